From an optimization exercise on the open Yosys and OpenROAD flow, aimed at small area and a short achievable clock period; shortcuts taken in it are not production practice.
RTL that was checked went through simulation tests only; none was proved equivalent to the original.
The runs stand in the order in which they began. Some may have run side by side, so a run need not build on the results above it, and the first need not be the original design.
Some runs may be left out. An edit can pass the tests and still lose a function that they never use.
Function not checked in runs 2, 3 and 6: the RTL went through the layout flow alone.
The clock cells of runs 4 and 6 to 10 come from the design's own scripts or RTL, not from TritonCTS.
The clock input has no modelled driver; a real chip could not lean on it and would need a root buffer or a full tree.
Power and IR drop assume default switching activity.

**run.sh**
```bash
#!/bin/bash
# synth_recipe.tcl (not shown) runs the flow's synth.tcl, then flattens the netlist and writes it again
# the make line also repeats each setting of config.mk as NAME=value (left out here)
make -C /OpenROAD-flow-scripts/flow DESIGN_CONFIG=/design/flow/config.mk WORK_HOME=/design/flow/orfs CLKGATE_MAP_FILE= SYNTH_SCRIPT=/design/flow/synth_recipe.tcl finish
```
**config.mk**
```make
export PLATFORM = sky130hd
export DESIGN_NAME = hdmi_frame_loop_top
export DESIGN_NICKNAME = hdmi_frame_loop_top
export VERILOG_FILES = /design/flow/design.v
export SDC_FILE = /design/flow/constraint.sdc
export NUM_CORES = 4
export LEC_CHECK = 0
export CAP_MARGIN = 20
export CORE_MARGIN = 2
export CORE_UTILIZATION = 40
export SLEW_MARGIN = 20
```
**constraint.sdc**
```tcl
create_clock -name core_clock -period 4.0 [get_ports {core_clk}]
set_input_delay 0.8000 -clock core_clock [delete_from_list [all_inputs] [get_ports {core_clk}]]
set_output_delay 0.8000 -clock core_clock [all_outputs]
set_load 0.01 [all_outputs]
```
**design.v**
```verilog
`default_nettype none
package hdmi_loop_pkg;
  localparam int H_ACT   = 16;   
  localparam int H_FP    = 2;    
  localparam int H_SYNC  = 3;    
  localparam int H_BP    = 3;    
  localparam int H_TOTAL = 24;   
  localparam int V_ACT   = 8;    
  localparam int V_FP    = 1;
  localparam int V_SYNC  = 2;    
  localparam int V_BP    = 2;
  localparam int V_TOTAL = 13;   
  localparam int X_BITS = 5;   
  localparam int Y_BITS = 4;   
  localparam int COLOR_BITS   = 8;               
  localparam int PIX565_BITS  = 16;              
  localparam int FRAME_PIXELS = H_ACT * V_ACT;   
  localparam int ADDR_BITS    = 7;               
  typedef enum logic
  {
    WR_WAIT_SYNC,   
    WR_FILL         
  } wr_state_t;
  typedef enum logic
  {
    RD_BLANK,   
    RD_SHOW     
  } rd_state_t;
endpackage
`default_nettype wire
`timescale 1ns/1ps
`default_nettype none
import hdmi_loop_pkg::*;
module video_timing_gen (
  input  logic core_clk,
  input  logic rst_in,
  output logic raw_hs,
  output logic raw_vs,
  output logic rd_req
);
  logic [X_BITS-1:0] h_cnt;   
  logic [Y_BITS-1:0] v_cnt;   
  logic              h_last;
  logic              v_last;
  assign h_last = (h_cnt == X_BITS'(H_TOTAL - 1));   
  assign v_last = (v_cnt == Y_BITS'(V_TOTAL - 1));   
  always_ff @(posedge core_clk)
  begin
    if (!rst_in)
    begin
      h_cnt <= '0;   
      v_cnt <= '0;
    end
    else
    begin
      if (h_last)
      begin
        h_cnt <= '0;
        if (v_last)
          v_cnt <= '0;   
        else
          v_cnt <= v_cnt + 1'b1;
      end
      else
      begin
        h_cnt <= h_cnt + 1'b1;
      end
    end
  end
  always_ff @(posedge core_clk)
  begin
    if (!rst_in)
    begin
      raw_hs <= 1'b0;
      raw_vs <= 1'b0;
      rd_req <= 1'b0;
    end
    else
    begin
      rd_req <= (h_cnt < X_BITS'(H_ACT)) && (v_cnt < Y_BITS'(V_ACT));   
      raw_hs <= (h_cnt >= X_BITS'(H_ACT + H_FP)) &&
                (h_cnt <  X_BITS'(H_ACT + H_FP + H_SYNC));   
      raw_vs <= (v_cnt >= Y_BITS'(V_ACT + V_FP)) &&
                (v_cnt <  Y_BITS'(V_ACT + V_FP + V_SYNC));   
    end
  end
endmodule
`default_nettype wire
`timescale 1ns/1ps
`default_nettype none
import hdmi_loop_pkg::*;
module fb_write_ctrl (
  input  logic                                  core_clk,
  input  logic                                  rst_in,
  input  logic                                  vs_in,
  input  logic                                  de_in,
  input  logic [hdmi_loop_pkg::COLOR_BITS-1:0]  r_in,
  input  logic [hdmi_loop_pkg::COLOR_BITS-1:0]  g_in,
  input  logic [hdmi_loop_pkg::COLOR_BITS-1:0]  b_in,
  output logic                                  wr_en,
  output logic [hdmi_loop_pkg::ADDR_BITS-1:0]   wr_addr,
  output logic [hdmi_loop_pkg::PIX565_BITS-1:0] wr_data,
  output logic                                  frame_valid
);
  hdmi_loop_pkg::wr_state_t             state;
  logic [ADDR_BITS-1:0]   addr_cnt;     
  logic                   frame_full;   
  logic [PIX565_BITS-1:0] pix565;
  assign pix565 = {r_in[COLOR_BITS-1 -: 5], g_in[COLOR_BITS-1 -: 6], b_in[COLOR_BITS-1 -: 5]};
  always_ff @(posedge core_clk)
  begin
    if (!rst_in)
    begin
      state       <= WR_WAIT_SYNC;
      addr_cnt    <= '0;
      frame_full  <= 1'b0;
      wr_en       <= 1'b0;
      frame_valid <= 1'b0;
    end
    else
    begin
      wr_en <= 1'b0;   
      case (state)
        WR_WAIT_SYNC:
          if (vs_in)
            state <= WR_FILL;   
        WR_FILL:
          if (vs_in)
          begin
            addr_cnt   <= '0;   
            frame_full <= 1'b0;
          end
          else if (de_in && !frame_full)
          begin
            wr_en    <= 1'b1;
            addr_cnt <= addr_cnt + 1'b1;
            if (addr_cnt == ADDR_BITS'(FRAME_PIXELS - 1))
              frame_full <= 1'b1;   
          end
      endcase
      if (wr_en && wr_addr == ADDR_BITS'(FRAME_PIXELS - 1))
        frame_valid <= 1'b1;   
    end
  end
  always_ff @(posedge core_clk)
  begin
    wr_addr <= addr_cnt;
    wr_data <= pix565;
  end
endmodule
`default_nettype wire
`timescale 1ns/1ps
`default_nettype none
import hdmi_loop_pkg::*;
module fb_mem (
  input  logic                                  core_clk,
  input  logic                                  wr_en,
  input  logic [hdmi_loop_pkg::ADDR_BITS-1:0]   wr_addr,
  input  logic [hdmi_loop_pkg::PIX565_BITS-1:0] wr_data,
  input  logic [hdmi_loop_pkg::ADDR_BITS-1:0]   rd_addr,
  output logic [hdmi_loop_pkg::PIX565_BITS-1:0] rd_data
);
  logic [PIX565_BITS-1:0] mem [FRAME_PIXELS];   
  always_ff @(posedge core_clk)
  begin
    if (wr_en)
      mem[wr_addr] <= wr_data;   
    rd_data <= mem[rd_addr];     
  end
endmodule
`default_nettype wire
`timescale 1ns/1ps
`default_nettype none
import hdmi_loop_pkg::*;
module fb_read_ctrl (
  input  logic                                  core_clk,
  input  logic                                  rst_in,
  input  logic                                  raw_hs,
  input  logic                                  raw_vs,
  input  logic                                  rd_req,
  input  logic                                  frame_valid,
  output logic [hdmi_loop_pkg::ADDR_BITS-1:0]   rd_addr,
  input  logic [hdmi_loop_pkg::PIX565_BITS-1:0] rd_data,
  output logic                                  hs_out,
  output logic                                  vs_out,
  output logic                                  de_out,
  output logic [hdmi_loop_pkg::COLOR_BITS-1:0]  r_out,
  output logic [hdmi_loop_pkg::COLOR_BITS-1:0]  g_out,
  output logic [hdmi_loop_pkg::COLOR_BITS-1:0]  b_out
);
  hdmi_loop_pkg::rd_state_t state;
  logic      hs_d1;   
  logic      vs_d1;
  logic      de_d1;   
  logic      pix_on;
  assign pix_on = de_d1 && (state == RD_SHOW);
  always_ff @(posedge core_clk)
  begin
    if (!rst_in)
    begin
      rd_addr <= '0;
      state   <= RD_BLANK;
    end
    else
    begin
      if (raw_vs)
        rd_addr <= '0;   
      else if (rd_req)
        rd_addr <= rd_addr + 1'b1;
      if (state == RD_BLANK && raw_vs && frame_valid)
        state <= RD_SHOW;   
    end
  end
  always_ff @(posedge core_clk)
  begin
    if (!rst_in)
    begin
      hs_d1  <= 1'b0;
      vs_d1  <= 1'b0;
      de_d1  <= 1'b0;
      hs_out <= 1'b0;
      vs_out <= 1'b0;
      de_out <= 1'b0;
      r_out  <= '0;
      g_out  <= '0;
      b_out  <= '0;
    end
    else
    begin
      hs_d1  <= raw_hs;   
      vs_d1  <= raw_vs;
      de_d1  <= rd_req;
      hs_out <= hs_d1;
      vs_out <= vs_d1;
      de_out <= de_d1;
      r_out  <= pix_on ? {rd_data[15:11], 3'b000} : '0;
      g_out  <= pix_on ? {rd_data[10:5], 2'b00}   : '0;
      b_out  <= pix_on ? {rd_data[4:0], 3'b000}   : '0;
    end
  end
endmodule
`default_nettype wire
`timescale 1ns/1ps
`default_nettype none
import hdmi_loop_pkg::*;
module hdmi_frame_loop_top (
  input  logic                                 core_clk,
  input  logic                                 rst_in,
  input  logic                                 vs_in,
  input  logic                                 de_in,
  input  logic [hdmi_loop_pkg::COLOR_BITS-1:0] r_in,
  input  logic [hdmi_loop_pkg::COLOR_BITS-1:0] g_in,
  input  logic [hdmi_loop_pkg::COLOR_BITS-1:0] b_in,
  output logic                                 hs_out,
  output logic                                 vs_out,
  output logic                                 de_out,
  output logic [hdmi_loop_pkg::COLOR_BITS-1:0] r_out,
  output logic [hdmi_loop_pkg::COLOR_BITS-1:0] g_out,
  output logic [hdmi_loop_pkg::COLOR_BITS-1:0] b_out,
  output logic                                 frame_valid
);
  logic                   raw_hs;
  logic                   raw_vs;
  logic                   rd_req;    
  logic                   wr_en;
  logic [ADDR_BITS-1:0]   wr_addr;
  logic [PIX565_BITS-1:0] wr_data;
  logic [ADDR_BITS-1:0]   rd_addr;
  logic [PIX565_BITS-1:0] rd_data;
  fb_write_ctrl u_wr (
    .core_clk    (core_clk),
    .rst_in      (rst_in),
    .vs_in       (vs_in),
    .de_in       (de_in),
    .r_in        (r_in),
    .g_in        (g_in),
    .b_in        (b_in),
    .wr_en       (wr_en),
    .wr_addr     (wr_addr),
    .wr_data     (wr_data),
    .frame_valid (frame_valid)
  );
  fb_mem u_mem (
    .core_clk (core_clk),
    .wr_en    (wr_en),
    .wr_addr  (wr_addr),
    .wr_data  (wr_data),
    .rd_addr  (rd_addr),
    .rd_data  (rd_data)
  );
  video_timing_gen u_tg (
    .core_clk (core_clk),
    .rst_in   (rst_in),
    .raw_hs   (raw_hs),
    .raw_vs   (raw_vs),
    .rd_req   (rd_req)
  );
  fb_read_ctrl u_rd (
    .core_clk    (core_clk),
    .rst_in      (rst_in),
    .raw_hs      (raw_hs),
    .raw_vs      (raw_vs),
    .rd_req      (rd_req),
    .frame_valid (frame_valid),
    .rd_addr     (rd_addr),
    .rd_data     (rd_data),
    .hs_out      (hs_out),
    .vs_out      (vs_out),
    .de_out      (de_out),
    .r_out       (r_out),
    .g_out       (g_out),
    .b_out       (b_out)
  );
endmodule
`default_nettype wire
```
==> results of run 1 <==
cell type report:
cell class                 count  area, um2
clock inverter               101        931
antenna                        3       7.51
fill                       16900     108000
clock buffer                 299       5900
timing repair buffer         367       3390
tap                         2672       3340
sequential                  2140      63400
inverter                       7       26.3
multi-input combinational   1476      17300
report_power, final:
| group | internal (W) | switching (W) |
|---|---|---|
| Sequential | 0.0246 | 0.000230 |
| Combinational | 0.00110 | 0.00133 |
| Clock | 0.0111 | 0.00850 |
| Total | 0.0367 | 0.0101 |
kinds of logic after synthesis:
logic type               Yosys count
XOR/XNOR                           9
multiplexers                     663
AND/OR/NAND/NOR                  468
buffers and inverters            223
AO/OA/AOI/OAI                    320
other                              1
adder cells (fa/ha/maj)            8
flip-flops                      2140
per-layer routing:
metal | vias up | share of wire (%)
met4 | 0 | 3.1
met2 | 1600 | 48
met3 | 310 | 7.0
met5 | - | 0
met1 | 21800 | 42
li1 | 16800 | -
Yosys cell counts (7+ instances only):
master        n  area share, %
edfxtp_1   2048             75
mux4_2      441             12
nor2_1      181           0.83
mux2i_1     173            2.1
dfxtp_1      92            2.3
a22oi_1      83           0.76
nand2_1      78           0.36
buf_2        66           0.40
buf_4        66           0.61
clkbuf_1     54           0.25
o22ai_1      54           0.41
nor2b_1      47           0.36
mux2_2       43           0.59
nand3_1      32           0.20
o21ai_0      31           0.19
nor3_1       30           0.18
a211oi_1     29           0.27
and2_1       28           0.21
buf_6        23           0.32
a21oi_1      22           0.13
a22o_1       20           0.21
nor4_1       18           0.14
o221ai_1     12           0.13
a221oi_1     10           0.11
nand2b_1     10          0.077
a41o_1        8          0.098
ha_1          8           0.12
nand4_1       8          0.061
a2111oi_0     7          0.075
inv_1         7          0.032
or3_1         7          0.054
xor2_1        7          0.075
stage by stage:
step                      instances  setup WS [ps]  hold WS [ps]  instance area, um2
after CTS                      7059            439           306               94200
after global routing           7062            394           351               94300
after floorplan                3839           1510           363               81800
after detailed placement       6659            433           376               87400
final                          7065            426           370               94300
after global placement         6659            401           376               87400
flip-flops by register name (all words and copies together), names as in the netlist, 6 cells and up:
name           cells
u_mem.rd_data     16
u_wr.wr_data      16
u_rd.g_out         6
u_mem.mem       2048
u_rd.rd_addr       7
u_wr.addr_cnt      7
u_wr.wr_addr       7
worst min path at each step:
stage                         endpoint  slack, ps  cells past startpoint
2_1_floorplan  u_wr.wr_addr[4]$_DFF_P_        360                      0
3_3_place_gp   u_wr.wr_addr[4]$_DFF_P_        380                      0
3_5_place_dp   u_wr.wr_addr[4]$_DFF_P_        380                      0
4_1_cts        u_wr.wr_data[1]$_DFF_P_        310                      1
5_1_grt        u_wr.wr_data[0]$_DFF_P_        350                      1
6_report       u_wr.wr_data[1]$_DFF_P_        370                      1
critical path: cells and delay by family (launching register included):
kind | cells | cell delay, ps
muxes | 1 | 360
AOI/OAI and AO/OA | 2 | 500
DFF | 1 | 940
and+or+nand+nor | 2 | 730
buffers and inverters | 3 | 810
==> out/qor.yml, run 1 <==
die:
  rows: 165
  core-area_mm2: 0.203
  start_util_pct: 40.3
  die_w_um: 456
  die_h_um: 456
  ios: 56
  dieArea_mm2: 0.208
synth:
  synthMuxAreaShare_pct: 15.0
  synth_compound_area_share_pct: 2.84
  syn_inst: 3832
  ys_types: 68
  syn_avg_cell_area_um2: 21.3
  ys_seq_elements: 2140
  post_synth_xor_area_fraction_pct: 0.0964
  yosys.area_share.simple_pct: 2.76
  synth_comb_area_leader: "multiplexers"
  synth-seq-area-share_pct: 77.5
  synth_area_mm2: 0.0818
  synth_edf_count: 2048
  synth_fa_ha_area_share_pct: 0.122
  ys_warn_count: 4
  ys_async_sr_fraction_pct: 0
  synth-main-ff-cell: "edfxtp_1"
setup_path:
  crit_type: "flop to flop"
  crit_path_end: "u_mem.rd_data[12]$_DFF_P_"
  cp_max_fo: 52
  critPathCaptureType: "flop"
  max_stage_delay_ps: 940
  worstPathArrival_ps: 4280
  cp-start-kind: "flop"
  r2r_setup_slack_ps: 430
  crit_chain: "buf_12 > buf_12 > mux4_2 > a22oi_1 > nand2_1 > nor3_1 > buf_4 > a22oi_1"
  worstPathRequired_ps: 4710
  cp-startpoint: "u_rd.rd_addr[1]$_SDFFE_PP0P_"
  worst-r2r-cell-count: 8
  r2r_end: "u_mem.rd_data[12]$_DFF_P_"
  slowest_stage: "dfxtp_4"
  rr_startpoint: "u_rd.rd_addr[1]$_SDFFE_PP0P_"
sta:
  timing_hold_violations_final: 0
  min_period_over_period_pct: 89.4
  period_needed_ps: 3570
  max_freq_ghz: 0.280
  tightest_slew_ps: 1080
  drv_slew: 0
  clock_skew_ps: 40.3
  setup_viol_count_final: 0
  max_slew_margin_pct: 27.0
  rsz0062_at_grt: "false"
  finalSetupTns_ps: 0
grt:
  grtUsageMet2_pct: 32.1
  grt_start_max_net_pins: 91
  track_usage_pct: 20.3
  grt_pass1_vias: 39900
  met1_usage_pct: 29.2
  grt_busiest_layer: "met2"
  grt_pass1_wl_um: 303000
  use_met3_pct: 3.20
  grt_overflow_total: 0
  antenna_found_initial: 8
job:
  maxCapViolations: 0
cells_and_area:
  mostFrequentLayoutCell: "edfxtp_1"
  final_cell_mix: "2048 x edfxtp_1, 441 x mux4_2, 287 x buf_4, 216 x clkbuf_16, 173 x mux2i_1"
  synthToLayoutAreaGrowth_pct: 15.3
  final_nets: 4242
  post-route-util_pct: 46.5
  drive_gt1_share_pct: 27.2
power:
  leakagePower_nw: 29.0
  ir_worst_vdd_uv: 410
  cellPowerDensity_mw_per_mm2: 496
  p_total_w: 0.0468
clocking:
  clockBufferDepth: 3
  cts_made_buffers: 214
  ctsHoldBuffers: 0
  cts_sinks: 2140
  postCtsSetupBuffers: 0
  root_buffer: "clkbuf_16"
  clkTransAtPathRegs_ps: 60
  cts_tree: "done"
  clk_latency_ps: 860
  htreeDepth: 4
  post_cts_resized: 0
route:
  wire_per_inst_um: 30.4
  vias: 40400
  detail-route-antenna-nets: 0
  wl_um: 215000
  drtPass1Iterations: 5
  routed_via_density: 5.72
  first_iter_violations: 5232
  drc: 0
placement:
  place.gp.congestion: 0.818
  hpwl_um: 131000
  portBuffers: 39
min_path:
  hold_class: "input pin to flop"
  hp-start: "b_in[4]"
outcome:
  outcome: "no timing/DRC/antenna violations"
==> run 2: changes to the inputs <==
==> design.v (replaced) <==
`default_nettype none
package hdmi_loop_pkg;
  localparam int H_ACT   = 16;   
  localparam int H_FP    = 2;    
  localparam int H_SYNC  = 3;    
  localparam int H_BP    = 3;    
  localparam int H_TOTAL = 24;   
  localparam int V_ACT   = 8;    
  localparam int V_FP    = 1;
  localparam int V_SYNC  = 2;    
  localparam int V_BP    = 2;
  localparam int V_TOTAL = 13;   
  localparam int X_BITS = 5;   
  localparam int Y_BITS = 4;   
  localparam int COLOR_BITS   = 8;               
  localparam int PIX565_BITS  = 16;              
  localparam int FRAME_PIXELS = H_ACT * V_ACT;   
  localparam int ADDR_BITS    = 7;               
  typedef enum logic
  {
    WR_WAIT_SYNC,   
    WR_FILL         
  } wr_state_t;
  typedef enum logic
  {
    RD_BLANK,   
    RD_SHOW     
  } rd_state_t;
endpackage
`default_nettype wire
`timescale 1ns/1ps
`default_nettype none
import hdmi_loop_pkg::*;
module video_timing_gen (
  input  logic           core_clk,
  input  logic           rst_in,
  output logic           hs_d1,     
  output logic           vs_d1,
  output logic           de_d1,
  output logic [H_ACT-1:0] col_sel,   
  output logic [V_ACT-1:0] row_sel    
);
  logic [H_TOTAL-1:0] h_pos;
  logic [V_TOTAL-1:0] v_pos;
  assign col_sel = h_pos[H_ACT-1:0];
  assign row_sel = v_pos[V_ACT-1:0];
  always_ff @(posedge core_clk)
  begin
    if (!rst_in)
    begin
      h_pos <= H_TOTAL'(1) << (H_TOTAL - 1);
      v_pos <= V_TOTAL'(1) << (V_TOTAL - 1);
      hs_d1 <= 1'b0;
      vs_d1 <= 1'b0;
      de_d1 <= 1'b0;
    end
    else
    begin
      h_pos <= {h_pos[H_TOTAL-2:0], h_pos[H_TOTAL-1]};
      if (h_pos[H_TOTAL-1])
        v_pos <= {v_pos[V_TOTAL-2:0], v_pos[V_TOTAL-1]};
      de_d1 <= (|h_pos[H_ACT-1:0]) && (|v_pos[V_ACT-1:0]);
      hs_d1 <= |h_pos[H_ACT+H_FP +: H_SYNC];
      vs_d1 <= |v_pos[V_ACT+V_FP +: V_SYNC];
    end
  end
endmodule
`default_nettype wire
`timescale 1ns/1ps
`default_nettype none
import hdmi_loop_pkg::*;
module fb_write_ctrl (
  input  logic                   core_clk,
  input  logic                   rst_in,
  input  logic                   vs_in,
  input  logic                   de_in,
  input  logic [COLOR_BITS-1:0]  r_in,
  input  logic [COLOR_BITS-1:0]  g_in,
  input  logic [COLOR_BITS-1:0]  b_in,
  output logic [7:0]             wr_row_n,
  output logic [15:0]            wr_col_n,
  output logic [PIX565_BITS-1:0] wr_data,
  output logic                   frame_valid
);
  logic [ADDR_BITS-1:0] addr_cnt;
  logic                 frame_full;
  logic                 take;
  assign take = !vs_in && de_in && !frame_full;
  always_ff @(posedge core_clk)
  begin
    if (!rst_in)
    begin
      frame_full  <= 1'b1;
      wr_row_n    <= '1;
      frame_valid <= 1'b0;
    end
    else
    begin
      if (vs_in)
        frame_full <= 1'b0;
      else if (take && addr_cnt == ADDR_BITS'(FRAME_PIXELS - 1))
        frame_full <= 1'b1;
      wr_row_n <= ~({7'b0, take} << addr_cnt[6:4]);
      if (!wr_row_n[7] && !wr_col_n[15])
        frame_valid <= 1'b1;
    end
  end
  always_ff @(posedge core_clk)
  begin
    if (vs_in)
      addr_cnt <= '0;
    else if (take)
      addr_cnt <= addr_cnt + 1'b1;
    wr_col_n <= ~(16'b1 << addr_cnt[3:0]);
    wr_data  <= {r_in[7:3], g_in[7:2], b_in[7:3]};
  end
endmodule
`default_nettype wire
`timescale 1ns/1ps
`default_nettype none
import hdmi_loop_pkg::*;
module fb_mem (
  input  logic                   core_clk,
  input  logic [7:0]             wr_row_n,
  input  logic [15:0]            wr_col_n,
  input  logic [PIX565_BITS-1:0] wr_data,
  input  logic [H_ACT-1:0]       col_sel,
  input  logic [V_ACT-1:0]       row_sel,
  output logic [1:0][PIX565_BITS-1:0] rd_half
);
  logic [PIX565_BITS-1:0] mem [FRAME_PIXELS];
  logic [PIX565_BITS-1:0] row_word [V_ACT];
  always_comb
  begin
    for (int r = 0; r < V_ACT; r++)
    begin
      row_word[r] = '0;
      for (int c = 0; c < H_ACT; c++)
        row_word[r] = row_word[r] | (mem[r*H_ACT + c] & {PIX565_BITS{col_sel[c]}});
    end
  end
  always_ff @(posedge core_clk)
  begin
    for (int w = 0; w < FRAME_PIXELS; w++)
      if (!wr_row_n[w / H_ACT] && !wr_col_n[w % H_ACT])
        mem[w] <= wr_data;
    for (int h = 0; h < 2; h++)
    begin
      rd_half[h] <= '0;   
      for (int r = 4*h; r < 4*h + 4; r++)
        if (row_sel[r])
          rd_half[h] <= row_word[r];
    end
  end
endmodule
`default_nettype wire
`timescale 1ns/1ps
`default_nettype none
import hdmi_loop_pkg::*;
module fb_read_ctrl (
  input  logic                   core_clk,
  input  logic                   rst_in,
  input  logic                   hs_d1,
  input  logic                   vs_d1,
  input  logic                   de_d1,
  input  logic                   frame_valid,
  input  logic [1:0][PIX565_BITS-1:0] rd_half,
  output logic                   hs_out,
  output logic                   vs_out,
  output logic                   de_out,
  output logic [COLOR_BITS-1:0]  r_out,
  output logic [COLOR_BITS-1:0]  g_out,
  output logic [COLOR_BITS-1:0]  b_out
);
  logic show;   
  logic pix_on;
  logic [PIX565_BITS-1:0] rd_data;
  assign rd_data = rd_half[0] | rd_half[1];
  assign pix_on = de_d1 && show;
  always_ff @(posedge core_clk)
  begin
    if (!rst_in)
    begin
      show   <= 1'b0;
      hs_out <= 1'b0;
      vs_out <= 1'b0;
      de_out <= 1'b0;
      r_out  <= '0;
      g_out  <= '0;
      b_out  <= '0;
    end
    else
    begin
      if (vs_d1 && frame_valid)
        show <= 1'b1;
      hs_out <= hs_d1;
      vs_out <= vs_d1;
      de_out <= de_d1;
      r_out  <= pix_on ? {rd_data[15:11], 3'b000} : '0;
      g_out  <= pix_on ? {rd_data[10:5], 2'b00}   : '0;
      b_out  <= pix_on ? {rd_data[4:0], 3'b000}   : '0;
    end
  end
endmodule
`default_nettype wire
`timescale 1ns/1ps
`default_nettype none
import hdmi_loop_pkg::*;
module hdmi_frame_loop_top (
  input  logic                                 core_clk,
  input  logic                                 rst_in,
  input  logic                                 vs_in,
  input  logic                                 de_in,
  input  logic [hdmi_loop_pkg::COLOR_BITS-1:0] r_in,
  input  logic [hdmi_loop_pkg::COLOR_BITS-1:0] g_in,
  input  logic [hdmi_loop_pkg::COLOR_BITS-1:0] b_in,
  output logic                                 hs_out,
  output logic                                 vs_out,
  output logic                                 de_out,
  output logic [hdmi_loop_pkg::COLOR_BITS-1:0] r_out,
  output logic [hdmi_loop_pkg::COLOR_BITS-1:0] g_out,
  output logic [hdmi_loop_pkg::COLOR_BITS-1:0] b_out,
  output logic                                 frame_valid
);
  logic [7:0]             wr_row_n;
  logic [15:0]            wr_col_n;
  logic [PIX565_BITS-1:0] wr_data;
  logic [H_ACT-1:0]       col_sel;
  logic [V_ACT-1:0]       row_sel;
  logic [1:0][PIX565_BITS-1:0] rd_half;
  logic                   hs_d1;
  logic                   vs_d1;
  logic                   de_d1;
  fb_write_ctrl u_wr (
    .core_clk    (core_clk),
    .rst_in      (rst_in),
    .vs_in       (vs_in),
    .de_in       (de_in),
    .r_in        (r_in),
    .g_in        (g_in),
    .b_in        (b_in),
    .wr_row_n    (wr_row_n),
    .wr_col_n    (wr_col_n),
    .wr_data     (wr_data),
    .frame_valid (frame_valid)
  );
  fb_mem u_mem (
    .core_clk (core_clk),
    .wr_row_n (wr_row_n),
    .wr_col_n (wr_col_n),
    .wr_data  (wr_data),
    .col_sel  (col_sel),
    .row_sel  (row_sel),
    .rd_half  (rd_half)
  );
  video_timing_gen u_tg (
    .core_clk (core_clk),
    .rst_in   (rst_in),
    .hs_d1    (hs_d1),
    .vs_d1    (vs_d1),
    .de_d1    (de_d1),
    .col_sel  (col_sel),
    .row_sel  (row_sel)
  );
  fb_read_ctrl u_rd (
    .core_clk    (core_clk),
    .rst_in      (rst_in),
    .hs_d1       (hs_d1),
    .vs_d1       (vs_d1),
    .de_d1       (de_d1),
    .frame_valid (frame_valid),
    .rd_half     (rd_half),
    .hs_out      (hs_out),
    .vs_out      (vs_out),
    .de_out      (de_out),
    .r_out       (r_out),
    .g_out       (g_out),
    .b_out       (b_out)
  );
endmodule
`default_nettype wire
--- a/config.mk
+++ b/config.mk
@@ -7,5 +7,5 @@
 export LEC_CHECK = 0
 export CAP_MARGIN = 20
 export CORE_MARGIN = 2
-export CORE_UTILIZATION = 40
+export CORE_UTILIZATION = 70
 export SLEW_MARGIN = 20
==> run 2 against run 1 <==
Area after synthesis is 5.3% lower. Non-clock buffer count shrank 132. Critical endpoint is now u_mem.rd_half[8]$_DFF_P_. Register-to-register slack better by 650 ps.
==> out/qor.yml, run 2 <==
die:
  core-area_mm2: 0.110
  start_util_pct: 70.3
  rows: 122
  die_h_um: 337
  ios: 56
  die_w_um: 337
  dieArea_mm2: 0.113
cells_and_area:
  multi_input_area_mm2: 0.0121
  drive_gt1_share_pct: 12.4
  regMostFlops: "u_mem.mem"
  mostFrequentLayoutCell: "edfxtp_1"
  largest_register_ffs: 2048
  synthToLayoutAreaGrowth_pct: 11.9
  fillers: 5816
  stdcell_area_mm2: 0.0867
  final_cell_mix: "2048 x edfxtp_1, 416 x a22oi_1, 320 x a22o_1, 319 x a221oi_1, 211 x clkbuf_16"
  final_nets: 4314
  regArea_mm2: 0.0644
  top_regs: "u_mem.mem (2048), u_mem.rd_half (32), u_tg.h_pos (24)"
power:
  cellPowerDensity_mw_per_mm2: 507
  ir_worst_vdd_uv: 446
  leakagePower_nw: 27.1
setup_path:
  crit_chain: "buf_4 > buf_4 > a22oi_1 > nand4_1 > o21ai_1 > nand3_1"
  crit_family: "buffers and inverters"
  max_stage_delay_ps: 960
  worstPathRequired_ps: 4730
  r2r_setup_slack_ps: 1080
  critPathCaptureType: "flop"
  cp_max_fo: 47
  cp-start-kind: "flop"
  slowest_stage: "dfxtp_4"
  crit_top_cell: "buf_4"
  crit_type: "flop to flop"
  path_buf_inv: 2
  worstPathArrival_ps: 3660
synth:
  syn_inst: 4124
  yosys-top-cells-count: "2048 x edfxtp_1, 416 x a22oi_1, 320 x a22o_1, 319 x a221oi_1, 170 x nor2_1"
  synth.top_cell.area_share_pct: 79.4
  synth_top_area_cell: "edfxtp_1"
  ys_types: 41
  synth_area_mm2: 0.0774
  synth_edf_count: 2048
  yosysMostFrequentCell: "edfxtp_1"
  ys_async_sr_fraction_pct: 0
  synth-main-ff-cell: "edfxtp_1"
  syn_avg_cell_area_um2: 18.8
  ys_seq_elements: 2189
  synth-seq-area-share_pct: 83.1
  ys_warn_count: 6
  yosys-top-cells-area: "edfxtp_1 79%, a22oi_1 4.0%, dfxtp_1 3.6%, a22o_1 3.6%, a221oi_1 3.6%"
grt:
  antenna_found_initial: 4
  grt_pass1_vias: 42100
  grt_pass1_wl_um: 296000
  grt_overflow_total: 0
  track_usage_pct: 37.4
  grt_start_max_net_pins: 97
clocking:
  postCtsSetupBuffers: 0
  cts_tree: "done"
  cts_made_buffers: 200
  clkTransAtPathRegs_ps: 60
  post_cts_resized: 0
  clk_latency_ps: 810
  cts_sinks: 2189
  htreeDepth: 4
  root_buffer: "clkbuf_16"
  clockBufferDepth: 3
  ctsHoldBuffers: 0
sta:
  setup_viol_count_final: 0
  timing_hold_violations_final: 0
  period_needed_ps: 2920
  min_period_over_period_pct: 73.1
  rsz0062_at_grt: "false"
  clock_skew_ps: 22.1
  max_freq_ghz: 0.342
  tightest_slew_ps: 1260
  max_slew_margin_pct: 15.6
  timing.hold.ws_ps: 431
  finalSetupTns_ps: 0
  drv_slew: 0
placement:
  place.gp.congestion: 0.872
  hpwl_um: 113000
  portBuffers: 39
  dpl_cell_area_mm2: 0.0804
route:
  detail-route-antenna-nets: 0
  drtPass1Iterations: 6
  wl_um: 210000
  wire_per_inst_um: 35.3
  drc: 0
  routed_via_density: 7.35
  vias: 43700
  first_iter_violations: 7108
outcome:
  outcome: "no timing/DRC/antenna violations"
job:
  maxCapViolations: 0
min_path:
  hold_class: "input pin to flop"
-- run 2: cell count changes after synthesis, sizes merged, moves of 34 or more --
cell    change
a221oi    +310
o21ai      +34
nand4     +122
o22ai      -54
mux4      -447
clkbuf     +97
dfxtp      +49
mux2       -43
a22o      +300
mux2i     -160
nand2      -54
a22oi     +333
nand3      +71
-- run 2: cells by family after synthesis --
group                    synth area share, %
multiplexers                           0.168
other                                0.00484
AND/OR/NAND/NOR                         3.21
AO/OA/AOI/OAI                           11.8
flip-flops                              83.1
XOR/XNOR                              0.0453
adder cells (fa/ha/maj)               0.0969
buffers and inverters                   1.64
-- run 2: final cells by class --
cell class	instances	share of cell area [%]
Tap cell	1488	2.15
Multi-Input combinational cell	1651	14.0
Antenna cell	1	0.00289
Inverter	3	0.0130
Timing Repair Buffer	235	2.32
Sequential cell	2189	74.4
Clock buffer	308	6.66
Clock inverter	65	0.518
-- run 2: path summary, 6_finish.rpt --
kind,startpoint,end,depth (start not counted)
worst max-delay path,u_tg.h_pos[1]$_SDFF_PN0_,u_mem.rd_half[8]$_DFF_P_,6
worst min-delay path,r_in[6],u_wr.wr_data[14]$_DFF_P_,1
worst max register to register,u_tg.h_pos[1]$_SDFF_PN0_,u_mem.rd_half[8]$_DFF_P_,6
worst min register to register,u_tg.h_pos[22]$_SDFF_PN0_,u_tg.h_pos[23]$_SDFF_PN1_,1
-- run 2: power breakdown --
part | switching, W | total [W] | internal (W)
Sequential | 0.000269 | 0.0253 | 0.0250
Combinational | 0.000400 | 0.000573 | 0.000173
Clock | 0.00783 | 0.0181 | 0.0103
-- run 2: metrics by stage --
| step | cells | utilization (%) | power, W | worst slack, ps |
|---|---|---|---|---|
| after CTS | 5938 | 78.6 | 0.0440 | 1250 |
| final | 5940 | 78.6 | 0.0440 | 1080 |
| after detailed placement | 5565 | 72.9 | 0.0263 | 1250 |
| after global placement | 5564 | 72.9 | 0.0263 | 1320 |
| after floorplan | 4131 | - | 0.0260 | 1650 |
| after global routing | 5939 | 78.6 | 0.0450 | 1090 |
-- run 2: layer usage --
metal | vias to the layer above | global-route usage (%) | wire [um]
li1 | 17600 | - | -
met1 | 22300 | 54.2 | 76500
met2 | 3333 | 57.2 | 98300
met4 | 0 | 15.8 | 9030
met3 | 469 | 6.94 | 26200
met5 | - | 0 | 0
==> run 3: changes to the inputs <==
--- a/config.mk
+++ b/config.mk
@@ -8,4 +8,5 @@
 export CAP_MARGIN = 20
 export CORE_MARGIN = 2
 export CORE_UTILIZATION = 70
+export SETUP_SLACK_MARGIN = 2.0
 export SLEW_MARGIN = 20
==> run 3 against run 2 <==
Power up 3.6%. Area after synthesis unchanged. First-iteration DRC count up 21%. Sequential share of layout area down 4.5 points. Synthesized cell count unchanged. Clock power up 7%. Largest cell class unchanged. Highest routed layer is now met5.
==> out/qor.yml, run 3 <==
placement:
  dpl_cell_area_mm2: 0.0805
  portBuffers: 39
  hpwl_um: 111000
  place_ws_ps: 1340
  place.gp.congestion: 0.919
grt:
  grt_start_max_net_pins: 92
  grt_overflow_total: 0
  antenna_found_initial: 11
  track_usage_pct: 42.9
  grt_pass1_vias: 44500
  grt_pass1_wl_um: 332000
setup_path:
  r2r_setup_slack_ps: 1680
  cp-start-kind: "flop"
  r2r_end: "u_mem.rd_half[29]$_DFF_P_"
  crit_type: "flop to flop"
  worstPathArrival_ps: 2980
  cp_max_fo: 5
  critPathCaptureType: "flop"
  worstPathRequired_ps: 4660
  rr_startpoint: "u_tg.h_pos[0]$_SDFF_PN0_"
  worst-r2r-cell-count: 7
sta:
  max_slew_margin_pct: 14.1
  finalSetupTns_ps: 0
  setup_ws_ps: 1680
  max_freq_ghz: 0.431
  timing_hold_violations_final: 0
  period_needed_ps: 2320
  setup_viol_count_final: 0
  min_period_over_period_pct: 58.0
  rsz0062_at_grt: "true"
  drv_slew: 0
  tightest_slew_ps: 1290
  clock_skew_ps: 37.5
cells_and_area:
  drive_gt1_share_pct: 23.1
  post-route-util_pct: 83.8
  final_cell_mix: "2048 x edfxtp_1, 382 x a22oi_1, 317 x a22o_1, 226 x buf_4, 220 x clkbuf_16"
  regMostFlops: "u_mem.mem"
  final_nets: 4513
  stdcell_area_mm2: 0.0923
  mostFrequentLayoutCell: "edfxtp_1"
  synthToLayoutAreaGrowth_pct: 19.2
  largest_register_ffs: 2048
  fillers: 4959
  top_regs: "u_mem.mem (2048), u_mem.rd_half (32), u_tg.h_pos (24)"
power:
  ir_worst_vdd_uv: 391
  p_total_w: 0.0455
  leakagePower_nw: 29.7
  netSwitchingFraction_pct: 19.7
  power_frac_comb_pct: 1.9
  p_int_w: 0.0366
  p_clk_share_pct: 42.7
  p_switching_w: 0.00899
  p_seq_share_pct: 55.4
  cellPowerDensity_mw_per_mm2: 493
clocking:
  clkTransAtPathRegs_ps: 70
  cts_sinks: 2189
  cts_tree: "done"
  cts_made_buffers: 203
  clk_latency_ps: 820
  root_buffer: "clkbuf_16"
  ctsHoldBuffers: 0
  htreeDepth: 4
  clockBufferDepth: 3
synth:
  yosys-top-cells-area: "edfxtp_1 79%, a22oi_1 4.0%, dfxtp_1 3.6%, a22o_1 3.6%, a221oi_1 3.6%"
  synth_area_mm2: 0.0774
  yosys.area_share.simple_pct: 3.21
  ys_seq_elements: 2189
  syn_avg_cell_area_um2: 18.8
  syn_inst: 4124
  synth_comb_area_leader: "compound AO/OA/AOI/OAI gates"
  synth-main-ff-cell: "edfxtp_1"
  synth_compound_area_share_pct: 11.8
  synth.top_cell.area_share_pct: 79.4
  ys_warn_count: 6
  synth_top_area_cell: "edfxtp_1"
  ys_types: 41
  yosysMostFrequentCell: "edfxtp_1"
  ys_async_sr_fraction_pct: 0
  synth-seq-area-share_pct: 83.1
  post_synth_xor_area_fraction_pct: 0.0452
  synthMuxAreaShare_pct: 0.168
  synth_edf_count: 2048
  synth_fa_ha_area_share_pct: 0.0969
  yosys-top-cells-count: "2048 x edfxtp_1, 416 x a22oi_1, 320 x a22o_1, 319 x a221oi_1, 170 x nor2_1"
die:
  ios: 56
  die_w_um: 337
  start_util_pct: 70.3
  die_h_um: 337
  core-area_mm2: 0.110
  rows: 122
  dieArea_mm2: 0.113
min_path:
  hp-start: "r_in[7]"
  whs_endpoint: "u_wr.wr_data[15]$_DFF_P_"
  hold_class: "input pin to flop"
  hold_depth: 1
route:
  detail-route-antenna-nets: 0
  routed_via_density: 7.61
  vias: 46800
  drc: 0
  drtPass1Iterations: 6
  wl_um: 249000
  first_iter_violations: 8601
  wire_per_inst_um: 40.5
outcome:
  outcome: "no timing/DRC/antenna violations"
job:
  maxCapViolations: 0
## run 3: how the worst max path moves through the flow
stage                                         start  cells past startpoint                       endpoint
final                      u_tg.h_pos[0]$_SDFF_PN0_                      7      u_mem.rd_half[29]$_DFF_P_
after global routing       u_tg.h_pos[1]$_SDFF_PN0_                      7      u_mem.rd_half[22]$_DFF_P_
after CTS                  u_tg.h_pos[0]$_SDFF_PN0_                      7       u_mem.rd_half[3]$_DFF_P_
after detailed placement                      de_in                      5  u_wr.addr_cnt[5]$_SDFFE_PP0P_
after global placement    u_tg.h_pos[13]$_SDFF_PN0_                      5      u_mem.rd_half[23]$_DFF_P_
after floorplan                               vs_in                      5  u_wr.addr_cnt[5]$_SDFFE_PP0P_
## run 3: area by class of cell
cell class / count / area, um2 / share of cell area, %
flip-flops and latches: 2189 / 64500 / 69.8
multi-input cells: 1651 / 13600 / 14.7
clock buffers: 288 / 5810 / 6.29
repair buffers: 431 / 5640 / 6.10
well taps: 1488 / 1860 / 2.02
clock inverters: 95 / 913 / 0.989
inverters: 3 / 11.3 / 0.0122
diodes: 3 / 7.51 / 0.00813
## run 3: repair_timing
item / in CTS / in global routing
setup buffers: 113 / 43
cloned: 30 / 7
pin swaps: 122 / 114
gates resized for setup: 409 / 93
setup endpoints to repair: 83 / 180
hold endpoints to repair: 0 / 0
## run 3: cells by family after synthesis
| logic type | count (synthesis) |
|---|---|
| AND/OR/NAND/NOR | 492 |
| buffers and inverters | 291 |
| other | 1 |
| multiplexers | 13 |
| flip-flops | 2189 |
| AO/OA/AOI/OAI | 1128 |
| adder cells (fa/ha/maj) | 6 |
| XOR/XNOR | 4 |
## run 3: metrics by stage
step	cells	hold slack, ps
after floorplan	4131	386
after global placement	5566	408
after detailed placement	5568	416
after CTS	6094	403
after global routing	6145	412
final	6148	427
## run 3: power groups by stage
stage	Combinational (W)	Sequential, W	Clock [W]
floorplan	0.000267	0.0257	0
global placement	0.000517	0.0258	0
detailed placement	0.000543	0.0258	0
CTS	0.000741	0.0253	0.0193
global route	0.000868	0.0252	0.0203
finish	0.000851	0.0253	0.0194
## run 3: routing by layer
layer	global-route usage (%)	wire length, um	vias to the layer above
li1	-	-	18100
met1	59.3	82100	23300
met2	62.0	111000	4543
met3	12.9	40200	820
met4	24.6	15800	8
met5	0	51	-
## run 3: worst max-delay path: stages, from the launching register on
cell and delay, ps:
dfxtp_4 380, buf_12 180, buf_8 150, a22o_1 220, a221oi_2 220, nand4_1 300, a22oi_2 550, nand3_1 140
==> run 4: changes to the inputs <==
--- a/design.v
+++ b/design.v
@@ -125,8 +125,7 @@
   input  logic [15:0]            wr_col_n,
   input  logic [PIX565_BITS-1:0] wr_data,
   input  logic [H_ACT-1:0]       col_sel,
-  input  logic [V_ACT-1:0]       row_sel,
-  output logic [1:0][PIX565_BITS-1:0] rd_half
+  output logic [V_ACT-1:0][PIX565_BITS-1:0] rd_row
 );
   logic [PIX565_BITS-1:0] mem [FRAME_PIXELS];
   logic [PIX565_BITS-1:0] row_word [V_ACT];
@@ -144,13 +143,8 @@
     for (int w = 0; w < FRAME_PIXELS; w++)
       if (!wr_row_n[w / H_ACT] && !wr_col_n[w % H_ACT])
         mem[w] <= wr_data;
-    for (int h = 0; h < 2; h++)
-    begin
-      rd_half[h] <= '0;   
-      for (int r = 4*h; r < 4*h + 4; r++)
-        if (row_sel[r])
-          rd_half[h] <= row_word[r];
-    end
+    for (int r = 0; r < V_ACT; r++)
+      rd_row[r] <= row_word[r];   
   end
 endmodule
 `default_nettype wire
@@ -164,7 +158,8 @@
   input  logic                   vs_d1,
   input  logic                   de_d1,
   input  logic                   frame_valid,
-  input  logic [1:0][PIX565_BITS-1:0] rd_half,
+  input  logic [V_ACT-1:0]       row_sel,   
+  input  logic [V_ACT-1:0][PIX565_BITS-1:0] rd_row,
   output logic                   hs_out,
   output logic                   vs_out,
   output logic                   de_out,
@@ -175,7 +170,12 @@
   logic show;   
   logic pix_on;
   logic [PIX565_BITS-1:0] rd_data;
-  assign rd_data = rd_half[0] | rd_half[1];
+  always_comb
+  begin
+    rd_data = '0;
+    for (int r = 0; r < V_ACT; r++)
+      rd_data = rd_data | (rd_row[r] & {PIX565_BITS{row_sel[r]}});
+  end
   assign pix_on = de_d1 && show;
   always_ff @(posedge core_clk)
   begin
@@ -227,7 +227,7 @@
   logic [PIX565_BITS-1:0] wr_data;
   logic [H_ACT-1:0]       col_sel;
   logic [V_ACT-1:0]       row_sel;
-  logic [1:0][PIX565_BITS-1:0] rd_half;
+  logic [V_ACT-1:0][PIX565_BITS-1:0] rd_row;
   logic                   hs_d1;
   logic                   vs_d1;
   logic                   de_d1;
@@ -250,8 +250,7 @@
     .wr_col_n (wr_col_n),
     .wr_data  (wr_data),
     .col_sel  (col_sel),
-    .row_sel  (row_sel),
-    .rd_half  (rd_half)
+    .rd_row   (rd_row)
   );
   video_timing_gen u_tg (
     .core_clk (core_clk),
@@ -269,7 +268,8 @@
     .vs_d1       (vs_d1),
     .de_d1       (de_d1),
     .frame_valid (frame_valid),
-    .rd_half     (rd_half),
+    .row_sel     (row_sel),
+    .rd_row      (rd_row),
     .hs_out      (hs_out),
     .vs_out      (vs_out),
     .de_out      (de_out),
==> flow/run.sh (new file) <==
#!/bin/bash
set -o pipefail
export PRE_CTS_TCL="$PWD/flow/ctree.tcl"
bash standard.sh finish > standard.log 2>&1
==> flow/ctree.tcl (new file) <==
# Clock tree for this design, used in place of TritonCTS (loaded through
# ORFS's PRE_CTS_TCL hook; it replaces the clock_tree_synthesis command).
#
# The clock port drives CT_NROOT (4) root buffers placed beside its pin. The
# clock sinks are split by recursive bisection into one group per root, each
# group into CT_NMID (4) parts with a buffer at the centre of each, and each
# part into leaf clusters of at most CT_LEAF_MAX (20) sinks with a buffer at
# the centre of each. Every sink sees the same three buffer stages, so the
# tree is balanced.
proc ct_bisect {pts nmax dmax {k 0}} {
  # pts: list of {x y obj}; split into k clusters (k = ceil(n/nmax) when 0)
  # by proportional recursive bisection across the longer side; a cluster
  # whose bounding box half-perimeter exceeds dmax is split again
  set n [llength $pts]
  if {$k == 0} { set k [expr {($n + $nmax - 1) / $nmax}] }
  set xs [lsort -integer [lmap p $pts {lindex $p 0}]]
  set ys [lsort -integer [lmap p $pts {lindex $p 1}]]
  set w [expr {[lindex $xs end]-[lindex $xs 0]}]
  set h [expr {[lindex $ys end]-[lindex $ys 0]}]
  if {$k <= 1 && ($w + $h <= $dmax || $n < 2)} { return [list $pts] }
  if {$k <= 1} { set k 2 }
  set idx [expr {$w >= $h ? 0 : 1}]
  set s [lsort -integer -index $idx $pts]
  set kl [expr {$k / 2}]
  set cut [expr {($n * $kl + $k / 2) / $k}]
  return [concat [ct_bisect [lrange $s 0 [expr {$cut-1}]] $nmax $dmax $kl] [ct_bisect [lrange $s $cut end] $nmax $dmax [expr {$k - $kl}]]]
}
proc ct_centroid {pts} {
  set sx 0; set sy 0
  foreach p $pts { set sx [expr {$sx + [lindex $p 0]}]; set sy [expr {$sy + [lindex $p 1]}] }
  set n [llength $pts]
  return [list [expr {$sx / $n}] [expr {$sy / $n}]]
}
proc ct_split {pts k} {
  # split into k (power of 2) balanced groups
  set groups [list $pts]
  while {[llength $groups] < $k} {
    set ng {}
    foreach g $groups {
      set xs [lsort -integer [lmap p $g {lindex $p 0}]]
      set ys [lsort -integer [lmap p $g {lindex $p 1}]]
      set idx [expr {([lindex $xs end]-[lindex $xs 0]) >= ([lindex $ys end]-[lindex $ys 0]) ? 0 : 1}]
      set s [lsort -integer -index $idx $g]
      set h [expr {[llength $s] / 2}]
      lappend ng [lrange $s 0 [expr {$h-1}]] [lrange $s $h end]
    }
    set groups $ng
  }
  return $groups
}
proc ct_build {} {
  set NROOT [expr {[info exists ::env(CT_NROOT)] ? $::env(CT_NROOT) : 4}]
  set LEAF_MAX [expr {[info exists ::env(CT_LEAF_MAX)] ? $::env(CT_LEAF_MAX) : 20}]
  set ROOTBUF [expr {[info exists ::env(CT_ROOTBUF)] ? $::env(CT_ROOTBUF) : "sky130_fd_sc_hd__clkbuf_16"}]
  set DMAX [expr {[info exists ::env(CT_DMAX)] ? int($::env(CT_DMAX) * 1000) : 1000000}]
  set NMID [expr {[info exists ::env(CT_NMID)] ? $::env(CT_NMID) : 4}]
  set MIDBUF [expr {[info exists ::env(CT_MIDBUF)] ? $::env(CT_MIDBUF) : "sky130_fd_sc_hd__clkbuf_16"}]
  set FR [expr {[info exists ::env(CT_FR)] ? $::env(CT_FR) : 0.3}]
  set LEAFBUF [expr {[info exists ::env(CT_LEAFBUF)] ? $::env(CT_LEAFBUF) : "sky130_fd_sc_hd__clkbuf_16"}]
  set db [ord::get_db]
  set block [ord::get_db_block]
  set clk [$block findNet core_clk]
  set bt [$block findBTerm core_clk]
  set bb [$bt getBBox]
  set px [expr {([$bb xMin] + [$bb xMax]) / 2}]
  set py [expr {([$bb yMin] + [$bb yMax]) / 2}]
  set core [$block getCoreArea]
  set pts {}
  foreach it [$clk getITerms] {
    set inst [$it getInst]
    set b [$inst getBBox]
    lappend pts [list [expr {([$b xMin]+[$b xMax])/2}] [expr {([$b yMin]+[$b yMax])/2}] $it]
  }
  puts "CT: [llength $pts] sinks, port at $px $py"
  set rmaster [$db findMaster $ROOTBUF]
  set lmaster [$db findMaster $LEAFBUF]
  set mmaster [$db findMaster $MIDBUF]
  set groups [ct_split $pts $NROOT]
  set gi 0; set li 0
  foreach g $groups {
    # root buffer beside the port pin, pulled a little toward its group
    lassign [ct_centroid $g] gx gy
    set rx [expr {$px + int(($gx - $px) * $FR)}]
    set ry [expr {$py + int(($gy - $py) * $FR)}]
    set rx [expr {max([$core xMin], min([$core xMax] - 20000, $rx))}]
    set ry [expr {max([$core yMin], min([$core yMax] - 3000, $ry))}]
    set rinst [odb::dbInst_create $block $rmaster "ctroot_$gi"]
    $rinst setLocation $rx $ry
    $rinst setPlacementStatus PLACED
    set rnet [odb::dbNet_create $block "ctnet_root_$gi"]
    $rnet setSigType CLOCK
    [$rinst findITerm A] connect $clk
    [$rinst findITerm X] connect $rnet
    set subs [list $g]
    if {$NMID > 1} { set subs [ct_split $g $NMID] }
    set mi 0
    foreach sg $subs {
      set dnet $rnet
      if {$NMID > 1} {
        lassign [ct_centroid $sg] mx my
        set minst [odb::dbInst_create $block $mmaster "ctmid_${gi}_$mi"]
        $minst setLocation [expr {$mx - 5000}] $my
        $minst setPlacementStatus PLACED
        set dnet [odb::dbNet_create $block "ctnet_mid_${gi}_$mi"]
        $dnet setSigType CLOCK
        [$minst findITerm A] connect $rnet
        [$minst findITerm X] connect $dnet
        incr mi
      }
      foreach c [ct_bisect $sg $LEAF_MAX $DMAX] {
        lassign [ct_centroid $c] cx cy
        set linst [odb::dbInst_create $block $lmaster "ctleaf_$li"]
        $linst setLocation [expr {$cx - 5000}] $cy
        $linst setPlacementStatus PLACED
        set lnet [odb::dbNet_create $block "ctnet_leaf_$li"]
        $lnet setSigType CLOCK
        [$linst findITerm A] connect $dnet
        foreach p $c {
          set it [lindex $p 2]
          $it disconnect
          $it connect $lnet
        }
        [$linst findITerm X] connect $lnet
        incr li
      }
    }
    incr gi
  }
  puts "CT: $gi roots, $li leaves"
}

rename clock_tree_synthesis my_orig_clock_tree_synthesis
proc clock_tree_synthesis {args} {
  ct_build
  set_propagated_clock [all_clocks]
}
==> standard.sh (new file) <==
#!/bin/bash
# synth_recipe.tcl (not shown) runs the flow's synth.tcl, then flattens the netlist and writes it again
# the make line also repeats each setting of config.mk as NAME=value (left out here)
make -C /OpenROAD-flow-scripts/flow DESIGN_CONFIG=/design/flow/config.mk WORK_HOME=/design/flow/orfs CLKGATE_MAP_FILE= SYNTH_SCRIPT=/design/flow/synth_recipe.tcl "${@:-finish}"
--- a/config.mk
+++ b/config.mk
@@ -8,5 +8,5 @@
 export CAP_MARGIN = 20
 export CORE_MARGIN = 2
 export CORE_UTILIZATION = 70
-export SETUP_SLACK_MARGIN = 2.0
-export SLEW_MARGIN = 20
+export SETUP_SLACK_MARGIN = 2.2
+export SLEW_MARGIN = 60
removed: run.sh
==> run 4 against run 3 <==
Clock power decreased by 29%. Critical path depth down 6. Hold slack improved by 19 ps. Clock skew is 28 ps higher. Synthesized cell count down 1.1%. Area after synthesis is 2.2% higher. Combinational power rose by 6.8%. Register-to-register slack gained 420 ps. Global-route usage is 2.3 points lower. Final area shrank 2.0%. First-iteration DRC count decreased by 3.6%. Still clean. Largest power group unchanged.
==> out/qor.yml, run 4 <==
sta:
  max_freq_ghz: 0.521
  max_slew_margin_pct: 54.5
  setup_viol_count_final: 0
  finalSetupTns_ps: 0
  clock_skew_ps: 65.3
  drv_slew: 0
  tightest_slew_ps: 683
  min_period_over_period_pct: 48.0
  rsz0062_at_grt: "true"
  timing_hold_violations_final: 0
  timing.hold.ws_ps: 446
  period_needed_ps: 1920
synth:
  synthMuxAreaShare_pct: 0.164
  synth_edf_count: 2048
  yosys-top-cells-count: "2048 x edfxtp_1, 528 x a221oi_1, 528 x a22o_1, 249 x clkbuf_1, 237 x dfxtp_1"
  synth-seq-area-share_pct: 83.7
  yosys.area_share.simple_pct: 2.31
  yosysMostFrequentCell: "edfxtp_1"
  ys_async_sr_fraction_pct: 0
  ys_warn_count: 6
  synth_top_area_cell: "edfxtp_1"
  synth-main-ff-cell: "edfxtp_1"
  syn_avg_cell_area_um2: 19.4
  yosys-top-cells-area: "edfxtp_1 78%, dfxtp_1 6.0%, a221oi_1 5.8%, a22o_1 5.8%, clkbuf_1 1.2%"
  synth_area_mm2: 0.0791
  synth.top_cell.area_share_pct: 77.7
  synth_compound_area_share_pct: 12.2
  ys_types: 34
  synth_fa_ha_area_share_pct: 0.0949
  ys_seq_elements: 2285
  post_synth_xor_area_fraction_pct: 0
  synth_comb_area_leader: "compound AO/OA/AOI/OAI gates"
  syn_inst: 4078
cells_and_area:
  regMostFlops: "u_mem.mem"
  drive_gt1_share_pct: 19.4
  final_cell_mix: "2048 x edfxtp_1, 524 x a22o_1, 440 x a221oi_1, 181 x buf_4, 165 x dfxtp_1"
  fillers: 5461
  synthToLayoutAreaGrowth_pct: 14.3
  top_regs: "u_mem.mem (2048), u_mem.rd_row (128), u_tg.h_pos (24)"
  largest_register_ffs: 2048
  final_nets: 4393
  stdcell_area_mm2: 0.0905
  mostFrequentLayoutCell: "edfxtp_1"
power:
  ir_worst_vdd_uv: 463
  p_total_w: 0.0409
  leakagePower_nw: 28.5
  cellPowerDensity_mw_per_mm2: 452
route:
  wire_per_inst_um: 40.8
  first_iter_violations: 8293
  wl_um: 239000
  top_layer_used: "met5"
  wl_met2_um: 108000
  dr_wl_met3_um: 38300
  vias: 45900
  detail-route-antenna-nets: 0
  routed_via_density: 7.83
  drc: 0
  met1_length_um: 80900
  drtPass1Iterations: 6
die:
  rows: 123
  die_h_um: 340
  die_w_um: 340
  core-area_mm2: 0.112
  dieArea_mm2: 0.116
  ios: 56
  start_util_pct: 70.4
grt:
  grt_pass1_wl_um: 327000
  grt_overflow_total: 0
  grt_pass1_vias: 43500
  grt_start_max_net_pins: 66
  antenna_found_initial: 4
  track_usage_pct: 40.6
setup_path:
  path_buf_inv: 1
  cp-start-kind: "flop"
  crit_family: "flip-flops"
  slowest_stage: "dfxtp_4"
  critPathCaptureType: "primary output"
  cp_max_fo: 1
  crit_type: "flop to primary output"
  max_stage_delay_ps: 420
  worstPathArrival_ps: 1120
  crit_chain: "buf_6"
  worstPathRequired_ps: 3200
  rr_startpoint: "u_tg.h_pos[4]$_SDFF_PN0_"
  cp-startpoint: "u_rd.b_out[7]$_SDFF_PN0_"
job:
  maxCapViolations: 0
placement:
  hpwl_um: 134000
  dpl_cell_area_mm2: 0.0847
  place.gp.congestion: 0.941
  portBuffers: 39
min_path:
  hp-start: "u_tg.hs_d1$_SDFF_PN0_"
  hold_class: "flop to flop"
outcome:
  outcome: "no timing/DRC/antenna violations"
clocking:
  clk_latency_ps: 610
  ctsHoldBuffers: 0
  clkTransAtPathRegs_ps: 70
## run 4: per-stage QoR
stage	util [%]	setup WS [ps]	std cells
3_3_place_gp	73.2	1230	5504
5_1_grt	80.5	2070	5857
6_report	80.5	2080	5859
2_1_floorplan	-	1940	4085
4_1_cts	79.8	2070	5833
3_5_place_dp	75.4	1140	5629
## run 4: final cells by class
cell class,count,area (um2),area share (%)
well taps,1500,1880,2.07
diodes,2,5.00,0.00553
repair buffers,417,5450,6.02
flip-flops and latches,2285,66500,73.5
plain buffers,148,3700,4.09
inverters,4,15.0,0.0166
multi-input cells,1503,13000,14.3
## run 4: cells by family after synthesis
logic type               count (synthesis)
buffers and inverters                  297
multiplexers                            13
other                                    1
adder cells (fa/ha/maj)                  6
AO/OA/AOI/OAI                         1120
AND/OR/NAND/NOR                        356
flip-flops                            2285
## run 4: metal layers
metal  global-route usage (%)  up-vias
li1                         -    17800
met1                     58.2    23200
met2                     60.8     4175
met3                     10.9      696
met4                     16.5        2
met5                        0        -
## run 4: power by group
group / total [W] / internal (W) / switching [W]
clock network: 0.0137 / 0.00658 / 0.00716
registers: 0.0262 / 0.0260 / 0.000199
logic: 0.000909 / 0.000296 / 0.000613
## run 4: worst paths after layout
kind	slack, ps	cells after the start	to
worst max-delay path	2080	1	b_out[7]
worst min-delay path	450	1	u_rd.hs_out$_SDFF_PN0_
worst max register to register	2100	6	u_mem.rd_row[41]$_DFF_P_
worst min register to register	450	1	u_rd.hs_out$_SDFF_PN0_
## run 4: repair_timing
item	CTS	global route
setup buffers	39	10
pin swaps	13	22
endpoints found under the hold margin	0	0
gates resized for setup	187	79
endpoints found under the setup margin	147	94
cloned	17	6
==> run 5: changes to the inputs <==
==> run.sh (new file) <==
#!/bin/bash
# synth_recipe.tcl (not shown) runs the flow's synth.tcl, then flattens the netlist and writes it again
# the make line also repeats each setting of config.mk as NAME=value (left out here)
make -C /OpenROAD-flow-scripts/flow DESIGN_CONFIG=/design/flow/config.mk WORK_HOME=/design/flow/orfs CLKGATE_MAP_FILE= SYNTH_SCRIPT=/design/flow/synth_recipe.tcl finish
--- a/config.mk
+++ b/config.mk
@@ -8,5 +8,7 @@
 export CAP_MARGIN = 20
 export CORE_MARGIN = 2
 export CORE_UTILIZATION = 70
-export SETUP_SLACK_MARGIN = 2.2
+export CTS_CLUSTER_DIAMETER = 80
+export CTS_CLUSTER_SIZE = 24
+export SETUP_SLACK_MARGIN = 2.1
 export SLEW_MARGIN = 60
removed: flow/run.sh
removed: flow/ctree.tcl
removed: standard.sh
==> run 5 against run 4 <==
Critical path depth stayed put. Global-route usage decreased by 1.2 points. Sequential share of layout area is 1.7 points higher. Worst setup slack got worse by 170 ps. Area after synthesis unchanged. Power down 4.1%. Largest cell class unchanged.
==> out/qor.yml, run 5 <==
clocking:
  cts_tree: "done"
  ctsHoldBuffers: 0
  cts_made_buffers: 105
  clockBufferDepth: 3
  root_buffer: "clkbuf_16"
  cts_sinks: 2285
  clkTransAtPathRegs_ps: 100
  htreeDepth: 3
  clk_latency_ps: 740
synth:
  yosys-top-cells-area: "edfxtp_1 78%, dfxtp_1 6.0%, a221oi_1 5.8%, a22o_1 5.8%, clkbuf_1 1.2%"
  ys_types: 34
  synth_comb_area_leader: "compound AO/OA/AOI/OAI gates"
  ys_seq_elements: 2285
  synth.top_cell.area_share_pct: 77.7
  synth_compound_area_share_pct: 12.2
  yosys-top-cells-count: "2048 x edfxtp_1, 528 x a221oi_1, 528 x a22o_1, 249 x clkbuf_1, 237 x dfxtp_1"
  synth_top_area_cell: "edfxtp_1"
  yosys.area_share.simple_pct: 2.31
  ys_warn_count: 6
  syn_avg_cell_area_um2: 19.4
  synth-main-ff-cell: "edfxtp_1"
  syn_inst: 4078
  yosysMostFrequentCell: "edfxtp_1"
  ys_async_sr_fraction_pct: 0
  synth-seq-area-share_pct: 83.7
  synth_area_mm2: 0.0791
  post_synth_xor_area_fraction_pct: 0
  synthMuxAreaShare_pct: 0.164
  synth_edf_count: 2048
  synth_fa_ha_area_share_pct: 0.0949
route:
  wl_um: 229000
  routed_via_density: 7.65
  vias: 44800
  detail-route-antenna-nets: 0
  drc: 0
  wire_per_inst_um: 39.1
  drtPass1Iterations: 5
  first_iter_violations: 7252
die:
  ios: 56
  dieArea_mm2: 0.116
  core-area_mm2: 0.112
  die_h_um: 340
  die_w_um: 340
  start_util_pct: 70.4
  rows: 123
grt:
  grt_pass1_wl_um: 317000
  grt_busiest_layer: "met2"
  grt_pass1_vias: 42800
  grt_overflow_total: 0
  antenna_found_initial: 3
  track_usage_pct: 39.4
  grtUsageMet2_pct: 60.1
  use_met3_pct: 9.39
  met1_usage_pct: 56.7
  grt_start_max_net_pins: 69
placement:
  portBuffers: 39
  hpwl_um: 134000
  dpl_cell_area_mm2: 0.0848
  place.gp.congestion: 0.935
setup_path:
  max_stage_delay_ps: 420
  critPathCaptureType: "primary output"
  worstPathArrival_ps: 1280
  crit_chain: "buf_6"
  cp-startpoint: "u_rd.r_out[7]$_SDFF_PN0_"
  slowest_stage: "dfxtp_4"
  cp_max_fo: 1
  cp-start-kind: "flop"
  crit_path_end: "r_out[7]"
  r2r_setup_slack_ps: 2050
  rr_startpoint: "u_tg.v_pos[3]$_SDFFE_PN0P_"
  crit_type: "flop to primary output"
  worstPathRequired_ps: 3200
  r2r_end: "u_rd.r_out[4]$_SDFF_PN0_"
  worst-r2r-cell-count: 4
  cp.depth: 1
  path_buf_inv: 1
  crit_family: "flip-flops"
sta:
  clock_skew_ps: 34.6
  setup_viol_count_final: 0
  timing_hold_violations_final: 0
  rsz0062_at_grt: "true"
  finalSetupTns_ps: 0
  timing.hold.ws_ps: 426
  max_slew_margin_pct: 54.1
  drv_slew: 0
  min_period_over_period_pct: 52.1
  max_freq_ghz: 0.480
  period_needed_ps: 2080
  tightest_slew_ps: 688
cells_and_area:
  final_cell_mix: "2048 x edfxtp_1, 528 x a22o_1, 507 x a221oi_1, 174 x buf_4, 164 x dfxtp_1"
  top_regs: "u_mem.mem (2048), u_mem.rd_row (128), u_tg.h_pos (24)"
  largest_register_ffs: 2048
  drive_gt1_share_pct: 15.8
  regArea_mm2: 0.0665
  fillers: 5765
  multi_input_area_mm2: 0.0124
  regMostFlops: "u_mem.mem"
  final_nets: 4303
  mostFrequentLayoutCell: "edfxtp_1"
  synthToLayoutAreaGrowth_pct: 11.8
  stdcell_area_mm2: 0.0885
power:
  ir_worst_vdd_uv: 400
  cellPowerDensity_mw_per_mm2: 443
  leakagePower_nw: 27.6
outcome:
  outcome: "no timing/DRC/antenna violations"
min_path:
  hold_class: "flop to flop"
job:
  maxCapViolations: 0
[run 5: cell counts after synthesis]
No cell type changed its count.
[run 5: stage by stage]
step,cells,setup WS (ps),utilization [%],power [W]
final,5858,1920,78.8,0.0392
after global routing,5857,1900,78.8,0.0400
after CTS,5835,1910,78.5,0.0391
after detailed placement,5633,1290,75.5,0.0276
after global placement,5511,1330,73.2,0.0274
after floorplan,4085,1940,-,0.0270
[run 5: per-layer routing]
metal	share of wire (%)	routed length, um
met5	0.0052	12
met4	4.3	9770
met3	14	33100
met2	46	106000
met1	35	80400
[run 5: power breakdown]
| part | switching (W) | internal, W | leakage, nW | total [W] |
|---|---|---|---|---|
| Clock | 0.00693 | 0.00518 | 1.46 | 0.0121 |
| Combinational | 0.000562 | 0.000282 | 5.71 | 0.000844 |
| Sequential | 0.000228 | 0.0260 | 20.4 | 0.0262 |
[run 5: worst min path at each step]
stage,startpoint,endpoint,slack [ps],cells after the start
2_1_floorplan,u_tg.h_pos[22]$_SDFF_PN0_,u_tg.h_pos[23]$_SDFF_PN1_,390,1
3_3_place_gp,u_tg.h_pos[22]$_SDFF_PN0_,u_tg.h_pos[23]$_SDFF_PN1_,400,1
3_5_place_dp,u_tg.h_pos[22]$_SDFF_PN0_,u_tg.h_pos[23]$_SDFF_PN1_,400,1
4_1_cts,u_tg.h_pos[22]$_SDFF_PN0_,u_tg.h_pos[23]$_SDFF_PN1_,430,1
5_1_grt,u_tg.h_pos[22]$_SDFF_PN0_,u_tg.h_pos[23]$_SDFF_PN1_,440,1
6_report,u_tg.h_pos[22]$_SDFF_PN0_,u_tg.h_pos[23]$_SDFF_PN1_,430,1
[run 5: cells by family (layout without fill, tap and decap cells)]
kind of cell	after synthesis	in the layout
AOI/OAI and AO/OA	1120	1120
buffers and inverters	297	568
other	1	10
DFF	2285	2285
adders and majority gates	6	6
muxes	13	13
and+or+nand+nor	356	356
[run 5: layout make-up]
type | count | area share, %
clock buffers | 191 | 3.43
flip-flops and latches | 2285 | 75.1
multi-input cells | 1503 | 14.1
inverters | 4 | 0.0170
well taps | 1500 | 2.12
repair buffers | 370 | 5.18
clock inverters | 3 | 0.0424
diodes | 2 | 0.00566
[run 5: timing repair]
item	CTS	global route
gates resized for setup	154	11
cloned	3	2
setup buffers	5	15
setup endpoints to repair	56	45
pin swaps	9	8
==> run 6: changes to the inputs <==
--- a/design.v
+++ b/design.v
@@ -77,6 +77,7 @@
   input  logic [COLOR_BITS-1:0]  r_in,
   input  logic [COLOR_BITS-1:0]  g_in,
   input  logic [COLOR_BITS-1:0]  b_in,
+  input  logic                   phase,
   output logic [7:0]             wr_row_n,
   output logic [15:0]            wr_col_n,
   output logic [PIX565_BITS-1:0] wr_data,
@@ -112,7 +113,7 @@
     else if (take)
       addr_cnt <= addr_cnt + 1'b1;
     wr_col_n <= ~(16'b1 << addr_cnt[3:0]);
-    wr_data  <= {r_in[7:3], g_in[7:2], b_in[7:3]};
+    wr_data  <= {r_in[7:3], g_in[7:2], b_in[7:3]} ^ {PIX565_BITS{phase}};
   end
 endmodule
 `default_nettype wire
@@ -125,7 +126,8 @@
   input  logic [15:0]            wr_col_n,
   input  logic [PIX565_BITS-1:0] wr_data,
   input  logic [H_ACT-1:0]       col_sel,
-  output logic [V_ACT-1:0][PIX565_BITS-1:0] rd_row
+  output logic [V_ACT-1:0][PIX565_BITS-1:0] rd_row,
+  output logic                   phase
 );
   logic [PIX565_BITS-1:0] mem [FRAME_PIXELS];
   logic [PIX565_BITS-1:0] row_word [V_ACT];
@@ -141,8 +143,8 @@
   always_ff @(posedge core_clk)
   begin
     for (int w = 0; w < FRAME_PIXELS; w++)
-      if (!wr_row_n[w / H_ACT] && !wr_col_n[w % H_ACT])
-        mem[w] <= wr_data;
+      mem[w] <= (!wr_row_n[w / H_ACT] && !wr_col_n[w % H_ACT]) ? wr_data : ~mem[w];
+    phase <= !phase;
     for (int r = 0; r < V_ACT; r++)
       rd_row[r] <= row_word[r];   
   end
@@ -160,6 +162,7 @@
   input  logic                   frame_valid,
   input  logic [V_ACT-1:0]       row_sel,   
   input  logic [V_ACT-1:0][PIX565_BITS-1:0] rd_row,
+  input  logic                   phase,
   output logic                   hs_out,
   output logic                   vs_out,
   output logic                   de_out,
@@ -175,6 +178,7 @@
     rd_data = '0;
     for (int r = 0; r < V_ACT; r++)
       rd_data = rd_data | (rd_row[r] & {PIX565_BITS{row_sel[r]}});
+    rd_data = rd_data ^ {PIX565_BITS{!phase}};
   end
   assign pix_on = de_d1 && show;
   always_ff @(posedge core_clk)
@@ -231,6 +235,7 @@
   logic                   hs_d1;
   logic                   vs_d1;
   logic                   de_d1;
+  logic                   phase;
   fb_write_ctrl u_wr (
     .core_clk    (core_clk),
     .rst_in      (rst_in),
@@ -239,6 +244,7 @@
     .r_in        (r_in),
     .g_in        (g_in),
     .b_in        (b_in),
+    .phase       (phase),
     .wr_row_n    (wr_row_n),
     .wr_col_n    (wr_col_n),
     .wr_data     (wr_data),
@@ -250,7 +256,8 @@
     .wr_col_n (wr_col_n),
     .wr_data  (wr_data),
     .col_sel  (col_sel),
-    .rd_row   (rd_row)
+    .rd_row   (rd_row),
+    .phase    (phase)
   );
   video_timing_gen u_tg (
     .core_clk (core_clk),
@@ -270,6 +277,7 @@
     .frame_valid (frame_valid),
     .row_sel     (row_sel),
     .rd_row      (rd_row),
+    .phase       (phase),
     .hs_out      (hs_out),
     .vs_out      (vs_out),
     .de_out      (de_out),
==> flow/run.sh (new file) <==
#!/bin/bash
set -o pipefail
export PRE_CTS_TCL="$PWD/flow/ctree.tcl"
bash standard.sh finish > standard.log 2>&1
==> flow/ctree.tcl (new file) <==
# Clock tree for this design, used in place of TritonCTS (loaded through
# ORFS's PRE_CTS_TCL hook; it replaces the clock_tree_synthesis command).
#
# The clock port drives CT_NROOT (4) root buffers placed beside its pin. The
# clock sinks are split by recursive bisection into one group per root, each
# group into CT_NMID (4) parts with a buffer at the centre of each, and each
# part into leaf clusters of at most CT_LEAF_MAX (24) sinks with a buffer at
# the centre of each. Every sink sees the same three buffer stages, so the
# tree is balanced.
proc ct_bisect {pts nmax dmax {k 0}} {
  # pts: list of {x y obj}; split into k clusters (k = ceil(n/nmax) when 0)
  # by proportional recursive bisection across the longer side; a cluster
  # whose bounding box half-perimeter exceeds dmax is split again
  set n [llength $pts]
  if {$k == 0} { set k [expr {($n + $nmax - 1) / $nmax}] }
  set xs [lsort -integer [lmap p $pts {lindex $p 0}]]
  set ys [lsort -integer [lmap p $pts {lindex $p 1}]]
  set w [expr {[lindex $xs end]-[lindex $xs 0]}]
  set h [expr {[lindex $ys end]-[lindex $ys 0]}]
  if {$k <= 1 && ($w + $h <= $dmax || $n < 2)} { return [list $pts] }
  if {$k <= 1} { set k 2 }
  set idx [expr {$w >= $h ? 0 : 1}]
  set s [lsort -integer -index $idx $pts]
  set kl [expr {$k / 2}]
  set cut [expr {($n * $kl + $k / 2) / $k}]
  return [concat [ct_bisect [lrange $s 0 [expr {$cut-1}]] $nmax $dmax $kl] [ct_bisect [lrange $s $cut end] $nmax $dmax [expr {$k - $kl}]]]
}
proc ct_centroid {pts} {
  set sx 0; set sy 0
  foreach p $pts { set sx [expr {$sx + [lindex $p 0]}]; set sy [expr {$sy + [lindex $p 1]}] }
  set n [llength $pts]
  return [list [expr {$sx / $n}] [expr {$sy / $n}]]
}
proc ct_split {pts k} {
  # split into k (power of 2) balanced groups
  set groups [list $pts]
  while {[llength $groups] < $k} {
    set ng {}
    foreach g $groups {
      set xs [lsort -integer [lmap p $g {lindex $p 0}]]
      set ys [lsort -integer [lmap p $g {lindex $p 1}]]
      set idx [expr {([lindex $xs end]-[lindex $xs 0]) >= ([lindex $ys end]-[lindex $ys 0]) ? 0 : 1}]
      set s [lsort -integer -index $idx $g]
      set h [expr {[llength $s] / 2}]
      lappend ng [lrange $s 0 [expr {$h-1}]] [lrange $s $h end]
    }
    set groups $ng
  }
  return $groups
}
proc ct_build {} {
  set NROOT [expr {[info exists ::env(CT_NROOT)] ? $::env(CT_NROOT) : 4}]
  set LEAF_MAX [expr {[info exists ::env(CT_LEAF_MAX)] ? $::env(CT_LEAF_MAX) : 24}]
  set ROOTBUF [expr {[info exists ::env(CT_ROOTBUF)] ? $::env(CT_ROOTBUF) : "sky130_fd_sc_hd__clkbuf_16"}]
  set DMAX [expr {[info exists ::env(CT_DMAX)] ? int($::env(CT_DMAX) * 1000) : 1000000}]
  set NMID [expr {[info exists ::env(CT_NMID)] ? $::env(CT_NMID) : 4}]
  set MIDBUF [expr {[info exists ::env(CT_MIDBUF)] ? $::env(CT_MIDBUF) : "sky130_fd_sc_hd__clkbuf_16"}]
  set FR [expr {[info exists ::env(CT_FR)] ? $::env(CT_FR) : 0.3}]
  set LEAFBUF [expr {[info exists ::env(CT_LEAFBUF)] ? $::env(CT_LEAFBUF) : "sky130_fd_sc_hd__clkbuf_16"}]
  set db [ord::get_db]
  set block [ord::get_db_block]
  set clk [$block findNet core_clk]
  set bt [$block findBTerm core_clk]
  set bb [$bt getBBox]
  set px [expr {([$bb xMin] + [$bb xMax]) / 2}]
  set py [expr {([$bb yMin] + [$bb yMax]) / 2}]
  set core [$block getCoreArea]
  set pts {}
  foreach it [$clk getITerms] {
    set inst [$it getInst]
    set b [$inst getBBox]
    lappend pts [list [expr {([$b xMin]+[$b xMax])/2}] [expr {([$b yMin]+[$b yMax])/2}] $it]
  }
  puts "CT: [llength $pts] sinks, port at $px $py"
  set rmaster [$db findMaster $ROOTBUF]
  set lmaster [$db findMaster $LEAFBUF]
  set mmaster [$db findMaster $MIDBUF]
  set groups [ct_split $pts $NROOT]
  set gi 0; set li 0
  foreach g $groups {
    # root buffer beside the port pin, pulled a little toward its group
    lassign [ct_centroid $g] gx gy
    set rx [expr {$px + int(($gx - $px) * $FR)}]
    set ry [expr {$py + int(($gy - $py) * $FR)}]
    set rx [expr {max([$core xMin], min([$core xMax] - 20000, $rx))}]
    set ry [expr {max([$core yMin], min([$core yMax] - 3000, $ry))}]
    set rinst [odb::dbInst_create $block $rmaster "ctroot_$gi"]
    $rinst setLocation $rx $ry
    $rinst setPlacementStatus PLACED
    set rnet [odb::dbNet_create $block "ctnet_root_$gi"]
    $rnet setSigType CLOCK
    [$rinst findITerm A] connect $clk
    [$rinst findITerm X] connect $rnet
    set subs [list $g]
    if {$NMID > 1} { set subs [ct_split $g $NMID] }
    set mi 0
    foreach sg $subs {
      set dnet $rnet
      if {$NMID > 1} {
        lassign [ct_centroid $sg] mx my
        set minst [odb::dbInst_create $block $mmaster "ctmid_${gi}_$mi"]
        $minst setLocation [expr {$mx - 5000}] $my
        $minst setPlacementStatus PLACED
        set dnet [odb::dbNet_create $block "ctnet_mid_${gi}_$mi"]
        $dnet setSigType CLOCK
        [$minst findITerm A] connect $rnet
        [$minst findITerm X] connect $dnet
        incr mi
      }
      foreach c [ct_bisect $sg $LEAF_MAX $DMAX] {
        lassign [ct_centroid $c] cx cy
        set linst [odb::dbInst_create $block $lmaster "ctleaf_$li"]
        $linst setLocation [expr {$cx - 5000}] $cy
        $linst setPlacementStatus PLACED
        set lnet [odb::dbNet_create $block "ctnet_leaf_$li"]
        $lnet setSigType CLOCK
        [$linst findITerm A] connect $dnet
        foreach p $c {
          set it [lindex $p 2]
          $it disconnect
          $it connect $lnet
        }
        [$linst findITerm X] connect $lnet
        incr li
      }
    }
    incr gi
  }
  puts "CT: $gi roots, $li leaves"
}

# The port buffers that ORFS inserts are delay cells (clkdlybuf4s50_1);
# make each output port's buffer a plain buf_6, as the resizer's footprint
# matching would not.
proc ct_size_output_buffers {} {
  set block [ord::get_db_block]
  set n 0
  foreach bt [$block getBTerms] {
    if {[$bt getIoType] != "OUTPUT"} { continue }
    set net [$bt getNet]
    foreach it [$net getITerms] {
      if {![$it isOutputSignal]} { continue }
      set inst [$it getInst]
      set m [[$inst getMaster] getName]
      if {[regexp {^sky130_fd_sc_hd__(clkdlybuf|dlygate|dlymetal|buf_|clkbuf_)} $m]} {
        replace_cell [$inst getName] sky130_fd_sc_hd__buf_6
        incr n
      }
    }
  }
  puts "CT: $n output port buffers set to buf_6"
}

rename clock_tree_synthesis my_orig_clock_tree_synthesis
proc clock_tree_synthesis {args} {
  ct_build
  ct_size_output_buffers
  set_propagated_clock [all_clocks]
}
==> standard.sh (new file) <==
#!/bin/bash
# synth_recipe.tcl (not shown) runs the flow's synth.tcl, then flattens the netlist and writes it again
# the make line also repeats each setting of config.mk as NAME=value (left out here)
make -C /OpenROAD-flow-scripts/flow DESIGN_CONFIG=/design/flow/config.mk WORK_HOME=/design/flow/orfs CLKGATE_MAP_FILE= SYNTH_SCRIPT=/design/flow/synth_recipe.tcl "${@:-finish}"
--- a/config.mk
+++ b/config.mk
@@ -8,7 +8,5 @@
 export CAP_MARGIN = 20
 export CORE_MARGIN = 2
 export CORE_UTILIZATION = 70
-export CTS_CLUSTER_DIAMETER = 80
-export CTS_CLUSTER_SIZE = 24
-export SETUP_SLACK_MARGIN = 2.1
-export SLEW_MARGIN = 60
+export SETUP_SLACK_MARGIN = 2.2
+export SLEW_MARGIN = 30
removed: run.sh
==> run 6 against run 5 <==
Via count increased by 50%. Still clean on timing, DRC and antenna. Clock power about the same. Highest routed layer unchanged. Largest power group unchanged. Die area increased by 1.2%.
==> out/qor.yml, run 6 <==
job:
  maxCapViolations: 0
grt:
  grt_pass1_vias: 61100
  met1_usage_pct: 57.2
  grt_pass1_wl_um: 380000
  track_usage_pct: 42.6
  antenna_found_initial: 10
  grt_overflow_total: 0
  grt_busiest_layer: "met2"
  grt_start_max_net_pins: 131
  grtUsageMet2_pct: 66.2
  use_met3_pct: 9.05
sta:
  setup_ws_ps: 2000
  setup_viol_count_final: 0
  period_needed_ps: 2000
  max_freq_ghz: 0.499
  min_period_over_period_pct: 50.1
  clock_skew_ps: 68.7
  max_slew_margin_pct: 26.7
  finalSetupTns_ps: 0
  tightest_slew_ps: 1100
  timing_hold_violations_final: 0
  rsz0062_at_grt: "true"
  drv_slew: 0
setup_path:
  path_buf_inv: 1
  cp-start-kind: "flop"
  crit_family: "flip-flops"
  r2r_setup_slack_ps: 2000
  max_stage_delay_ps: 510
  worst-r2r-cell-count: 4
  cp_max_fo: 11
  cp.depth: 4
  slowest_stage: "dfxtp_1"
  worstPathArrival_ps: 2510
  crit_chain: "buf_4 > a22oi_2 > nand4_1 > mux2i_1"
  worstPathRequired_ps: 4500
  crit_type: "flop to flop"
  critPathCaptureType: "flop"
route:
  routed_via_density: 6.92
  wl_um: 267000
  first_iter_violations: 9830
  detail-route-antenna-nets: 0
  drc: 0
  wire_per_inst_um: 27.5
  drtPass1Iterations: 6
  vias: 67200
cells_and_area:
  final_nets: 8235
  mostFrequentLayoutCell: "dfxtp_1"
  top_regs: "u_mem.mem (2048), u_mem.rd_row (128), u_tg.h_pos (24)"
  drive_gt1_share_pct: 5.92
  largest_register_ffs: 2048
  final_cell_mix: "2214 x dfxtp_1, 2052 x nor2_1, 2052 x a21oi_1, 512 x a22o_1, 509 x a221oi_1"
  synthToLayoutAreaGrowth_pct: 4.50
  regMostFlops: "u_mem.mem"
min_path:
  hold_depth: 1
  hold_class: "flop to flop"
synth:
  ys_warn_count: 6
  ys_async_sr_fraction_pct: 0
  syn_avg_cell_area_um2: 8.97
  syn_inst: 8926
  synth_top_area_cell: "dfxtp_1"
  synth_area_mm2: 0.0801
  yosys-top-cells-count: "2286 x dfxtp_1, 2053 x nor2_1, 2052 x a21oi_1, 783 x clkbuf_1"
  synth.top_cell.area_share_pct: 57.1
  synth_edf_count: 0
  synth-main-ff-cell: "dfxtp_1"
  synth-seq-area-share_pct: 57.1
  ys_seq_elements: 2286
  ys_types: 40
  yosys-top-cells-area: "dfxtp_1 57%, a21oi_1 13%, nor2_1 9.6%, a221oi_1 5.6%, a22o_1 5.6%"
  yosysMostFrequentCell: "dfxtp_1"
die:
  dieArea_mm2: 0.117
  die_w_um: 342
  start_util_pct: 70.3
  core-area_mm2: 0.114
  rows: 124
  die_h_um: 342
  ios: 56
placement:
  place.gp.congestion: 0.907
  place_ws_ps: 1450
  hpwl_um: 137000
  portBuffers: 39
clocking:
  clk_latency_ps: 610
  ctsHoldBuffers: 0
  clkTransAtPathRegs_ps: 100
power:
  ir_worst_vdd_uv: 478
  cellPowerDensity_mw_per_mm2: 437
  p_total_w: 0.0366
  leakagePower_nw: 35.6
outcome:
  outcome: "no timing/DRC/antenna violations"
## run 6: cell count changes after synthesis, sizes merged, moves of 16 or more
cell    delta
a21oi   +2046
clkbuf   +534
nor2    +1921
nand4     +18
or2      +128
a31oi     -16
buf      +182
a221oi    -16
mux2i     +16
a22o      -16
a22oi     +32
dfxtp   +2049
edfxtp  -2048
xor2      +16
## run 6: worst paths after layout
check                                  start                       end
setup reg to reg  u_tg.v_pos[6]$_SDFFE_PN0P_  u_rd.r_out[7]$_SDFF_PN0_
hold / removal         u_tg.hs_d1$_SDFF_PN0_    u_rd.hs_out$_SDFF_PN0_
setup / recovery  u_tg.v_pos[6]$_SDFFE_PN0P_  u_rd.r_out[7]$_SDFF_PN0_
hold reg to reg        u_tg.hs_d1$_SDFF_PN0_    u_rd.hs_out$_SDFF_PN0_
## run 6: power breakdown
group	switching [W]	internal (W)
clock network	0.00707	0.00523
logic	0.000652	0.000415
registers	0.000294	0.0229
## run 6: area by class of cell
| cell class | count | area [um2] |
|---|---|---|
| fillers | 8591 | 30200 |
| inverters | 7 | 26.3 |
| well taps | 1512 | 1890 |
| plain buffers | 116 | 2900 |
| flip-flops and latches | 2286 | 46000 |
| multi-input cells | 5632 | 30800 |
| repair buffers | 158 | 2150 |
| diodes | 1 | 2.50 |
## run 6: per-stage QoR
stage | hold slack (ps) | utilization (%) | instance area (um2) | cells
2_1_floorplan | 386 | - | 80100 | 8933
3_3_place_gp | 414 | 69.8 | 79500 | 9560
3_5_place_dp | 420 | 69.9 | 79600 | 9563
4_1_cts | 432 | 73.1 | 83300 | 9695
5_1_grt | 441 | 73.5 | 83700 | 9711
6_report | 424 | 73.5 | 83700 | 9712
## run 6: routing by layer
metal	wire [um]	vias to the layer above
met5	108	-
met2	116000	4332
met4	14900	18
met1	100000	32400
met3	36300	816
li1	-	29600
## run 6: repair_timing
item / in CTS / in global routing
pin swaps: 0 / 2
endpoints found under the setup margin: 1705 / 829
setup buffers: 16 / 11
cloned: 0 / 4
gates resized for setup: 166 / 53
## run 6: cells by family after synthesis
family,after synthesis,synth area share (%)
mux,29,0.362
xor+xnor,16,0.175
simple gates,2420,12.4
flops,2286,57.1
other cells,1,0.00468
compound gates,3152,24.7
buf+inv,1016,5.09
fa+ha+maj,6,0.0937
## run 6: worst register-to-register path: stages (launching register included)
cell     delay, ps
dfxtp_1        510
buf_4          310
a22oi_2        380
nand4_1        430
mux2i_1        310
==> run 7: changes to the inputs <==
==> design.v: back to that of run 4 <==
--- a/flow/ctree.tcl
+++ b/flow/ctree.tcl
@@ -129,31 +129,8 @@
   puts "CT: $gi roots, $li leaves"
 }
 
-# The port buffers that ORFS inserts are delay cells (clkdlybuf4s50_1);
-# make each output port's buffer a plain buf_6, as the resizer's footprint
-# matching would not.
-proc ct_size_output_buffers {} {
-  set block [ord::get_db_block]
-  set n 0
-  foreach bt [$block getBTerms] {
-    if {[$bt getIoType] != "OUTPUT"} { continue }
-    set net [$bt getNet]
-    foreach it [$net getITerms] {
-      if {![$it isOutputSignal]} { continue }
-      set inst [$it getInst]
-      set m [[$inst getMaster] getName]
-      if {[regexp {^sky130_fd_sc_hd__(clkdlybuf|dlygate|dlymetal|buf_|clkbuf_)} $m]} {
-        replace_cell [$inst getName] sky130_fd_sc_hd__buf_6
-        incr n
-      }
-    }
-  }
-  puts "CT: $n output port buffers set to buf_6"
-}
-
 rename clock_tree_synthesis my_orig_clock_tree_synthesis
 proc clock_tree_synthesis {args} {
   ct_build
-  ct_size_output_buffers
   set_propagated_clock [all_clocks]
 }
==> run 7 against run 6 <==
Still clean. Die area fell by 1.2%. Critical path depth decreased by 3. Hold slack better by 29 ps. Area after synthesis is 1.2% lower. Core utilization grew 4.1 points. Sequential cell count shrank 1. Critical endpoint is now r_out[7]. Highest routed layer unchanged.
==> out/qor.yml, run 7 <==
min_path:
  hp-start: "u_mem.mem[95][13]$_DFFE_PP_"
  hold_depth: 2
  hold_class: "flop to flop"
  whs_endpoint: "u_mem.rd_row[93]$_DFF_P_"
power:
  ir_worst_vdd_uv: 500
  cellPowerDensity_mw_per_mm2: 449
  leakagePower_nw: 26.9
synth:
  yosysMostFrequentCell: "edfxtp_1"
  ys_async_sr_fraction_pct: 0
  ys_seq_elements: 2285
  synth-seq-area-share_pct: 83.7
  synth.top_cell.area_share_pct: 77.7
  synth_edf_count: 2048
  syn_avg_cell_area_um2: 19.4
  yosys-top-cells-count: "2048 x edfxtp_1, 528 x a221oi_1, 528 x a22o_1, 249 x clkbuf_1, 237 x dfxtp_1"
  ys_warn_count: 6
  yosys-top-cells-area: "edfxtp_1 78%, dfxtp_1 6.0%, a221oi_1 5.8%, a22o_1 5.8%, clkbuf_1 1.2%"
  synth_top_area_cell: "edfxtp_1"
  synth-main-ff-cell: "edfxtp_1"
  syn_inst: 4078
  ys_types: 34
  synth_area_mm2: 0.0791
setup_path:
  worstPathRequired_ps: 3200
  worstPathArrival_ps: 1120
  crit_family: "flip-flops"
  rr_startpoint: "u_tg.v_pos[4]$_SDFFE_PN0P_"
  worst-r2r-cell-count: 4
  slowest_stage: "dfxtp_4"
  cp_max_fo: 1
  crit_type: "flop to primary output"
  critPathCaptureType: "primary output"
  crit_chain: "buf_6"
  path_buf_inv: 1
  max_stage_delay_ps: 440
  r2r_setup_slack_ps: 2110
  r2r_end: "u_rd.r_out[3]$_SDFF_PN0_"
  cp-start-kind: "flop"
grt:
  grt_start_max_net_pins: 95
  antenna_found_initial: 9
  grt_pass1_vias: 42100
  track_usage_pct: 40.8
  grt_overflow_total: 0
  grt_pass1_wl_um: 326000
sta:
  max_freq_ghz: 0.520
  period_needed_ps: 1920
  rsz0062_at_grt: "true"
  setup_viol_count_final: 0
  clock_skew_ps: 82.2
  setup_ws_ps: 2080
  timing_hold_violations_final: 0
  tightest_slew_ps: 993
  drv_slew: 0
  max_slew_margin_pct: 33.8
  min_period_over_period_pct: 48.1
  finalSetupTns_ps: 0
cells_and_area:
  drive_gt1_share_pct: 14.9
  regMostFlops: "u_mem.mem"
  largest_register_ffs: 2048
  final_cell_mix: "2048 x edfxtp_1, 523 x a22o_1, 505 x a221oi_1, 169 x buf_4, 163 x dfxtp_1"
  final_nets: 4239
  mostFrequentLayoutCell: "edfxtp_1"
  synthToLayoutAreaGrowth_pct: 10.2
  top_regs: "u_mem.mem (2048), u_mem.rd_row (128), u_tg.h_pos (24)"
  post-route-util_pct: 77.6
route:
  drc: 0
  first_iter_violations: 8907
  vias: 45100
  detail-route-antenna-nets: 0
  wl_um: 242000
  routed_via_density: 7.91
  drtPass1Iterations: 6
  wire_per_inst_um: 42.5
outcome:
  outcome: "no timing/DRC/antenna violations"
die:
  rows: 123
  die_h_um: 340
  start_util_pct: 70.4
  die_w_um: 340
  ios: 56
  dieArea_mm2: 0.116
  core-area_mm2: 0.112
clocking:
  clkTransAtPathRegs_ps: 90
  clk_latency_ps: 610
placement:
  place.gp.congestion: 0.941
  portBuffers: 39
  hpwl_um: 121000
  place_ws_ps: 1200
job:
  maxCapViolations: 0
==> run 7: changes by cell type after synthesis, sizes merged, moves of 18 or more <==
| cell | previous run | this run |
|---|---|---|
| buf | 226 | 44 |
| a21oi | 2052 | 6 |
| nand4 | 147 | 129 |
| a22oi | 64 | 32 |
| clkbuf | 783 | 249 |
| edfxtp | 0 | 2048 |
| dfxtp | 2286 | 237 |
| or2 | 128 | 0 |
| nor2 | 2053 | 132 |
==> run 7: worst max-delay path by stage <==
stage | startpoint | end | cells after the start
after floorplan | vs_in | u_wr.addr_cnt[5]$_SDFFE_PP0P_ | 5
after global placement | vs_in | u_wr.addr_cnt[5]$_SDFFE_PP0P_ | 4
after detailed placement | vs_in | u_wr.wr_row_n[3]$_SDFF_PN1_ | 4
after CTS | u_rd.r_out[7]$_SDFF_PN0_ | r_out[7] | 1
after global routing | u_rd.r_out[7]$_SDFF_PN0_ | r_out[7] | 1
final | u_rd.r_out[7]$_SDFF_PN0_ | r_out[7] | 1
==> run 7: final cells by class <==
cell class	count	area [um2]
buffer	116	2900
sequential	2285	66400
antenna	1	2.50
tap	1500	1880
multi-input combinational	1503	12500
inverter	4	15.0
timing repair buffer	295	3450
fill	5901	25100
==> run 7: power by group <==
group / total [W] / switching [W] / internal (W)
Combinational: 0.000770 / 0.000530 / 0.000240
Sequential: 0.0263 / 0.000299 / 0.0260
Clock: 0.0120 / 0.00682 / 0.00522
==> run 7: repair_timing <==
action,4_1_cts,5_1_grt
pin swaps,5,4
endpoints found under the setup margin,416,331
cloned,2,1
setup buffers,59,16
hold buffers,0,0
resized for setup,159,35
==> run 7: routing by layer <==
metal | wire, um | share of wire [%] | GRT usage, % | up-vias
li1 | - | - | - | 17400
met1 | 81200 | 34 | 58.2 | 23000
met2 | 109000 | 45 | 60.2 | 4122
met3 | 39900 | 16 | 12.4 | 633
met4 | 12100 | 5.0 | 16.5 | 8
met5 | 54 | 0.022 | 0 | -
==> run 7: kinds of logic after synthesis <==
| logic type | Yosys count | synth area share, % |
|---|---|---|
| compound gates | 1120 | 12.2 |
| fa+ha+maj | 6 | 0.0949 |
| buf+inv | 297 | 1.46 |
| flops | 2285 | 83.7 |
| mux | 13 | 0.164 |
| other cells | 1 | 0.00474 |
| simple gates | 356 | 2.31 |
==> run 7: worst min-delay path, delay by kind of cell, from the launching register on <==
| family | cells | cell delay (ps) |
|---|---|---|
| AOI/OAI and AO/OA | 1 | 80 |
| DFF | 1 | 330 |
| and+or+nand+nor | 1 | 60 |
==> run 7: metrics by stage <==
step	total power (W)	hold slack [ps]	instance area, um2	instances
finish	0.0391	453	87200	5704
global route	0.0398	456	87200	5703
CTS	0.0389	436	86700	5684
detailed placement	0.0275	397	82600	5507
global placement	0.0274	414	82300	5504
floorplan	0.0270	386	79200	4085
==> run 8: changes to the inputs <==
--- a/design.v
+++ b/design.v
@@ -36,7 +36,9 @@
   input  logic           rst_in,
   output logic           hs_d1,     
   output logic           vs_d1,
+  output logic           vs_next,   
   output logic           de_d1,
+  output logic           de_next,   
   output logic [H_ACT-1:0] col_sel,   
   output logic [V_ACT-1:0] row_sel    
 );
@@ -44,6 +46,8 @@
   logic [V_TOTAL-1:0] v_pos;
   assign col_sel = h_pos[H_ACT-1:0];
   assign row_sel = v_pos[V_ACT-1:0];
+  assign vs_next = |v_pos[V_ACT+V_FP +: V_SYNC];
+  assign de_next = (|h_pos[H_ACT-1:0]) && (|v_pos[V_ACT-1:0]);
   always_ff @(posedge core_clk)
   begin
     if (!rst_in)
@@ -59,9 +63,9 @@
       h_pos <= {h_pos[H_TOTAL-2:0], h_pos[H_TOTAL-1]};
       if (h_pos[H_TOTAL-1])
         v_pos <= {v_pos[V_TOTAL-2:0], v_pos[V_TOTAL-1]};
-      de_d1 <= (|h_pos[H_ACT-1:0]) && (|v_pos[V_ACT-1:0]);
+      de_d1 <= de_next;
       hs_d1 <= |h_pos[H_ACT+H_FP +: H_SYNC];
-      vs_d1 <= |v_pos[V_ACT+V_FP +: V_SYNC];
+      vs_d1 <= vs_next;
     end
   end
 endmodule
@@ -77,6 +81,7 @@
   input  logic [COLOR_BITS-1:0]  r_in,
   input  logic [COLOR_BITS-1:0]  g_in,
   input  logic [COLOR_BITS-1:0]  b_in,
+  input  logic                   phase,
   output logic [7:0]             wr_row_n,
   output logic [15:0]            wr_col_n,
   output logic [PIX565_BITS-1:0] wr_data,
@@ -112,7 +117,7 @@
     else if (take)
       addr_cnt <= addr_cnt + 1'b1;
     wr_col_n <= ~(16'b1 << addr_cnt[3:0]);
-    wr_data  <= {r_in[7:3], g_in[7:2], b_in[7:3]};
+    wr_data  <= {r_in[7:3], g_in[7:2], b_in[7:3]} ^ {PIX565_BITS{phase}};
   end
 endmodule
 `default_nettype wire
@@ -125,7 +130,8 @@
   input  logic [15:0]            wr_col_n,
   input  logic [PIX565_BITS-1:0] wr_data,
   input  logic [H_ACT-1:0]       col_sel,
-  output logic [V_ACT-1:0][PIX565_BITS-1:0] rd_row
+  output logic [V_ACT-1:0][PIX565_BITS-1:0] rd_row,
+  output logic                   phase
 );
   logic [PIX565_BITS-1:0] mem [FRAME_PIXELS];
   logic [PIX565_BITS-1:0] row_word [V_ACT];
@@ -141,8 +147,8 @@
   always_ff @(posedge core_clk)
   begin
     for (int w = 0; w < FRAME_PIXELS; w++)
-      if (!wr_row_n[w / H_ACT] && !wr_col_n[w % H_ACT])
-        mem[w] <= wr_data;
+      mem[w] <= (!wr_row_n[w / H_ACT] && !wr_col_n[w % H_ACT]) ? wr_data : ~mem[w];
+    phase <= !phase;
     for (int r = 0; r < V_ACT; r++)
       rd_row[r] <= row_word[r];   
   end
@@ -156,10 +162,13 @@
   input  logic                   rst_in,
   input  logic                   hs_d1,
   input  logic                   vs_d1,
+  input  logic                   vs_next,
   input  logic                   de_d1,
+  input  logic                   de_next,
   input  logic                   frame_valid,
   input  logic [V_ACT-1:0]       row_sel,   
   input  logic [V_ACT-1:0][PIX565_BITS-1:0] rd_row,
+  input  logic                   phase,
   output logic                   hs_out,
   output logic                   vs_out,
   output logic                   de_out,
@@ -167,38 +176,46 @@
   output logic [COLOR_BITS-1:0]  g_out,
   output logic [COLOR_BITS-1:0]  b_out
 );
-  logic show;   
-  logic pix_on;
+  logic                   show;        
+  logic                   show_next;
+  logic                   pix_next;    
+  logic [V_ACT-1:0]       pix_row;     
+  logic                   pix_flip;    
   logic [PIX565_BITS-1:0] rd_data;
+  assign show_next = show || (vs_next && frame_valid);
+  assign pix_next  = de_next && show_next;
   always_comb
   begin
     rd_data = '0;
     for (int r = 0; r < V_ACT; r++)
-      rd_data = rd_data | (rd_row[r] & {PIX565_BITS{row_sel[r]}});
-  end
-  assign pix_on = de_d1 && show;
+      rd_data = rd_data | (rd_row[r] & {PIX565_BITS{pix_row[r]}});
+    rd_data = rd_data ^ {PIX565_BITS{pix_flip}};
+  end
   always_ff @(posedge core_clk)
   begin
     if (!rst_in)
     begin
-      show   <= 1'b0;
-      hs_out <= 1'b0;
-      vs_out <= 1'b0;
-      de_out <= 1'b0;
-      r_out  <= '0;
-      g_out  <= '0;
-      b_out  <= '0;
+      show     <= 1'b0;
+      pix_row  <= '0;
+      pix_flip <= 1'b0;
+      hs_out   <= 1'b0;
+      vs_out   <= 1'b0;
+      de_out   <= 1'b0;
+      r_out    <= '0;
+      g_out    <= '0;
+      b_out    <= '0;
     end
     else
     begin
-      if (vs_d1 && frame_valid)
-        show <= 1'b1;
-      hs_out <= hs_d1;
-      vs_out <= vs_d1;
-      de_out <= de_d1;
-      r_out  <= pix_on ? {rd_data[15:11], 3'b000} : '0;
-      g_out  <= pix_on ? {rd_data[10:5], 2'b00}   : '0;
-      b_out  <= pix_on ? {rd_data[4:0], 3'b000}   : '0;
+      show     <= show_next;
+      pix_row  <= row_sel & {V_ACT{pix_next}};
+      pix_flip <= phase && pix_next;
+      hs_out   <= hs_d1;
+      vs_out   <= vs_d1;
+      de_out   <= de_d1;
+      r_out    <= {rd_data[15:11], 3'b000};
+      g_out    <= {rd_data[10:5], 2'b00};
+      b_out    <= {rd_data[4:0], 3'b000};
     end
   end
 endmodule
@@ -230,7 +247,10 @@
   logic [V_ACT-1:0][PIX565_BITS-1:0] rd_row;
   logic                   hs_d1;
   logic                   vs_d1;
+  logic                   vs_next;
   logic                   de_d1;
+  logic                   de_next;
+  logic                   phase;
   fb_write_ctrl u_wr (
     .core_clk    (core_clk),
     .rst_in      (rst_in),
@@ -239,6 +259,7 @@
     .r_in        (r_in),
     .g_in        (g_in),
     .b_in        (b_in),
+    .phase       (phase),
     .wr_row_n    (wr_row_n),
     .wr_col_n    (wr_col_n),
     .wr_data     (wr_data),
@@ -250,14 +271,17 @@
     .wr_col_n (wr_col_n),
     .wr_data  (wr_data),
     .col_sel  (col_sel),
-    .rd_row   (rd_row)
+    .rd_row   (rd_row),
+    .phase    (phase)
   );
   video_timing_gen u_tg (
     .core_clk (core_clk),
     .rst_in   (rst_in),
     .hs_d1    (hs_d1),
     .vs_d1    (vs_d1),
+    .vs_next  (vs_next),
     .de_d1    (de_d1),
+    .de_next  (de_next),
     .col_sel  (col_sel),
     .row_sel  (row_sel)
   );
@@ -266,10 +290,13 @@
     .rst_in      (rst_in),
     .hs_d1       (hs_d1),
     .vs_d1       (vs_d1),
+    .vs_next     (vs_next),
     .de_d1       (de_d1),
+    .de_next     (de_next),
     .frame_valid (frame_valid),
     .row_sel     (row_sel),
     .rd_row      (rd_row),
+    .phase       (phase),
     .hs_out      (hs_out),
     .vs_out      (vs_out),
     .de_out      (de_out),
--- a/flow/ctree.tcl
+++ b/flow/ctree.tcl
@@ -129,8 +129,31 @@
   puts "CT: $gi roots, $li leaves"
 }
 
+# The port buffers that ORFS inserts are delay cells (clkdlybuf4s50_1);
+# make each output port's buffer a plain buf_6, as the resizer's footprint
+# matching would not.
+proc ct_size_output_buffers {} {
+  set block [ord::get_db_block]
+  set n 0
+  foreach bt [$block getBTerms] {
+    if {[$bt getIoType] != "OUTPUT"} { continue }
+    set net [$bt getNet]
+    foreach it [$net getITerms] {
+      if {![$it isOutputSignal]} { continue }
+      set inst [$it getInst]
+      set m [[$inst getMaster] getName]
+      if {[regexp {^sky130_fd_sc_hd__(clkdlybuf|dlygate|dlymetal|buf_|clkbuf_)} $m]} {
+        replace_cell [$inst getName] sky130_fd_sc_hd__buf_6
+        incr n
+      }
+    }
+  }
+  puts "CT: $n output port buffers set to buf_6"
+}
+
 rename clock_tree_synthesis my_orig_clock_tree_synthesis
 proc clock_tree_synthesis {args} {
   ct_build
+  ct_size_output_buffers
   set_propagated_clock [all_clocks]
 }
==> run 8 against run 7 <==
Critical path depth grew 2. Register-to-register slack got worse by 40 ps. Clock skew hardly changed. Hold slack worse by 22 ps. Clock power increased by 3%. Sequential power shrank 11%. Global-route usage grew 2.3 points. Critical endpoint is now u_mem.mem[34][0]$_DFF_P_. Largest cell class unchanged.
==> out/qor.yml, run 8 <==
grt:
  grt_overflow_total: 0
  grt_start_max_net_pins: 113
  antenna_found_initial: 11
  grt_busiest_layer: "met2"
  grt_pass1_vias: 61700
  track_usage_pct: 43.1
  use_met3_pct: 9.90
  met1_usage_pct: 55.9
  grtUsageMet2_pct: 67.0
  grt_pass1_wl_um: 384000
placement:
  place_inst: 9576
  portBuffers: 39
  hpwl_um: 142000
  place.gp.congestion: 0.874
synth:
  ys_types: 41
  synth_area_mm2: 0.0804
  syn_avg_cell_area_um2: 8.98
  ys_seq_elements: 2295
  synth_top_area_cell: "dfxtp_1"
  yosys-top-cells-area: "dfxtp_1 57%, a21oi_1 13%, nor2_1 9.6%, a221oi_1 5.6%, a22o_1 5.6%"
  yosysMostFrequentCell: "dfxtp_1"
  synth-seq-area-share_pct: 57.2
  ys_async_sr_fraction_pct: 0
  syn_inst: 8947
  synth_edf_count: 0
  ys_warn_count: 6
  synth.top_cell.area_share_pct: 57.2
  yosys-top-cells-count: "2295 x dfxtp_1, 2055 x nor2_1, 2051 x a21oi_1, 787 x clkbuf_1"
  synth-main-ff-cell: "dfxtp_1"
setup_path:
  r2r_end: "u_mem.mem[34][0]$_DFF_P_"
  worstPathRequired_ps: 4500
  slowest_stage: "or2_2"
  r2r_setup_slack_ps: 2070
  worstPathArrival_ps: 2430
  rr_startpoint: "u_wr.wr_row_n[2]$_SDFF_PN1_"
  cp-start-kind: "flop"
  max_stage_delay_ps: 830
  crit_chain: "or2_2 > nor2_1 > a21oi_1"
  path_buf_inv: 0
  worst-r2r-cell-count: 3
  critPathCaptureType: "flop"
  crit_type: "flop to flop"
  cp_max_fo: 32
  crit_family: "simple AND/OR/NAND/NOR gates"
clocking:
  clk_latency_ps: 620
  clkTransAtPathRegs_ps: 90
power:
  netSwitchingFraction_pct: 22.0
  power_frac_comb_pct: 3.0
  p_seq_share_pct: 63.5
  p_switching_w: 0.00812
  p_clk_share_pct: 33.5
  p_total_w: 0.0369
  cellPowerDensity_mw_per_mm2: 440
  ir_worst_vdd_uv: 476
  leakagePower_nw: 35.7
  p_int_w: 0.0288
job:
  maxCapViolations: 0
route:
  wire_per_inst_um: 27.8
  drc: 0
  routed_via_density: 6.93
  detail-route-antenna-nets: 0
  vias: 67500
  first_iter_violations: 10500
  drtPass1Iterations: 9
  wl_um: 270000
min_path:
  hold_class: "flop to flop"
  hold_depth: 1
  whs_endpoint: "u_mem.mem[31][14]$_DFF_P_"
  hp-start: "u_mem.mem[31][14]$_DFF_P_"
sta:
  min_period_over_period_pct: 48.3
  drv_slew: 0
  max_slew_margin_pct: 38.8
  period_needed_ps: 1930
  max_freq_ghz: 0.518
  rsz0062_at_grt: "true"
  setup_viol_count_final: 0
  finalSetupTns_ps: 0
  clock_skew_ps: 82.7
  timing_hold_violations_final: 0
  tightest_slew_ps: 919
die:
  dieArea_mm2: 0.118
  core-area_mm2: 0.114
  ios: 56
  start_util_pct: 70.5
  rows: 124
  die_h_um: 343
  die_w_um: 343
cells_and_area:
  post-route-util_pct: 73.5
  multi_input_area_mm2: 0.0307
  fillers: 8481
  final_nets: 8263
  instances_no_fill: 9743
  mostFrequentLayoutCell: "dfxtp_1"
  final_cell_mix: "2221 x dfxtp_1, 2055 x nor2_1, 2051 x a21oi_1, 512 x a22o_1, 509 x a221oi_1"
  regArea_mm2: 0.0462
  synthToLayoutAreaGrowth_pct: 4.37
  regMostFlops: "u_mem.mem"
  drive_gt1_share_pct: 5.77
  largest_register_ffs: 2048
  top_regs: "u_mem.mem (2048), u_mem.rd_row (128), u_tg.h_pos (24)"
outcome:
  outcome: "no timing/DRC/antenna violations"
## run 8: changes by cell type after synthesis, sizes merged, moves of 32 or more
cell and change:
buf +178, dfxtp +2058, a22oi +32, edfxtp -2048, clkbuf +538, nor2 +1923, or2 +128, a21oi +2045
## run 8: worst register-to-register path, delay by kind of cell (launching register included)
| kind | cells | cell delay [ps] |
|---|---|---|
| simple gates | 2 | 960 |
| flops | 1 | 730 |
| compound gates | 1 | 160 |
## run 8: per-layer routing
| layer | routed length (um) | up-vias |
|---|---|---|
| li1 | - | 29700 |
| met1 | 99800 | 32600 |
| met2 | 118000 | 4316 |
| met3 | 35800 | 879 |
| met4 | 16600 | 6 |
| met5 | 34 | - |
## run 8: cell type report
type | count | area share (%)
repair buffers | 165 | 2.61
well taps | 1512 | 2.26
inverters | 7 | 0.0313
multi-input cells | 5644 | 36.6
flip-flops and latches | 2295 | 55.0
diodes | 4 | 0.0119
plain buffers | 116 | 3.46
## run 8: worst max-delay path by stage
stage | cells past startpoint | end | from | slack, ps
6_report | 3 | u_mem.mem[34][0]$_DFF_P_ | u_wr.wr_row_n[2]$_SDFF_PN1_ | 2070
5_1_grt | 3 | u_mem.mem[37][0]$_DFF_P_ | u_wr.wr_row_n[2]$_SDFF_PN1_ | 2020
4_1_cts | 3 | u_mem.mem[91][6]$_DFF_P_ | u_wr.wr_col_n[11]$_DFF_P_ | 1980
3_5_place_dp | 4 | u_wr.addr_cnt[4]$_SDFFE_PP0P_ | vs_in | 1510
3_3_place_gp | 4 | u_wr.addr_cnt[4]$_SDFFE_PP0P_ | vs_in | 1500
2_1_floorplan | 5 | u_wr.addr_cnt[3]$_SDFFE_PP0P_ | vs_in | 2110
## run 8: power by group through the flow
| stage | clock [W] | sequential [W] | combinational [W] |
|---|---|---|---|
| 2_1_floorplan | 0 | 0.0238 | 0.000807 |
| 3_3_place_gp | 0 | 0.0240 | 0.000911 |
| 3_5_place_dp | 0 | 0.0240 | 0.000938 |
| 4_1_cts | 0.0123 | 0.0234 | 0.00101 |
| 5_1_grt | 0.0131 | 0.0234 | 0.00116 |
| 6_report | 0.0124 | 0.0234 | 0.00109 |
## run 8: what timing repair did
item / 4_1_cts / 5_1_grt
hold buffers: 0 / 0
setup buffers: 21 / 23
cloned: 0 / 3
resized for setup: 134 / 60
setup endpoints to repair: 2222 / 1144
## run 8: through the flow
| stage | cell area, um2 | hold WS, ps | worst slack, ps |
|---|---|---|---|
| 5_1_grt | 83900 | 440 | 2020 |
| 6_report | 83900 | 431 | 2070 |
| 4_1_cts | 83300 | 432 | 1980 |
| 2_1_floorplan | 80400 | 386 | 2110 |
| 3_3_place_gp | 79600 | 414 | 1500 |
| 3_5_place_dp | 79600 | 419 | 1510 |
## run 8: kinds of logic (layout without fill, tap and decap cells)
kind of cell             Yosys count  in the layout  share of synthesized area (%)
multiplexers                      29             29                          0.361
adder cells (fa/ha/maj)            6              6                         0.0934
AO/OA/AOI/OAI                   3154           3154                           24.7
XOR/XNOR                          16             16                          0.174
other                              1             12                        0.00467
buffers and inverters           1016            288                           5.06
AND/OR/NAND/NOR                 2430           2431                           12.5
flip-flops                      2295           2295                           57.2
==> run 9: changes to the inputs <==
--- a/design.v
+++ b/design.v
@@ -38,7 +38,6 @@
   output logic           vs_d1,
   output logic           vs_next,   
   output logic           de_d1,
-  output logic           de_next,   
   output logic [H_ACT-1:0] col_sel,   
   output logic [V_ACT-1:0] row_sel    
 );
@@ -47,7 +46,6 @@
   assign col_sel = h_pos[H_ACT-1:0];
   assign row_sel = v_pos[V_ACT-1:0];
   assign vs_next = |v_pos[V_ACT+V_FP +: V_SYNC];
-  assign de_next = (|h_pos[H_ACT-1:0]) && (|v_pos[V_ACT-1:0]);
   always_ff @(posedge core_clk)
   begin
     if (!rst_in)
@@ -63,7 +61,7 @@
       h_pos <= {h_pos[H_TOTAL-2:0], h_pos[H_TOTAL-1]};
       if (h_pos[H_TOTAL-1])
         v_pos <= {v_pos[V_TOTAL-2:0], v_pos[V_TOTAL-1]};
-      de_d1 <= de_next;
+      de_d1 <= (|h_pos[H_ACT-1:0]) && (|v_pos[V_ACT-1:0]);
       hs_d1 <= |h_pos[H_ACT+H_FP +: H_SYNC];
       vs_d1 <= vs_next;
     end
@@ -81,7 +79,6 @@
   input  logic [COLOR_BITS-1:0]  r_in,
   input  logic [COLOR_BITS-1:0]  g_in,
   input  logic [COLOR_BITS-1:0]  b_in,
-  input  logic                   phase,
   output logic [7:0]             wr_row_n,
   output logic [15:0]            wr_col_n,
   output logic [PIX565_BITS-1:0] wr_data,
@@ -117,7 +114,7 @@
     else if (take)
       addr_cnt <= addr_cnt + 1'b1;
     wr_col_n <= ~(16'b1 << addr_cnt[3:0]);
-    wr_data  <= {r_in[7:3], g_in[7:2], b_in[7:3]} ^ {PIX565_BITS{phase}};
+    wr_data  <= {r_in[7:3], g_in[7:2], b_in[7:3]};
   end
 endmodule
 `default_nettype wire
@@ -130,8 +127,7 @@
   input  logic [15:0]            wr_col_n,
   input  logic [PIX565_BITS-1:0] wr_data,
   input  logic [H_ACT-1:0]       col_sel,
-  output logic [V_ACT-1:0][PIX565_BITS-1:0] rd_row,
-  output logic                   phase
+  output logic [V_ACT-1:0][PIX565_BITS-1:0] rd_row
 );
   logic [PIX565_BITS-1:0] mem [FRAME_PIXELS];
   logic [PIX565_BITS-1:0] row_word [V_ACT];
@@ -147,8 +143,8 @@
   always_ff @(posedge core_clk)
   begin
     for (int w = 0; w < FRAME_PIXELS; w++)
-      mem[w] <= (!wr_row_n[w / H_ACT] && !wr_col_n[w % H_ACT]) ? wr_data : ~mem[w];
-    phase <= !phase;
+      if (!wr_row_n[w / H_ACT] && !wr_col_n[w % H_ACT])
+        mem[w] <= wr_data;
     for (int r = 0; r < V_ACT; r++)
       rd_row[r] <= row_word[r];   
   end
@@ -164,11 +160,9 @@
   input  logic                   vs_d1,
   input  logic                   vs_next,
   input  logic                   de_d1,
-  input  logic                   de_next,
   input  logic                   frame_valid,
   input  logic [V_ACT-1:0]       row_sel,   
   input  logic [V_ACT-1:0][PIX565_BITS-1:0] rd_row,
-  input  logic                   phase,
   output logic                   hs_out,
   output logic                   vs_out,
   output logic                   de_out,
@@ -176,46 +170,38 @@
   output logic [COLOR_BITS-1:0]  g_out,
   output logic [COLOR_BITS-1:0]  b_out
 );
-  logic                   show;        
-  logic                   show_next;
-  logic                   pix_next;    
-  logic [V_ACT-1:0]       pix_row;     
-  logic                   pix_flip;    
+  logic show;   
+  logic pix_on;
   logic [PIX565_BITS-1:0] rd_data;
-  assign show_next = show || (vs_next && frame_valid);
-  assign pix_next  = de_next && show_next;
   always_comb
   begin
     rd_data = '0;
     for (int r = 0; r < V_ACT; r++)
-      rd_data = rd_data | (rd_row[r] & {PIX565_BITS{pix_row[r]}});
-    rd_data = rd_data ^ {PIX565_BITS{pix_flip}};
-  end
+      rd_data = rd_data | (rd_row[r] & {PIX565_BITS{row_sel[r]}});
+  end
+  assign pix_on = de_d1 && show;
   always_ff @(posedge core_clk)
   begin
     if (!rst_in)
     begin
-      show     <= 1'b0;
-      pix_row  <= '0;
-      pix_flip <= 1'b0;
-      hs_out   <= 1'b0;
-      vs_out   <= 1'b0;
-      de_out   <= 1'b0;
-      r_out    <= '0;
-      g_out    <= '0;
-      b_out    <= '0;
+      show   <= 1'b0;
+      hs_out <= 1'b0;
+      vs_out <= 1'b0;
+      de_out <= 1'b0;
+      r_out  <= '0;
+      g_out  <= '0;
+      b_out  <= '0;
     end
     else
     begin
-      show     <= show_next;
-      pix_row  <= row_sel & {V_ACT{pix_next}};
-      pix_flip <= phase && pix_next;
-      hs_out   <= hs_d1;
-      vs_out   <= vs_d1;
-      de_out   <= de_d1;
-      r_out    <= {rd_data[15:11], 3'b000};
-      g_out    <= {rd_data[10:5], 2'b00};
-      b_out    <= {rd_data[4:0], 3'b000};
+      if (vs_next && frame_valid)
+        show <= 1'b1;
+      hs_out <= hs_d1;
+      vs_out <= vs_d1;
+      de_out <= de_d1;
+      r_out  <= pix_on ? {rd_data[15:11], 3'b000} : '0;
+      g_out  <= pix_on ? {rd_data[10:5], 2'b00}   : '0;
+      b_out  <= pix_on ? {rd_data[4:0], 3'b000}   : '0;
     end
   end
 endmodule
@@ -249,8 +235,6 @@
   logic                   vs_d1;
   logic                   vs_next;
   logic                   de_d1;
-  logic                   de_next;
-  logic                   phase;
   fb_write_ctrl u_wr (
     .core_clk    (core_clk),
     .rst_in      (rst_in),
@@ -259,7 +243,6 @@
     .r_in        (r_in),
     .g_in        (g_in),
     .b_in        (b_in),
-    .phase       (phase),
     .wr_row_n    (wr_row_n),
     .wr_col_n    (wr_col_n),
     .wr_data     (wr_data),
@@ -271,8 +254,7 @@
     .wr_col_n (wr_col_n),
     .wr_data  (wr_data),
     .col_sel  (col_sel),
-    .rd_row   (rd_row),
-    .phase    (phase)
+    .rd_row   (rd_row)
   );
   video_timing_gen u_tg (
     .core_clk (core_clk),
@@ -281,7 +263,6 @@
     .vs_d1    (vs_d1),
     .vs_next  (vs_next),
     .de_d1    (de_d1),
-    .de_next  (de_next),
     .col_sel  (col_sel),
     .row_sel  (row_sel)
   );
@@ -292,11 +273,9 @@
     .vs_d1       (vs_d1),
     .vs_next     (vs_next),
     .de_d1       (de_d1),
-    .de_next     (de_next),
     .frame_valid (frame_valid),
     .row_sel     (row_sel),
     .rd_row      (rd_row),
-    .phase       (phase),
     .hs_out      (hs_out),
     .vs_out      (vs_out),
     .de_out      (de_out),
--- a/flow/ctree.tcl
+++ b/flow/ctree.tcl
@@ -129,31 +129,8 @@
   puts "CT: $gi roots, $li leaves"
 }
 
-# The port buffers that ORFS inserts are delay cells (clkdlybuf4s50_1);
-# make each output port's buffer a plain buf_6, as the resizer's footprint
-# matching would not.
-proc ct_size_output_buffers {} {
-  set block [ord::get_db_block]
-  set n 0
-  foreach bt [$block getBTerms] {
-    if {[$bt getIoType] != "OUTPUT"} { continue }
-    set net [$bt getNet]
-    foreach it [$net getITerms] {
-      if {![$it isOutputSignal]} { continue }
-      set inst [$it getInst]
-      set m [[$inst getMaster] getName]
-      if {[regexp {^sky130_fd_sc_hd__(clkdlybuf|dlygate|dlymetal|buf_|clkbuf_)} $m]} {
-        replace_cell [$inst getName] sky130_fd_sc_hd__buf_6
-        incr n
-      }
-    }
-  }
-  puts "CT: $n output port buffers set to buf_6"
-}
-
 rename clock_tree_synthesis my_orig_clock_tree_synthesis
 proc clock_tree_synthesis {args} {
   ct_build
-  ct_size_output_buffers
   set_propagated_clock [all_clocks]
 }
==> run 9 against run 8 <==
Critical path type unchanged. Wire length shrank 11%. Sequential cell count shrank 10. Maximum frequency is essentially flat. Critical path depth is the same. Highest routed layer unchanged. Synthesized cell count shrank 54%. Hold slack gained 7.8 ps. Global-route usage shrank 2.7 points. Clock skew grew 0.81 ps.
==> out/qor.yml, run 9 <==
placement:
  portBuffers: 39
  place_inst: 5502
  hpwl_um: 118000
  dpl_cell_area_mm2: 0.0825
  place.gp.congestion: 0.890
sta:
  clock_skew_ps: 83.5
  timing_hold_violations_final: 0
  drv_slew: 0
  max_freq_ghz: 0.518
  tightest_slew_ps: 1200
  min_period_over_period_pct: 48.3
  setup_viol_count_final: 0
  max_slew_margin_pct: 19.6
  timing.hold.ws_ps: 439
  finalSetupTns_ps: 0
  rsz0062_at_grt: "true"
  period_needed_ps: 1930
grt:
  track_usage_pct: 40.4
  grt_pass1_wl_um: 324000
  antenna_found_initial: 15
  grt_pass1_vias: 42100
  grt_overflow_total: 0
  grt_start_max_net_pins: 99
setup_path:
  worst-r2r-cell-count: 3
  cp_max_fo: 15
  crit_path_end: "u_rd.b_out[5]$_SDFF_PN0_"
  critPathCaptureType: "flop"
  max_stage_delay_ps: 730
  cp-start-kind: "flop"
  r2r_end: "u_rd.b_out[5]$_SDFF_PN0_"
  r2r_setup_slack_ps: 2070
  crit_type: "flop to flop"
  worstPathRequired_ps: 4410
  rr_startpoint: "u_tg.v_pos[1]$_SDFFE_PN0P_"
  slowest_stage: "a221oi_2"
  crit_family: "compound AO/OA/AOI/OAI gates"
  path_buf_inv: 1
  cp.depth: 3
  worstPathArrival_ps: 2340
  crit_chain: "buf_4 > a221oi_2 > a31oi_1"
  cp-startpoint: "u_tg.v_pos[1]$_SDFFE_PN0P_"
synth:
  synth_top_area_cell: "edfxtp_1"
  synth_area_mm2: 0.0791
  synth-main-ff-cell: "edfxtp_1"
  syn_inst: 4078
  synth-seq-area-share_pct: 83.7
  ys_warn_count: 6
  yosys-top-cells-count: "2048 x edfxtp_1, 528 x a221oi_1, 528 x a22o_1, 241 x clkbuf_1, 237 x dfxtp_1"
  yosysMostFrequentCell: "edfxtp_1"
  yosys-top-cells-area: "edfxtp_1 78%, dfxtp_1 6.0%, a221oi_1 5.8%, a22o_1 5.8%, clkbuf_1 1.1%"
  ys_seq_elements: 2285
  ys_types: 34
  synth_edf_count: 2048
  synth.top_cell.area_share_pct: 77.7
  syn_avg_cell_area_um2: 19.4
  ys_async_sr_fraction_pct: 0
die:
  core-area_mm2: 0.112
  dieArea_mm2: 0.116
  die_w_um: 340
  ios: 56
  rows: 123
  start_util_pct: 70.4
  die_h_um: 340
cells_and_area:
  mostFrequentLayoutCell: "edfxtp_1"
  final_nets: 4230
  stdcell_area_mm2: 0.0870
  final_cell_mix: "2048 x edfxtp_1, 528 x a22o_1, 517 x a221oi_1, 171 x dfxtp_1, 164 x buf_4"
  regMostFlops: "u_mem.mem"
  multi_input_area_mm2: 0.0124
  synthToLayoutAreaGrowth_pct: 9.93
  fillers: 5913
  largest_register_ffs: 2048
  instances_no_fill: 5696
  regArea_mm2: 0.0664
  drive_gt1_share_pct: 14.1
  top_regs: "u_mem.mem (2048), u_mem.rd_row (128), u_tg.h_pos (24)"
min_path:
  hold_class: "flop to flop"
  hp-start: "u_tg.h_pos[16]$_SDFF_PN0_"
power:
  p_seq_share_pct: 67.3
  cellPowerDensity_mw_per_mm2: 449
  p_switching_w: 0.00760
  p_total_w: 0.0391
  netSwitchingFraction_pct: 19.5
  power_frac_comb_pct: 1.9
  p_int_w: 0.0315
  ir_worst_vdd_uv: 503
  leakagePower_nw: 26.9
  p_clk_share_pct: 30.8
job:
  maxCapViolations: 0
route:
  drtPass1Iterations: 12
  drc: 0
  detail-route-antenna-nets: 0
  first_iter_violations: 8155
  vias: 45200
  routed_via_density: 7.93
  wl_um: 240000
  wire_per_inst_um: 42.1
clocking:
  clk_latency_ps: 600
  clkTransAtPathRegs_ps: 100
outcome:
  outcome: "no timing/DRC/antenna violations"
-- run 9: worst min-delay path by stage --
stage          depth (start not counted)  slack [ps]                         to
3_3_place_gp                           1         410  u_tg.h_pos[23]$_SDFF_PN1_
4_1_cts                                2         430   u_mem.rd_row[27]$_DFF_P_
5_1_grt                                2         450   u_mem.rd_row[27]$_DFF_P_
6_report                               1         440  u_tg.h_pos[17]$_SDFF_PN0_
2_1_floorplan                          1         390  u_tg.h_pos[23]$_SDFF_PN1_
3_5_place_dp                           1         400  u_tg.h_pos[23]$_SDFF_PN1_
-- run 9: kinds of logic (layout without fill, tap and decap cells) --
| group | count (synthesis) | after routing | synth area share, % |
|---|---|---|---|
| buffers and inverters | 297 | 406 | 1.46 |
| and+or+nand+nor | 355 | 355 | 2.30 |
| muxes | 13 | 13 | 0.164 |
| DFF | 2285 | 2285 | 83.7 |
| AOI/OAI and AO/OA | 1121 | 1121 | 12.3 |
| adders and majority gates | 6 | 6 | 0.0949 |
| other | 1 | 10 | 0.00474 |
-- run 9: cell type report --
class / count / area share [%]
Multi-Input combinational cell: 1503 / 14.2
Inverter: 4 / 0.0173
Antenna cell: 2 / 0.00575
Buffer: 116 / 3.34
Tap cell: 1500 / 2.16
Sequential cell: 2285 / 76.4
Timing Repair Buffer: 286 / 3.86
-- run 9: power by group through the flow --
stage | clock [W] | combinational [W] | sequential [W]
2_1_floorplan | 0 | 0.000274 | 0.0268
3_3_place_gp | 0 | 0.000495 | 0.0269
3_5_place_dp | 0 | 0.000552 | 0.0269
4_1_cts | 0.0120 | 0.000614 | 0.0263
5_1_grt | 0.0127 | 0.000781 | 0.0263
6_report | 0.0120 | 0.000754 | 0.0263
-- run 9: stage by stage --
stage	util (%)	setup slack (ps)
after global routing	77.4	2080
after detailed placement	73.4	1070
final	77.4	2070
after global placement	73.2	1100
after CTS	76.9	1980
after floorplan	-	1940
-- run 9: timing repair --
action / in CTS / in global routing
endpoints found under the hold margin: 0 / 0
gates resized for setup: 164 / 28
endpoints found under the setup margin: 464 / 198
pin swaps: 3 / 2
hold buffers: 0 / 0
cloned: 6 / 2
setup buffers: 31 / 31
-- run 9: per-layer routing --
layer | up-vias | global-route usage (%) | routed length (um)
met5 | - | 0 | 64
met4 | 10 | 16.6 | 12200
met3 | 664 | 10.8 | 38700
met2 | 4106 | 60.6 | 108000
met1 | 23000 | 57.8 | 81200
li1 | 17400 | - | -
==> run 10: changes to the inputs <==
--- a/design.v
+++ b/design.v
@@ -38,6 +38,7 @@
   output logic           vs_d1,
   output logic           vs_next,   
   output logic           de_d1,
+  output logic           de_next,   
   output logic [H_ACT-1:0] col_sel,   
   output logic [V_ACT-1:0] row_sel    
 );
@@ -46,6 +47,7 @@
   assign col_sel = h_pos[H_ACT-1:0];
   assign row_sel = v_pos[V_ACT-1:0];
   assign vs_next = |v_pos[V_ACT+V_FP +: V_SYNC];
+  assign de_next = (|h_pos[H_ACT-1:0]) && (|v_pos[V_ACT-1:0]);
   always_ff @(posedge core_clk)
   begin
     if (!rst_in)
@@ -61,7 +63,7 @@
       h_pos <= {h_pos[H_TOTAL-2:0], h_pos[H_TOTAL-1]};
       if (h_pos[H_TOTAL-1])
         v_pos <= {v_pos[V_TOTAL-2:0], v_pos[V_TOTAL-1]};
-      de_d1 <= (|h_pos[H_ACT-1:0]) && (|v_pos[V_ACT-1:0]);
+      de_d1 <= de_next;
       hs_d1 <= |h_pos[H_ACT+H_FP +: H_SYNC];
       vs_d1 <= vs_next;
     end
@@ -79,8 +81,9 @@
   input  logic [COLOR_BITS-1:0]  r_in,
   input  logic [COLOR_BITS-1:0]  g_in,
   input  logic [COLOR_BITS-1:0]  b_in,
+  input  logic                   phase,
   output logic [7:0]             wr_row_n,
-  output logic [15:0]            wr_col_n,
+  output logic [1:0][15:0]       wr_col_n,
   output logic [PIX565_BITS-1:0] wr_data,
   output logic                   frame_valid
 );
@@ -103,7 +106,7 @@
       else if (take && addr_cnt == ADDR_BITS'(FRAME_PIXELS - 1))
         frame_full <= 1'b1;
       wr_row_n <= ~({7'b0, take} << addr_cnt[6:4]);
-      if (!wr_row_n[7] && !wr_col_n[15])
+      if (!wr_row_n[7] && !wr_col_n[1][15])
         frame_valid <= 1'b1;
     end
   end
@@ -113,8 +116,9 @@
       addr_cnt <= '0;
     else if (take)
       addr_cnt <= addr_cnt + 1'b1;
-    wr_col_n <= ~(16'b1 << addr_cnt[3:0]);
-    wr_data  <= {r_in[7:3], g_in[7:2], b_in[7:3]};
+    for (int h = 0; h < 2; h++)
+      wr_col_n[h] <= ~((16'b1 << addr_cnt[3:0]) & {16{addr_cnt[6] == h[0]}});
+    wr_data  <= {r_in[7:3], g_in[7:2], b_in[7:3]} ^ {PIX565_BITS{phase}};
   end
 endmodule
 `default_nettype wire
@@ -124,10 +128,11 @@
 module fb_mem (
   input  logic                   core_clk,
   input  logic [7:0]             wr_row_n,
-  input  logic [15:0]            wr_col_n,
+  input  logic [1:0][15:0]       wr_col_n,
   input  logic [PIX565_BITS-1:0] wr_data,
   input  logic [H_ACT-1:0]       col_sel,
-  output logic [V_ACT-1:0][PIX565_BITS-1:0] rd_row
+  output logic [V_ACT-1:0][PIX565_BITS-1:0] rd_row,
+  output logic                   phase
 );
   logic [PIX565_BITS-1:0] mem [FRAME_PIXELS];
   logic [PIX565_BITS-1:0] row_word [V_ACT];
@@ -143,8 +148,9 @@
   always_ff @(posedge core_clk)
   begin
     for (int w = 0; w < FRAME_PIXELS; w++)
-      if (!wr_row_n[w / H_ACT] && !wr_col_n[w % H_ACT])
-        mem[w] <= wr_data;
+      mem[w] <= (!wr_row_n[w / H_ACT] && !wr_col_n[w / (FRAME_PIXELS / 2)][w % H_ACT]) ?
+                wr_data : ~mem[w];
+    phase <= !phase;
     for (int r = 0; r < V_ACT; r++)
       rd_row[r] <= row_word[r];   
   end
@@ -160,9 +166,11 @@
   input  logic                   vs_d1,
   input  logic                   vs_next,
   input  logic                   de_d1,
+  input  logic                   de_next,
   input  logic                   frame_valid,
   input  logic [V_ACT-1:0]       row_sel,   
   input  logic [V_ACT-1:0][PIX565_BITS-1:0] rd_row,
+  input  logic                   phase,
   output logic                   hs_out,
   output logic                   vs_out,
   output logic                   de_out,
@@ -170,38 +178,46 @@
   output logic [COLOR_BITS-1:0]  g_out,
   output logic [COLOR_BITS-1:0]  b_out
 );
-  logic show;   
-  logic pix_on;
+  logic                   show;        
+  logic                   show_next;
+  logic                   pix_next;    
+  logic [V_ACT-1:0]       pix_row;     
+  logic                   pix_flip;    
   logic [PIX565_BITS-1:0] rd_data;
+  assign show_next = show || (vs_next && frame_valid);
+  assign pix_next  = de_next && show_next;
   always_comb
   begin
     rd_data = '0;
     for (int r = 0; r < V_ACT; r++)
-      rd_data = rd_data | (rd_row[r] & {PIX565_BITS{row_sel[r]}});
-  end
-  assign pix_on = de_d1 && show;
+      rd_data = rd_data | (rd_row[r] & {PIX565_BITS{pix_row[r]}});
+    rd_data = rd_data ^ {PIX565_BITS{pix_flip}};
+  end
   always_ff @(posedge core_clk)
   begin
     if (!rst_in)
     begin
-      show   <= 1'b0;
-      hs_out <= 1'b0;
-      vs_out <= 1'b0;
-      de_out <= 1'b0;
-      r_out  <= '0;
-      g_out  <= '0;
-      b_out  <= '0;
+      show     <= 1'b0;
+      pix_row  <= '0;
+      pix_flip <= 1'b0;
+      hs_out   <= 1'b0;
+      vs_out   <= 1'b0;
+      de_out   <= 1'b0;
+      r_out    <= '0;
+      g_out    <= '0;
+      b_out    <= '0;
     end
     else
     begin
-      if (vs_next && frame_valid)
-        show <= 1'b1;
-      hs_out <= hs_d1;
-      vs_out <= vs_d1;
-      de_out <= de_d1;
-      r_out  <= pix_on ? {rd_data[15:11], 3'b000} : '0;
-      g_out  <= pix_on ? {rd_data[10:5], 2'b00}   : '0;
-      b_out  <= pix_on ? {rd_data[4:0], 3'b000}   : '0;
+      show     <= show_next;
+      pix_row  <= row_sel & {V_ACT{pix_next}};
+      pix_flip <= phase && pix_next;
+      hs_out   <= hs_d1;
+      vs_out   <= vs_d1;
+      de_out   <= de_d1;
+      r_out    <= {rd_data[15:11], 3'b000};
+      g_out    <= {rd_data[10:5], 2'b00};
+      b_out    <= {rd_data[4:0], 3'b000};
     end
   end
 endmodule
@@ -226,7 +242,7 @@
   output logic                                 frame_valid
 );
   logic [7:0]             wr_row_n;
-  logic [15:0]            wr_col_n;
+  logic [1:0][15:0]       wr_col_n;
   logic [PIX565_BITS-1:0] wr_data;
   logic [H_ACT-1:0]       col_sel;
   logic [V_ACT-1:0]       row_sel;
@@ -235,6 +251,8 @@
   logic                   vs_d1;
   logic                   vs_next;
   logic                   de_d1;
+  logic                   de_next;
+  logic                   phase;
   fb_write_ctrl u_wr (
     .core_clk    (core_clk),
     .rst_in      (rst_in),
@@ -243,6 +261,7 @@
     .r_in        (r_in),
     .g_in        (g_in),
     .b_in        (b_in),
+    .phase       (phase),
     .wr_row_n    (wr_row_n),
     .wr_col_n    (wr_col_n),
     .wr_data     (wr_data),
@@ -254,7 +273,8 @@
     .wr_col_n (wr_col_n),
     .wr_data  (wr_data),
     .col_sel  (col_sel),
-    .rd_row   (rd_row)
+    .rd_row   (rd_row),
+    .phase    (phase)
   );
   video_timing_gen u_tg (
     .core_clk (core_clk),
@@ -263,6 +283,7 @@
     .vs_d1    (vs_d1),
     .vs_next  (vs_next),
     .de_d1    (de_d1),
+    .de_next  (de_next),
     .col_sel  (col_sel),
     .row_sel  (row_sel)
   );
@@ -273,9 +294,11 @@
     .vs_d1       (vs_d1),
     .vs_next     (vs_next),
     .de_d1       (de_d1),
+    .de_next     (de_next),
     .frame_valid (frame_valid),
     .row_sel     (row_sel),
     .rd_row      (rd_row),
+    .phase       (phase),
     .hs_out      (hs_out),
     .vs_out      (vs_out),
     .de_out      (de_out),
--- a/flow/ctree.tcl
+++ b/flow/ctree.tcl
@@ -6,7 +6,7 @@
 # group into CT_NMID (4) parts with a buffer at the centre of each, and each
 # part into leaf clusters of at most CT_LEAF_MAX (24) sinks with a buffer at
 # the centre of each. Every sink sees the same three buffer stages, so the
-# tree is balanced.
+# tree is balanced. The output ports' buffers are made buf_6.
 proc ct_bisect {pts nmax dmax {k 0}} {
   # pts: list of {x y obj}; split into k clusters (k = ceil(n/nmax) when 0)
   # by proportional recursive bisection across the longer side; a cluster
@@ -129,8 +129,31 @@
   puts "CT: $gi roots, $li leaves"
 }
 
+# The port buffers that ORFS inserts are delay cells (clkdlybuf4s50_1);
+# make each output port's buffer a plain buf_6, as the resizer's footprint
+# matching would not.
+proc ct_size_output_buffers {} {
+  set block [ord::get_db_block]
+  set n 0
+  foreach bt [$block getBTerms] {
+    if {[$bt getIoType] != "OUTPUT"} { continue }
+    set net [$bt getNet]
+    foreach it [$net getITerms] {
+      if {![$it isOutputSignal]} { continue }
+      set inst [$it getInst]
+      set m [[$inst getMaster] getName]
+      if {[regexp {^sky130_fd_sc_hd__(clkdlybuf|dlygate|dlymetal|buf_|clkbuf_)} $m]} {
+        replace_cell [$inst getName] sky130_fd_sc_hd__buf_6
+        incr n
+      }
+    }
+  }
+  puts "CT: $n output port buffers set to buf_6"
+}
+
 rename clock_tree_synthesis my_orig_clock_tree_synthesis
 proc clock_tree_synthesis {args} {
   ct_build
+  ct_size_output_buffers
   set_propagated_clock [all_clocks]
 }
==> run 10 against run 9 <==
Still clean. Clock skew fell by 12 ps. Maximum frequency fell by 0.27%. Combinational power rose by 34%. Sequential power fell by 11%. Via count rose by 49%. Die area rose by 2.5%. Register-to-register slack improved by 50 ps. Wire length rose by 11%. Worst setup slack got worse by 5.3 ps. Global-route usage rose by 2.1 points. Critical endpoint is now b_out[4]. Largest cell class unchanged. Highest routed layer unchanged.
==> out/qor.yml, run 10 <==
route:
  wire_per_inst_um: 27.3
  drc: 0
  first_iter_violations: 9017
  vias: 67200
  drtPass1Iterations: 7
  detail-route-antenna-nets: 0
  wl_um: 266000
  routed_via_density: 6.88
sta:
  tightest_slew_ps: 1010
  drv_slew: 0
  timing.hold.ws_ps: 422
  clock_skew_ps: 71.9
  min_period_over_period_pct: 48.4
  finalSetupTns_ps: 0
  max_freq_ghz: 0.516
  timing_hold_violations_final: 0
  setup_viol_count_final: 0
  period_needed_ps: 1940
  max_slew_margin_pct: 32.8
  rsz0062_at_grt: "true"
setup_path:
  rr_startpoint: "u_rd.pix_row[7]$_SDFF_PN0_"
  critPathCaptureType: "primary output"
  worstPathRequired_ps: 3200
  crit_family: "flip-flops"
  crit_chain: "buf_6"
  worstPathArrival_ps: 1140
  slowest_stage: "dfxtp_4"
  worst-r2r-cell-count: 3
  crit_type: "flop to primary output"
  cp_max_fo: 1
  max_stage_delay_ps: 410
  cp-start-kind: "flop"
  r2r_setup_slack_ps: 2120
  path_buf_inv: 1
  r2r_end: "u_rd.g_out[2]$_SDFF_PN0_"
placement:
  portBuffers: 39
  place.gp.congestion: 0.930
  place_inst: 9614
  hpwl_um: 142000
  dpl_cell_area_mm2: 0.0802
die:
  ios: 56
  start_util_pct: 70.7
  die_w_um: 344
  dieArea_mm2: 0.119
  die_h_um: 344
  rows: 124
  core-area_mm2: 0.115
clocking:
  clkTransAtPathRegs_ps: 90
  clk_latency_ps: 610
  ctsHoldBuffers: 0
min_path:
  hp-start: "u_tg.h_pos[22]$_SDFF_PN0_"
  hold_class: "flop to flop"
  hold_depth: 1
  whs_endpoint: "u_tg.h_pos[23]$_SDFF_PN1_"
synth:
  syn_avg_cell_area_um2: 9.02
  synth_area_mm2: 0.0811
  synth_top_area_cell: "dfxtp_1"
  ys_warn_count: 6
  synth-seq-area-share_pct: 57.0
  ys_async_sr_fraction_pct: 0
  synth.top_cell.area_share_pct: 57.0
  ys_types: 44
  yosys-top-cells-area: "dfxtp_1 57%, a21oi_1 13%, nor2_1 9.5%, a221oi_1 5.5%, a22o_1 5.5%"
  ys_seq_elements: 2311
  syn_inst: 8988
  yosysMostFrequentCell: "dfxtp_1"
  synth-main-ff-cell: "dfxtp_1"
  yosys-top-cells-count: "2311 x dfxtp_1, 2057 x nor2_1, 2052 x a21oi_1, 512 x a221oi_1, 512 x a22o_1"
  synth_edf_count: 0
cells_and_area:
  fillers: 8644
  instances_no_fill: 9767
  final_cell_mix: "2251 x dfxtp_1, 2056 x nor2_1, 2052 x a21oi_1, 512 x a22o_1, 509 x a221oi_1"
  final_nets: 8289
  post-route-util_pct: 73.3
  largest_register_ffs: 2048
  synthToLayoutAreaGrowth_pct: 3.66
  multi_input_area_mm2: 0.0307
  regArea_mm2: 0.0465
  stdcell_area_mm2: 0.0841
  drive_gt1_share_pct: 5.66
  mostFrequentLayoutCell: "dfxtp_1"
  regMostFlops: "u_mem.mem"
  top_regs: "u_mem.mem (2048), u_mem.rd_row (128), u_wr.wr_col_n (32)"
grt:
  grt_overflow_total: 0
  antenna_found_initial: 9
  grt_pass1_vias: 61500
  grt_start_max_net_pins: 81
  grt_pass1_wl_um: 382000
  track_usage_pct: 42.5
power:
  cellPowerDensity_mw_per_mm2: 443
  ir_worst_vdd_uv: 452
  leakagePower_nw: 35.8
job:
  maxCapViolations: 0
outcome:
  outcome: "no timing/DRC/antenna violations"
## run 10: cell count changes in the layout (fill, tap and decap cells not counted), sizes merged, moves of 32 or more
| cell | change |
|---|---|
| a22oi | +32 |
| a21oi | +2047 |
| nor2 | +1925 |
| buf | -136 |
| edfxtp | -2048 |
| or2 | +128 |
| dfxtp | +2074 |
## run 10: repair_timing
action	CTS	global route
setup buffers	21	7
resized for setup	55	56
endpoints found under the setup margin	236	216
## run 10: cells by family (layout without fill, tap and decap cells)
kind of cell | Yosys count | after routing | synth area share, %
AO/OA/AOI/OAI | 3152 | 3152 | 24.4
AND/OR/NAND/NOR | 2455 | 2455 | 12.6
flip-flops | 2311 | 2311 | 57.0
buffers and inverters | 1017 | 275 | 5.30
multiplexers | 30 | 30 | 0.372
XOR/XNOR | 16 | 16 | 0.173
adder cells (fa/ha/maj) | 6 | 6 | 0.0926
other | 1 | 10 | 0.00462
## run 10: worst max path at each step
stage                              from                           to  slack (ps)  cells after the start
6_report       u_rd.b_out[4]$_SDFF_PN0_                     b_out[4]        2060                      1
5_1_grt        u_rd.g_out[7]$_SDFF_PN0_                     g_out[7]        2070                      1
4_1_cts        u_rd.b_out[7]$_SDFF_PN0_                     b_out[7]        2080                      1
3_5_place_dp                      vs_in  u_wr.wr_row_n[6]$_SDFF_PN1_        1440                      4
3_3_place_gp                      vs_in  u_wr.wr_row_n[6]$_SDFF_PN1_        1460                      4
2_1_floorplan                     vs_in  u_wr.wr_row_n[7]$_SDFF_PN1_        2290                      4
## run 10: routing by layer
metal / vias up / wire [um] / track usage (%)
li1: 29800 / - / -
met1: 32400 / 102000 / 55.8
met2: 4152 / 116000 / 66.4
met3: 819 / 32100 / 8.37
met4: 6 / 16500 / 23.1
met5: - / 55 / 0
## run 10: where the power goes
group	switching, W	leakage [nW]	total (W)	internal, W
combinational	0.000621	14.8	0.00101	0.000394
sequential	0.000299	19.5	0.0235	0.0232
clock	0.00719	1.52	0.0127	0.00553
total	0.00811	35.8	0.0372	0.0291
## run 10: area by class of cell
cell class | instances | share of cell area, %
multi-input combinational | 5667 | 36.5
inverter | 6 | 0.0268
buffer | 123 | 3.66
antenna | 2 | 0.00595
timing repair buffer | 146 | 2.23
sequential | 2311 | 55.3
tap | 1512 | 2.25
## run 10: metrics by stage
stage          power (W)  setup WS [ps]
2_1_floorplan     0.0246           2290
6_report          0.0372           2060
4_1_cts           0.0371           2080
3_3_place_gp      0.0249           1460
3_5_place_dp      0.0250           1440
5_1_grt           0.0380           2070
==> run 11: changes to the inputs <==
--- a/design.v
+++ b/design.v
@@ -83,7 +83,7 @@
   input  logic [COLOR_BITS-1:0]  b_in,
   input  logic                   phase,
   output logic [7:0]             wr_row_n,
-  output logic [1:0][15:0]       wr_col_n,
+  output logic [15:0]            wr_col_n,
   output logic [PIX565_BITS-1:0] wr_data,
   output logic                   frame_valid
 );
@@ -106,7 +106,7 @@
       else if (take && addr_cnt == ADDR_BITS'(FRAME_PIXELS - 1))
         frame_full <= 1'b1;
       wr_row_n <= ~({7'b0, take} << addr_cnt[6:4]);
-      if (!wr_row_n[7] && !wr_col_n[1][15])
+      if (!wr_row_n[7] && !wr_col_n[15])
         frame_valid <= 1'b1;
     end
   end
@@ -116,8 +116,7 @@
       addr_cnt <= '0;
     else if (take)
       addr_cnt <= addr_cnt + 1'b1;
-    for (int h = 0; h < 2; h++)
-      wr_col_n[h] <= ~((16'b1 << addr_cnt[3:0]) & {16{addr_cnt[6] == h[0]}});
+    wr_col_n <= ~(16'b1 << addr_cnt[3:0]);
     wr_data  <= {r_in[7:3], g_in[7:2], b_in[7:3]} ^ {PIX565_BITS{phase}};
   end
 endmodule
@@ -128,7 +127,7 @@
 module fb_mem (
   input  logic                   core_clk,
   input  logic [7:0]             wr_row_n,
-  input  logic [1:0][15:0]       wr_col_n,
+  input  logic [15:0]            wr_col_n,
   input  logic [PIX565_BITS-1:0] wr_data,
   input  logic [H_ACT-1:0]       col_sel,
   output logic [V_ACT-1:0][PIX565_BITS-1:0] rd_row,
@@ -148,8 +147,7 @@
   always_ff @(posedge core_clk)
   begin
     for (int w = 0; w < FRAME_PIXELS; w++)
-      mem[w] <= (!wr_row_n[w / H_ACT] && !wr_col_n[w / (FRAME_PIXELS / 2)][w % H_ACT]) ?
-                wr_data : ~mem[w];
+      mem[w] <= (!wr_row_n[w / H_ACT] && !wr_col_n[w % H_ACT]) ? wr_data : ~mem[w];
     phase <= !phase;
     for (int r = 0; r < V_ACT; r++)
       rd_row[r] <= row_word[r];   
@@ -242,7 +240,7 @@
   output logic                                 frame_valid
 );
   logic [7:0]             wr_row_n;
-  logic [1:0][15:0]       wr_col_n;
+  logic [15:0]            wr_col_n;
   logic [PIX565_BITS-1:0] wr_data;
   logic [H_ACT-1:0]       col_sel;
   logic [V_ACT-1:0]       row_sel;
==> run.sh (new file) <==
#!/bin/bash
# synth_recipe.tcl (not shown) runs the flow's synth.tcl, then flattens the netlist and writes it again
# the make line also repeats each setting of config.mk as NAME=value (left out here)
make -C /OpenROAD-flow-scripts/flow DESIGN_CONFIG=/design/flow/config.mk WORK_HOME=/design/flow/orfs CLKGATE_MAP_FILE= SYNTH_SCRIPT=/design/flow/synth_recipe.tcl finish
--- a/config.mk
+++ b/config.mk
@@ -8,5 +8,7 @@
 export CAP_MARGIN = 20
 export CORE_MARGIN = 2
 export CORE_UTILIZATION = 70
-export SETUP_SLACK_MARGIN = 2.2
+export CTS_CLUSTER_DIAMETER = 80
+export CTS_CLUSTER_SIZE = 24
+export SETUP_SLACK_MARGIN = 2.1
 export SLEW_MARGIN = 30
removed: flow/run.sh
removed: flow/ctree.tcl
removed: standard.sh
==> run 11 against run 10 <==
First-iteration DRC count is 1.4% lower. Hold slack improved by 9.9 ps. Worst setup slack worse by 150 ps. Sequential cell count decreased by 16. Area after synthesis shrank 0.91%. Critical endpoint is now b_out[6].
==> out/qor.yml, run 11 <==
setup_path:
  cp-start-kind: "flop"
  max_stage_delay_ps: 420
  path_buf_inv: 1
  worstPathRequired_ps: 3200
  r2r_end: "u_rd.b_out[6]$_SDFF_PN0_"
  cp_max_fo: 1
  rr_startpoint: "u_rd.pix_row[7]$_SDFF_PN0_"
  worstPathArrival_ps: 1280
  r2r_setup_slack_ps: 2070
  critPathCaptureType: "primary output"
  worst-r2r-cell-count: 3
  slowest_stage: "dfxtp_4"
  crit_family: "flip-flops"
  crit_type: "flop to primary output"
  crit_chain: "buf_6"
cells_and_area:
  drive_gt1_share_pct: 5.20
  final_nets: 8212
  mostFrequentLayoutCell: "dfxtp_1"
  synthToLayoutAreaGrowth_pct: 3.58
  instances_no_fill: 9716
  regMostFlops: "u_mem.mem"
  multi_input_area_mm2: 0.0307
  largest_register_ffs: 2048
  regArea_mm2: 0.0462
  top_regs: "u_mem.mem (2048), u_mem.rd_row (128), u_tg.h_pos (24)"
  final_cell_mix: "2224 x dfxtp_1, 2055 x nor2_1, 2051 x a21oi_1, 512 x a22o_1, 511 x a221oi_1"
  fillers: 8727
sta:
  clock_skew_ps: 27.8
  period_needed_ps: 2080
  rsz0062_at_grt: "true"
  max_slew_margin_pct: 31.5
  setup_viol_count_final: 0
  tightest_slew_ps: 1030
  finalSetupTns_ps: 0
  min_period_over_period_pct: 52.0
  drv_slew: 0
  max_freq_ghz: 0.480
  timing_hold_violations_final: 0
min_path:
  hold_class: "flop to flop"
  hp-start: "u_mem.mem[123][11]$_DFF_P_"
  hold_depth: 1
  whs_endpoint: "u_mem.mem[123][11]$_DFF_P_"
placement:
  portBuffers: 39
  place_inst: 9570
  place.gp.congestion: 0.878
  hpwl_um: 141000
route:
  wl_met2_um: 115000
  routed_via_density: 6.86
  drc: 0
  first_iter_violations: 8895
  drtPass1Iterations: 6
  detail-route-antenna-nets: 0
  vias: 66700
  dr_wl_met3_um: 31300
  wire_per_inst_um: 26.8
  met1_length_um: 98800
  wl_um: 260000
  top_layer_used: "met5"
grt:
  grt_start_max_net_pins: 81
  grt_pass1_vias: 61100
  antenna_found_initial: 9
  grt_overflow_total: 0
  grt_pass1_wl_um: 377000
  track_usage_pct: 42.4
clocking:
  cts_sinks: 2295
  htreeDepth: 3
  root_buffer: "clkbuf_16"
  cts_tree: "done"
  clk_latency_ps: 760
  clockBufferDepth: 3
  clkTransAtPathRegs_ps: 90
  cts_made_buffers: 106
synth:
  synth-main-ff-cell: "dfxtp_1"
  synth.top_cell.area_share_pct: 57.2
  ys_async_sr_fraction_pct: 0
  synth_area_mm2: 0.0804
  ys_seq_elements: 2295
  yosys-top-cells-area: "dfxtp_1 57%, a21oi_1 13%, nor2_1 9.6%, a221oi_1 5.6%, a22o_1 5.6%"
  syn_inst: 8947
  yosysMostFrequentCell: "dfxtp_1"
  synth-seq-area-share_pct: 57.2
  ys_warn_count: 6
  syn_avg_cell_area_um2: 8.98
  yosys-top-cells-count: "2295 x dfxtp_1, 2055 x nor2_1, 2051 x a21oi_1, 787 x clkbuf_1"
  synth_top_area_cell: "dfxtp_1"
  ys_types: 41
  synth_edf_count: 0
die:
  ios: 56
  core-area_mm2: 0.114
  die_w_um: 343
  start_util_pct: 70.5
  die_h_um: 343
  dieArea_mm2: 0.118
  rows: 124
power:
  ir_worst_vdd_uv: 455
  cellPowerDensity_mw_per_mm2: 441
  leakagePower_nw: 35.4
job:
  maxCapViolations: 0
outcome:
  outcome: "no timing/DRC/antenna violations"
==> run 11: kinds of logic (layout without fill, tap and decap cells) <==
| group | after synthesis | count (layout) | share of synthesized area (%) |
|---|---|---|---|
| xor+xnor | 16 | 16 | 0.174 |
| mux | 29 | 29 | 0.361 |
| other cells | 1 | 13 | 0.00467 |
| flops | 2295 | 2295 | 57.2 |
| compound gates | 3154 | 3154 | 24.7 |
| simple gates | 2430 | 2430 | 12.5 |
| fa+ha+maj | 6 | 6 | 0.0934 |
| buf+inv | 1016 | 261 | 5.06 |
==> run 11: through the flow <==
step	utilization [%]	area [um2]	hold slack [ps]	setup slack (ps)	power [W]
after detailed placement	69.8	79600	402	1460	0.0249
after global placement	69.8	79600	402	1450	0.0249
after CTS	72.8	83100	424	1920	0.0366
final	73.0	83200	432	1920	0.0367
after global routing	73.0	83200	434	1910	0.0375
after floorplan	-	80400	386	2080	0.0246
==> run 11: cell type report <==
class,instances,share of cell area [%]
Clock inverter,5,0.0812
Antenna cell,5,0.0150
Inverter,7,0.0316
Tap cell,1512,2.27
Sequential cell,2295,55.5
Multi-Input combinational cell,5643,36.9
Clock buffer,124,3.42
Timing Repair Buffer,125,1.87
==> run 11: worst max path at each step <==
stage,from,end,slack [ps],depth (start not counted)
after floorplan,vs_in,u_wr.addr_cnt[3]$_SDFFE_PP0P_,2080,5
after global placement,vs_in,u_wr.addr_cnt[3]$_SDFFE_PP0P_,1450,4
after detailed placement,vs_in,u_wr.addr_cnt[3]$_SDFFE_PP0P_,1460,4
after CTS,u_rd.g_out[5]$_SDFF_PN0_,g_out[5],1920,1
after global routing,u_rd.b_out[6]$_SDFF_PN0_,b_out[6],1910,1
final,u_rd.b_out[6]$_SDFF_PN0_,b_out[6],1920,1
==> run 11: what timing repair did <==
item                       in CTS  in global routing
hold buffers                    0                  0
pin swaps                       0                  0
setup endpoints to repair    1893                414
gates resized for setup       260                 20
setup buffers                   6                  6
==> run 11: layer usage <==
metal | track usage, % | vias up
met5 | 0 | -
met4 | 22.5 | 8
met3 | 8.62 | 828
met2 | 66.4 | 3972
met1 | 55.5 | 32200
li1 | - | 29700
==> run 11: power breakdown <==
| group | switching, W | internal (W) |
|---|---|---|
| Combinational | 0.000564 | 0.000400 |
| Sequential | 0.000381 | 0.0231 |
| Clock | 0.00717 | 0.00510 |

## static timing again, ports no longer ideal
The flow's constraints put no driver on any port. The routed layouts listed below were extracted and timed again, unchanged, in two steps. Step 1 (the two cells are an assumption about what drives the block):
set clk [get_ports {core_clk}]
set_driving_cell -lib_cell sky130_fd_sc_hd__clkbuf_16 $clk
set_driving_cell -lib_cell sky130_fd_sc_hd__buf_2 [delete_from_list [all_inputs] $clk]
Step 2, shift: input delay + t, output delay - t, t = (earliest + latest rising clock arrival at the registers) / 2. This alone moves slack from input paths to output paths. Slacks: no drivers / after step 1 / after step 2; pairs: no drivers / after step 1.
run	t, ns	slack for setup (ns)	worst setup path after step 2	slew at the worst register clock pin (ns)	worst data-port slew with drivers (ns)
run 1	0.920	0.426 / 0.426 / 0.426	register to register	0.07 / 0.07	0.12
run 2	0.878	1.075 / 1.075 / 1.075	register to register	0.07 / 0.07	0.15
run 3	0.871	1.680 / 1.680 / 1.246	input to register	0.07 / 0.07	0.14
run 4	0.671	2.080 / 1.987 / 1.602	input to register	0.08 / 0.08	0.04
run 5	0.809	1.915 / 1.831 / 1.343	input to register	0.10 / 0.10	0.13
run 6	0.658	1.996 / 1.984 / 1.473	input to register	0.10 / 0.10	0.18
run 7	0.659	2.078 / 1.988 / 1.641	input to register	0.10 / 0.10	0.04
run 8	0.660	2.068 / 1.989 / 1.641	input to register	0.10 / 0.10	0.26
run 9	0.650	2.069 / 1.991 / 1.624	input to register	0.10 / 0.10	0.15
run 10	0.666	2.064 / 1.974 / 1.641	input to register	0.10 / 0.10	0.16
run 11	0.835	1.919 / 1.832 / 1.357	input to register	0.10 / 0.10	0.21
After both steps setup and hold are still met in every run listed. For run 5, which loses most, drivers alone change the setup slack by -0.084 ns; drivers and shift together by -0.572 ns.
